Context: an optimization exercise on an open-source flow, tuned for small area, a short achievable clock period and few clock cycles per item. The choices shown serve that exercise and are no tape-out recipe. Function was checked by simulation only, so behaviour that the tests miss may differ from the original. The runs stand in the order in which they began. Some may have run side by side, so a run need not build on the results above it, and the first need not be the original design. The series may have gaps, and a smaller design here may also do less where the tests do not look. Power figures rest on the tool's default switching activity, not on a simulated workload.

$ cat design/flow/config.mk
export PLATFORM = sky130hd
export DESIGN_NAME = stable_priority_queue
export DESIGN_NICKNAME = stable_priority_queue
export VERILOG_FILES = /design/flow/design.v
export SDC_FILE = /design/flow/constraint.sdc
export NUM_CORES = 4
export LEC_CHECK = 0
export CAP_MARGIN = 20
export CORE_MARGIN = 2
export CORE_UTILIZATION = 40
export SLEW_MARGIN = 20
$ cat design/flow/constraint.sdc
create_clock -name core_clock -period 5.0 [get_ports {clk}]
set_input_delay 1.0000 -clock core_clock [delete_from_list [all_inputs] [get_ports {clk}]]
set_output_delay 1.0000 -clock core_clock [all_outputs]
set_load 0.01 [all_outputs]
$ cat design/flow/design.v
package spq_pkg;
    localparam int DEPTH     = 16;
    localparam int DATA_BITS = 8;
    localparam int PRIO_BITS = 8;
    localparam int CNT_BITS  = $clog2(DEPTH + 1);
    localparam int IN_BITS   = DATA_BITS + PRIO_BITS;
    localparam int IN_BYTES  = (IN_BITS + 7) / 8;
    localparam int OUT_BITS  = DATA_BITS + 2 + DATA_BITS + 1 + CNT_BITS;
    localparam int OUT_BYTES = (OUT_BITS + 7) / 8;
    localparam logic MODE_PUSH = 1'b0;
    localparam logic MODE_POP  = 1'b1;
    typedef enum logic [1:0] {
        ST_OK    = 2'd0,
        ST_EMPTY = 2'd1,
        ST_FULL  = 2'd2
    } status_t;
    typedef enum logic {
        S_IDLE,
        S_EXEC
    } state_t;
    typedef struct packed {
        logic load;
        logic exec;
    } cmd_t;
endpackage
module spq_ctrl (
    input  logic          clk,
    input  logic          rst_n,
    input  logic          s_tvalid,
    output logic          s_tready,
    output logic          m_tvalid,
    input  logic          m_tready,
    output spq_pkg::cmd_t cmd
);
    spq_pkg::state_t state_reg;
    spq_pkg::state_t state_next;
    logic            out_valid_reg;
    logic            out_valid_next;
    always_ff @(posedge clk or negedge rst_n)
    begin
        if (!rst_n)
        begin
            state_reg     <= spq_pkg::S_IDLE;
            out_valid_reg <= 1'b0;
        end
        else
        begin
            state_reg     <= state_next;
            out_valid_reg <= out_valid_next;
        end
    end
    always_comb
    begin
        state_next     = state_reg;
        out_valid_next = out_valid_reg;
        s_tready       = 1'b0;
        cmd            = '0;
        if (out_valid_reg && m_tready)
        begin
            out_valid_next = 1'b0;
        end
        case (state_reg)
            spq_pkg::S_IDLE:
            begin
                s_tready = 1'b1;
                if (s_tvalid)
                begin
                    cmd.load   = 1'b1;
                    state_next = spq_pkg::S_EXEC;
                end
            end
            spq_pkg::S_EXEC:
            begin
                if (!out_valid_reg || m_tready)
                begin
                    cmd.exec       = 1'b1;
                    out_valid_next = 1'b1;
                    state_next     = spq_pkg::S_IDLE;
                end
            end
            default:
            begin
                state_next = spq_pkg::S_IDLE;
            end
        endcase
    end
    assign m_tvalid = out_valid_reg;
endmodule
module spq_datapath (
    input  logic                                clk,
    input  logic                                rst_n,
    input  spq_pkg::cmd_t                       cmd,
    input  logic                                in_mode,
    input  logic [spq_pkg::DATA_BITS-1:0]       in_data,
    input  logic [spq_pkg::PRIO_BITS-1:0]       in_prio,
    output logic [spq_pkg::OUT_BYTES*8-1:0]     result
);
    localparam int D = spq_pkg::DEPTH;
    logic                          mode_reg;
    logic [spq_pkg::DATA_BITS-1:0] data_reg;
    logic [spq_pkg::PRIO_BITS-1:0] prio_reg;
    logic [spq_pkg::DATA_BITS-1:0] slot_data_reg [D];
    logic [spq_pkg::PRIO_BITS-1:0] slot_prio_reg [D];
    logic [spq_pkg::DATA_BITS-1:0] slot_data_next [D];
    logic [spq_pkg::PRIO_BITS-1:0] slot_prio_next [D];
    logic [spq_pkg::CNT_BITS-1:0]  fill_reg;
    logic [spq_pkg::CNT_BITS-1:0]  fill_next;
    logic [spq_pkg::DATA_BITS-1:0] popped_reg;
    logic [spq_pkg::DATA_BITS-1:0] popped_next;
    spq_pkg::status_t              status_reg;
    spq_pkg::status_t              status_next;
    logic [spq_pkg::DATA_BITS-1:0] front_reg;
    logic [spq_pkg::DATA_BITS-1:0] front_next;
    logic                          fvalid_reg;
    logic [spq_pkg::CNT_BITS-1:0]  count_reg;
    logic [D-1:0] le;
    logic [D-1:0] le_prev;
    logic         full;
    logic         empty;
    always_ff @(posedge clk)
    begin
        if (cmd.load)
        begin
            mode_reg <= in_mode;
            data_reg <= in_data;
            prio_reg <= in_prio;
        end
    end
    always_comb
    begin
        for (int i = 0; i < D; i++)
        begin
            le[i] = (spq_pkg::CNT_BITS'(i) < fill_reg) && (slot_prio_reg[i] <= prio_reg);
        end
    end
    assign le_prev = {le[D-2:0], 1'b1};
    assign full    = (fill_reg == spq_pkg::CNT_BITS'(D));
    assign empty   = (fill_reg == '0);
    always_comb
    begin
        for (int i = 0; i < D; i++)
        begin
            slot_data_next[i] = slot_data_reg[i];
            slot_prio_next[i] = slot_prio_reg[i];
        end
        fill_next   = fill_reg;
        popped_next = '0;
        status_next = spq_pkg::ST_OK;
        if (mode_reg == spq_pkg::MODE_PUSH)
        begin
            if (full)
            begin
                status_next = spq_pkg::ST_FULL;
            end
            else
            begin
                if (!le[0])
                begin
                    slot_data_next[0] = data_reg;
                    slot_prio_next[0] = prio_reg;
                end
                for (int i = 1; i < D; i++)
                begin
                    if (!le[i])
                    begin
                        if (le_prev[i])
                        begin
                            slot_data_next[i] = data_reg;
                            slot_prio_next[i] = prio_reg;
                        end
                        else
                        begin
                            slot_data_next[i] = slot_data_reg[i-1];
                            slot_prio_next[i] = slot_prio_reg[i-1];
                        end
                    end
                end
                fill_next = fill_reg + 1'b1;
            end
        end
        else
        begin
            if (empty)
            begin
                status_next = spq_pkg::ST_EMPTY;
            end
            else
            begin
                popped_next = slot_data_reg[0];
                for (int i = 0; i < D - 1; i++)
                begin
                    slot_data_next[i] = slot_data_reg[i+1];
                    slot_prio_next[i] = slot_prio_reg[i+1];
                end
                fill_next = fill_reg - 1'b1;
            end
        end
        front_next = (fill_next != '0) ? slot_data_next[0] : '0;
    end
    always_ff @(posedge clk or negedge rst_n)
    begin
        if (!rst_n)
        begin
            fill_reg <= '0;
        end
        else if (cmd.exec)
        begin
            fill_reg <= fill_next;
        end
    end
    always_ff @(posedge clk)
    begin
        if (cmd.exec)
        begin
            for (int i = 0; i < D; i++)
            begin
                slot_data_reg[i] <= slot_data_next[i];
                slot_prio_reg[i] <= slot_prio_next[i];
            end
            popped_reg <= popped_next;
            status_reg <= status_next;
            front_reg  <= front_next;
            fvalid_reg <= (fill_next != '0);
            count_reg  <= fill_next;
        end
    end
    assign result = {{(spq_pkg::OUT_BYTES*8 - spq_pkg::OUT_BITS){1'b0}},
                     count_reg, fvalid_reg, front_reg, status_reg, popped_reg};
endmodule
module stable_priority_queue (
    input  logic                                clk,
    input  logic                                rst_n,
    input  logic                                s_tvalid,
    output logic                                s_tready,
    input  logic [spq_pkg::IN_BYTES*8-1:0]      s_tdata,
    input  logic                                s_tuser,
    output logic                                m_tvalid,
    input  logic                                m_tready,
    output logic [spq_pkg::OUT_BYTES*8-1:0]     m_tdata
);
    spq_pkg::cmd_t cmd;
    spq_ctrl u_ctrl (
        .clk      (clk),
        .rst_n    (rst_n),
        .s_tvalid (s_tvalid),
        .s_tready (s_tready),
        .m_tvalid (m_tvalid),
        .m_tready (m_tready),
        .cmd      (cmd)
    );
    spq_datapath u_datapath (
        .clk     (clk),
        .rst_n   (rst_n),
        .cmd     (cmd),
        .in_mode (s_tuser),
        .in_data (s_tdata[spq_pkg::DATA_BITS-1:0]),
        .in_prio (s_tdata[spq_pkg::IN_BITS-1:spq_pkg::DATA_BITS]),
        .result  (m_tdata)
    );
endmodule
$ cat design/flow/run.sh
#!/bin/bash
# synth_recipe.tcl (not shown) runs the flow's synth.tcl, then flattens the netlist and writes it again
# the make line also repeats each setting of config.mk as NAME=value (left out here)
make -C /OpenROAD-flow-scripts/flow DESIGN_CONFIG=/design/flow/config.mk WORK_HOME=/design/flow/orfs CLKGATE_MAP_FILE= SYNTH_SCRIPT=/design/flow/synth_recipe.tcl finish
==> flow_metrics.tcl, run 1 <==
set metrics [dict create \
    viasPerCell 5.656 \
    post_drt_wl_per_cell_um 21.32 \
    period_share_pct 83.83 \
    finalHoldViolCount 0 \
    io_pins 47 \
    wl_um 47630 \
    cts-resized-gates 0 \
    track_usage_pct 20.37 \
    slew_viol_final 0 \
    critical_path_class "flip-flop to flip-flop" \
    synth_fa_ha_area_share_pct 9.274 \
    slowest_delay_ps 850 \
    nets 1777 \
    final_cells 2234 \
    hold_ws_ps 516.4 \
    ir_drop_mv 0.2800 \
    synth-xor-area-share_pct 0.2459 \
    slew-limit-headroom_pct 28.70 \
    worstMarginPinSlew_ps 1069 \
    grt-ovfl-total 0 \
    crit_buf_inv 3 \
    synthesis.area_mm2 0.01781 \
    powerDensity_mw_per_mm2 646.1 \
    crit_arrival_ps 4430 \
    critPathLaunchType "flip-flop" \
    die_area_mm2 0.04623 \
    p_total_uw 12850 \
    die_y_um 215 \
    synth_nets 1768 \
    drc_errors 0 \
    grt_pass1_vias 12580 \
    yosys.cell_types.count 54 \
    worst_skew_pair.late_latency_ps 540 \
    postPlaceCellArea_mm2 0.01888 \
    path_common_cell "buf_4" \
    status "timing/DRC/antenna clean" \
    synth_simple_gate_area_share_pct 8.825 \
    period_minus_slack_ps 4192 \
    cts_tree "done" \
    seq_area_frac_synth_pct 51.06 \
    worstPathCellList "inv_1, ha_1, nand3_1, o221a_2, o211ai_1, a21oi_2, buf_4, a21boi_1, buf_4" \
    post_cts_buffers 0 \
    grt_max_degree 181 \
    path_clk_slew_ps 50 \
    critPathSlowestCell "edfxtp_1" \
    drive_gt1_share_pct 7.369 \
    place_congestion 0.8697 \
    synth_ff_type "edfxtp_1" \
    skew_ps 17.45 \
    rsz0062_at_grt "no" \
    start_util_pct 40.36 \
    worstRegToRegCells 9 \
    synth_comb_area_leader "compound AO/OA/AOI/OAI gates" \
    cp.depth 9 \
    htree_num_levels 2 \
    core-area_mm2 0.04412 \
    rows 77 \
    synth_enable_flop_cells 297 \
    antenna_found_initial 0 \
    placedCellCount 2178 \
    synth.area.mux_share_pct 13.02 \
    place_hpwl_um 32780 \
    cp.required_ps 5240 \
    diodes 0 \
    crit_family "compound AO/OA/AOI/OAI gates" \
    chipWidth_um 215 \
    critPathMaxFanout 17 \
    yosysWarningCount 6 \
    numCtsBuffers 36 \
    vias 12640 \
    ant_nets 0 \
    n_fill_cell 4179 \
    synth.avg_cell_area_um2 11.03 \
    cts_buffer_depth 3 \
    postCtsHoldBufs 0 \
    drv_cap 0 \
    firstDrtPassIters 5 \
    synth_async_sr_flop_share_pct 2.303 \
    syn_to_final_growth_pct 11.66 \
    setup_viol 0 \
    cts_root_buf "clkbuf_16" \
    synth_cells 1615 \
    fin_setup_tns_ps 0 \
    ys_ff_latch 304 \
    p_leak_uw 0.007752 \
    clock-sinks 304 \
    whs_path_depth 2 \
    min_path_type "flip-flop to flip-flop" \
    fin_area_mm2 0.01988 \
    worstSetupEndpointType "flip-flop" \
    synth_compound_area_share_pct 13.97 \
    max_freq_ghz 0.2386 \
    port_buffers 46 \
    drtIter0Drc 1203 \
    grt_first_pass_wirelength_um 74130 \
]
layout by cell type (no fill, tap or decap), drive strengths merged, types with 5 or more instances in the layout:
master         instances
edfxtp               297
nand2                253
o21ai                251
mux2i                208
ha                   132
a21oi                 58
clkbuf                48
clkdlybuf4s50         46
inv                   44
buf                   38
nor2                  28
mux2                  21
nand4                 19
a31oi                 18
nand3                 17
a2bb2oi               15
a21o                  14
and3                  14
o21a                  12
o211ai                12
nand2b                11
a32oi                  8
clkinv                 8
o22ai                  7
dfrtp                  7
nor2b                  7
or3                    6
a21boi                 5
where the power goes:
| group | leakage, µW | switching [µW] | internal, µW |
|---|---|---|---|
| clock network | 0.000487 | 1020 | 1330 |
| registers | 0.00286 | 790 | 4210 |
| logic | 0.00440 | 3230 | 2270 |
| total | 0.00775 | 5040 | 7810 |
worst paths after layout:
check                      slack [ps]                              from                                       end
setup / recovery                  810  u_datapath.prio_reg[2]$_DFFE_PP_  u_datapath.slot_data_reg[7][0]$_DFFE_PP_
hold / removal                    520    u_ctrl.out_valid_reg$_DFF_PN0_            u_ctrl.out_valid_reg$_DFF_PN0_
setup reg to reg                  810  u_datapath.prio_reg[2]$_DFFE_PP_  u_datapath.slot_data_reg[7][0]$_DFFE_PP_
hold reg to reg                   520    u_ctrl.out_valid_reg$_DFF_PN0_            u_ctrl.out_valid_reg$_DFF_PN0_
max in group asynchronous        4020                             rst_n                u_ctrl.state_reg$_DFF_PN0_
min in group asynchronous         740                             rst_n        u_datapath.fill_reg[3]$_DFFE_PN0P_
cells by family (layout without fill, tap and decap cells):
| family | Yosys count | after routing |
|---|---|---|
| fa+ha+maj | 132 | 132 |
| buf+inv | 157 | 184 |
| compound gates | 426 | 426 |
| mux | 229 | 229 |
| xor+xnor | 5 | 5 |
| flops | 304 | 304 |
| simple gates | 362 | 362 |
area by class of cell:
type                            instances  area (µm²)  area share [%]
Sequential cell                       304        9094           45.73
Multi-Input combinational cell       1154        8122           40.84
Clock buffer                           48       955.9           4.807
Timing Repair Buffer                   84       758.2           3.813
Tap cell                              592       740.7           3.725
Inverter                               44       165.2          0.8306
Clock inverter                          8       48.80          0.2454
metal layers:
layer	up-vias	track usage, %	wire, µm
li1	6051	-	-
met1	6090	28.10	21850
met2	413	32.77	21650
met3	81	3.086	2653
met4	0	7.034	1475
met5	-	0	0
synth_stat cells, drive strengths merged, types with 15 or more instances:
master	count	share of area [%]
edfxtp	297	50
nand2	253	5.3
o21ai	251	7.1
mux2i	208	12
ha	132	9.3
clkbuf	82	1.7
a21oi	58	1.7
inv	43	0.91
buf	31	0.94
nor2	28	0.59
mux2	21	1.3
nand4	19	0.67
a31oi	18	0.63
nand3	17	0.48
a2bb2oi	15	0.74
tightest hold or removal path, stage by stage (launching register included):
cell and delay, ps:
dfrtp_1 340, nand2b_1 70, nand2_1 70
metrics by stage:
step / setup slack [ps] / util (%)
global placement: 938.1 / 42.79
global route: 632.9 / 45.06
finish: 808.5 / 45.06
floorplan: 1037 / -
CTS: 873.4 / 45.06
detailed placement: 881.2 / 42.79
Testbench counts, summed over its fixed seeds: cycles 19,208, items 9,600.
==> run 2, diff against run 1 <==
==> design/flow/design.v (replaced) <==
package spq_pkg;
    localparam int DEPTH     = 16;
    localparam int DATA_BITS = 8;
    localparam int PRIO_BITS = 8;
    localparam int CNT_BITS  = $clog2(DEPTH + 1);
    localparam int IN_BITS   = DATA_BITS + PRIO_BITS;
    localparam int IN_BYTES  = (IN_BITS + 7) / 8;
    localparam int OUT_BITS  = DATA_BITS + 2 + DATA_BITS + 1 + CNT_BITS;
    localparam int OUT_BYTES = (OUT_BITS + 7) / 8;
    localparam logic MODE_PUSH = 1'b0;
    localparam logic MODE_POP  = 1'b1;
    typedef enum logic [1:0] {
        ST_OK    = 2'd0,
        ST_EMPTY = 2'd1,
        ST_FULL  = 2'd2
    } status_t;
endpackage
module spq_ctrl (
    input  logic clk,
    input  logic rst_n,
    input  logic s_tvalid,
    output logic s_tready,
    output logic m_tvalid,
    input  logic m_tready,
    output logic exec,
    output logic hold_valid
);
    logic in_valid;
    logic out_valid;
    assign s_tready = !(in_valid && hold_valid);
    assign exec     = in_valid && !hold_valid;
    assign m_tvalid = out_valid;
    always_ff @(posedge clk or negedge rst_n)
    begin
        if (!rst_n)
        begin
            in_valid   <= 1'b0;
            out_valid  <= 1'b0;
            hold_valid <= 1'b0;
        end
        else
        begin
            in_valid   <= (s_tvalid && s_tready) || (in_valid && !exec);
            out_valid  <= exec || (out_valid && !(m_tready && !hold_valid));
            hold_valid <= hold_valid ? !m_tready : (exec && out_valid && !m_tready);
        end
    end
endmodule
module spq_datapath (
    input  logic                          clk,
    input  logic                          rst_n,
    input  logic                          load,
    input  logic                          exec,
    input  logic                          hold_valid,
    input  logic                          s_mode,
    input  logic [spq_pkg::DATA_BITS-1:0] s_data,
    input  logic [spq_pkg::PRIO_BITS-1:0] s_prio,
    output logic [23:0]                   result
);
    localparam int D = spq_pkg::DEPTH;
    logic                          in_mode;
    logic [spq_pkg::DATA_BITS-1:0] in_data;
    logic [spq_pkg::PRIO_BITS-1:0] in_prio;
    logic [spq_pkg::DATA_BITS-1:0] slot_data [D];
    logic [spq_pkg::PRIO_BITS-1:0] slot_prio [D];
    logic [spq_pkg::CNT_BITS-1:0]  count;
    logic [spq_pkg::DATA_BITS-1:0] popped;
    logic [1:0]                    status;
    logic [23:0]                   hold;
    logic [23:0]                   live;
    logic [D-1:0] le;
    logic         full;
    logic         empty;
    logic         push_ok;
    logic         pop_ok;
    always_ff @(posedge clk)
    begin
        if (load)
        begin
            in_mode <= s_mode;
            in_data <= s_data;
            in_prio <= s_prio;
        end
    end
    assign full    = count[spq_pkg::CNT_BITS-1];
    assign empty   = (count == '0);
    assign push_ok = exec && (in_mode == spq_pkg::MODE_PUSH) && !full;
    assign pop_ok  = exec && (in_mode == spq_pkg::MODE_POP) && !empty;
    function automatic logic prio_le(input logic [spq_pkg::PRIO_BITS-1:0] a,
                                     input logic [spq_pkg::PRIO_BITS-1:0] b);
        logic gt;
        logic eq;
        gt = 1'b0;
        eq = 1'b1;
        for (int k = spq_pkg::PRIO_BITS - 1; k >= 0; k--)
        begin
            gt = gt | (eq & a[k] & ~b[k]);
            eq = eq & ~(a[k] ^ b[k]);
        end
        prio_le = ~gt;
    endfunction
    logic [D-1:0] valid;
    always_comb
    begin
        for (int i = 0; i < D; i++)
        begin
            valid[i] = count[4] | (count[3:0] > 4'(i));
        end
    end
    always_comb
    begin
        for (int i = 0; i < D; i++)
        begin
            le[i] = valid[i] && prio_le(slot_prio[i], in_prio);
        end
    end
    logic [D-1:0] sel_keep;
    logic [D-1:0] sel_next;
    logic [D-1:0] sel_prev;
    logic [D-1:0] sel_new;
    always_comb
    begin
        for (int i = 0; i < D; i++)
        begin
            sel_next[i] = (i < D - 1) ? pop_ok : 1'b0;
            sel_new[i]  = push_ok && !le[i] && ((i == 0) ? 1'b1 : le[(i > 0) ? i - 1 : 0]);
            sel_prev[i] = push_ok && !le[i] && ((i == 0) ? 1'b0 : !le[(i > 0) ? i - 1 : 0]);
            sel_keep[i] = !(sel_next[i] || sel_new[i] || sel_prev[i]);
        end
    end
    logic [spq_pkg::IN_BITS-1:0] slot_next [D];
    always_comb
    begin
        for (int i = 0; i < D; i++)
        begin
            slot_next[i] = ({spq_pkg::IN_BITS{sel_keep[i]}} & {slot_prio[i], slot_data[i]})
                         | ({spq_pkg::IN_BITS{sel_new[i]}}  & {in_prio, in_data})
                         | ({spq_pkg::IN_BITS{sel_next[i]}} & {slot_prio[(i < D - 1) ? i + 1 : i], slot_data[(i < D - 1) ? i + 1 : i]})
                         | ({spq_pkg::IN_BITS{sel_prev[i]}} & {slot_prio[(i > 0) ? i - 1 : 0], slot_data[(i > 0) ? i - 1 : 0]});
        end
    end
    always_ff @(posedge clk)
    begin
        for (int i = 0; i < D; i++)
        begin
            {slot_prio[i], slot_data[i]} <= slot_next[i];
        end
    end
    always_ff @(posedge clk or negedge rst_n)
    begin
        if (!rst_n)
        begin
            count <= '0;
        end
        else if (push_ok)
        begin
            count <= count + 1'b1;
        end
        else if (pop_ok)
        begin
            count <= count - 1'b1;
        end
    end
    always_ff @(posedge clk)
    begin
        if (exec)
        begin
            popped <= pop_ok ? slot_data[0] : '0;
            if (in_mode == spq_pkg::MODE_PUSH)
                status <= full ? spq_pkg::ST_FULL : spq_pkg::ST_OK;
            else
                status <= empty ? spq_pkg::ST_EMPTY : spq_pkg::ST_OK;
        end
        if (!hold_valid)
        begin
            hold <= live;
        end
    end
    assign live   = {count, !empty, empty ? '0 : slot_data[0], status, popped};
    assign result = hold_valid ? hold : live;
endmodule
module stable_priority_queue (
    input  logic                                clk,
    input  logic                                rst_n,
    input  logic                                s_tvalid,
    output logic                                s_tready,
    input  logic [spq_pkg::IN_BYTES*8-1:0]      s_tdata,
    input  logic                                s_tuser,
    output logic                                m_tvalid,
    input  logic                                m_tready,
    output logic [spq_pkg::OUT_BYTES*8-1:0]     m_tdata
);
    logic exec;
    logic hold_valid;
    spq_ctrl u_ctrl (
        .clk        (clk),
        .rst_n      (rst_n),
        .s_tvalid   (s_tvalid),
        .s_tready   (s_tready),
        .m_tvalid   (m_tvalid),
        .m_tready   (m_tready),
        .exec       (exec),
        .hold_valid (hold_valid)
    );
    spq_datapath u_datapath (
        .clk        (clk),
        .rst_n      (rst_n),
        .load       (s_tready),
        .exec       (exec),
        .hold_valid (hold_valid),
        .s_mode     (s_tuser),
        .s_data     (s_tdata[spq_pkg::DATA_BITS-1:0]),
        .s_prio     (s_tdata[spq_pkg::IN_BITS-1:spq_pkg::DATA_BITS]),
        .result     (m_tdata)
    );
endmodule
==> run 2 against run 1 <==
Compared with the run above: clock skew is essentially flat; wire length grew 13%; die area shrank 7.9%; global-route usage grew 4.6 points; setup slack gained 100 ps; utilization shrank 0.48 points; largest cell class is now multi-input combinational cells; largest power group is now registers.
==> flow_metrics.tcl, run 2 <==
set metrics [dict create \
    synth_async_sr_flop_share_pct 2.540 \
    worst_skew_pair.late_latency_ps 550 \
    viasPerCell 6.196 \
    synth.avg_cell_area_um2 8.743 \
    cts-resized-gates 0 \
    finalHoldViolCount 0 \
    worstSetupEndpointType "output pin" \
    yosysMostFrequentCell "nand2_1" \
    synth_ff_type "dfxtp_1" \
    critical_path_class "flip-flop to output pin" \
    period_minus_slack_ps 4090 \
    worstPathCellList "nor3_2, nand2_1, mux2_2, clkdlybuf4s50_1" \
    antenna_found_initial 0 \
    status "timing/DRC/antenna clean" \
    wl_met2_um 22170 \
    rsz0062_at_grt "no" \
    place_congestion 0.8874 \
    cp.required_ps 4000 \
    seq_area_frac_synth_pct 40.43 \
    p_total_uw 12050 \
    switchingPower_uw 4876 \
    numCtsBuffers 36 \
    final_core_util_pct 44.58 \
    ant_nets 0 \
    fin_setup_tns_ps 0 \
    nets 1864 \
    worstMarginPinSlew_ps 1265 \
    final_cell_mix "337 x nand2_1, 280 x dfxtp_1, 169 x o21ai_0" \
    die_y_um 206.3 \
    clock-sinks 315 \
    endpoint "m_tdata[18]" \
    cts_tree "done" \
    synth_top_area_share_pct 34.25 \
    wl_met3_um 4274 \
    r2r_setup_slack_ps 1190 \
    cts_root_buf "clkbuf_16" \
    whs_path_depth 2 \
    p_leak_uw 0.007027 \
    wl_um 53880 \
    post_drt_wl_per_cell_um 22.62 \
    io_pins 47 \
    drc_errors 0 \
    yosys.cell_types.count 83 \
    critPathSlowestCell "dfrtp_1" \
    setup_viol 0 \
    ir_drop_mv 0.2018 \
    combPwrFrac_pct 37.1 \
    slew_viol_final 0 \
    grt-ovfl-total 0 \
    skew_ps 17.66 \
    critPathLaunchType "flip-flop" \
    switching_share_pct 40.48 \
    syn_to_final_growth_pct 10.71 \
    clkPwrFrac_pct 21.1 \
    yosysWarningCount 5 \
    grt_pass1_vias 13620 \
    p_int_uw 7171 \
    synth_cells 1872 \
    port_buffers 46 \
    worstRegToRegCells 7 \
    sequentialPowerShare_pct 41.9 \
    synth_enable_flop_cells 27 \
    grt_max_degree 109 \
    synth_nets 1912 \
    ys_ff_latch 315 \
    slowest_delay_ps 600 \
    synth_common_cells "337 x nand2_1, 280 x dfxtp_1, 169 x o21ai_0, 155 x a221o_1, 84 x clkbuf_1" \
    rows 74 \
    htree_num_levels 2 \
    track_usage_pct 25.00 \
    detail_route.wirelength.met1_um 24780 \
    synth_top_area_cell "dfxtp_1" \
    max_freq_ghz 0.2445 \
    powerDensity_mw_per_mm2 664.9 \
    drive_gt1_share_pct 8.811 \
    timing.rr.end "u_datapath.slot_data[8][6]$_DFF_P_" \
    synthesis.area_mm2 0.01637 \
    startpoint "u_datapath.count[2]$_DFFE_PN0P_" \
    cts_buffer_depth 3 \
    yosys-top-cells-area "dfxtp_1 34%, a221o_1 9.5%, nand2_1 7.7%, o21ai_0 5.2%, edfxtp_1 5.0%" \
    diodes 0 \
    crit_arrival_ps 3090 \
    vias 14760 \
    die_area_mm2 0.04255 \
    critPathMaxFanout 14 \
    chipWidth_um 206.3 \
    firstDrtPassIters 6 \
    core-area_mm2 0.04065 \
    period_share_pct 81.80 \
    start_util_pct 40.27 \
    min_path_type "flip-flop to flip-flop" \
    reg2reg_from "u_datapath.in_prio[7]$_DFFE_PN_" \
    top_layer_used "met4" \
    grt_first_pass_wirelength_um 82650 \
    drv_cap 0 \
    slew-limit-headroom_pct 15.64 \
    hold_ws_ps 453.0 \
    postCtsHoldBufs 0 \
    mostFrequentLayoutCell "nand2_1" \
    path_clk_slew_ps 60 \
    drtIter0Drc 2046 \
    post_cts_buffers 0 \
    place_hpwl_um 35900 \
]
[run 2: cell count changes after synthesis, sizes merged, moves of 49 or more]
cell    previous run  this run
nor2              28        77
dfxtp              0       280
mux2i            208        80
nor3               1        72
ha               132        18
buf               31        82
edfxtp           297        27
a221o              0       155
o21ai            251       174
nand2            253       338
[run 2: per-stage QoR]
| stage | instances | setup slack, ps | instance area, µm² |
|---|---|---|---|
| after floorplan | 1872 | 2184 | 16370 |
| after global placement | 2318 | 1320 | 17000 |
| after detailed placement | 2318 | 1312 | 17000 |
| after CTS | 2382 | 890.3 | 18110 |
| after global routing | 2382 | 702.4 | 18120 |
| final | 2382 | 910.0 | 18120 |
[run 2: critical path: cells and delay by family, from the launching register on]
kind | cells | cell delay, ps
AND/OR/NAND/NOR | 2 | 1050
flip-flops | 1 | 600
buffers and inverters | 1 | 480
multiplexers | 1 | 420
[run 2: cell families (layout without fill, tap and decap cells)]
logic type	after synthesis	in the layout	share of synthesized area [%]
fa+ha+maj	34	34	2.446
mux	109	109	6.888
simple gates	604	604	16.26
flops	315	315	40.43
compound gates	587	587	27.04
xor+xnor	22	22	1.177
buf+inv	201	179	5.764
[run 2: final cells by class]
| cell class | count | area [µm²] |
|---|---|---|
| multi-input cells | 1356 | 8845 |
| flip-flops and latches | 315 | 6616 |
| clock buffers | 53 | 1037 |
| clock inverters | 11 | 71.32 |
| fillers | 3877 | 22530 |
| repair buffers | 80 | 753.2 |
| inverters | 35 | 131.4 |
| well taps | 532 | 665.6 |
[run 2: power groups by stage]
stage / logic (µW) / clock network, µW / registers, µW
5_1_grt: 4940 / 2670 / 5160
4_1_cts: 4410 / 2580 / 4980
3_5_place_dp: 4400 / 0 / 5020
6_report: 4460 / 2540 / 5040
3_3_place_gp: 4300 / 0 / 5010
2_1_floorplan: 3570 / 0 / 4400
[run 2: per-layer routing]
metal | vias up | track usage (%)
met5 | - | 0
met4 | 0 | 12.68
met3 | 137 | 4.305
met2 | 685 | 35.74
met1 | 7086 | 35.87
li1 | 6852 | -
[run 2: how the worst min path moves through the flow]
stage                                             start                             endpoint  slack [ps]
CTS                 u_datapath.slot_data[15][1]$_DFF_P_  u_datapath.slot_data[15][1]$_DFF_P_         450
global placement    u_datapath.slot_data[15][3]$_DFF_P_  u_datapath.slot_data[15][3]$_DFF_P_         440
floorplan           u_datapath.slot_data[15][0]$_DFF_P_  u_datapath.slot_data[15][0]$_DFF_P_         420
global route        u_datapath.slot_data[15][1]$_DFF_P_  u_datapath.slot_data[15][1]$_DFF_P_         470
finish              u_datapath.slot_data[15][1]$_DFF_P_  u_datapath.slot_data[15][1]$_DFF_P_         450
detailed placement  u_datapath.slot_data[15][1]$_DFF_P_  u_datapath.slot_data[15][1]$_DFF_P_         440
Testbench counts for the RTL of run 2, summed over its fixed seeds: cycles 9,616, items 9,600.
==> run 3, diff against run 2 <==
--- a/design/flow/config.mk
+++ b/design/flow/config.mk
@@ -8,4 +8,5 @@
 export CAP_MARGIN = 20
 export CORE_MARGIN = 2
 export CORE_UTILIZATION = 40
+export SETUP_SLACK_MARGIN = 3.2
 export SLEW_MARGIN = 20
==> run 3 against run 2 <==
Compared with the run above: still clean; clock skew increased by 3.5 ps; critical path depth rose by 1; sequential share of layout area is 8.8 points lower; combinational power up 77%; setup slack improved by 1200 ps; synthesized area did not move; hold slack worse by 7.4 ps; count of clock-buffer cells in the layout down 1; clock power increased by 6%; maximum frequency rose by 40%; largest cell class unchanged.
==> flow_metrics.tcl, run 3 <==
set metrics [dict create \
    yosysWarningCount 5 \
    slew_viol_final 0 \
    grt_first_pass_wirelength_um 102600 \
    critPathMaxFanout 4 \
    die_area_mm2 0.04255 \
    drtIter0Drc 2821 \
    seq_area_frac_synth_pct 40.43 \
    start_util_pct 40.27 \
    viasPerCell 6.508 \
    worst_skew_pair.late_latency_ps 550 \
    hold_path_startpoint "u_datapath.hold[11]$_DFF_P_" \
    drive_gt1_share_pct 34.59 \
    use_met2_pct 46.85 \
    chipWidth_um 206.3 \
    worstMarginPinSlew_ps 1172 \
    grt.met3_usage_pct 8.120 \
    synth_async_sr_flop_share_pct 2.540 \
    critPathLaunchType "flip-flop" \
    p_total_uw 15740 \
    startpoint "u_datapath.count[2]$_DFFE_PN0P_" \
    synthesis.area_mm2 0.01637 \
    cts_root_buf "clkbuf_16" \
    critical_path_class "flip-flop to output pin" \
    crit_family "flip-flops" \
    synth_top_area_share_pct 34.25 \
    crit_buf_inv 2 \
    core-area_mm2 0.04065 \
    status "timing/DRC/antenna clean" \
    skew_ps 21.20 \
    yosys-top-cells-area "dfxtp_1 34%, a221o_1 9.5%, nand2_1 7.7%, o21ai_0 5.2%, edfxtp_1 5.0%" \
    htree_num_levels 2 \
    port_buffers 46 \
    ant_nets 0 \
    rows 74 \
    place_congestion 0.8972 \
    setup_viol 0 \
    crit_arrival_ps 1920 \
    max_freq_ghz 0.3428 \
    r2r_setup_slack_ps 2150 \
    post_drt_wl_per_cell_um 26.67 \
    synth.avg_cell_area_um2 8.743 \
    nets 2158 \
    cts_buffer_depth 3 \
    powerDensity_mw_per_mm2 657.5 \
    n_fill_cell 3184 \
    ir_drop_mv 0.3195 \
    slew-limit-headroom_pct 21.89 \
    antenna_found_initial 1 \
    mostFrequentLayoutCell "nand2_1" \
    yosys.cell_types.count 83 \
    grt_max_degree 66 \
    path_common_cell "buf_6" \
    io_pins 47 \
    wl_um 71410 \
    slowest_delay_ps 500 \
    path_clk_slew_ps 60 \
    yosysMostFrequentCell "nand2_1" \
    finalHoldViolCount 0 \
    p_leak_uw 0.009501 \
    synth_enable_flop_cells 27 \
    worstSetupEndpointType "output pin" \
    period_minus_slack_ps 2917 \
    synth_common_cells "337 x nand2_1, 280 x dfxtp_1, 169 x o21ai_0, 155 x a221o_1, 84 x clkbuf_1" \
    track_usage_pct 31.82 \
    clock-sinks 315 \
    cp.required_ps 4000 \
    firstDrtPassIters 9 \
    synth_top_area_cell "dfxtp_1" \
    final_cell_mix "315 x nand2_1, 280 x dfxtp_1, 153 x a221o_1" \
    grt-ovfl-total 0 \
    met1_usage_pct 41.69 \
    period_share_pct 58.34 \
    rsz0062_at_grt "yes" \
    ys_ff_latch 315 \
    min_path_type "flip-flop to flip-flop" \
    die_y_um 206.3 \
    synth_ff_type "dfxtp_1" \
    busiest_layer "met2" \
    regArea_mm2 0.006629 \
    vias 17430 \
    cts_tree "done" \
    synth_nets 1912 \
    worstPathCellList "nor3_4, nand2_4, buf_6, mux2_4, buf_6" \
    numCtsBuffers 36 \
    drc_errors 0 \
    place_hpwl_um 36050 \
    reg2reg_from "u_datapath.in_prio[7]$_DFFE_PN_" \
    synth_cells 1872 \
    critPathSlowestCell "dfrtp_4" \
    syn_to_final_growth_pct 46.26 \
    fin_setup_tns_ps 0 \
    grt_pass1_vias 16420 \
    drv_cap 0 \
    multi_input_area_mm2 0.01101 \
]
[run 3: cell counts after synthesis]
No cell type changed its count.
[run 3: where the power goes]
part           leakage [µW]  switching [µW]  internal (µW)
sequential          0.00270            1470           3670
clock              0.000585            1130           1550
combinational       0.00622            3890           4020
total               0.00950            6500           9240
[run 3: worst reg2reg max path, delay by kind of cell, from the launching register on]
family	cells	cell delay, ps
and+or+nand+nor	1	260
adders and majority gates	1	280
buffers and inverters	7	1250
DFF	1	390
AOI/OAI and AO/OA	4	600
[run 3: final timing paths]
kind,to,depth (start not counted)
max reg2reg,u_datapath.slot_data[12][0]$_DFF_P_,13
max in group asynchronous,u_datapath.count[2]$_DFFE_PN0P_,1
max,m_tdata[18],5
min in group asynchronous,u_ctrl.in_valid$_DFF_PN0_,1
min,u_datapath.hold[11]$_DFF_P_,2
min reg2reg,u_datapath.hold[11]$_DFF_P_,2
[run 3: cell families after synthesis]
logic type / Yosys count / synth area share, %
DFF: 315 / 40.43
buffers and inverters: 201 / 5.764
and+or+nand+nor: 604 / 16.26
muxes: 109 / 6.888
xor gates and xnor gates: 22 / 1.177
AOI/OAI and AO/OA: 587 / 27.04
adders and majority gates: 34 / 2.446
[run 3: repair_timing]
item	4_1_cts	5_1_grt
resized for setup	546	154
pin swaps	154	89
endpoints found under the setup margin	331	295
gates cloned	48	6
setup buffers	201	38
hold buffers	0	0
[run 3: final cells by class]
| cell class | instances | area share [%] |
|---|---|---|
| Antenna cell | 1 | 0.01045 |
| Clock buffer | 52 | 4.490 |
| Clock inverter | 13 | 0.4495 |
| Inverter | 35 | 0.6899 |
| Multi-Input combinational cell | 1380 | 45.98 |
| Sequential cell | 315 | 27.69 |
| Tap cell | 532 | 2.781 |
| Timing Repair Buffer | 350 | 17.91 |
[run 3: metrics by stage]
stage / setup WS [ps] / utilization (%) / area (µm²) / cells / hold slack (ps)
after floorplan: 2396 / - / 16870 / 1872 / 423.8
after global placement: 1467 / 42.57 / 17300 / 2319 / 433.4
after detailed placement: 1473 / 42.57 / 17300 / 2319 / 437.6
after CTS: 2045 / 56.03 / 22770 / 2633 / 447.6
after global routing: 2062 / 58.89 / 23940 / 2677 / 468.1
final: 2083 / 58.89 / 23940 / 2678 / 445.6
[run 3: layer usage]
layer / part of all wire [%] / vias to the layer above
li1: - / 7516
met1: 39 / 8294
met2: 43 / 1268
met3: 12 / 350
met4: 6.8 / 0
met5: 0 / -
==> run 4, diff against run 3 <==
==> design/flow/design.v (replaced) <==
package spq_pkg;
    localparam int DEPTH     = 16;
    localparam int DATA_BITS = 8;
    localparam int PRIO_BITS = 8;
    localparam int CNT_BITS  = $clog2(DEPTH + 1);
    localparam int IN_BITS   = DATA_BITS + PRIO_BITS;
    localparam int IN_BYTES  = (IN_BITS + 7) / 8;
    localparam int OUT_BITS  = DATA_BITS + 2 + DATA_BITS + 1 + CNT_BITS;
    localparam int OUT_BYTES = (OUT_BITS + 7) / 8;
    localparam logic MODE_PUSH = 1'b0;
    localparam logic MODE_POP  = 1'b1;
    typedef enum logic [1:0] {
        ST_OK    = 2'd0,
        ST_EMPTY = 2'd1,
        ST_FULL  = 2'd2
    } status_t;
endpackage
module spq_ctrl (
    input  logic clk,
    input  logic rst_n,
    input  logic s_tvalid,
    output logic s_tready,
    output logic m_tvalid,
    input  logic m_tready,
    output logic exec,
    output logic out_load_next,
    output logic out_load_live
);
    logic in_valid;
    logic out_valid;
    logic skid_valid;
    logic out_free;
    assign s_tready = !(in_valid && skid_valid);
    assign exec     = in_valid && !skid_valid;
    assign m_tvalid = out_valid;
    assign out_free = !out_valid || m_tready;
    assign out_load_next = exec && out_free;
    assign out_load_live = skid_valid && m_tready;
    always_ff @(posedge clk or negedge rst_n)
    begin
        if (!rst_n)
        begin
            in_valid   <= 1'b0;
            out_valid  <= 1'b0;
            skid_valid <= 1'b0;
        end
        else
        begin
            in_valid   <= (s_tvalid && s_tready) || (in_valid && !exec);
            out_valid  <= exec || skid_valid || (out_valid && !m_tready);
            skid_valid <= skid_valid ? !m_tready : (exec && !out_free);
        end
    end
endmodule
module spq_datapath (
    input  logic                          clk,
    input  logic                          rst_n,
    input  logic                          load,
    input  logic                          exec,
    input  logic                          out_load_next,
    input  logic                          out_load_live,
    input  logic                          s_mode,
    input  logic [spq_pkg::DATA_BITS-1:0] s_data,
    input  logic [spq_pkg::PRIO_BITS-1:0] s_prio,
    output logic [23:0]                   result
);
    localparam int D  = spq_pkg::DEPTH;
    localparam int W  = spq_pkg::IN_BITS;
    localparam int DB = spq_pkg::DATA_BITS;
    localparam int CB = spq_pkg::CNT_BITS;
    logic          in_mode;
    logic [DB-1:0] in_data;
    logic [spq_pkg::PRIO_BITS-1:0] in_prio;
    logic [W-1:0]  slot [D];
    logic [CB-1:0] count;
    logic [DB-1:0] popped;
    logic [1:0]    status;
    logic [23:0]   out_word;
    logic [D-1:0]  valid;
    logic [D-1:0]  le;
    logic          full;
    logic          empty;
    logic          is_push;
    logic          push_ok;
    logic          pop_ok;
    always_ff @(posedge clk)
    begin
        if (load)
        begin
            in_mode <= s_mode;
            in_data <= s_data;
            in_prio <= s_prio;
        end
    end
    assign full    = count[CB-1];
    assign empty   = (count == '0);
    assign is_push = (in_mode == spq_pkg::MODE_PUSH);
    assign push_ok = exec && is_push && !full;
    assign pop_ok  = exec && !is_push && !empty;
    function automatic logic prio_le(input logic [spq_pkg::PRIO_BITS-1:0] a,
                                     input logic [spq_pkg::PRIO_BITS-1:0] b);
        logic gt;
        logic eq;
        gt = 1'b0;
        eq = 1'b1;
        for (int k = spq_pkg::PRIO_BITS - 1; k >= 0; k--)
        begin
            gt = gt | (eq & a[k] & ~b[k]);
            eq = eq & ~(a[k] ^ b[k]);
        end
        prio_le = ~gt;
    endfunction
    always_comb
    begin
        for (int i = 0; i < D; i++)
        begin
            valid[i] = count[CB-1] | (count[CB-2:0] > (CB-1)'(i));
            le[i]    = valid[i] && prio_le(slot[i][W-1:DB], in_prio);
        end
    end
    logic [D-1:0] sel_keep;
    logic [D-1:0] sel_next;
    logic [D-1:0] sel_prev;
    logic [D-1:0] sel_new;
    logic [W-1:0] slot_next [D];
    always_comb
    begin
        for (int i = 0; i < D; i++)
        begin
            sel_next[i] = (i < D - 1) ? pop_ok : 1'b0;
            sel_new[i]  = push_ok && !le[i] && ((i == 0) ? 1'b1 : le[(i > 0) ? i - 1 : 0]);
            sel_prev[i] = push_ok && !le[i] && ((i == 0) ? 1'b0 : !le[(i > 0) ? i - 1 : 0]);
            sel_keep[i] = !(sel_next[i] || sel_new[i] || sel_prev[i]);
            slot_next[i] = ({W{sel_keep[i]}} & slot[i])
                         | ({W{sel_new[i]}}  & {in_prio, in_data})
                         | ({W{sel_next[i]}} & slot[(i < D - 1) ? i + 1 : i])
                         | ({W{sel_prev[i]}} & slot[(i > 0) ? i - 1 : 0]);
        end
    end
    always_ff @(posedge clk)
    begin
        for (int i = 0; i < D; i++)
        begin
            slot[i] <= slot_next[i];
        end
    end
    logic [CB-1:0] count_next;
    always_comb
    begin
        count_next = count;
        if (push_ok)
            count_next = count + 1'b1;
        else if (pop_ok)
            count_next = count - 1'b1;
    end
    always_ff @(posedge clk or negedge rst_n)
    begin
        if (!rst_n)
            count <= '0;
        else
            count <= count_next;
    end
    logic [DB-1:0] popped_next;
    logic [1:0]    status_next;
    logic [DB-1:0] front_next;
    logic [23:0]   result_next;
    logic [23:0]   result_live;
    always_comb
    begin
        popped_next = pop_ok ? slot[0][DB-1:0] : '0;
        if (is_push)
            status_next = full ? spq_pkg::ST_FULL : spq_pkg::ST_OK;
        else
            status_next = empty ? spq_pkg::ST_EMPTY : spq_pkg::ST_OK;
        if (pop_ok)
            front_next = valid[1] ? slot[1][DB-1:0] : '0;
        else if (push_ok && !le[0])
            front_next = in_data;
        else
            front_next = empty ? '0 : slot[0][DB-1:0];
    end
    assign result_next = {count_next, count_next != '0, front_next, status_next, popped_next};
    assign result_live = {count, !empty, empty ? '0 : slot[0][DB-1:0], status, popped};
    always_ff @(posedge clk)
    begin
        if (exec)
        begin
            popped <= popped_next;
            status <= status_next;
        end
        if (out_load_next)
            out_word <= result_next;
        else if (out_load_live)
            out_word <= result_live;
    end
    assign result = out_word;
endmodule
module stable_priority_queue (
    input  logic                                clk,
    input  logic                                rst_n,
    input  logic                                s_tvalid,
    output logic                                s_tready,
    input  logic [spq_pkg::IN_BYTES*8-1:0]      s_tdata,
    input  logic                                s_tuser,
    output logic                                m_tvalid,
    input  logic                                m_tready,
    output logic [spq_pkg::OUT_BYTES*8-1:0]     m_tdata
);
    logic exec;
    logic out_load_next;
    logic out_load_live;
    spq_ctrl u_ctrl (
        .clk        (clk),
        .rst_n      (rst_n),
        .s_tvalid   (s_tvalid),
        .s_tready   (s_tready),
        .m_tvalid   (m_tvalid),
        .m_tready   (m_tready),
        .exec          (exec),
        .out_load_next (out_load_next),
        .out_load_live (out_load_live)
    );
    spq_datapath u_datapath (
        .clk        (clk),
        .rst_n      (rst_n),
        .load       (s_tready),
        .exec          (exec),
        .out_load_next (out_load_next),
        .out_load_live (out_load_live),
        .s_mode     (s_tuser),
        .s_data     (s_tdata[spq_pkg::DATA_BITS-1:0]),
        .s_prio     (s_tdata[spq_pkg::IN_BITS-1:spq_pkg::DATA_BITS]),
        .result     (m_tdata)
    );
endmodule
--- a/design/flow/config.mk
+++ b/design/flow/config.mk
@@ -8,5 +8,6 @@
 export CAP_MARGIN = 20
 export CORE_MARGIN = 2
 export CORE_UTILIZATION = 40
-export SETUP_SLACK_MARGIN = 3.2
+export SETUP_SLACK_MARGIN = 3.0
 export SLEW_MARGIN = 20
+export TNS_END_PERCENT = 0
==> run 4 against run 3 <==
Compared with the run above: utilization is 9.9 points lower; die area is 0.37% lower; synthesized area is 0.37% lower; count of clock-buffer cells in the layout is 9 higher; flip-flop and latch count stayed put; critical path type is now flip-flop to flip-flop; critical endpoint is now u_datapath.slot[1][5]$_DFF_P_; largest cell class unchanged; largest power group is now registers.
==> flow_metrics.tcl, run 4 <==
set metrics [dict create \
    postCtsHoldBufs 0 \
    place_ws_ps 1007 \
    fin_setup_tns_ps 0 \
    rsz0062_at_grt "yes" \
    drc_errors 0 \
    ant_nets 0 \
    critPathSlowestCell "edfxtp_1" \
    drv_cap 0 \
    max_freq_ghz 0.3791 \
    path_common_cell "buf_4" \
    start_util_pct 40.76 \
    synth_top_area_cell "dfxtp_1" \
    largest_reg_flops 256 \
    fin_area_mm2 0.01959 \
    grt-ovfl-total 0 \
    synth_enable_flop_cells 51 \
    powerDensity_mw_per_mm2 602.0 \
    regArea_mm2 0.006860 \
    slew-limit-headroom_pct 30.07 \
    worstPathCellList "clkinvlp_4, buf_4, buf_4, ha_4, or3b_4, a221oi_4, buf_6, o21ai_0, a221o_1" \
    synth_top_area_share_pct 31.43 \
    cts_tree "done" \
    grt_first_pass_wirelength_um 89440 \
    yosys-top-cells-area "dfxtp_1 31%, edfxtp_1 9.4%, a221o_1 8.4%, nand2_1 7.9%, mux2i_1 5.2%" \
    die_y_um 205.9 \
    numCtsBuffers 37 \
    post_drt_wl_per_cell_um 23.99 \
    diodes 0 \
    rows 73 \
    slew_viol_final 0 \
    viasPerCell 6.404 \
    track_usage_pct 27.10 \
    clock-sinks 315 \
    path_clk_slew_ps 60 \
    worstRegToRegCells 9 \
    hold_path_startpoint "u_datapath.slot[15][6]$_DFF_P_" \
    finalHoldViolCount 0 \
    nets 1929 \
    synthesis.area_mm2 0.01631 \
    grt_pass1_vias 15110 \
    place_congestion 0.8792 \
    largest_register "u_datapath.slot" \
    period_share_pct 52.75 \
    place_hpwl_um 38390 \
    multi_input_area_mm2 0.009133 \
    startpoint "u_datapath.in_prio[7]$_DFFE_PN_" \
    final_cells 2440 \
    critPathLaunchType "flip-flop" \
    whs_path_depth 2 \
    vias 15630 \
    die_area_mm2 0.04239 \
    synth_async_sr_flop_share_pct 2.540 \
    period_minus_slack_ps 2638 \
    min_path_type "flip-flop to flip-flop" \
    io_pins 47 \
    syn_to_final_growth_pct 20.17 \
    port_buffers 46 \
    status "timing/DRC/antenna clean" \
    hold_ws_ps 454.1 \
    cts_buffer_depth 3 \
    wl_um 58540 \
    final_cell_mix "335 x nand2_1, 256 x dfxtp_1, 137 x a221o_1" \
    yosysWarningCount 4 \
    synth_common_cells "343 x nand2_1, 256 x dfxtp_1, 137 x a221o_1, 116 x o21ai_0, 85 x mux2i_1" \
    synth_cells 1841 \
    yosys.cell_types.count 78 \
    synth_nets 1881 \
    worst_skew_pair.late_latency_ps 540 \
    worstSetupEndpointType "flip-flop" \
    setup_slack_ps 2362 \
    seq_area_frac_synth_pct 42.05 \
    yosysMostFrequentCell "nand2_1" \
    postPlaceCellArea_mm2 0.01713 \
    drtIter0Drc 1706 \
    cp.required_ps 5420 \
    worstMarginPinSlew_ps 1049 \
    firstDrtPassIters 6 \
    skew_ps 20.26 \
    htree_num_levels 2 \
    slowest_delay_ps 420 \
    setup_viol 0 \
    core-area_mm2 0.04001 \
    placedCellCount 2299 \
    critical_path_class "flip-flop to flip-flop" \
    drive_gt1_share_pct 14.73 \
    synth_ff_type "dfxtp_1" \
    critPathMaxFanout 17 \
    n_fill_cell 3727 \
    antenna_found_initial 1 \
    reg2reg_from "u_datapath.in_prio[7]$_DFFE_PN_" \
    chipWidth_um 205.9 \
    synth.avg_cell_area_um2 8.857 \
    ir_drop_mv 0.3184 \
    cts_root_buf "clkbuf_16" \
    ys_ff_latch 315 \
    p_leak_uw 0.007603 \
    crit_arrival_ps 3060 \
    grt_max_degree 76 \
    mostFrequentLayoutCell "nand2_1" \
]
## run 4: cell count changes in the layout (fill, tap and decap cells not counted), moves of 25 or more
cell / before / now
a22oi_1: 5 / 68
buf_6: 112 / 8
o21ai_0: 86 / 115
o221ai_1: 1 / 56
buf_4: 125 / 91
buf_12: 48 / 11
inv_1: 24 / 52
o22ai_1: 7 / 39
o21ai_1: 59 / 3
clkdlybuf4s50_1: 20 / 45
## run 4: through the flow
step	utilization, %	total power (µW)
finish	48.98	11800
global route	48.98	12400
CTS	48.31	11590
detailed placement	42.82	8584
global placement	42.82	8486
floorplan	-	7366
## run 4: final cells by class
type	instances	area share [%]
well taps	525	3.352
repair buffers	158	7.618
flip-flops and latches	315	35.01
clock inverters	4	0.1213
clock buffers	61	5.920
multi-input cells	1315	46.61
repair inverters	1	0.03831
inverters	61	1.328
## run 4: critical path, delay by kind of cell, from the launching register on
| family | cells | cell delay, ps |
|---|---|---|
| buf+inv | 4 | 690 |
| simple gates | 1 | 410 |
| compound gates | 3 | 720 |
| flops | 1 | 420 |
| fa+ha+maj | 1 | 280 |
## run 4: worst paths after layout
path                       slack (ps)                              to
setup / recovery                 2360   u_datapath.slot[1][5]$_DFF_P_
hold / removal                    450  u_datapath.slot[15][6]$_DFF_P_
setup reg to reg                 2360   u_datapath.slot[1][5]$_DFF_P_
hold reg to reg                   450  u_datapath.slot[15][6]$_DFF_P_
max in group asynchronous        3920   u_datapath.count[4]$_DFF_PN0_
min in group asynchronous         760   u_datapath.count[1]$_DFF_PN0_
## run 4: cells by family after synthesis
family | after synthesis | share of synthesized area (%)
AO/OA/AOI/OAI | 610 | 28.47
flip-flops | 315 | 42.05
AND/OR/NAND/NOR | 566 | 15.11
adder cells (fa/ha/maj) | 36 | 2.509
multiplexers | 89 | 5.494
XOR/XNOR | 9 | 0.4835
buffers and inverters | 216 | 5.885
## run 4: routing by layer
layer | share of wire, % | wire, µm | up-vias | GRT usage (%)
li1 | - | - | 7068 | -
met1 | 42 | 24520 | 7690 | 35.43
met2 | 47 | 27540 | 704 | 44.72
met3 | 6.9 | 4057 | 161 | 4.052
met4 | 4.1 | 2414 | 2 | 11.33
met5 | 0.022 | 13 | - | 0
## run 4: repair_timing
| item | in CTS | in global routing |
|---|---|---|
| resized for setup | 113 | 25 |
| pin swaps | 28 | 11 |
| setup buffers | 57 | 12 |
| endpoints found under the setup margin | 343 | 335 |
| cloned | 4 | 3 |
## run 4: where the power goes
part / total (µW) / internal, µW / leakage [µW] / switching, µW
Sequential: 4980 / 3670 / 0.00270 / 1310
Clock: 2660 / 1580 / 0.000582 / 1080
Combinational: 4150 / 1990 / 0.00432 / 2170
Total: 11800 / 7230 / 0.00760 / 4560
Testbench counts for the RTL of run 4, summed over its fixed seeds: cycles 9,616, items 9,600.
==> run 5, diff against run 4 <==
--- a/design/flow/design.v
+++ b/design/flow/design.v
@@ -110,14 +110,20 @@
         end
         prio_le = ~gt;
     endfunction
+    logic [D-1:0] cmp;
+    logic         cmp_ins;
+    logic [D-1:0] le_q;
+    logic [D-1:0] le_next;
     always_comb
     begin
         for (int i = 0; i < D; i++)
         begin
             valid[i] = count[CB-1] | (count[CB-2:0] > (CB-1)'(i));
-            le[i]    = valid[i] && prio_le(slot[i][W-1:DB], in_prio);
-        end
-    end
+            cmp[i]   = valid[i] && prio_le(slot[i][W-1:DB], s_prio);
+        end
+        cmp_ins = prio_le(in_prio, s_prio);
+    end
+    assign le = le_q;
     logic [D-1:0] sel_keep;
     logic [D-1:0] sel_next;
     logic [D-1:0] sel_prev;
@@ -135,6 +141,17 @@
                          | ({W{sel_new[i]}}  & {in_prio, in_data})
                          | ({W{sel_next[i]}} & slot[(i < D - 1) ? i + 1 : i])
                          | ({W{sel_prev[i]}} & slot[(i > 0) ? i - 1 : 0]);
+            le_next[i]   = (sel_keep[i] && cmp[i] && !((i == D - 1) && pop_ok))
+                         | (sel_new[i]  && cmp_ins)
+                         | (sel_next[i] && cmp[(i < D - 1) ? i + 1 : i])
+                         | (sel_prev[i] && cmp[(i > 0) ? i - 1 : 0]);
+        end
+    end
+    always_ff @(posedge clk)
+    begin
+        if (load)
+        begin
+            le_q <= le_next;
         end
     end
     always_ff @(posedge clk)
==> run 5 against run 4 <==
Compared with the run above: final cell count down 2.1%; first-iteration DRC count up 48%; still clean on timing, DRC and antenna; critical endpoint is now u_datapath.le_q[8]$_DFFE_PN_; clock skew up 0.60 ps; synthesized cell count down 2.4%; global-route usage down 2.5 points; largest cell class unchanged; via count down 4.0%; count of clock-buffer cells in the layout up 1; die area down 0.53%.
==> flow_metrics.tcl, run 5 <==
set metrics [dict create \
    cts_tree "done" \
    firstDrtPassIters 13 \
    grt_max_degree 105 \
    synth_top_area_share_pct 31.60 \
    mostFrequentLayoutCell "nand2_1" \
    fin_setup_tns_ps 0 \
    endpoint "u_datapath.le_q[8]$_DFFE_PN_" \
    place_congestion 0.8658 \
    period_minus_slack_ps 2469 \
    period_share_pct 49.37 \
    yosys.cell_types.count 82 \
    finalHoldViolCount 0 \
    p_int_uw 7046 \
    yosysWarningCount 4 \
    viasPerCell 6.276 \
    n_fill_cell 3674 \
    synthesis.area_mm2 0.01622 \
    crit_arrival_ps 2750 \
    critical_path_class "input port to flip-flop" \
    syn_to_final_growth_pct 18.64 \
    clkPwrFrac_pct 25.3 \
    startpoint "s_tdata[9]" \
    ir_drop_mv 0.1973 \
    multi_input_area_mm2 0.008429 \
    track_usage_pct 24.55 \
    drive_gt1_share_pct 15.24 \
    min_path_type "flip-flop to flip-flop" \
    worstMarginPinSlew_ps 951.6 \
    antenna_found_initial 1 \
    p_leak_uw 0.007945 \
    synth_common_cells "541 x nand2_1, 256 x dfxtp_1, 233 x a222oi_1, 75 x clkbuf_1, 67 x edfxtp_1" \
    ys_ff_latch 331 \
    r2r_setup_slack_ps 2580 \
    critPathLaunchType "input port" \
    place_hpwl_um 34250 \
    switchingPower_uw 4127 \
    fin_area_mm2 0.01924 \
    synth_async_sr_flop_share_pct 2.417 \
    synth_nets 1839 \
    worst_skew_pair.late_latency_ps 550 \
    cts_root_buf "clkbuf_16" \
    rows 73 \
    slew_viol_final 0 \
    die_y_um 205.4 \
    io_pins 47 \
    reg2reg_from "u_datapath.count[2]$_DFF_PN0_" \
    vias 14990 \
    hold_ws_ps 454.1 \
    p_total_uw 11170 \
    diodes 0 \
    cts_buffer_depth 3 \
    status "timing/DRC/antenna clean" \
    combPwrFrac_pct 25.5 \
    powerDensity_mw_per_mm2 580.7 \
    chipWidth_um 205.4 \
    max_freq_ghz 0.4051 \
    synth_enable_flop_cells 67 \
    final_cell_mix "538 x nand2_1, 256 x dfxtp_1, 233 x a222oi_1" \
    synth_top_area_cell "dfxtp_1" \
    synth.avg_cell_area_um2 9.024 \
    die_area_mm2 0.04217 \
    seq_area_frac_synth_pct 45.24 \
    grt-ovfl-total 0 \
    timing.rr.end "u_datapath.out_word[17]$_DFFE_PP_" \
    yosys-top-cells-area "dfxtp_1 32%, a222oi_1 14%, nand2_1 13%, edfxtp_1 12%, buf_2 2.0%" \
    rsz0062_at_grt "yes" \
    skew_ps 20.86 \
    nets 1877 \
    post_drt_wl_per_cell_um 21.95 \
    slew-limit-headroom_pct 36.35 \
    wl_um 52440 \
    path_clk_slew_ps 60 \
    synth_cells 1797 \
    drtIter0Drc 2522 \
    worstSetupEndpointType "flip-flop" \
    clock-sinks 331 \
    setup_viol 0 \
    grt_pass1_vias 14290 \
    largest_register "u_datapath.slot" \
    postCtsHoldBufs 0 \
    synth_ff_type "dfxtp_1" \
    critPathMaxFanout 7 \
    grt_first_pass_wirelength_um 82480 \
    start_util_pct 40.63 \
    ant_nets 0 \
    cp.required_ps 5280 \
    htree_num_levels 2 \
    switching_share_pct 36.94 \
    core-area_mm2 0.03991 \
    drv_cap 0 \
    yosysMostFrequentCell "nand2_1" \
    largest_reg_flops 256 \
    sequentialPowerShare_pct 49.2 \
    postPlaceCellArea_mm2 0.01693 \
    drc_errors 0 \
    port_buffers 46 \
    worstRegToRegCells 6 \
    numCtsBuffers 39 \
    regArea_mm2 0.007348 \
]
==> run 5: per-stage QoR <==
stage / util [%] / std cells / worst slack, ps
floorplan: - / 1797 / 2126
global placement: 42.40 / 2249 / 1183
detailed placement: 42.42 / 2249 / 1101
CTS: 47.45 / 2373 / 2541
global route: 48.20 / 2389 / 2480
finish: 48.20 / 2389 / 2531
==> run 5: layer usage <==
| metal | GRT usage [%] | vias up | share of wire [%] |
|---|---|---|---|
| met1 | 34.60 | 7297 | 44 |
| met4 | 7.040 | 0 | 1.9 |
| li1 | - | 6909 | - |
| met2 | 39.54 | 708 | 47 |
| met5 | 0 | - | 0 |
| met3 | 2.946 | 79 | 7.4 |
==> run 5: timing repair <==
item | 4_1_cts | 5_1_grt
pin swaps | 21 | 13
gates resized for setup | 118 | 34
cloned | 7 | 1
endpoints found under the setup margin | 358 | 355
setup buffers | 47 | 15
==> run 5: kinds of logic after synthesis <==
family | count (synthesis) | synth area share, %
compound gates | 446 | 23.59
xor+xnor | 23 | 1.242
fa+ha+maj | 38 | 2.693
buf+inv | 185 | 5.185
flops | 331 | 45.24
mux | 30 | 1.960
simple gates | 744 | 20.08
==> run 5: layout make-up <==
cell class	instances	area share, %
multi-input cells	1283	43.81
flip-flops and latches	331	38.19
repair buffers	147	7.115
clock buffers	62	6.419
well taps	525	3.414
inverters	30	0.7154
clock inverters	8	0.2406
repair inverters	3	0.09105
==> run 5: worst max-delay path: stages <==
cell and delay [ps]:
buf_2 160, nor2_1 110, buf_4 160, a21oi_1 90, o211ai_1 390, a221oi_4 150
buf_6 170, a22o_1 220, or3_1 290
==> run 5: worst min path at each step <==
| stage | start | to | slack, ps | cells past startpoint |
|---|---|---|---|---|
| floorplan | u_datapath.slot[15][0]$_DFF_P_ | u_datapath.slot[15][0]$_DFF_P_ | 420 | 2 |
| global placement | u_datapath.slot[15][3]$_DFF_P_ | u_datapath.slot[15][3]$_DFF_P_ | 440 | 2 |
| detailed placement | u_datapath.slot[15][7]$_DFF_P_ | u_datapath.slot[15][7]$_DFF_P_ | 450 | 2 |
| CTS | u_datapath.slot[14][3]$_DFF_P_ | u_datapath.slot[14][3]$_DFF_P_ | 460 | 2 |
| global route | u_datapath.slot[14][3]$_DFF_P_ | u_datapath.slot[14][3]$_DFF_P_ | 470 | 2 |
| finish | u_datapath.slot[15][7]$_DFF_P_ | u_datapath.slot[15][7]$_DFF_P_ | 450 | 2 |
==> run 5: power by group through the flow <==
| stage | logic (µW) | registers, µW | clock network (µW) |
|---|---|---|---|
| after global routing | 3210 | 5620 | 2980 |
| after CTS | 2710 | 5420 | 2860 |
| after floorplan | 2020 | 4900 | 0 |
| final | 2850 | 5490 | 2830 |
| after global placement | 2430 | 5460 | 0 |
| after detailed placement | 2520 | 5480 | 0 |
Testbench counts for the RTL of run 5, summed over its fixed seeds: cycles 9,616, items 9,600.
==> run 6, diff against run 5 <==
--- a/design/flow/config.mk
+++ b/design/flow/config.mk
@@ -7,7 +7,9 @@
 export LEC_CHECK = 0
 export CAP_MARGIN = 20
 export CORE_MARGIN = 2
-export CORE_UTILIZATION = 40
+export CORE_UTILIZATION = 65
+export CTS_CLUSTER_DIAMETER = 60
+export CTS_CLUSTER_SIZE = 30
 export SETUP_SLACK_MARGIN = 3.0
 export SLEW_MARGIN = 20
 export TNS_END_PERCENT = 0
==> run 6 against run 5 <==
Compared with the run above: largest cell class unchanged; count of clock-buffer cells in the layout down 33; sequential power about the same; highest routed layer unchanged; hold slack better by 7.8 ps; still clean on timing, DRC and antenna; largest power group unchanged; critical endpoint unchanged; final cell count down 10%; maximum frequency down 0.74%; setup slack worse by 18 ps; critical path depth up 3; clock skew up 7.9 ps; register-to-register slack worse by 50 ps; critical path type unchanged; utilization up 28 points; synthesized cell count unchanged.
==> flow_metrics.tcl, run 6 <==
set metrics [dict create \
    status "timing/DRC/antenna clean" \
    worstRegToRegCells 10 \
    cts_root_buf "clkbuf_16" \
    crit_arrival_ps 2780 \
    finalHoldViolCount 0 \
    viasPerCell 7.098 \
    worstSetupEndpointType "flip-flop" \
    sequentialPowerShare_pct 51.4 \
    placedCellCount 2042 \
    switching_share_pct 38.85 \
    postCtsHoldBufs 0 \
    yosys-top-cells-area "dfxtp_1 32%, a222oi_1 14%, nand2_1 13%, edfxtp_1 12%, buf_2 2.0%" \
    cp.required_ps 5300 \
    antenna_found_initial 0 \
    drv_cap 0 \
    wl_um 49120 \
    slew_viol_final 0 \
    largest_reg_flops 256 \
    grt_first_pass_wirelength_um 78000 \
    chipWidth_um 162.0 \
    fin_setup_tns_ps 0 \
    synthesis.area_mm2 0.01622 \
    place_hpwl_um 31830 \
    critPathSlowestCell "or3_1" \
    yosys.cell_types.count 82 \
    synth_cells 1797 \
    track_usage_pct 36.34 \
    skew_ps 28.73 \
    post_drt_wl_per_cell_um 22.85 \
    die_y_um 162.0 \
    grt_max_degree 86 \
    p_int_uw 6497 \
    yosysWarningCount 4 \
    rows 57 \
    synth_nets 1839 \
    powerDensity_mw_per_mm2 571.8 \
    whs_path_depth 2 \
    port_buffers 46 \
    numCtsBuffers 27 \
    synth_ff_type "dfxtp_1" \
    final_cell_mix "537 x nand2_1, 256 x dfxtp_1, 233 x a222oi_1" \
    grt-ovfl-total 0 \
    max_freq_ghz 0.4021 \
    io_pins 47 \
    largest_register "u_datapath.slot" \
    diodes 0 \
    worstPathCellList "buf_8, clkinvlp_4, buf_12, buf_12, ha_4, o2111ai_2, inv_1, a221oi_2, buf_4, buf_6, a22o_1, or3_1" \
    start_util_pct 66.49 \
    setup_slack_ps 2513 \
    critical_path_class "input port to flip-flop" \
    critPathLaunchType "input port" \
    grt_pass1_vias 14500 \
    synth_common_cells "541 x nand2_1, 256 x dfxtp_1, 233 x a222oi_1, 75 x clkbuf_1, 67 x edfxtp_1" \
    yosysMostFrequentCell "nand2_1" \
    synth_top_area_cell "dfxtp_1" \
    htree_num_levels 1 \
    synth_top_area_share_pct 31.60 \
    cts_tree "done" \
    min_path_type "flip-flop to flip-flop" \
    p_leak_uw 0.007744 \
    final_cells 2150 \
    place_congestion 0.9258 \
    ant_nets 0 \
    seq_area_frac_synth_pct 45.24 \
    synth_async_sr_flop_share_pct 2.417 \
    combPwrFrac_pct 26.5 \
    switchingPower_uw 4128 \
    mostFrequentLayoutCell "nand2_1" \
    firstDrtPassIters 14 \
    worstMarginPinSlew_ps 837.0 \
    slew-limit-headroom_pct 44.02 \
    synth_enable_flop_cells 67 \
    path_common_cell "buf_12" \
    drive_gt1_share_pct 13.96 \
    setup_viol 0 \
    synth.avg_cell_area_um2 9.024 \
    die_area_mm2 0.02623 \
    rsz0062_at_grt "yes" \
    path_clk_slew_ps 100 \
    ir_drop_mv 0.4205 \
    period_share_pct 49.74 \
    place_ws_ps 1090 \
    slowest_delay_ps 300 \
    clkPwrFrac_pct 22.0 \
    worst_skew_pair.late_latency_ps 570 \
    nets 1848 \
    core-area_mm2 0.02439 \
    critPathMaxFanout 6 \
    period_minus_slack_ps 2487 \
    cts_buffer_depth 3 \
    syn_to_final_growth_pct 14.58 \
    drc_errors 0 \
    drtIter0Drc 3167 \
    vias 15260 \
    ys_ff_latch 331 \
    clock-sinks 331 \
]
==> run 6: timing repair <==
action / in CTS / in global routing
gates resized for setup: 135 / 17
setup buffers: 47 / 3
endpoints found under the setup margin: 357 / 341
cloned: 7 / 0
pin swaps: 22 / 4
==> run 6: per-layer routing <==
metal  vias up  track usage (%)  part of all wire (%)
li1       6838                -                     -
met1      7310            49.09                    39
met2       991            60.50                    48
met3       122            5.005                    10
met4         0            12.15                   2.9
met5         -                0                     0
==> run 6: power groups by stage <==
stage          Combinational, µW  Clock, µW  Sequential, µW
3_5_place_dp                2460          0            5460
4_1_cts                     2680       2350            5400
2_1_floorplan               2020          0            4900
5_1_grt                     3120       2460            5580
3_3_place_gp                2350          0            5430
6_report                    2820       2340            5470
==> run 6: critical path, delay by kind of cell <==
| family | cells | cell delay (ps) |
|---|---|---|
| buf+inv | 7 | 830 |
| compound gates | 3 | 390 |
| fa+ha+maj | 1 | 260 |
| simple gates | 1 | 300 |
==> run 6: cell type report <==
type	count	area (µm²)
multi-input cells	1282	8372
flip-flops and latches	331	7346
fillers	1725	5809
repair buffers	132	1334
clock buffers	29	704.4
well taps	324	405.4
clock inverters	20	271.5
inverters	30	136.4
repair inverters	2	12.51
==> run 6: cells by family (layout without fill, tap and decap cells) <==
logic type               after synthesis  after routing  synth area share [%]
AO/OA/AOI/OAI                        446            446                 23.59
XOR/XNOR                              23             23                 1.242
adder cells (fa/ha/maj)               38             38                 2.693
buffers and inverters                185            213                 5.185
flip-flops                           331            331                 45.24
multiplexers                          30             30                 1.960
AND/OR/NAND/NOR                      744            745                 20.08
==> run 6: path summary, 6_finish.rpt <==
kind | startpoint | endpoint | slack [ps]
min in group asynchronous | rst_n | u_datapath.count[3]$_DFF_PN0_ | 730
worst min register to register | u_datapath.slot[2][0]$_DFF_P_ | u_datapath.slot[2][0]$_DFF_P_ | 460
worst max-delay path | s_tdata[15] | u_datapath.le_q[8]$_DFFE_PN_ | 2510
worst max register to register | u_datapath.count[1]$_DFF_PN0_ | u_datapath.le_q[10]$_DFFE_PN_ | 2530
worst min-delay path | u_datapath.slot[2][0]$_DFF_P_ | u_datapath.slot[2][0]$_DFF_P_ | 460
max in group asynchronous | rst_n | u_datapath.count[2]$_DFF_PN0_ | 3920
==> run 6: per-stage QoR <==
step	instance area, µm²	util, %	hold WS, ps	power, µW
after detailed placement	16630	68.16	446.2	7921
after floorplan	16230	-	424.0	6923
after CTS	18450	75.63	459.5	10430
after global routing	18580	76.18	481.3	11160
after global placement	16620	68.13	438.8	7782
final	18580	76.18	461.9	10630
==> run 7, diff against run 6 <==
--- a/design/flow/design.v
+++ b/design/flow/design.v
@@ -23,6 +23,7 @@
     output logic m_tvalid,
     input  logic m_tready,
     output logic exec,
+    output logic load,
     output logic out_load_next,
     output logic out_load_live
 );
@@ -30,12 +31,18 @@
     logic out_valid;
     logic skid_valid;
     logic out_free;
-    assign s_tready = !(in_valid && skid_valid);
+    logic in_valid_next;
+    logic skid_valid_next;
+    logic ready_q;
+    assign s_tready = ready_q;
+    assign load     = !(in_valid && skid_valid);
     assign exec     = in_valid && !skid_valid;
     assign m_tvalid = out_valid;
     assign out_free = !out_valid || m_tready;
     assign out_load_next = exec && out_free;
     assign out_load_live = skid_valid && m_tready;
+    assign in_valid_next   = (s_tvalid && load) || (in_valid && !exec);
+    assign skid_valid_next = skid_valid ? !m_tready : (exec && !out_free);
     always_ff @(posedge clk or negedge rst_n)
     begin
         if (!rst_n)
@@ -43,12 +50,14 @@
             in_valid   <= 1'b0;
             out_valid  <= 1'b0;
             skid_valid <= 1'b0;
+            ready_q    <= 1'b1;
         end
         else
         begin
-            in_valid   <= (s_tvalid && s_tready) || (in_valid && !exec);
+            in_valid   <= in_valid_next;
             out_valid  <= exec || skid_valid || (out_valid && !m_tready);
-            skid_valid <= skid_valid ? !m_tready : (exec && !out_free);
+            skid_valid <= skid_valid_next;
+            ready_q    <= !(in_valid_next && skid_valid_next);
         end
     end
 endmodule
@@ -93,7 +102,7 @@
         end
     end
     assign full    = count[CB-1];
-    assign empty   = (count == '0);
+    assign empty   = !nonempty;
     assign is_push = (in_mode == spq_pkg::MODE_PUSH);
     assign push_ok = exec && is_push && !full;
     assign pop_ok  = exec && !is_push && !empty;
@@ -180,24 +189,34 @@
     logic [DB-1:0] popped_next;
     logic [1:0]    status_next;
     logic [DB-1:0] front_next;
+    logic          fvalid_next;
     logic [23:0]   result_next;
     logic [23:0]   result_live;
     always_comb
     begin
         popped_next = pop_ok ? slot[0][DB-1:0] : '0;
+        fvalid_next = is_push | valid[1];
         if (is_push)
+        begin
             status_next = full ? spq_pkg::ST_FULL : spq_pkg::ST_OK;
+            front_next  = (!full && !le[0]) ? in_data : slot[0][DB-1:0];
+        end
         else
+        begin
             status_next = empty ? spq_pkg::ST_EMPTY : spq_pkg::ST_OK;
-        if (pop_ok)
-            front_next = valid[1] ? slot[1][DB-1:0] : '0;
-        else if (push_ok && !le[0])
-            front_next = in_data;
-        else
-            front_next = empty ? '0 : slot[0][DB-1:0];
-    end
-    assign result_next = {count_next, count_next != '0, front_next, status_next, popped_next};
-    assign result_live = {count, !empty, empty ? '0 : slot[0][DB-1:0], status, popped};
+            front_next  = valid[1] ? slot[1][DB-1:0] : '0;
+        end
+    end
+    logic nonempty;
+    always_ff @(posedge clk or negedge rst_n)
+    begin
+        if (!rst_n)
+            nonempty <= 1'b0;
+        else if (exec)
+            nonempty <= fvalid_next;
+    end
+    assign result_next = {count_next, fvalid_next, front_next, status_next, popped_next};
+    assign result_live = {count, nonempty, nonempty ? slot[0][DB-1:0] : '0, status, popped};
     always_ff @(posedge clk)
     begin
         if (exec)
@@ -224,6 +243,7 @@
     output logic [spq_pkg::OUT_BYTES*8-1:0]     m_tdata
 );
     logic exec;
+    logic load;
     logic out_load_next;
     logic out_load_live;
     spq_ctrl u_ctrl (
@@ -234,13 +254,14 @@
         .m_tvalid   (m_tvalid),
         .m_tready   (m_tready),
         .exec          (exec),
+        .load          (load),
         .out_load_next (out_load_next),
         .out_load_live (out_load_live)
     );
     spq_datapath u_datapath (
         .clk        (clk),
         .rst_n      (rst_n),
-        .load       (s_tready),
+        .load       (load),
         .exec          (exec),
         .out_load_next (out_load_next),
         .out_load_live (out_load_live),
--- a/design/flow/config.mk
+++ b/design/flow/config.mk
@@ -10,6 +10,6 @@
 export CORE_UTILIZATION = 65
 export CTS_CLUSTER_DIAMETER = 60
 export CTS_CLUSTER_SIZE = 30
-export SETUP_SLACK_MARGIN = 3.0
+export SETUP_SLACK_MARGIN = 2.8
 export SLEW_MARGIN = 20
-export TNS_END_PERCENT = 0
+export TNS_END_PERCENT = 100
==> run 7 against run 6 <==
Compared with the run above: still clean on timing, DRC and antenna; non-clock buffer count increased by 55; sequential power decreased by 1%; via count increased by 4.0%; combinational power increased by 16%; first-iteration DRC count decreased by 13%; register-to-register slack improved by 140 ps; critical path type unchanged; largest cell class unchanged.
==> flow_metrics.tcl, run 7 <==
set metrics [dict create \
    setup_viol 0 \
    p_leak_uw 0.008073 \
    min_path_type "flip-flop to flip-flop" \
    wl_um 53170 \
    antenna_found_initial 0 \
    numCtsBuffers 29 \
    finalHoldViolCount 0 \
    nets 1898 \
    yosysMostFrequentCell "a22oi_1" \
    slew_viol_final 0 \
    crit_family "compound AO/OA/AOI/OAI gates" \
    synth_ff_type "dfxtp_1" \
    slew-limit-headroom_pct 26.22 \
    regArea_mm2 0.007392 \
    synthesis.area_mm2 0.01677 \
    crit_arrival_ps 2690 \
    cp.required_ps 5330 \
    htree_num_levels 1 \
    vias 15880 \
    port_buffers 46 \
    yosysWarningCount 4 \
    chipWidth_um 164.6 \
    post_drt_wl_per_cell_um 24.08 \
    mostFrequentLayoutCell "a22oi_1" \
    critPathLaunchType "input port" \
    core-area_mm2 0.02525 \
    synth_top_area_share_pct 30.56 \
    viasPerCell 7.192 \
    ys_ff_latch 333 \
    final_cell_mix "365 x a22oi_1, 321 x nand2_1, 256 x dfxtp_1" \
    synth_cells 1790 \
    path_clk_slew_ps 90 \
    io_pins 47 \
    die_area_mm2 0.02710 \
    drtIter0Drc 2751 \
    grt_pass1_vias 14790 \
    synth_nets 1832 \
    die_y_um 164.6 \
    ir_drop_mv 0.4336 \
    worst_skew_pair.late_latency_ps 590 \
    cts_tree "done" \
    multi_input_area_mm2 0.009064 \
    fin_setup_tns_ps 0 \
    syn_to_final_growth_pct 18.24 \
    clock-sinks 333 \
    ant_nets 0 \
    seq_area_frac_synth_pct 44.06 \
    n_fill_cell 1624 \
    synth.avg_cell_area_um2 9.368 \
    critPathSlowestCell "o311ai_4" \
    critPathMaxFanout 7 \
    drc_errors 0 \
    place_congestion 0.9157 \
    largest_register "u_datapath.slot" \
    worstMarginPinSlew_ps 1103 \
    slowest_delay_ps 410 \
    firstDrtPassIters 12 \
    crit_buf_inv 6 \
    start_util_pct 66.40 \
    rows 58 \
    synth_async_sr_flop_share_pct 3.003 \
    yosys-top-cells-area "dfxtp_1 31%, a22oi_1 17%, edfxtp_1 12%, nand2_1 7.4%, a222oi_1 2.6%" \
    p_total_uw 11130 \
    powerDensity_mw_per_mm2 561.6 \
    grt-ovfl-total 0 \
    worstSetupEndpointType "flip-flop" \
    period_share_pct 47.02 \
    critical_path_class "input port to flip-flop" \
    grt_max_degree 70 \
    cts_buffer_depth 3 \
    skew_ps 26.96 \
    place_hpwl_um 32530 \
    drv_cap 0 \
    max_freq_ghz 0.4253 \
    worstPathCellList "buf_6, buf_8, clkinvlp_4, buf_6, o22ai_4, o311ai_4, a221oi_4, buf_12, buf_6, o2bb2ai_2, a221o_1" \
    path_common_cell "buf_6" \
    cts_root_buf "clkbuf_16" \
    drive_gt1_share_pct 20.29 \
    status "timing/DRC/antenna clean" \
    period_minus_slack_ps 2351 \
    rsz0062_at_grt "yes" \
    diodes 0 \
    grt_first_pass_wirelength_um 78840 \
    synth_enable_flop_cells 67 \
    synth_top_area_cell "dfxtp_1" \
    synth_common_cells "369 x a22oi_1, 329 x nand2_1, 256 x dfxtp_1, 67 x edfxtp_1, 66 x clkbuf_1" \
    track_usage_pct 36.08 \
    largest_reg_flops 256 \
    yosys.cell_types.count 83 \
]
## run 7: worst paths after layout
| check | startpoint | to | slack, ps | depth (start not counted) |
|---|---|---|---|---|
| setup / recovery | s_tdata[10] | u_datapath.le_q[1]$_DFFE_PN_ | 2650 | 11 |
| hold / removal | u_datapath.slot[8][0]$_DFF_P_ | u_datapath.slot[8][0]$_DFF_P_ | 470 | 2 |
| hold reg to reg | u_datapath.slot[8][0]$_DFF_P_ | u_datapath.slot[8][0]$_DFF_P_ | 470 | 2 |
| setup reg to reg | u_ctrl.skid_valid$_DFF_PN0_ | u_datapath.le_q[4]$_DFFE_PN_ | 2670 | 7 |
| min in group asynchronous | rst_n | u_ctrl.skid_valid$_DFF_PN0_ | 720 | 1 |
| max in group asynchronous | rst_n | u_datapath.count[1]$_DFF_PN0_ | 3900 | 1 |
## run 7: per-stage QoR
stage	worst slack, ps	hold WS (ps)	cells	cell area (µm²)	utilization [%]
CTS	2617	466.7	2148	19070	75.51
finish	2649	467.1	2208	19830	78.51
global route	2606	479.2	2208	19830	78.51
global placement	1220	436.7	2039	17160	67.95
floorplan	2316	425.5	1790	16900	-
detailed placement	1172	450.6	2040	17190	68.08
## run 7: cell families (layout without fill, tap and decap cells)
logic type	after synthesis	after routing	synth area share (%)
compound gates	662	663	29.81
simple gates	495	498	13.98
flops	333	333	44.06
buf+inv	200	284	5.992
fa+ha+maj	41	41	2.761
mux	30	30	1.880
xor+xnor	29	29	1.515
## run 7: routing by layer
layer | wire length, µm | vias to the layer above | part of all wire [%] | global-route usage, %
li1 | - | 6957 | - | -
met1 | 21290 | 7694 | 40 | 49.16
met2 | 24750 | 1036 | 47 | 58.52
met3 | 4923 | 192 | 9.3 | 4.822
met4 | 2214 | 0 | 4.2 | 14.11
met5 | 0 | - | 0 | 0
## run 7: tightest hold or removal path, stage by stage, from the launching register on
cell and delay (ps):
dfxtp_1 330, nand2_1 60, nand2_1 40
## run 7: area by class of cell
cell class	instances	share of cell area (%)
Multi-Input combinational cell	1261	45.72
Sequential cell	333	37.28
Timing Repair Buffer	187	8.564
Clock buffer	29	3.660
Tap cell	330	2.083
Clock inverter	24	1.628
Inverter	42	0.9845
Timing Repair inverter	2	0.08204
## run 7: repair_timing
item | 4_1_cts | 5_1_grt
setup buffers | 50 | 58
hold buffers | 0 | 0
setup endpoints to repair | 324 | 272
gates cloned | 5 | 2
resized for setup | 227 | 88
pin swaps | 32 | 43
## run 7: where the power goes
| part | total [µW] | leakage (µW) | internal, µW | switching [µW] |
|---|---|---|---|---|
| Clock | 2480 | 0.000512 | 1190 | 1290 |
| Sequential | 5390 | 0.00286 | 3940 | 1450 |
| Combinational | 3260 | 0.00470 | 1570 | 1690 |
| Total | 11100 | 0.00807 | 6700 | 4440 |
Testbench counts for the RTL of run 7, summed over its fixed seeds: cycles 9,616, items 9,600.
==> run 8, diff against run 7 <==
--- a/design/flow/design.v
+++ b/design/flow/design.v
@@ -23,10 +23,13 @@
     output logic m_tvalid,
     input  logic m_tready,
     output logic exec,
+    output logic a_load,
     output logic load,
     output logic out_load_next,
     output logic out_load_live
 );
+    logic a_valid;
+    logic a_valid_next;
     logic in_valid;
     logic out_valid;
     logic skid_valid;
@@ -36,17 +39,20 @@
     logic ready_q;
     assign s_tready = ready_q;
     assign load     = !(in_valid && skid_valid);
+    assign a_load   = !a_valid || load;
     assign exec     = in_valid && !skid_valid;
     assign m_tvalid = out_valid;
     assign out_free = !out_valid || m_tready;
     assign out_load_next = exec && out_free;
     assign out_load_live = skid_valid && m_tready;
-    assign in_valid_next   = (s_tvalid && load) || (in_valid && !exec);
+    assign a_valid_next    = (s_tvalid && a_load) || (a_valid && !load);
+    assign in_valid_next   = (a_valid && load) || (in_valid && !exec);
     assign skid_valid_next = skid_valid ? !m_tready : (exec && !out_free);
     always_ff @(posedge clk or negedge rst_n)
     begin
         if (!rst_n)
         begin
+            a_valid    <= 1'b0;
             in_valid   <= 1'b0;
             out_valid  <= 1'b0;
             skid_valid <= 1'b0;
@@ -54,16 +60,18 @@
         end
         else
         begin
+            a_valid    <= a_valid_next;
             in_valid   <= in_valid_next;
             out_valid  <= exec || skid_valid || (out_valid && !m_tready);
             skid_valid <= skid_valid_next;
-            ready_q    <= !(in_valid_next && skid_valid_next);
+            ready_q    <= !a_valid_next || !(in_valid_next && skid_valid_next);
         end
     end
 endmodule
 module spq_datapath (
     input  logic                          clk,
     input  logic                          rst_n,
+    input  logic                          a_load,
     input  logic                          load,
     input  logic                          exec,
     input  logic                          out_load_next,
@@ -77,6 +85,9 @@
     localparam int W  = spq_pkg::IN_BITS;
     localparam int DB = spq_pkg::DATA_BITS;
     localparam int CB = spq_pkg::CNT_BITS;
+    logic          a_mode;
+    logic [DB-1:0] a_data;
+    logic [spq_pkg::PRIO_BITS-1:0] a_prio;
     logic          in_mode;
     logic [DB-1:0] in_data;
     logic [spq_pkg::PRIO_BITS-1:0] in_prio;
@@ -92,13 +103,20 @@
     logic          is_push;
     logic          push_ok;
     logic          pop_ok;
-    always_ff @(posedge clk)
-    begin
+    logic          nonempty;
+    always_ff @(posedge clk)
+    begin
+        if (a_load)
+        begin
+            a_mode <= s_mode;
+            a_data <= s_data;
+            a_prio <= s_prio;
+        end
         if (load)
         begin
-            in_mode <= s_mode;
-            in_data <= s_data;
-            in_prio <= s_prio;
+            in_mode <= a_mode;
+            in_data <= a_data;
+            in_prio <= a_prio;
         end
     end
     assign full    = count[CB-1];
@@ -128,9 +146,9 @@
         for (int i = 0; i < D; i++)
         begin
             valid[i] = count[CB-1] | (count[CB-2:0] > (CB-1)'(i));
-            cmp[i]   = valid[i] && prio_le(slot[i][W-1:DB], s_prio);
-        end
-        cmp_ins = prio_le(in_prio, s_prio);
+            cmp[i]   = valid[i] && prio_le(slot[i][W-1:DB], a_prio);
+        end
+        cmp_ins = prio_le(in_prio, a_prio);
     end
     assign le = le_q;
     logic [D-1:0] sel_keep;
@@ -207,7 +225,6 @@
             front_next  = valid[1] ? slot[1][DB-1:0] : '0;
         end
     end
-    logic nonempty;
     always_ff @(posedge clk or negedge rst_n)
     begin
         if (!rst_n)
@@ -243,6 +260,7 @@
     output logic [spq_pkg::OUT_BYTES*8-1:0]     m_tdata
 );
     logic exec;
+    logic a_load;
     logic load;
     logic out_load_next;
     logic out_load_live;
@@ -254,6 +272,7 @@
         .m_tvalid   (m_tvalid),
         .m_tready   (m_tready),
         .exec          (exec),
+        .a_load        (a_load),
         .load          (load),
         .out_load_next (out_load_next),
         .out_load_live (out_load_live)
@@ -261,6 +280,7 @@
     spq_datapath u_datapath (
         .clk        (clk),
         .rst_n      (rst_n),
+        .a_load     (a_load),
         .load       (load),
         .exec          (exec),
         .out_load_next (out_load_next),
==> run 8 against run 7 <==
Compared with the run above: wire length shrank 3.9%; via count fell by 2.4%; sequential share of layout area grew 2.7 points; clock power fell by 7%; flip-flop and latch count rose by 18; critical path depth decreased by 2; die area is 1.1% higher; synthesized cell count is 1.9% lower; non-clock buffer count down 13; critical path type is now flip-flop to flip-flop; largest cell class unchanged; largest power group unchanged.
==> flow_metrics.tcl, run 8 <==
set metrics [dict create \
    final_core_util_pct 76.83 \
    worst_skew_pair.late_latency_ps 560 \
    ys_ff_latch 351 \
    viasPerCell 7.175 \
    synth_top_area_share_pct 30.21 \
    synthesis.area_mm2 0.01696 \
    worstSetupEndpointType "flip-flop" \
    synth_ff_type "dfxtp_1" \
    mostFrequentLayoutCell "nand2_1" \
    yosys.cell_types.count 76 \
    start_util_pct 65.66 \
    critPathMaxFanout 9 \
    grt_pass1_vias 14440 \
    seq_area_frac_synth_pct 46.71 \
    synth.avg_cell_area_um2 9.660 \
    yosysMostFrequentCell "nand2_1" \
    grt_first_pass_wirelength_um 78470 \
    grt-ovfl-total 0 \
    rsz0062_at_grt "yes" \
    place_ws_ps 1643 \
    critPathLaunchType "flip-flop" \
    cts_tree "done" \
    path_clk_slew_ps 100 \
    track_usage_pct 35.86 \
    finalHoldViolCount 0 \
    synth.area.mux_share_pct 1.674 \
    largest_reg_flops 256 \
    port_buffers 46 \
    ir_drop_mv 0.4375 \
    firstDrtPassIters 10 \
    final_cells 2159 \
    numCtsBuffers 26 \
    largest_register "u_datapath.slot" \
    setup_slack_ps 2629 \
    syn_to_final_growth_pct 17.02 \
    fin_setup_tns_ps 0 \
    clock-sinks 351 \
    antenna_found_initial 0 \
    final_cell_mix "318 x nand2_1, 256 x dfxtp_1, 221 x a22oi_1" \
    rows 59 \
    cp.required_ps 5300 \
    skew_ps 16.64 \
    powerDensity_mw_per_mm2 570.0 \
    critical_path_class "flip-flop to flip-flop" \
    post_drt_wl_per_cell_um 23.66 \
    grt_max_degree 75 \
    drc_errors 0 \
    synth_enable_flop_cells 84 \
    synth_fa_ha_area_share_pct 3.090 \
    chipWidth_um 165.6 \
    p_leak_uw 0.008099 \
    placedCellCount 2003 \
    yosysWarningCount 4 \
    wl_um 51080 \
    synth_async_sr_flop_share_pct 3.134 \
    ant_nets 0 \
    nets 1847 \
    synth_comb_area_leader "compound AO/OA/AOI/OAI gates" \
    die_area_mm2 0.02741 \
    period_minus_slack_ps 2371 \
    htree_num_levels 1 \
    vias 15490 \
    synth_compound_area_share_pct 29.25 \
    io_pins 47 \
    worstMarginPinSlew_ps 980.4 \
    setup_viol 0 \
    synth_top_area_cell "dfxtp_1" \
    cts_root_buf "clkbuf_16" \
    synth_simple_gate_area_share_pct 13.13 \
    place_congestion 0.8645 \
    postCtsHoldBufs 0 \
    core-area_mm2 0.02584 \
    drv_cap 0 \
    period_share_pct 47.42 \
    die_y_um 165.6 \
    drive_gt1_share_pct 18.48 \
    crit_arrival_ps 2670 \
    slew_viol_final 0 \
    drtIter0Drc 2435 \
    slew-limit-headroom_pct 34.46 \
    status "timing/DRC/antenna clean" \
    n_fill_cell 1776 \
    synth-xor-area-share_pct 1.291 \
    cts_buffer_depth 3 \
    max_freq_ghz 0.4217 \
    place_hpwl_um 31580 \
    synth_nets 1798 \
    synth_cells 1756 \
    diodes 0 \
    yosys-top-cells-area "dfxtp_1 30%, edfxtp_1 15%, a22oi_1 9.8%, nand2_1 7.1%, a222oi_1 4.3%" \
    min_path_type "flip-flop to flip-flop" \
    synth_common_cells "321 x nand2_1, 256 x dfxtp_1, 221 x a22oi_1, 84 x edfxtp_1" \
]
## run 8: changes by cell type after synthesis, moves of 12 or more
cell and change:
a22oi_1 -148, a22o_1 +49, a221o_1 +40, a222oi_1 +29, edfxtp_1 +17, inv_1 -17, buf_4 -15, buf_2 +13
nor2_1 +12
## run 8: timing repair
item	CTS	global route
resized for setup	176	60
setup buffers	72	27
pin swaps	27	20
gates cloned	8	2
setup endpoints to repair	335	185
## run 8: path summary, 6_finish.rpt
kind | start | end | slack [ps] | depth (start not counted)
worst max register to register | u_datapath.a_prio[7]$_DFFE_PN_ | u_datapath.le_q[5]$_DFFE_PN_ | 2630 | 9
worst min-delay path | u_datapath.a_data[3]$_DFFE_PN_ | u_datapath.in_data[3]$_DFFE_PN_ | 430 | 0
worst max-delay path | u_datapath.a_prio[7]$_DFFE_PN_ | u_datapath.le_q[5]$_DFFE_PN_ | 2630 | 9
worst min register to register | u_datapath.a_data[3]$_DFFE_PN_ | u_datapath.in_data[3]$_DFFE_PN_ | 430 | 0
min in group asynchronous | rst_n | u_ctrl.in_valid$_DFF_PN0_ | 780 | 1
max in group asynchronous | rst_n | u_datapath.count[3]$_DFF_PN0_ | 3830 | 1
## run 8: metrics by stage
step	power, µW	hold WS, ps	cell area [µm²]
after floorplan	7358	400.3	16970
after global placement	8226	401.9	17320
after detailed placement	8364	405.1	17330
after CTS	11000	434.0	19500
after global routing	11860	436.6	19850
final	11310	432.7	19850
## run 8: where the power goes
part	switching [µW]	total [µW]	leakage, µW	internal [µW]
clock	1170	2310	0.000464	1140
combinational	1730	3400	0.00459	1670
sequential	1450	5600	0.00304	4150
total	4360	11300	0.00810	6960
## run 8: cells by family after synthesis
group / after synthesis
AO/OA/AOI/OAI: 629
XOR/XNOR: 25
adder cells (fa/ha/maj): 46
buffers and inverters: 186
flip-flops: 351
multiplexers: 27
AND/OR/NAND/NOR: 492
## run 8: cell type report
cell class	count	area, µm²	area share, %
clock buffer	31	743.2	3.744
inverter	27	136.4	0.6870
multi-input combinational	1223	8805	44.35
timing repair buffer	174	1617	8.143
clock inverter	16	193.9	0.9769
timing repair inverter	2	7.507	0.03782
tap	335	419.2	2.111
sequential	351	7930	39.95
## run 8: worst max-delay path: stages (launching register included)
cell	delay [ps]
edfxtp_1	390
clkinvlp_4	120
buf_12	150
buf_4	150
ha_1	290
o21ai_1	80
o41ai_2	340
buf_4	170
nor2_1	40
a2111o_1	360
## run 8: metal layers
| layer | vias up | track usage (%) | wire length [µm] |
|---|---|---|---|
| met3 | 170 | 4.645 | 4538 |
| met4 | 0 | 13.79 | 2049 |
| li1 | 6889 | - | - |
| met1 | 7517 | 48.90 | 20820 |
| met5 | - | 0 | 0 |
| met2 | 915 | 58.28 | 23680 |
Testbench counts for the RTL of run 8, summed over its fixed seeds: cycles 9,624, items 9,600.
==> run 9, diff against run 8 <==
--- a/design/flow/design.v
+++ b/design/flow/design.v
@@ -23,6 +23,7 @@
     output logic m_tvalid,
     input  logic m_tready,
     output logic exec,
+    output logic exec_next,
     output logic a_load,
     output logic load,
     output logic out_load_next,
@@ -40,7 +41,8 @@
     assign s_tready = ready_q;
     assign load     = !(in_valid && skid_valid);
     assign a_load   = !a_valid || load;
-    assign exec     = in_valid && !skid_valid;
+    logic exec_q;
+    assign exec     = exec_q;
     assign m_tvalid = out_valid;
     assign out_free = !out_valid || m_tready;
     assign out_load_next = exec && out_free;
@@ -48,6 +50,7 @@
     assign a_valid_next    = (s_tvalid && a_load) || (a_valid && !load);
     assign in_valid_next   = (a_valid && load) || (in_valid && !exec);
     assign skid_valid_next = skid_valid ? !m_tready : (exec && !out_free);
+    assign exec_next       = in_valid_next && !skid_valid_next;
     always_ff @(posedge clk or negedge rst_n)
     begin
         if (!rst_n)
@@ -57,6 +60,7 @@
             out_valid  <= 1'b0;
             skid_valid <= 1'b0;
             ready_q    <= 1'b1;
+            exec_q     <= 1'b0;
         end
         else
         begin
@@ -65,6 +69,7 @@
             out_valid  <= exec || skid_valid || (out_valid && !m_tready);
             skid_valid <= skid_valid_next;
             ready_q    <= !a_valid_next || !(in_valid_next && skid_valid_next);
+            exec_q     <= exec_next;
         end
     end
 endmodule
@@ -74,6 +79,7 @@
     input  logic                          a_load,
     input  logic                          load,
     input  logic                          exec,
+    input  logic                          exec_next,
     input  logic                          out_load_next,
     input  logic                          out_load_live,
     input  logic                          s_mode,
@@ -122,8 +128,10 @@
     assign full    = count[CB-1];
     assign empty   = !nonempty;
     assign is_push = (in_mode == spq_pkg::MODE_PUSH);
-    assign push_ok = exec && is_push && !full;
-    assign pop_ok  = exec && !is_push && !empty;
+    logic push_ok_q;
+    logic pop_ok_q;
+    assign push_ok = push_ok_q;
+    assign pop_ok  = pop_ok_q;
     function automatic logic prio_le(input logic [spq_pkg::PRIO_BITS-1:0] a,
                                      input logic [spq_pkg::PRIO_BITS-1:0] b);
         logic gt;
@@ -225,12 +233,24 @@
             front_next  = valid[1] ? slot[1][DB-1:0] : '0;
         end
     end
+    logic nonempty_next;
+    logic in_mode_next;
+    assign nonempty_next = exec ? fvalid_next : nonempty;
+    assign in_mode_next  = load ? a_mode : in_mode;
     always_ff @(posedge clk or negedge rst_n)
     begin
         if (!rst_n)
-            nonempty <= 1'b0;
-        else if (exec)
-            nonempty <= fvalid_next;
+        begin
+            nonempty  <= 1'b0;
+            push_ok_q <= 1'b0;
+            pop_ok_q  <= 1'b0;
+        end
+        else
+        begin
+            nonempty  <= nonempty_next;
+            push_ok_q <= exec_next && (in_mode_next == spq_pkg::MODE_PUSH) && !count_next[CB-1];
+            pop_ok_q  <= exec_next && (in_mode_next == spq_pkg::MODE_POP) && nonempty_next;
+        end
     end
     assign result_next = {count_next, fvalid_next, front_next, status_next, popped_next};
     assign result_live = {count, nonempty, nonempty ? slot[0][DB-1:0] : '0, status, popped};
@@ -260,6 +280,7 @@
     output logic [spq_pkg::OUT_BYTES*8-1:0]     m_tdata
 );
     logic exec;
+    logic exec_next;
     logic a_load;
     logic load;
     logic out_load_next;
@@ -272,6 +293,7 @@
         .m_tvalid   (m_tvalid),
         .m_tready   (m_tready),
         .exec          (exec),
+        .exec_next     (exec_next),
         .a_load        (a_load),
         .load          (load),
         .out_load_next (out_load_next),
@@ -283,6 +305,7 @@
         .a_load     (a_load),
         .load       (load),
         .exec          (exec),
+        .exec_next     (exec_next),
         .out_load_next (out_load_next),
         .out_load_live (out_load_live),
         .s_mode     (s_tuser),
==> run 9 against run 8 <==
Compared with the run above: non-clock buffer count is 58 lower; critical path depth stayed put; first-iteration DRC count is 18% lower; largest power group unchanged.
==> flow_metrics.tcl, run 9 <==
set metrics [dict create \
    status "timing/DRC/antenna clean" \
    place_congestion 0.8794 \
    core-area_mm2 0.02584 \
    final_cell_mix "472 x a22oi_1, 329 x nand2_1, 257 x dfxtp_1" \
    diodes 0 \
    numCtsBuffers 27 \
    largest_reg_flops 256 \
    place_hpwl_um 31850 \
    switching_share_pct 43.75 \
    critPathMaxFanout 6 \
    r2r_setup_slack_ps 2620 \
    worst_skew_pair.late_latency_ps 580 \
    yosys.cell_types.count 68 \
    ant_nets 0 \
    crit_arrival_ps 2670 \
    fin_setup_tns_ps 0 \
    worstMarginPinSlew_ps 871.6 \
    yosys-top-cells-area "dfxtp_1 30%, a22oi_1 21%, edfxtp_1 15%, nand2_1 7.4%, clkbuf_1 2.8%" \
    synth_enable_flop_cells 83 \
    antenna_found_initial 0 \
    cts_root_buf "clkbuf_16" \
    synth-xor-area-share_pct 1.501 \
    crit_family "compound AO/OA/AOI/OAI gates" \
    use_met2_pct 56.52 \
    start_util_pct 65.50 \
    io_pins 47 \
    worstSetupEndpointType "flip-flop" \
    wl_um 48190 \
    clock-sinks 354 \
    synth_top_area_share_pct 30.40 \
    timing.rr.end "u_datapath.le_q[7]$_DFFE_PN_" \
    grt-ovfl-total 0 \
    htree_num_levels 1 \
    skew_ps 34.73 \
    critPathLaunchType "flip-flop" \
    drtIter0Drc 2006 \
    synth_cells 1830 \
    drv_cap 0 \
    synth_simple_gate_area_share_pct 12.13 \
    postPlaceCellArea_mm2 0.01744 \
    grt_first_pass_wirelength_um 75610 \
    track_usage_pct 34.23 \
    critPathSlowestCell "edfxtp_1" \
    crit_buf_inv 2 \
    post_drt_wl_per_cell_um 22.21 \
    cts_buffer_depth 3 \
    syn_to_final_growth_pct 12.23 \
    period_minus_slack_ps 2377 \
    drive_gt1_share_pct 12.75 \
    die_area_mm2 0.02734 \
    grt_pass1_vias 14430 \
    reg2reg_from "u_datapath.a_prio[0]$_DFFE_PN_" \
    seq_area_frac_synth_pct 47.21 \
    startpoint "u_datapath.a_prio[0]$_DFFE_PN_" \
    ys_ff_latch 354 \
    setup_viol 0 \
    switchingPower_uw 5758 \
    die_y_um 165.4 \
    viasPerCell 6.931 \
    drc_errors 0 \
    synth_nets 1871 \
    yosysWarningCount 4 \
    rows 59 \
    synth_fa_ha_area_share_pct 2.455 \
    synth_async_sr_flop_share_pct 3.955 \
    finalHoldViolCount 0 \
    synth_common_cells "473 x a22oi_1, 333 x nand2_1, 257 x dfxtp_1, 124 x clkbuf_1, 83 x edfxtp_1" \
    worstRegToRegCells 9 \
    synth_top_area_cell "dfxtp_1" \
    largest_register "u_datapath.slot" \
    synth.area.mux_share_pct 1.870 \
    grt.met3_usage_pct 3.621 \
    synth_ff_type "dfxtp_1" \
    p_leak_uw 0.007677 \
    postCtsHoldBufs 0 \
    cp.depth 9 \
    sequentialPowerShare_pct 41.1 \
    clkPwrFrac_pct 18.5 \
    hold_path_startpoint "u_datapath.a_data[0]$_DFFE_PN_" \
    worstPathCellList "buf_6, nand2b_4, a222oi_1, a221oi_2, o211ai_1, buf_4, nor2_1, a221oi_1, o31ai_1" \
    min_path_type "flip-flop to flip-flop" \
    period_share_pct 47.55 \
    port_buffers 46 \
    firstDrtPassIters 6 \
    busiest_layer "met2" \
    synth_compound_area_share_pct 30.03 \
    powerDensity_mw_per_mm2 693.0 \
    final_core_util_pct 73.51 \
    p_int_uw 7404 \
    slew-limit-headroom_pct 41.89 \
    combPwrFrac_pct 40.4 \
    grt_max_degree 96 \
    yosysMostFrequentCell "a22oi_1" \
    critical_path_class "flip-flop to flip-flop" \
    endpoint "u_datapath.le_q[7]$_DFFE_PN_" \
    mostFrequentLayoutCell "a22oi_1" \
    whs_path_depth 0 \
    vias 15040 \
    nets 1855 \
    slowest_delay_ps 430 \
    chipWidth_um 165.4 \
    fin_area_mm2 0.01899 \
    max_freq_ghz 0.4206 \
    synth_comb_area_leader "compound AO/OA/AOI/OAI gates" \
    cts_tree "done" \
    rsz0062_at_grt "yes" \
    slew_viol_final 0 \
    met1_usage_pct 46.83 \
    path_clk_slew_ps 90 \
    synthesis.area_mm2 0.01692 \
    cp.required_ps 5290 \
    ir_drop_mv 0.4422 \
    synth.avg_cell_area_um2 9.248 \
]
==> run 9: logic make-up (layout without fill, tap and decap cells) <==
family | count (synthesis) | count (layout)
compound gates | 701 | 701
xor+xnor | 29 | 29
fa+ha+maj | 36 | 36
buf+inv | 201 | 205
flops | 354 | 354
mux | 30 | 30
simple gates | 479 | 480
==> run 9: area by class of cell <==
class                      count  area [µm²]
clock inverter                23       351.6
multi-input combinational   1276        8423
clock buffer                  27       675.6
timing repair buffer         116       948.4
sequential                   354        8000
inverter                      38       167.7
tap                          335       419.2
fill                        1938        6844
timing repair inverter         1       7.507
==> run 9: power by group through the flow <==
| stage | clock network, µW | logic [µW] | registers, µW |
|---|---|---|---|
| floorplan | 0 | 3670 | 4980 |
| global placement | 0 | 4590 | 5450 |
| detailed placement | 0 | 4780 | 5480 |
| CTS | 2450 | 5070 | 5340 |
| global route | 2560 | 5830 | 5520 |
| finish | 2440 | 5320 | 5410 |
==> run 9: what timing repair did <==
action / CTS / global route
resized for setup: 112 / 62
setup buffers: 28 / 4
endpoints found under the setup margin: 298 / 112
cloned: 2 / 0
pin swaps: 6 / 11
endpoints found under the hold margin: 0 / 0
==> run 9: per-stage QoR <==
stage / power [µW] / hold slack (ps) / setup WS (ps) / instances
after floorplan: 8652 / 400.3 / 2836 / 1830
after global placement: 10050 / 400.5 / 2150 / 2084
after detailed placement: 10260 / 406.5 / 2015 / 2086
after CTS: 12860 / 428.0 / 2704 / 2166
after global routing: 13910 / 444.8 / 2552 / 2170
final: 13160 / 426.5 / 2623 / 2170
==> run 9: worst min-delay path by stage <==
stage	end	slack [ps]
floorplan	u_datapath.in_data[0]$_DFFE_PN_	400
global placement	u_datapath.in_data[5]$_DFFE_PN_	400
detailed placement	u_datapath.in_data[0]$_DFFE_PN_	410
CTS	u_datapath.in_data[0]$_DFFE_PN_	430
global route	u_datapath.in_data[4]$_DFFE_PN_	440
finish	u_datapath.in_data[0]$_DFFE_PN_	430
==> run 9: per-layer routing <==
| metal | part of all wire, % | vias up |
|---|---|---|
| li1 | - | 6881 |
| met1 | 43 | 7366 |
| met2 | 48 | 676 |
| met3 | 6.6 | 118 |
| met4 | 3.1 | 0 |
| met5 | 0 | - |
Testbench counts for the RTL of run 9, summed over its fixed seeds: cycles 9,624, items 9,600.
==> run 10, diff against run 9 <==
--- a/design/flow/config.mk
+++ b/design/flow/config.mk
@@ -10,6 +10,6 @@
 export CORE_UTILIZATION = 65
 export CTS_CLUSTER_DIAMETER = 60
 export CTS_CLUSTER_SIZE = 30
-export SETUP_SLACK_MARGIN = 2.8
+export SETUP_SLACK_MARGIN = 2.6
 export SLEW_MARGIN = 20
 export TNS_END_PERCENT = 100
==> run 10 against run 9 <==
Compared with the run above: synthesized cell count stayed put; critical path type unchanged; still clean on timing, DRC and antenna; maximum frequency is 1.9% lower; clock power hardly changed; flip-flop and latch count stayed put; global-route usage hardly changed; sequential share of layout area is 0.094 points higher; combinational power is 3% lower; via count is 0.76% lower; hold slack worse by 7.9 ps; count of clock-buffer cells in the layout is 5 higher; non-clock buffer count is 5 lower; critical path depth is 1 lower.
==> flow_metrics.tcl, run 10 <==
set metrics [dict create \
    synth_async_sr_flop_share_pct 3.955 \
    min_path_type "flip-flop to flip-flop" \
    final_cell_mix "473 x a22oi_1, 331 x nand2_1, 257 x dfxtp_1" \
    synth_common_cells "473 x a22oi_1, 333 x nand2_1, 257 x dfxtp_1, 124 x clkbuf_1, 83 x edfxtp_1" \
    die_area_mm2 0.02734 \
    setup_viol 0 \
    viasPerCell 6.885 \
    crit_arrival_ps 2730 \
    syn_to_final_growth_pct 11.93 \
    worst_skew_pair.late_latency_ps 590 \
    port_buffers 46 \
    rsz0062_at_grt "yes" \
    vias 14930 \
    setup_slack_ps 2577 \
    synth_ff_type "dfxtp_1" \
    grt-ovfl-total 0 \
    switching_share_pct 43.11 \
    max_freq_ghz 0.4128 \
    period_minus_slack_ps 2423 \
    critPathMaxFanout 5 \
    finalHoldViolCount 0 \
    cp.required_ps 5310 \
    yosysWarningCount 4 \
    ys_ff_latch 354 \
    largest_reg_flops 256 \
    ant_nets 0 \
    worstSetupEndpointType "flip-flop" \
    grt_pass1_vias 14060 \
    chipWidth_um 165.4 \
    io_pins 47 \
    crit_buf_inv 1 \
    cts_buffer_depth 3 \
    place_congestion 0.9069 \
    wl_um 48140 \
    crit_family "compound AO/OA/AOI/OAI gates" \
    yosys-top-cells-area "dfxtp_1 30%, a22oi_1 21%, edfxtp_1 15%, nand2_1 7.4%, clkbuf_1 2.8%" \
    switchingPower_uw 5638 \
    postCtsHoldBufs 0 \
    start_util_pct 65.50 \
    drv_cap 0 \
    sequentialPowerShare_pct 42.1 \
    p_int_uw 7441 \
    numCtsBuffers 29 \
    htree_num_levels 1 \
    place_ws_ps 2023 \
    critPathSlowestCell "edfxtp_1" \
    slew-limit-headroom_pct 28.18 \
    synth_top_area_cell "dfxtp_1" \
    period_share_pct 48.45 \
    cts_tree "done" \
    track_usage_pct 34.26 \
    largest_register "u_datapath.slot" \
    nets 1851 \
    combPwrFrac_pct 39.4 \
    slowest_delay_ps 440 \
    ir_drop_mv 0.5290 \
    synth_cells 1830 \
    slew_viol_final 0 \
    p_leak_uw 0.007667 \
    synthesis.area_mm2 0.01692 \
    synth_enable_flop_cells 83 \
    clkPwrFrac_pct 18.5 \
    clock-sinks 354 \
    rows 59 \
    core-area_mm2 0.02584 \
    path_clk_slew_ps 80 \
    die_y_um 165.4 \
    place_hpwl_um 31280 \
    status "timing/DRC/antenna clean" \
    critical_path_class "flip-flop to flip-flop" \
    firstDrtPassIters 6 \
    grt_first_pass_wirelength_um 75320 \
    post_drt_wl_per_cell_um 22.20 \
    drtIter0Drc 1994 \
    yosysMostFrequentCell "a22oi_1" \
    seq_area_frac_synth_pct 47.21 \
    worstMarginPinSlew_ps 1074 \
    diodes 0 \
    cts_root_buf "clkbuf_16" \
    synth_nets 1871 \
    mostFrequentLayoutCell "a22oi_1" \
    grt_max_degree 78 \
    skew_ps 20.42 \
    synth.avg_cell_area_um2 9.248 \
    yosys.cell_types.count 68 \
    drc_errors 0 \
    critPathLaunchType "flip-flop" \
    powerDensity_mw_per_mm2 690.5 \
    antenna_found_initial 0 \
    fin_setup_tns_ps 0 \
    synth_top_area_share_pct 30.40 \
    worstPathCellList "buf_6, nand2b_1, a222oi_1, a221oi_2, o211ai_1, nor3_1, a221oi_1, o221ai_1" \
    drive_gt1_share_pct 10.97 \
]
run 10: cell counts after synthesis:
Identical to the previous run, type by type.
run 10: final timing paths:
path	startpoint	end	slack, ps	cells past startpoint
worst max-delay path	u_datapath.a_prio[0]$_DFFE_PN_	u_datapath.le_q[9]$_DFFE_PN_	2580	8
worst min-delay path	u_datapath.a_data[1]$_DFFE_PN_	u_datapath.in_data[1]$_DFFE_PN_	420	0
worst max register to register	u_datapath.a_prio[0]$_DFFE_PN_	u_datapath.le_q[9]$_DFFE_PN_	2580	8
worst min register to register	u_datapath.a_data[1]$_DFFE_PN_	u_datapath.in_data[1]$_DFFE_PN_	420	0
max in group asynchronous	rst_n	u_datapath.pop_ok_q$_DFF_PN0_	3730	1
min in group asynchronous	rst_n	u_ctrl.a_valid$_DFF_PN0_	800	1
run 10: worst register-to-register path, stage by stage (launching register included):
cell and delay [ps]:
edfxtp_1 440, buf_6 170, nand2b_1 140, a222oi_1 430, a221oi_2 140, o211ai_1 330, nor3_1 120, a221oi_1 220
o221ai_1 160
run 10: kinds of logic after synthesis:
group,count (synthesis),share of synthesized area [%]
compound gates,701,30.03
xor+xnor,29,1.501
fa+ha+maj,36,2.455
buf+inv,201,4.806
flops,354,47.21
mux,30,1.870
simple gates,479,12.13
run 10: timing repair:
action / in CTS / in global routing
gates cloned: 2 / 0
endpoints found under the setup margin: 225 / 58
gates resized for setup: 43 / 33
pin swaps: 1 / 8
setup buffers: 21 / 16
run 10: area by class of cell:
class / instances / area (µm²)
fill: 1959 / 6895
multi-input combinational: 1275 / 8333
timing repair buffer: 111 / 1008
clock inverter: 22 / 259.0
sequential: 354 / 7996
clock buffer: 32 / 758.2
tap: 335 / 419.2
timing repair inverter: 1 / 7.507
inverter: 38 / 160.2
run 10: power groups by stage:
stage | Sequential, µW | Combinational, µW | Clock, µW
finish | 5510 | 5150 | 2420
global route | 5620 | 5650 | 2540
CTS | 5460 | 4840 | 2440
detailed placement | 5610 | 4620 | 0
global placement | 5580 | 4460 | 0
floorplan | 4980 | 3670 | 0
run 10: routing by layer:
layer / part of all wire, % / vias up / GRT usage, %
met5: 0 / - / 0
met4: 2.4 / 0 / 9.679
li1: - / 6878 / -
met3: 7.5 / 89 / 3.472
met1: 43 / 7246 / 48.25
met2: 47 / 714 / 56.46
run 10: through the flow:
step | area [µm²] | util (%) | power [µW] | cells | hold slack [ps]
6_report | 18940 | 73.31 | 13080 | 2168 | 418.6
3_5_place_dp | 17360 | 67.21 | 10230 | 2075 | 406.2
4_1_cts | 18630 | 72.10 | 12730 | 2152 | 420.1
2_1_floorplan | 16920 | - | 8648 | 1830 | 400.3
5_1_grt | 18940 | 73.31 | 13810 | 2168 | 420.1
3_3_place_gp | 17350 | 67.15 | 10040 | 2074 | 402.8
==> run 11, diff against run 10 <==
--- a/design/flow/design.v
+++ b/design/flow/design.v
@@ -94,6 +94,7 @@
     logic          a_mode;
     logic [DB-1:0] a_data;
     logic [spq_pkg::PRIO_BITS-1:0] a_prio;
+    logic [spq_pkg::PRIO_BITS-1:0] a_prio_n;
     logic          in_mode;
     logic [DB-1:0] in_data;
     logic [spq_pkg::PRIO_BITS-1:0] in_prio;
@@ -117,6 +118,7 @@
             a_mode <= s_mode;
             a_data <= s_data;
             a_prio <= s_prio;
+            a_prio_n <= ~s_prio;
         end
         if (load)
         begin
@@ -154,9 +156,9 @@
         for (int i = 0; i < D; i++)
         begin
             valid[i] = count[CB-1] | (count[CB-2:0] > (CB-1)'(i));
-            cmp[i]   = valid[i] && prio_le(slot[i][W-1:DB], a_prio);
+            cmp[i]   = valid[i] && prio_le(slot[i][W-1:DB], (i < D / 2) ? a_prio : ~a_prio_n);
         end
-        cmp_ins = prio_le(in_prio, a_prio);
+        cmp_ins = prio_le(in_prio, ~a_prio_n);
     end
     assign le = le_q;
     logic [D-1:0] sel_keep;
--- a/design/flow/config.mk
+++ b/design/flow/config.mk
@@ -10,6 +10,6 @@
 export CORE_UTILIZATION = 65
 export CTS_CLUSTER_DIAMETER = 60
 export CTS_CLUSTER_SIZE = 30
-export SETUP_SLACK_MARGIN = 2.6
+export SETUP_SLACK_MARGIN = 2.8
 export SLEW_MARGIN = 20
 export TNS_END_PERCENT = 100
==> run 11 against run 10 <==
Compared with the run above: sequential share of layout area down 0.37 points; synthesized area up 2.6%; count of clock-buffer cells in the layout down 2.
==> flow_metrics.tcl, run 11 <==
set metrics [dict create \
    diodes 0 \
    synth_fa_ha_area_share_pct 2.161 \
    clock-sinks 362 \
    mostFrequentLayoutCell "a22oi_1" \
    synth_common_cells "376 x a22oi_1, 286 x nand2_1, 257 x dfxtp_1, 95 x clkbuf_1, 91 x edfxtp_1" \
    seq_area_frac_synth_pct 47.38 \
    grt_first_pass_wirelength_um 78110 \
    hold_ws_ps 426.3 \
    setup_viol 0 \
    synth_enable_flop_cells 91 \
    worstRegToRegCells 6 \
    rows 59 \
    synth_async_sr_flop_share_pct 3.867 \
    slew-limit-headroom_pct 40.16 \
    yosysMostFrequentCell "a22oi_1" \
    final_core_util_pct 75.32 \
    ir_drop_mv 0.3991 \
    critical_path_class "flip-flop to flip-flop" \
    yosysWarningCount 4 \
    placedCellCount 2053 \
    hold_path_startpoint "u_datapath.a_data[5]$_DFFE_PN_" \
    status "timing/DRC/antenna clean" \
    powerDensity_mw_per_mm2 694.2 \
    rsz0062_at_grt "yes" \
    fin_setup_tns_ps 0 \
    wl_um 49170 \
    synth_top_area_share_pct 29.63 \
    drtIter0Drc 1901 \
    post_drt_wl_per_cell_um 22.58 \
    synth_compound_area_share_pct 30.79 \
    yosys-top-cells-area "dfxtp_1 30%, a22oi_1 16%, edfxtp_1 16%, nand2_1 6.2%, a22o_1 3.1%" \
    synth_top_area_cell "dfxtp_1" \
    reg2reg_from "u_datapath.a_prio[0]$_DFFE_PN_" \
    final_cells 2177 \
    largest_reg_flops 256 \
    critPathLaunchType "flip-flop" \
    place_hpwl_um 31490 \
    synth-xor-area-share_pct 1.463 \
    drive_gt1_share_pct 14.22 \
    final_cell_mix "373 x a22oi_1, 285 x nand2_1, 257 x dfxtp_1" \
    synth_comb_area_leader "compound AO/OA/AOI/OAI gates" \
    min_path_type "flip-flop to flip-flop" \
    cts_root_buf "clkbuf_16" \
    track_usage_pct 33.83 \
    synth.area.mux_share_pct 1.823 \
    io_pins 47 \
    worst_skew_pair.late_latency_ps 570 \
    drv_cap 0 \
    port_buffers 46 \
    hold_end "u_datapath.in_data[5]$_DFFE_PN_" \
    viasPerCell 7.074 \
    die_y_um 167.5 \
    period_share_pct 45.24 \
    largest_register "u_datapath.slot" \
    path_clk_slew_ps 80 \
    antenna_found_initial 0 \
    p_leak_uw 0.007983 \
    finalHoldViolCount 0 \
    chipWidth_um 167.5 \
    worstMarginPinSlew_ps 896.6 \
    synth_nets 1852 \
    start_util_pct 66.46 \
    n_fill_cell 1843 \
    r2r_setup_slack_ps 2740 \
    cp.required_ps 5290 \
    synth_cells 1811 \
    drc_errors 0 \
    period_minus_slack_ps 2262 \
    cts_tree "done" \
    whs_path_depth 0 \
    max_freq_ghz 0.4421 \
    grt-ovfl-total 0 \
    synth_simple_gate_area_share_pct 11.30 \
    yosys.cell_types.count 77 \
    vias 15400 \
    cts_buffer_depth 3 \
    grt_max_degree 88 \
    nets 1861 \
    synthesis.area_mm2 0.01737 \
    numCtsBuffers 28 \
    skew_ps 25.74 \
    crit_arrival_ps 2560 \
    syn_to_final_growth_pct 13.34 \
    critPathMaxFanout 10 \
    htree_num_levels 1 \
    ys_ff_latch 362 \
    synth_ff_type "dfxtp_1" \
    ant_nets 0 \
    worstSetupEndpointType "flip-flop" \
    place_congestion 0.8926 \
    synth.avg_cell_area_um2 9.590 \
    postCtsHoldBufs 0 \
    core-area_mm2 0.02613 \
    slew_viol_final 0 \
    die_area_mm2 0.02804 \
    grt_pass1_vias 14540 \
    firstDrtPassIters 18 \
    timing.rr.end "u_datapath.le_q[5]$_DFFE_PN_" \
]
[run 11: cell types whose count changed in the layout (fill, tap and decap cells not counted), sizes merged, moves of 10 or more]
cell,previous run,this run
a22o,7,61
a21oi,57,47
dlygate4sd2,26,0
a221o,1,53
a22oi,473,376
nand2,333,286
buf,64,117
[run 11: metal layers]
layer	vias to the layer above	global-route usage, %	wire [µm]
li1	6944	-	-
met1	7532	48.14	20490
met2	823	54.74	23270
met3	102	4.325	4214
met4	0	9.452	1189
met5	-	0.1739	0
[run 11: cells by family (layout without fill, tap and decap cells)]
kind of cell	after synthesis	after routing
XOR/XNOR	29	29
AO/OA/AOI/OAI	705	705
multiplexers	30	30
flip-flops	362	362
buffers and inverters	206	237
AND/OR/NAND/NOR	447	447
adder cells (fa/ha/maj)	32	32
[run 11: through the flow]
step	worst slack (ps)	power, µW	cell area (µm²)
floorplan	2836	8871	17370
global placement	2067	10240	17710
detailed placement	2005	10430	17760
CTS	2743	13240	19350
global route	2616	14390	19680
finish	2738	13670	19680
[run 11: report_power, final]
| part | leakage, µW | total, µW | switching, µW | internal (µW) |
|---|---|---|---|---|
| Sequential | 0.00322 | 5550 | 1260 | 4290 |
| Clock | 0.000509 | 2520 | 1290 | 1230 |
| Combinational | 0.00425 | 5600 | 3260 | 2340 |
| Total | 0.00798 | 13700 | 5810 | 7850 |
[run 11: worst max path at each step]
stage	from	endpoint	slack, ps	depth (start not counted)
6_report	u_datapath.a_prio[0]$_DFFE_PN_	u_datapath.le_q[5]$_DFFE_PN_	2740	6
5_1_grt	u_datapath.a_prio[0]$_DFFE_PN_	u_datapath.le_q[5]$_DFFE_PN_	2620	6
4_1_cts	u_datapath.push_ok_q$_DFF_PN0_	u_datapath.le_q[8]$_DFFE_PN_	2740	5
3_5_place_dp	m_tready	u_datapath.out_word[13]$_DFFE_PP_	2010	5
3_3_place_gp	m_tready	u_datapath.out_word[14]$_DFFE_PP_	2070	5
2_1_floorplan	m_tready	u_datapath.out_word[20]$_DFFE_PP_	2840	5
[run 11: area by class of cell]
class | instances | area, µm² | area share [%]
flip-flops and latches | 362 | 8237 | 41.84
clock buffers | 30 | 729.5 | 3.706
inverters | 41 | 163.9 | 0.8327
multi-input cells | 1243 | 8567 | 43.52
well taps | 335 | 419.2 | 2.129
clock inverters | 22 | 329.1 | 1.672
repair buffers | 144 | 1239 | 6.293
[run 11: critical path, cell delays in order (launching register included)]
cell	delay, ps
edfxtp_1	550
nand2b_1	220
maj3_1	360
o21ai_1	320
a221oi_2	160
a222oi_1	270
o31ai_1	120
[run 11: repair_timing]
item | 4_1_cts | 5_1_grt
gates resized for setup | 120 | 56
endpoints found under the setup margin | 294 | 84
pin swaps | 7 | 9
gates cloned | 2 | 0
endpoints found under the hold margin | 0 | 0
setup buffers | 50 | 20
Testbench counts for the RTL of run 11, summed over its fixed seeds: cycles 9,624, items 9,600.
==> run 12, diff against run 11 <==
--- a/design/flow/design.v
+++ b/design/flow/design.v
@@ -24,13 +24,10 @@
     input  logic m_tready,
     output logic exec,
     output logic exec_next,
-    output logic a_load,
     output logic load,
     output logic out_load_next,
     output logic out_load_live
 );
-    logic a_valid;
-    logic a_valid_next;
     logic in_valid;
     logic out_valid;
     logic skid_valid;
@@ -40,22 +37,19 @@
     logic ready_q;
     assign s_tready = ready_q;
     assign load     = !(in_valid && skid_valid);
-    assign a_load   = !a_valid || load;
     logic exec_q;
     assign exec     = exec_q;
     assign m_tvalid = out_valid;
     assign out_free = !out_valid || m_tready;
     assign out_load_next = exec && out_free;
     assign out_load_live = skid_valid && m_tready;
-    assign a_valid_next    = (s_tvalid && a_load) || (a_valid && !load);
-    assign in_valid_next   = (a_valid && load) || (in_valid && !exec);
+    assign in_valid_next   = (s_tvalid && load) || (in_valid && !exec);
     assign skid_valid_next = skid_valid ? !m_tready : (exec && !out_free);
     assign exec_next       = in_valid_next && !skid_valid_next;
     always_ff @(posedge clk or negedge rst_n)
     begin
         if (!rst_n)
         begin
-            a_valid    <= 1'b0;
             in_valid   <= 1'b0;
             out_valid  <= 1'b0;
             skid_valid <= 1'b0;
@@ -64,11 +58,10 @@
         end
         else
         begin
-            a_valid    <= a_valid_next;
             in_valid   <= in_valid_next;
             out_valid  <= exec || skid_valid || (out_valid && !m_tready);
             skid_valid <= skid_valid_next;
-            ready_q    <= !a_valid_next || !(in_valid_next && skid_valid_next);
+            ready_q    <= !(in_valid_next && skid_valid_next);
             exec_q     <= exec_next;
         end
     end
@@ -76,7 +69,6 @@
 module spq_datapath (
     input  logic                          clk,
     input  logic                          rst_n,
-    input  logic                          a_load,
     input  logic                          load,
     input  logic                          exec,
     input  logic                          exec_next,
@@ -91,10 +83,6 @@
     localparam int W  = spq_pkg::IN_BITS;
     localparam int DB = spq_pkg::DATA_BITS;
     localparam int CB = spq_pkg::CNT_BITS;
-    logic          a_mode;
-    logic [DB-1:0] a_data;
-    logic [spq_pkg::PRIO_BITS-1:0] a_prio;
-    logic [spq_pkg::PRIO_BITS-1:0] a_prio_n;
     logic          in_mode;
     logic [DB-1:0] in_data;
     logic [spq_pkg::PRIO_BITS-1:0] in_prio;
@@ -113,18 +101,11 @@
     logic          nonempty;
     always_ff @(posedge clk)
     begin
-        if (a_load)
-        begin
-            a_mode <= s_mode;
-            a_data <= s_data;
-            a_prio <= s_prio;
-            a_prio_n <= ~s_prio;
-        end
         if (load)
         begin
-            in_mode <= a_mode;
-            in_data <= a_data;
-            in_prio <= a_prio;
+            in_mode <= s_mode;
+            in_data <= s_data;
+            in_prio <= s_prio;
         end
     end
     assign full    = count[CB-1];
@@ -156,9 +137,9 @@
         for (int i = 0; i < D; i++)
         begin
             valid[i] = count[CB-1] | (count[CB-2:0] > (CB-1)'(i));
-            cmp[i]   = valid[i] && prio_le(slot[i][W-1:DB], (i < D / 2) ? a_prio : ~a_prio_n);
+            cmp[i]   = valid[i] && prio_le(slot[i][W-1:DB], s_prio);
         end
-        cmp_ins = prio_le(in_prio, ~a_prio_n);
+        cmp_ins = prio_le(in_prio, s_prio);
     end
     assign le = le_q;
     logic [D-1:0] sel_keep;
@@ -238,7 +219,7 @@
     logic nonempty_next;
     logic in_mode_next;
     assign nonempty_next = exec ? fvalid_next : nonempty;
-    assign in_mode_next  = load ? a_mode : in_mode;
+    assign in_mode_next  = load ? s_mode : in_mode;
     always_ff @(posedge clk or negedge rst_n)
     begin
         if (!rst_n)
@@ -283,7 +264,6 @@
 );
     logic exec;
     logic exec_next;
-    logic a_load;
     logic load;
     logic out_load_next;
     logic out_load_live;
@@ -296,7 +276,6 @@
         .m_tready   (m_tready),
         .exec          (exec),
         .exec_next     (exec_next),
-        .a_load        (a_load),
         .load          (load),
         .out_load_next (out_load_next),
         .out_load_live (out_load_live)
@@ -304,7 +283,6 @@
     spq_datapath u_datapath (
         .clk        (clk),
         .rst_n      (rst_n),
-        .a_load     (a_load),
         .load       (load),
         .exec          (exec),
         .exec_next     (exec_next),
==> run 12 against run 11 <==
Compared with the run above: still clean; count of clock-buffer cells in the layout down 3; non-clock buffer count down 16; setup slack worse by 35 ps; critical path depth up 2; final cell count down 1.4%; largest cell class unchanged; largest power group unchanged.
==> flow_metrics.tcl, run 12 <==
set metrics [dict create \
    largest_register "u_datapath.slot" \
    rsz0062_at_grt "yes" \
    final_cell_mix "414 x a22oi_1, 291 x nand2_1, 257 x dfxtp_1" \
    finalHoldViolCount 0 \
    numCtsBuffers 26 \
    grt-ovfl-total 0 \
    critPathMaxFanout 7 \
    yosys.cell_types.count 79 \
    diodes 0 \
    grt_max_degree 86 \
    grt_pass1_vias 14110 \
    hold_ws_ps 458.8 \
    place_hpwl_um 32240 \
    setup_viol 0 \
    post_drt_wl_per_cell_um 22.97 \
    synthesis.area_mm2 0.01657 \
    mostFrequentLayoutCell "a22oi_1" \
    worstMarginPinSlew_ps 976.5 \
    path_clk_slew_ps 80 \
    final_core_util_pct 75.55 \
    min_path_type "flip-flop to flip-flop" \
    viasPerCell 7.106 \
    fin_setup_tns_ps 0 \
    worstSetupEndpointType "flip-flop" \
    clock-sinks 336 \
    place_congestion 0.9260 \
    skew_ps 23.33 \
    final_cells 2146 \
    yosys-top-cells-area "dfxtp_1 31%, a22oi_1 19%, edfxtp_1 12%, nand2_1 6.7%, clkbuf_1 3.0%" \
    io_pins 47 \
    cts_buffer_depth 3 \
    p_leak_uw 0.007648 \
    nets 1838 \
    ant_nets 0 \
    synth_common_cells "415 x a22oi_1, 296 x nand2_1, 257 x dfxtp_1, 133 x clkbuf_1, 66 x edfxtp_1" \
    drv_cap 0 \
    period_share_pct 45.95 \
    cp.required_ps 5420 \
    cts_tree "done" \
    yosysWarningCount 4 \
    powerDensity_mw_per_mm2 688.8 \
    chipWidth_um 163.7 \
    postCtsHoldBufs 0 \
    start_util_pct 66.00 \
    yosysMostFrequentCell "a22oi_1" \
    ir_drop_mv 0.4311 \
    port_buffers 46 \
    largest_reg_flops 256 \
    firstDrtPassIters 6 \
    vias 15250 \
    critical_path_class "input port to flip-flop" \
    syn_to_final_growth_pct 14.48 \
    synth_enable_flop_cells 66 \
    wl_um 49300 \
    placedCellCount 2044 \
    synth_top_area_share_pct 31.05 \
    crit_arrival_ps 2720 \
    synth_cells 1803 \
    die_y_um 163.7 \
    synth_async_sr_flop_share_pct 3.869 \
    drtIter0Drc 2109 \
    synth_ff_type "dfxtp_1" \
    p_total_uw 13070 \
    slew_viol_final 0 \
    antenna_found_initial 0 \
    ys_ff_latch 336 \
    grt_first_pass_wirelength_um 77420 \
    slew-limit-headroom_pct 34.90 \
    track_usage_pct 35.75 \
    worst_skew_pair.late_latency_ps 580 \
    max_freq_ghz 0.4353 \
    die_area_mm2 0.02679 \
    synth.avg_cell_area_um2 9.191 \
    drc_errors 0 \
    status "timing/DRC/antenna clean" \
    drive_gt1_share_pct 15.42 \
    core-area_mm2 0.02511 \
    period_minus_slack_ps 2297 \
    critPathLaunchType "input port" \
    synth_top_area_cell "dfxtp_1" \
    rows 58 \
    cts_root_buf "clkbuf_16" \
    htree_num_levels 1 \
    synth_nets 1845 \
    seq_area_frac_synth_pct 44.98 \
]
-- run 12: repair_timing --
action | CTS | global route
setup endpoints to repair | 251 | 84
resized for setup | 198 | 60
gates cloned | 3 | 0
setup buffers | 41 | 10
pin swaps | 18 | 26
-- run 12: through the flow --
stage	instance area, µm²	setup WS, ps
6_report	18970	2703
3_5_place_dp	17110	1077
3_3_place_gp	17060	1146
4_1_cts	18710	2751
5_1_grt	18970	2615
2_1_floorplan	16630	2274
-- run 12: power by group --
part	switching [µW]	internal [µW]
clock	1200	1120
sequential	1240	4030
combinational	3220	2250
-- run 12: layout make-up --
cell class,count,area (µm²)
Clock buffer,27,664.4
Clock inverter,21,290.3
Fill cell,1798,6138
Inverter,35,173.9
Multi-Input combinational cell,1268,8760
Sequential cell,336,7462
Tap cell,330,412.9
Timing Repair Buffer,128,1199
Timing Repair inverter,1,8.758
-- run 12: logic make-up after synthesis --
family / Yosys count / share of synthesized area [%]
flip-flops: 336 / 44.98
AO/OA/AOI/OAI: 701 / 31.68
buffers and inverters: 199 / 4.689
adder cells (fa/ha/maj): 40 / 2.763
multiplexers: 32 / 2.039
AND/OR/NAND/NOR: 473 / 12.69
XOR/XNOR: 22 / 1.163
-- run 12: layer usage --
| layer | track usage, % | up-vias | part of all wire [%] |
|---|---|---|---|
| met4 | 12.08 | 0 | 2.7 |
| met1 | 50.11 | 7515 | 43 |
| met5 | 0 | - | 0 |
| met2 | 57.47 | 780 | 47 |
| met3 | 4.368 | 110 | 7.4 |
| li1 | - | 6845 | - |
-- run 12: worst max-delay path, stage by stage --
cell,delay [ps]
buf_8,80
buf_12,130
inv_12,40
a222oi_1,640
a2111oi_4,190
a2111oi_4,380
mux2i_1,140
o21ai_1,120
-- run 12: path summary, 6_finish.rpt --
| kind | startpoint | end | slack, ps | cells past startpoint |
|---|---|---|---|---|
| hold / removal | u_datapath.slot[0][8]$_DFF_P_ | u_datapath.slot[0][8]$_DFF_P_ | 460 | 2 |
| min in group asynchronous | rst_n | u_datapath.count[3]$_DFF_PN0_ | 770 | 1 |
| max in group asynchronous | rst_n | u_datapath.pop_ok_q$_DFF_PN0_ | 3800 | 1 |
| hold reg to reg | u_datapath.slot[0][8]$_DFF_P_ | u_datapath.slot[0][8]$_DFF_P_ | 460 | 2 |
| setup / recovery | s_tdata[11] | u_datapath.le_q[15]$_DFFE_PN_ | 2700 | 8 |
| setup reg to reg | u_datapath.in_prio[6]$_DFFE_PN_ | u_datapath.le_q[12]$_DFFE_PN_ | 2720 | 6 |
Testbench counts for the RTL of run 12, summed over its fixed seeds: cycles 9,616, items 9,600.
==> run 13, diff against run 12 <==
==> design/flow/design.v: back to that of run 11 <==
--- a/design/flow/config.mk
+++ b/design/flow/config.mk
@@ -10,6 +10,6 @@
 export CORE_UTILIZATION = 65
 export CTS_CLUSTER_DIAMETER = 60
 export CTS_CLUSTER_SIZE = 30
-export SETUP_SLACK_MARGIN = 2.8
+export SETUP_SLACK_MARGIN = 3.0
 export SLEW_MARGIN = 20
 export TNS_END_PERCENT = 100
==> run 13 against run 12 <==
Compared with the run above: via count is 2.3% higher; largest cell class unchanged; sequential power increased by 7.0%; design area up 5.0%; critical path depth stayed put; wire length is 2.8% higher; critical endpoint is now u_datapath.le_q[11]$_DFFE_PN_; synthesized cell count rose by 0.44%; hold slack got worse by 40 ps; register-to-register slack improved by 20 ps; synthesized area grew 4.8%; sequential share of layout area is 2.0 points higher; total power is 6.1% higher.
==> flow_metrics.tcl, run 13 <==
set metrics [dict create \
    worstMarginPinSlew_ps 918.9 \
    yosysWarningCount 4 \
    diodes 0 \
    htree_num_levels 1 \
    cts_buffer_depth 3 \
    drv_cap 0 \
    rows 59 \
    crit_family "compound AO/OA/AOI/OAI gates" \
    synth_common_cells "376 x a22oi_1, 286 x nand2_1, 257 x dfxtp_1, 95 x clkbuf_1, 91 x edfxtp_1" \
    grt_max_degree 73 \
    postCtsHoldBufs 0 \
    final_cells 2184 \
    rsz0062_at_grt "yes" \
    critical_path_class "flip-flop to flip-flop" \
    slew-limit-headroom_pct 38.74 \
    antenna_found_initial 0 \
    skew_ps 18.37 \
    finalHoldViolCount 0 \
    crit_buf_inv 2 \
    crit_arrival_ps 2560 \
    min_path_type "flip-flop to flip-flop" \
    grt.met3_usage_pct 3.214 \
    synth.avg_cell_area_um2 9.590 \
    period_minus_slack_ps 2257 \
    r2r_setup_slack_ps 2740 \
    synth_enable_flop_cells 91 \
    ant_nets 0 \
    yosys.cell_types.count 77 \
    wl_um 50680 \
    grt_first_pass_wirelength_um 79050 \
    fin_setup_tns_ps 0 \
    synthesis.area_mm2 0.01737 \
    synth_ff_type "dfxtp_1" \
    placedCellCount 2052 \
    use_met2_pct 55.28 \
    syn_to_final_growth_pct 14.68 \
    numCtsBuffers 27 \
    timing.rr.end "u_datapath.le_q[11]$_DFFE_PN_" \
    critPathMaxFanout 7 \
    worst_skew_pair.late_latency_ps 560 \
    core-area_mm2 0.02613 \
    worstRegToRegCells 8 \
    place_hpwl_um 32240 \
    p_leak_uw 0.008061 \
    reg2reg_from "u_datapath.a_prio_n[7]$_DFFE_PN_" \
    period_share_pct 45.14 \
    final_core_util_pct 76.21 \
    place_ws_ps 2292 \
    slowest_delay_ps 550 \
    whs_path_depth 0 \
    cts_root_buf "clkbuf_16" \
    slew_viol_final 0 \
    mostFrequentLayoutCell "a22oi_1" \
    yosys-top-cells-area "dfxtp_1 30%, a22oi_1 16%, edfxtp_1 16%, nand2_1 6.2%, a22o_1 3.1%" \
    path_common_cell "a211oi_4" \
    cts_tree "done" \
    worstPathCellList "ha_4, o2111ai_4, a211oi_4, a211oi_4, buf_12, buf_8, a22o_1, a211o_1" \
    post_drt_wl_per_cell_um 23.21 \
    synth_top_area_share_pct 29.63 \
    io_pins 47 \
    track_usage_pct 34.45 \
    drtIter0Drc 2146 \
    drive_gt1_share_pct 16.50 \
    die_y_um 167.5 \
    grt_pass1_vias 14680 \
    place_congestion 0.9231 \
    hold_path_startpoint "u_datapath.a_data[3]$_DFFE_PN_" \
    yosysMostFrequentCell "a22oi_1" \
    firstDrtPassIters 18 \
    port_buffers 46 \
    chipWidth_um 167.5 \
    final_cell_mix "371 x a22oi_1, 281 x nand2_1, 257 x dfxtp_1" \
    hold_end "u_datapath.in_data[3]$_DFFE_PN_" \
    largest_register "u_datapath.slot" \
    synth_async_sr_flop_share_pct 3.867 \
    setup_viol 0 \
    start_util_pct 66.46 \
    grt-ovfl-total 0 \
    critPathSlowestCell "edfxtp_1" \
    nets 1870 \
    status "timing/DRC/antenna clean" \
    seq_area_frac_synth_pct 47.38 \
    max_freq_ghz 0.4431 \
    vias 15600 \
    p_total_uw 13860 \
    die_area_mm2 0.02804 \
    clock-sinks 362 \
    ys_ff_latch 362 \
    synth_cells 1811 \
    synth_nets 1852 \
    worstSetupEndpointType "flip-flop" \
    cp.required_ps 5300 \
    powerDensity_mw_per_mm2 696.1 \
    viasPerCell 7.143 \
    cp.depth 8 \
    setup_slack_ps 2743 \
    path_clk_slew_ps 80 \
    largest_reg_flops 256 \
    busiest_layer "met2" \
    drc_errors 0 \
    met1_usage_pct 49.36 \
    critPathLaunchType "flip-flop" \
    ir_drop_mv 0.4694 \
    synth_top_area_cell "dfxtp_1" \
]
-- run 13: cell types whose count changed in the layout (fill, tap and decap cells not counted), moves of 8 or more --
| cell | before | now |
|---|---|---|
| nor2b_1 | 31 | 16 |
| a22o_1 | 32 | 61 |
| buf_4 | 63 | 83 |
| clkdlybuf4s50_1 | 12 | 20 |
| nand3_1 | 16 | 7 |
| buf_2 | 14 | 25 |
| a22oi_1 | 414 | 371 |
| nand2b_1 | 25 | 17 |
| nand2_1 | 291 | 281 |
| nor2_2 | 13 | 4 |
| edfxtp_1 | 66 | 91 |
| clkbuf_2 | 9 | 0 |
| nor2_4 | 3 | 12 |
| a221o_1 | 31 | 53 |
-- run 13: worst max path at each step --
stage	from	end	slack, ps
4_1_cts	u_datapath.a_prio_n[7]$_DFFE_PN_	u_datapath.le_q[10]$_DFFE_PN_	2790
3_5_place_dp	u_datapath.push_ok_q$_DFF_PN0_	u_datapath.le_q[11]$_DFFE_PN_	2290
6_report	u_datapath.a_prio_n[7]$_DFFE_PN_	u_datapath.le_q[11]$_DFFE_PN_	2740
3_3_place_gp	u_datapath.pop_ok_q$_DFF_PN0_	u_datapath.le_q[13]$_DFFE_PN_	2310
2_1_floorplan	m_tready	u_datapath.out_word[20]$_DFFE_PP_	2910
5_1_grt	u_datapath.a_prio_n[7]$_DFFE_PN_	u_datapath.le_q[11]$_DFFE_PN_	2710
-- run 13: per-layer routing --
layer | wire, µm | vias up
li1 | - | 6955
met1 | 21170 | 7680
met2 | 23730 | 852
met3 | 4141 | 114
met4 | 1644 | 0
met5 | 0 | -
-- run 13: repair_timing --
action,in CTS,in global routing
setup buffers,54,26
pin swaps,11,19
gates cloned,1,2
resized for setup,182,67
setup endpoints to repair,338,217
-- run 13: final cells by class --
type,count,area (µm²)
Timing Repair Buffer,152,1318
Clock inverter,21,324.1
Clock buffer,28,700.7
Sequential cell,362,8242
Tap cell,335,419.2
Multi-Input combinational cell,1245,8752
Fill cell,1837,6216
Inverter,41,161.4
-- run 13: per-stage QoR --
step	hold WS [ps]	instance area (µm²)
floorplan	400.3	17430
detailed placement	407.0	17790
global placement	400.1	17750
finish	418.7	19920
CTS	424.4	19410
global route	429.2	19920
-- run 13: power by group --
part / switching, µW / internal [µW] / leakage (µW) / total, µW
combinational: 3320 / 2400 / 0.00434 / 5720
clock: 1200 / 1300 / 0.000498 / 2500
sequential: 1350 / 4290 / 0.00322 / 5640
total: 5870 / 7990 / 0.00806 / 13900
-- run 13: cell families (layout without fill, tap and decap cells) --
| family | Yosys count | in the layout | synth area share [%] |
|---|---|---|---|
| buf+inv | 206 | 242 | 5.079 |
| flops | 362 | 362 | 47.38 |
| xor+xnor | 29 | 29 | 1.463 |
| compound gates | 705 | 705 | 30.79 |
| mux | 30 | 30 | 1.823 |
| simple gates | 447 | 449 | 11.30 |
| fa+ha+maj | 32 | 32 | 2.161 |
Testbench counts for the RTL of run 13, summed over its fixed seeds: cycles 9,624, items 9,600.
==> run 14, diff against run 13 <==
--- a/design/flow/design.v
+++ b/design/flow/design.v
@@ -24,13 +24,10 @@
     input  logic m_tready,
     output logic exec,
     output logic exec_next,
-    output logic a_load,
     output logic load,
     output logic out_load_next,
     output logic out_load_live
 );
-    logic a_valid;
-    logic a_valid_next;
     logic in_valid;
     logic out_valid;
     logic skid_valid;
@@ -40,22 +37,19 @@
     logic ready_q;
     assign s_tready = ready_q;
     assign load     = !(in_valid && skid_valid);
-    assign a_load   = !a_valid || load;
     logic exec_q;
     assign exec     = exec_q;
     assign m_tvalid = out_valid;
     assign out_free = !out_valid || m_tready;
     assign out_load_next = exec && out_free;
     assign out_load_live = skid_valid && m_tready;
-    assign a_valid_next    = (s_tvalid && a_load) || (a_valid && !load);
-    assign in_valid_next   = (a_valid && load) || (in_valid && !exec);
+    assign in_valid_next   = (s_tvalid && load) || (in_valid && !exec);
     assign skid_valid_next = skid_valid ? !m_tready : (exec && !out_free);
     assign exec_next       = in_valid_next && !skid_valid_next;
     always_ff @(posedge clk or negedge rst_n)
     begin
         if (!rst_n)
         begin
-            a_valid    <= 1'b0;
             in_valid   <= 1'b0;
             out_valid  <= 1'b0;
             skid_valid <= 1'b0;
@@ -64,11 +58,10 @@
         end
         else
         begin
-            a_valid    <= a_valid_next;
             in_valid   <= in_valid_next;
             out_valid  <= exec || skid_valid || (out_valid && !m_tready);
             skid_valid <= skid_valid_next;
-            ready_q    <= !a_valid_next || !(in_valid_next && skid_valid_next);
+            ready_q    <= !(in_valid_next && skid_valid_next);
             exec_q     <= exec_next;
         end
     end
@@ -76,7 +69,6 @@
 module spq_datapath (
     input  logic                          clk,
     input  logic                          rst_n,
-    input  logic                          a_load,
     input  logic                          load,
     input  logic                          exec,
     input  logic                          exec_next,
@@ -91,13 +83,10 @@
     localparam int W  = spq_pkg::IN_BITS;
     localparam int DB = spq_pkg::DATA_BITS;
     localparam int CB = spq_pkg::CNT_BITS;
-    logic          a_mode;
-    logic [DB-1:0] a_data;
-    logic [spq_pkg::PRIO_BITS-1:0] a_prio;
-    logic [spq_pkg::PRIO_BITS-1:0] a_prio_n;
     logic          in_mode;
     logic [DB-1:0] in_data;
     logic [spq_pkg::PRIO_BITS-1:0] in_prio;
+    logic [spq_pkg::PRIO_BITS-1:0] in_prio_n;
     logic [W-1:0]  slot [D];
     logic [CB-1:0] count;
     logic [DB-1:0] popped;
@@ -113,18 +102,12 @@
     logic          nonempty;
     always_ff @(posedge clk)
     begin
-        if (a_load)
-        begin
-            a_mode <= s_mode;
-            a_data <= s_data;
-            a_prio <= s_prio;
-            a_prio_n <= ~s_prio;
-        end
         if (load)
         begin
-            in_mode <= a_mode;
-            in_data <= a_data;
-            in_prio <= a_prio;
+            in_mode <= s_mode;
+            in_data <= s_data;
+            in_prio <= s_prio;
+            in_prio_n <= ~s_prio;
         end
     end
     assign full    = count[CB-1];
@@ -156,9 +139,9 @@
         for (int i = 0; i < D; i++)
         begin
             valid[i] = count[CB-1] | (count[CB-2:0] > (CB-1)'(i));
-            cmp[i]   = valid[i] && prio_le(slot[i][W-1:DB], (i < D / 2) ? a_prio : ~a_prio_n);
+            cmp[i]   = valid[i] && prio_le(slot[i][W-1:DB], s_prio);
         end
-        cmp_ins = prio_le(in_prio, ~a_prio_n);
+        cmp_ins = prio_le(~in_prio_n, s_prio);
     end
     assign le = le_q;
     logic [D-1:0] sel_keep;
@@ -238,7 +221,7 @@
     logic nonempty_next;
     logic in_mode_next;
     assign nonempty_next = exec ? fvalid_next : nonempty;
-    assign in_mode_next  = load ? a_mode : in_mode;
+    assign in_mode_next  = load ? s_mode : in_mode;
     always_ff @(posedge clk or negedge rst_n)
     begin
         if (!rst_n)
@@ -283,7 +266,6 @@
 );
     logic exec;
     logic exec_next;
-    logic a_load;
     logic load;
     logic out_load_next;
     logic out_load_live;
@@ -296,7 +278,6 @@
         .m_tready   (m_tready),
         .exec          (exec),
         .exec_next     (exec_next),
-        .a_load        (a_load),
         .load          (load),
         .out_load_next (out_load_next),
         .out_load_live (out_load_live)
@@ -304,7 +285,6 @@
     spq_datapath u_datapath (
         .clk        (clk),
         .rst_n      (rst_n),
-        .a_load     (a_load),
         .load       (load),
         .exec          (exec),
         .exec_next     (exec_next),
--- a/design/flow/config.mk
+++ b/design/flow/config.mk
@@ -10,6 +10,6 @@
 export CORE_UTILIZATION = 65
 export CTS_CLUSTER_DIAMETER = 60
 export CTS_CLUSTER_SIZE = 30
-export SETUP_SLACK_MARGIN = 3.0
+export SETUP_SLACK_MARGIN = 2.8
 export SLEW_MARGIN = 20
 export TNS_END_PERCENT = 100
==> run 14 against run 13 <==
Compared with the run above: hold slack better by 48 ps; largest power group unchanged; first-iteration DRC count is 11% lower; sequential share of layout area decreased by 1.3 points; final cell count decreased by 1.3%; via count decreased by 2.4%; critical path depth increased by 2; sequential power down 5.0%; synthesized cell count is 0.61% higher; largest cell class unchanged.
==> flow_metrics.tcl, run 14 <==
set metrics [dict create \
    io_pins 47 \
    htree_num_levels 1 \
    nets 1844 \
    synth_nets 1863 \
    slew-limit-headroom_pct 38.49 \
    numCtsBuffers 29 \
    powerDensity_mw_per_mm2 687.0 \
    cts_root_buf "clkbuf_16" \
    synth_cells 1822 \
    fin_setup_tns_ps 0 \
    status "timing/DRC/antenna clean" \
    hold_path_startpoint "u_datapath.slot[0][8]$_DFF_P_" \
    track_usage_pct 34.39 \
    worstMarginPinSlew_ps 921.7 \
    finalHoldViolCount 0 \
    final_cell_mix "432 x a22oi_1, 306 x nand2_1, 257 x dfxtp_1" \
    crit_family "buffers and inverters" \
    yosys-top-cells-area "dfxtp_1 31%, a22oi_1 20%, edfxtp_1 13%, nand2_1 7.0%, clkbuf_1 2.5%" \
    hold_end "u_datapath.slot[0][8]$_DFF_P_" \
    critical_path_class "input port to flip-flop" \
    place_congestion 0.9583 \
    worstPathCellList "buf_6, buf_12, nor2_1, maj3_1, a21o_1, a21oi_4, buf_12, buf_6, nand2_1, o311ai_1" \
    crit_buf_inv 4 \
    hold_ws_ps 466.7 \
    yosysWarningCount 4 \
    timing.rr.end "u_datapath.le_q[10]$_DFFE_PN_" \
    start_util_pct 66.57 \
    yosys.cell_types.count 79 \
    rows 58 \
    reg2reg_from "u_datapath.count[1]$_DFF_PN0_" \
    post_drt_wl_per_cell_um 22.83 \
    period_share_pct 45.50 \
    diodes 0 \
    critPathLaunchType "input port" \
    port_buffers 46 \
    rsz0062_at_grt "yes" \
    mostFrequentLayoutCell "a22oi_1" \
    cp.required_ps 5390 \
    p_leak_uw 0.007652 \
    clock-sinks 344 \
    firstDrtPassIters 6 \
    grt_max_degree 193 \
    worst_skew_pair.late_latency_ps 570 \
    postPlaceCellArea_mm2 0.01722 \
    seq_area_frac_synth_pct 45.77 \
    cts_tree "done" \
    antenna_found_initial 0 \
    place_hpwl_um 31710 \
    r2r_setup_slack_ps 2850 \
    period_minus_slack_ps 2275 \
    wl_um 49210 \
    skew_ps 16.34 \
    drive_gt1_share_pct 15.73 \
    synth_common_cells "437 x a22oi_1, 312 x nand2_1, 257 x dfxtp_1, 114 x clkbuf_1, 74 x edfxtp_1" \
    grt-ovfl-total 0 \
    min_path_type "flip-flop to flip-flop" \
    whs_path_depth 2 \
    ant_nets 0 \
    largest_register "u_datapath.slot" \
    critPathMaxFanout 11 \
    grt_first_pass_wirelength_um 75580 \
    grt_pass1_vias 14280 \
    cts_buffer_depth 3 \
    ys_ff_latch 344 \
    synth_ff_type "dfxtp_1" \
    crit_arrival_ps 2660 \
    worstSetupEndpointType "flip-flop" \
    setup_viol 0 \
    vias 15230 \
    synth_enable_flop_cells 74 \
    die_y_um 164.8 \
    synth_top_area_share_pct 30.60 \
    largest_reg_flops 256 \
    synthesis.area_mm2 0.01681 \
    core-area_mm2 0.02525 \
    critPathSlowestCell "maj3_1" \
    ir_drop_mv 0.4004 \
    fin_area_mm2 0.01921 \
    path_clk_slew_ps 90 \
    postCtsHoldBufs 0 \
    chipWidth_um 164.8 \
    die_area_mm2 0.02717 \
    worstRegToRegCells 8 \
    yosysMostFrequentCell "a22oi_1" \
    slowest_delay_ps 350 \
    syn_to_final_growth_pct 14.28 \
    n_fill_cell 1739 \
    slew_viol_final 0 \
    drtIter0Drc 1908 \
    synth_async_sr_flop_share_pct 3.779 \
    drv_cap 0 \
    viasPerCell 7.066 \
    max_freq_ghz 0.4396 \
    drc_errors 0 \
    synth.avg_cell_area_um2 9.227 \
    synth_top_area_cell "dfxtp_1" \
]
run 14: changes by cell type after synthesis, moves of 6 or more:
cell,before,now
a221o_1,53,18
xor2_1,11,5
o21a_1,1,8
nand2_1,286,312
a22oi_1,376,437
buf_2,50,28
clkbuf_1,95,114
edfxtp_1,91,74
a22o_1,61,22
nor2b_1,19,31
o21ai_0,53,43
nand4_1,11,2
run 14: cell families after synthesis:
logic type      after synthesis  synth area share [%]
fa+ha+maj                    35                 2.397
compound gates              694                 30.64
buf+inv                     207                 5.269
mux                          30                 1.883
xor+xnor                     27                 1.407
simple gates                485                 12.64
flops                       344                 45.77
run 14: tightest hold or removal path, stage by stage, from the launching register on:
cell	delay (ps)
dfxtp_1	320
nand2_1	50
nand2_1	50
run 14: per-layer routing:
metal | vias up | track usage, % | wire length (µm)
li1 | 6849 | - | -
met1 | 7471 | 47.77 | 20370
met2 | 787 | 56.24 | 23300
met3 | 121 | 4.068 | 4190
met4 | 0 | 11.11 | 1345
met5 | - | 0 | 0
run 14: worst max path at each step:
stage                                        from                            to  slack [ps]  depth (start not counted)
floorplan                             s_tdata[15]  u_datapath.le_q[4]$_DFFE_PN_        2350                          7
global placement                      s_tdata[11]  u_datapath.le_q[4]$_DFFE_PN_        1320                          7
detailed placement                    s_tdata[14]  u_datapath.le_q[7]$_DFFE_PN_        1290                          7
CTS                 u_datapath.pop_ok_q$_DFF_PN0_  u_datapath.le_q[7]$_DFFE_PN_        2760                          4
global route                          s_tdata[15]  u_datapath.le_q[5]$_DFFE_PN_        2680                         10
finish                                s_tdata[13]  u_datapath.le_q[9]$_DFFE_PN_        2730                         10
run 14: final cells by class:
class	count	area (µm²)	share of cell area, %
inverter	41	185.2	0.9639
timing repair inverter	1	7.507	0.03908
timing repair buffer	115	1016	5.288
tap	330	412.9	2.149
multi-input combinational	1271	8855	46.09
clock inverter	21	276.5	1.439
clock buffer	32	757.0	3.940
sequential	344	7702	40.09
run 14: power by group:
part / internal, µW / switching [µW]
Clock: 1190 / 1230
Sequential: 4120 / 1240
Combinational: 2170 / 3240
Total: 7480 / 5720
run 14: through the flow:
stage	setup slack [ps]	utilization, %	instances	power (µW)
CTS	2757	74.49	2142	12660
global route	2683	76.08	2155	13900
detailed placement	1287	68.17	2059	10060
global placement	1324	68.10	2059	9867
floorplan	2349	-	1822	8530
finish	2725	76.08	2155	13200
run 14: what timing repair did:
| action | 4_1_cts | 5_1_grt |
|---|---|---|
| gates cloned | 3 | 2 |
| pin swaps | 19 | 38 |
| setup endpoints to repair | 174 | 136 |
| setup buffers | 27 | 11 |
| resized for setup | 173 | 94 |
Testbench counts for the RTL of run 14, summed over its fixed seeds: cycles 9,616, items 9,600.
==> run 15, diff against run 14 <==
--- a/design/flow/design.v
+++ b/design/flow/design.v
@@ -86,9 +86,9 @@
     logic          in_mode;
     logic [DB-1:0] in_data;
     logic [spq_pkg::PRIO_BITS-1:0] in_prio;
-    logic [spq_pkg::PRIO_BITS-1:0] in_prio_n;
     logic [W-1:0]  slot [D];
     logic [CB-1:0] count;
+    logic [CB-1:0] count_next;
     logic [DB-1:0] popped;
     logic [1:0]    status;
     logic [23:0]   out_word;
@@ -107,7 +107,6 @@
             in_mode <= s_mode;
             in_data <= s_data;
             in_prio <= s_prio;
-            in_prio_n <= ~s_prio;
         end
     end
     assign full    = count[CB-1];
@@ -130,18 +129,16 @@
         end
         prio_le = ~gt;
     endfunction
-    logic [D-1:0] cmp;
-    logic         cmp_ins;
+    logic [D-1:0] valid_next;
     logic [D-1:0] le_q;
     logic [D-1:0] le_next;
     always_comb
     begin
         for (int i = 0; i < D; i++)
         begin
-            valid[i] = count[CB-1] | (count[CB-2:0] > (CB-1)'(i));
-            cmp[i]   = valid[i] && prio_le(slot[i][W-1:DB], s_prio);
-        end
-        cmp_ins = prio_le(~in_prio_n, s_prio);
+            valid[i]      = count[CB-1] | (count[CB-2:0] > (CB-1)'(i));
+            valid_next[i] = count_next[CB-1] | (count_next[CB-2:0] > (CB-1)'(i));
+        end
     end
     assign le = le_q;
     logic [D-1:0] sel_keep;
@@ -161,10 +158,7 @@
                          | ({W{sel_new[i]}}  & {in_prio, in_data})
                          | ({W{sel_next[i]}} & slot[(i < D - 1) ? i + 1 : i])
                          | ({W{sel_prev[i]}} & slot[(i > 0) ? i - 1 : 0]);
-            le_next[i]   = (sel_keep[i] && cmp[i] && !((i == D - 1) && pop_ok))
-                         | (sel_new[i]  && cmp_ins)
-                         | (sel_next[i] && cmp[(i < D - 1) ? i + 1 : i])
-                         | (sel_prev[i] && cmp[(i > 0) ? i - 1 : 0]);
+            le_next[i]   = valid_next[i] && prio_le(slot_next[i][W-1:DB], s_prio);
         end
     end
     always_ff @(posedge clk)
@@ -181,7 +175,6 @@
             slot[i] <= slot_next[i];
         end
     end
-    logic [CB-1:0] count_next;
     always_comb
     begin
         count_next = count;
==> run 15 against run 14 <==
Compared with the run above: flip-flop and latch count down 8; non-clock buffer count increased by 95; utilization rose by 4.9 points; largest cell class unchanged; total power increased by 19%; register-to-register slack got worse by 740 ps; wire length up 7.0%; synthesized cell count is 6.8% higher; design area grew 10%.
==> flow_metrics.tcl, run 15 <==
set metrics [dict create \
    synth_cells 1945 \
    slew_viol_final 0 \
    port_buffers 46 \
    yosysWarningCount 4 \
    synth_simple_gate_area_share_pct 16.11 \
    status "timing/DRC/antenna clean" \
    final_core_util_pct 80.98 \
    p_leak_uw 0.008913 \
    synth.avg_cell_area_um2 8.952 \
    cts_buffer_depth 3 \
    synth.area.mux_share_pct 9.931 \
    reg2reg_from "u_datapath.pop_ok_q$_DFF_PN0_" \
    post_drt_wl_per_cell_um 22.12 \
    place_ws_ps 1235 \
    critical_path_class "flip-flop to flip-flop" \
    crit_family "compound AO/OA/AOI/OAI gates" \
    synth_compound_area_share_pct 20.65 \
    ir_drop_mv 0.4465 \
    synth_enable_flop_cells 66 \
    ys_ff_latch 336 \
    synthesis.area_mm2 0.01741 \
    die_y_um 167.7 \
    synth_common_cells "411 x nand2_1, 257 x dfxtp_1, 148 x mux2i_1, 123 x clkbuf_1, 103 x a22oi_1" \
    worstRegToRegCells 12 \
    drive_gt1_share_pct 22.32 \
    yosys-top-cells-area "dfxtp_1 30%, edfxtp_1 11%, nand2_1 8.9%, mux2i_1 8.5%, o221ai_1 4.7%" \
    drc_errors 0 \
    critPathLaunchType "flip-flop" \
    worstSetupEndpointType "flip-flop" \
    mostFrequentLayoutCell "nand2_1" \
    slew-limit-headroom_pct 50.31 \
    synth_async_sr_flop_share_pct 3.869 \
    min_path_type "flip-flop to flip-flop" \
    io_pins 47 \
    drv_cap 0 \
    synth_top_area_share_pct 29.55 \
    slowest_delay_ps 510 \
    period_minus_slack_ps 2890 \
    setup_viol 0 \
    whs_path_depth 2 \
    nets 2060 \
    chipWidth_um 167.7 \
    cts_tree "done" \
    rows 59 \
    fin_setup_tns_ps 0 \
    drtIter0Drc 1615 \
    largest_register "u_datapath.slot" \
    final_cell_mix "398 x nand2_1, 256 x dfxtp_1, 148 x mux2i_1" \
    grt_pass1_vias 15390 \
    largest_reg_flops 256 \
    period_share_pct 57.81 \
    powerDensity_mw_per_mm2 742.4 \
    synth_nets 1985 \
    r2r_setup_slack_ps 2110 \
    vias 15930 \
    track_usage_pct 34.75 \
    grt_max_degree 125 \
    p_total_uw 15760 \
    viasPerCell 6.694 \
    crit_buf_inv 5 \
    yosysMostFrequentCell "nand2_1" \
    setup_slack_ps 2110 \
    cp.required_ps 5300 \
    grt-ovfl-total 0 \
    synth_ff_type "dfxtp_1" \
    worstMarginPinSlew_ps 745.4 \
    synth_comb_area_leader "compound AO/OA/AOI/OAI gates" \
    hold_path_startpoint "u_datapath.slot[15][3]$_DFF_P_" \
    path_common_cell "buf_12" \
    hold_end "u_datapath.slot[15][3]$_DFF_P_" \
    htree_num_levels 1 \
    firstDrtPassIters 8 \
    worstPathCellList "buf_12, buf_12, buf_16, buf_12, buf_6, nand2_2, o221a_4, maj3_2, maj3_2, a221o_1, a221oi_2, nor2_1" \
    critPathMaxFanout 6 \
    grt_first_pass_wirelength_um 79920 \
    ant_nets 0 \
    place_hpwl_um 30400 \
    seq_area_frac_synth_pct 42.81 \
    timing.rr.end "u_datapath.le_q[8]$_DFFE_PN_" \
    rsz0062_at_grt "yes" \
    synth_fa_ha_area_share_pct 4.132 \
    max_freq_ghz 0.3460 \
    critPathSlowestCell "dfrtp_4" \
    worst_skew_pair.late_latency_ps 580 \
    antenna_found_initial 1 \
    synth_top_area_cell "dfxtp_1" \
    clock-sinks 336 \
    path_clk_slew_ps 90 \
    yosys.cell_types.count 72 \
    cts_root_buf "clkbuf_16" \
    wl_um 52630 \
    start_util_pct 66.44 \
    numCtsBuffers 29 \
    die_area_mm2 0.02811 \
    crit_arrival_ps 3190 \
    synth-xor-area-share_pct 0.8048 \
    place_congestion 0.8999 \
    skew_ps 18.71 \
    hold_ws_ps 456.7 \
    core-area_mm2 0.02621 \
    finalHoldViolCount 0 \
    syn_to_final_growth_pct 21.88 \
]
## run 15: cell types whose count changed after synthesis, sizes merged, moves of 11 or more
cell and change:
and3 +11, mux2i +131, nor2b -18, nand2 +99, o221ai +89, maj3 +32
inv +36, o21ai +21, nand3 +44, o221a +27, a221oi +18, a31oi +12
a22oi -334
## run 15: layout make-up
class	instances	area, µm²
inverters	78	312.8
fillers	1655	4985
diodes	1	2.502
repair buffers	210	2252
clock inverters	23	305.3
multi-input cells	1365	9716
clock buffers	31	754.5
flip-flops and latches	336	7460
well taps	335	419.2
## run 15: kinds of logic (layout without fill, tap and decap cells)
logic type,after synthesis,in the layout
AO/OA/AOI/OAI,471,471
XOR/XNOR,16,16
adder cells (fa/ha/maj),66,66
buffers and inverters,247,342
flip-flops,336,336
multiplexers,170,170
other,0,1
AND/OR/NAND/NOR,639,642
## run 15: worst min-delay path: cells and delay by family (launching register included)
family / cells / cell delay [ps]
and+or+nand+nor: 1 / 40
AOI/OAI and AO/OA: 1 / 50
DFF: 1 / 330
## run 15: what timing repair did
| item | in CTS | in global routing |
|---|---|---|
| hold buffers | 0 | 0 |
| resized for setup | 228 | 82 |
| endpoints found under the setup margin | 202 | 66 |
| gates cloned | 13 | 2 |
| setup buffers | 107 | 17 |
| pin swaps | 44 | 30 |
## run 15: power breakdown
| part | switching [µW] | internal, µW | total (µW) |
|---|---|---|---|
| sequential | 1090 | 4030 | 5120 |
| combinational | 4430 | 3730 | 8160 |
| clock | 1240 | 1240 | 2480 |
## run 15: metal layers
| metal | vias to the layer above | GRT usage [%] | wire length, µm |
|---|---|---|---|
| li1 | 7272 | - | - |
| met1 | 7564 | 42.56 | 20720 |
| met2 | 861 | 60.53 | 24840 |
| met3 | 229 | 5.223 | 4063 |
| met4 | 0 | 16.18 | 3012 |
| met5 | - | 0 | 0 |
## run 15: worst max path at each step
stage | start | end | depth (start not counted)
3_5_place_dp | s_tdata[8] | u_datapath.le_q[12]$_DFFE_PN_ | 7
5_1_grt | u_datapath.push_ok_q$_DFF_PN0_ | u_datapath.le_q[8]$_DFFE_PN_ | 10
2_1_floorplan | s_tdata[8] | u_datapath.le_q[12]$_DFFE_PN_ | 6
3_3_place_gp | s_tdata[8] | u_datapath.le_q[12]$_DFFE_PN_ | 7
6_report | u_datapath.pop_ok_q$_DFF_PN0_ | u_datapath.le_q[8]$_DFFE_PN_ | 12
4_1_cts | u_datapath.push_ok_q$_DFF_PN0_ | u_datapath.le_q[12]$_DFFE_PN_ | 9
## run 15: stage by stage
step,cell area (µm²),std cells
finish,21220,2379
global route,21220,2379
CTS,20800,2359
detailed placement,17950,2185
global placement,17940,2184
floorplan,17750,1945
Testbench counts for the RTL of run 15, summed over its fixed seeds: cycles 9,616, items 9,600.
==> run 16, diff against run 15 <==
--- a/design/flow/design.v
+++ b/design/flow/design.v
@@ -86,9 +86,9 @@
     logic          in_mode;
     logic [DB-1:0] in_data;
     logic [spq_pkg::PRIO_BITS-1:0] in_prio;
+    logic [spq_pkg::PRIO_BITS-1:0] in_prio_n;
     logic [W-1:0]  slot [D];
     logic [CB-1:0] count;
-    logic [CB-1:0] count_next;
     logic [DB-1:0] popped;
     logic [1:0]    status;
     logic [23:0]   out_word;
@@ -107,6 +107,7 @@
             in_mode <= s_mode;
             in_data <= s_data;
             in_prio <= s_prio;
+            in_prio_n <= ~s_prio;
         end
     end
     assign full    = count[CB-1];
@@ -129,16 +130,18 @@
         end
         prio_le = ~gt;
     endfunction
-    logic [D-1:0] valid_next;
+    logic [D-1:0] cmp;
+    logic         cmp_ins;
     logic [D-1:0] le_q;
     logic [D-1:0] le_next;
     always_comb
     begin
         for (int i = 0; i < D; i++)
         begin
-            valid[i]      = count[CB-1] | (count[CB-2:0] > (CB-1)'(i));
-            valid_next[i] = count_next[CB-1] | (count_next[CB-2:0] > (CB-1)'(i));
-        end
+            valid[i] = count[CB-1] | (count[CB-2:0] > (CB-1)'(i));
+            cmp[i]   = valid[i] && prio_le(slot[i][W-1:DB], s_prio);
+        end
+        cmp_ins = prio_le(~in_prio_n, s_prio);
     end
     assign le = le_q;
     logic [D-1:0] sel_keep;
@@ -158,7 +161,10 @@
                          | ({W{sel_new[i]}}  & {in_prio, in_data})
                          | ({W{sel_next[i]}} & slot[(i < D - 1) ? i + 1 : i])
                          | ({W{sel_prev[i]}} & slot[(i > 0) ? i - 1 : 0]);
-            le_next[i]   = valid_next[i] && prio_le(slot_next[i][W-1:DB], s_prio);
+            le_next[i]   = (sel_keep[i] && cmp[i] && !((i == D - 1) && pop_ok))
+                         | (sel_new[i]  && cmp_ins)
+                         | (sel_next[i] && cmp[(i < D - 1) ? i + 1 : i])
+                         | (sel_prev[i] && cmp[(i > 0) ? i - 1 : 0]);
         end
     end
     always_ff @(posedge clk)
@@ -175,6 +181,7 @@
             slot[i] <= slot_next[i];
         end
     end
+    logic [CB-1:0] count_next;
     always_comb
     begin
         count_next = count;
--- a/design/flow/config.mk
+++ b/design/flow/config.mk
@@ -12,4 +12,4 @@
 export CTS_CLUSTER_SIZE = 30
 export SETUP_SLACK_MARGIN = 2.8
 export SLEW_MARGIN = 20
-export TNS_END_PERCENT = 100
+export TNS_END_PERCENT = 30
==> run 16 against run 15 <==
Compared with the run above: sequential power up 6.1%; still clean on timing, DRC and antenna; hold slack improved by 13 ps; flip-flop and latch count rose by 8; critical endpoint is now m_tdata[15]; total power down 18%; global-route usage grew 1.1 points; utilization decreased by 6.8 points; critical path depth is 11 lower; register-to-register slack gained 640 ps; first-iteration DRC count grew 17%; largest cell class unchanged; final cell count down 11%; wire length decreased by 7.0%; largest power group is now registers; die area is 3.4% lower.
==> flow_metrics.tcl, run 16 <==
set metrics [dict create \
    slowest_delay_ps 540 \
    rows 58 \
    synth_common_cells "437 x a22oi_1, 312 x nand2_1, 257 x dfxtp_1, 114 x clkbuf_1, 74 x edfxtp_1" \
    slew_viol_final 0 \
    yosysWarningCount 4 \
    numCtsBuffers 26 \
    start_util_pct 66.57 \
    place_hpwl_um 33170 \
    final_core_util_pct 74.14 \
    port_buffers 46 \
    grt_first_pass_wirelength_um 78490 \
    p_leak_uw 0.007556 \
    firstDrtPassIters 6 \
    nets 1819 \
    hold_end "u_datapath.slot[15][0]$_DFF_P_" \
    ant_nets 0 \
    critPathMaxFanout 1 \
    viasPerCell 7.086 \
    grt_pass1_vias 14560 \
    crit_family "buffers and inverters" \
    status "timing/DRC/antenna clean" \
    synth_nets 1863 \
    cts_root_buf "clkbuf_16" \
    period_minus_slack_ps 2451 \
    htree_num_levels 1 \
    max_freq_ghz 0.4080 \
    critical_path_class "flip-flop to output pin" \
    place_congestion 0.8898 \
    synth_top_area_share_pct 30.60 \
    largest_register "u_datapath.slot" \
    place_ws_ps 1310 \
    critPathLaunchType "flip-flop" \
    grt-ovfl-total 0 \
    synth_top_area_cell "dfxtp_1" \
    final_cell_mix "435 x a22oi_1, 309 x nand2_1, 257 x dfxtp_1" \
    setup_viol 0 \
    n_fill_cell 1812 \
    whs_path_depth 2 \
    largest_reg_flops 256 \
    setup_slack_ps 2549 \
    r2r_setup_slack_ps 2750 \
    die_area_mm2 0.02717 \
    synth.avg_cell_area_um2 9.227 \
    clock-sinks 344 \
    timing.rr.end "u_datapath.slot[3][15]$_DFF_P_" \
    period_share_pct 49.02 \
    cts_buffer_depth 3 \
    hold_path_startpoint "u_datapath.slot[15][0]$_DFF_P_" \
    synthesis.area_mm2 0.01681 \
    worstPathCellList "clkdlybuf4s50_1" \
    core-area_mm2 0.02525 \
    skew_ps 31.60 \
    finalHoldViolCount 0 \
    vias 15080 \
    p_total_uw 12930 \
    drive_gt1_share_pct 10.34 \
    powerDensity_mw_per_mm2 690.7 \
    slew-limit-headroom_pct 35.56 \
    mostFrequentLayoutCell "a22oi_1" \
    grt_max_degree 68 \
    drtIter0Drc 1885 \
    fin_setup_tns_ps 0 \
    syn_to_final_growth_pct 11.37 \
    critPathSlowestCell "clkdlybuf4s50_1" \
    rsz0062_at_grt "yes" \
    yosys-top-cells-area "dfxtp_1 31%, a22oi_1 20%, edfxtp_1 13%, nand2_1 7.0%, clkbuf_1 2.5%" \
    synth_async_sr_flop_share_pct 3.779 \
    seq_area_frac_synth_pct 45.77 \
    track_usage_pct 35.83 \
    path_clk_slew_ps 90 \
    wl_um 48940 \
    post_drt_wl_per_cell_um 23.00 \
    die_y_um 164.8 \
    drv_cap 0 \
    worstMarginPinSlew_ps 966.6 \
    yosysMostFrequentCell "a22oi_1" \
    hold_ws_ps 470.2 \
    worstRegToRegCells 5 \
    ys_ff_latch 344 \
    reg2reg_from "u_datapath.pop_ok_q$_DFF_PN0_" \
    synth_ff_type "dfxtp_1" \
    worstSetupEndpointType "output pin" \
    yosys.cell_types.count 79 \
    worst_skew_pair.late_latency_ps 580 \
    crit_buf_inv 1 \
    io_pins 47 \
    diodes 0 \
    cp.required_ps 4000 \
    chipWidth_um 164.8 \
    min_path_type "flip-flop to flip-flop" \
    synth_cells 1822 \
    synth_enable_flop_cells 74 \
    ir_drop_mv 0.5189 \
    drc_errors 0 \
    cts_tree "done" \
    antenna_found_initial 0 \
    crit_arrival_ps 1450 \
]
[run 16: changes by cell type after synthesis, moves of 12 or more]
cell	change
nor2b_1	+18
a22oi_1	+334
nand2_1	-99
o221ai_1	-89
o221a_2	-27
maj3_1	-25
a221oi_1	-20
nand3_1	-44
o21ai_0	-21
mux2i_1	-131
a31oi_1	-12
inv_1	-41
[run 16: where the power goes]
| group | internal [µW] | total, µW | switching (µW) |
|---|---|---|---|
| Clock | 1120 | 2390 | 1270 |
| Combinational | 2070 | 5110 | 3040 |
| Sequential | 4110 | 5430 | 1310 |
| Total | 7300 | 12900 | 5630 |
[run 16: repair_timing]
action / CTS / global route
cloned: 2 / 0
hold buffers: 0 / 0
gates resized for setup: 113 / 11
pin swaps: 9 / 0
setup buffers: 16 / 0
setup endpoints to repair: 216 / 115
[run 16: worst max path at each step]
stage	cells past startpoint	from	slack (ps)	end
final	1	u_datapath.out_word[15]$_DFFE_PP_	2550	m_tdata[15]
after global routing	1	u_datapath.out_word[4]$_DFFE_PP_	2520	m_tdata[4]
after CTS	1	u_datapath.out_word[0]$_DFFE_PP_	2520	m_tdata[0]
after detailed placement	7	s_tdata[14]	1310	u_datapath.le_q[7]$_DFFE_PN_
after global placement	7	s_tdata[11]	1360	u_datapath.le_q[8]$_DFFE_PN_
after floorplan	7	s_tdata[15]	2350	u_datapath.le_q[4]$_DFFE_PN_
[run 16: area by class of cell]
class	instances	area, µm²	area share, %
tap	330	412.9	2.205
multi-input combinational	1272	8513	45.47
sequential	344	7701	41.13
inverter	41	175.2	0.9356
clock inverter	20	322.8	1.724
clock buffer	28	679.4	3.629
timing repair buffer	93	918.4	4.905
[run 16: logic make-up after synthesis]
family,after synthesis,synth area share [%]
DFF,344,45.77
AOI/OAI and AO/OA,694,30.64
buffers and inverters,207,5.269
xor gates and xnor gates,27,1.407
and+or+nand+nor,485,12.64
muxes,30,1.883
adders and majority gates,35,2.397
[run 16: layer usage]
layer	share of wire [%]	GRT usage, %	vias to the layer above
li1	-	-	6808
met1	43	50.03	7378
met2	47	58.03	772
met3	8.0	4.345	122
met4	2.7	11.86	0
met5	0	0	-
[run 16: through the flow]
step	std cells	cell area, µm²
after CTS	2128	18680
final	2128	18720
after detailed placement	2062	17220
after global placement	2060	17190
after floorplan	1822	16820
after global routing	2128	18720
Testbench counts for the RTL of run 16, summed over its fixed seeds: cycles 9,616, items 9,600.
==> run 17, diff against run 16 <==
--- a/design/flow/config.mk
+++ b/design/flow/config.mk
@@ -7,9 +7,9 @@
 export LEC_CHECK = 0
 export CAP_MARGIN = 20
 export CORE_MARGIN = 2
-export CORE_UTILIZATION = 65
+export CORE_UTILIZATION = 72
 export CTS_CLUSTER_DIAMETER = 60
 export CTS_CLUSTER_SIZE = 30
 export SETUP_SLACK_MARGIN = 2.8
 export SLEW_MARGIN = 20
-export TNS_END_PERCENT = 30
+export TNS_END_PERCENT = 100
==> run 17 against run 16 <==
Compared with the run above: global-route usage is 5.1 points higher; clock power is 5% lower; synthesized cell count stayed put; count of clock-buffer cells in the layout stayed put; final cell count is 0.38% higher; synthesized area stayed put; critical endpoint is now u_datapath.le_q[7]$_DFFE_PN_; combinational power is about 10% higher; wire length is 6.7% higher; setup slack better by 190 ps; hold slack hardly changed; via count is 5.5% higher; critical path depth is 7 higher.
==> flow_metrics.tcl, run 17 <==
set metrics [dict create \
    status "timing/DRC/antenna clean" \
    worstMarginPinSlew_ps 901.0 \
    setup_slack_ps 2738 \
    cts_buffer_depth 3 \
    finalHoldViolCount 0 \
    die_y_um 156.8 \
    fin_setup_tns_ps 0 \
    synth_enable_flop_cells 74 \
    timing.rr.end "u_datapath.out_word[23]$_DFFE_PP_" \
    slew_viol_final 0 \
    worstRegToRegCells 6 \
    synth_common_cells "437 x a22oi_1, 312 x nand2_1, 257 x dfxtp_1, 114 x clkbuf_1, 74 x edfxtp_1" \
    die_area_mm2 0.02459 \
    worst_skew_pair.late_latency_ps 570 \
    htree_num_levels 1 \
    nets 1846 \
    grt_pass1_vias 15130 \
    multi_input_area_mm2 0.008886 \
    rsz0062_at_grt "yes" \
    post_drt_wl_per_cell_um 24.44 \
    period_share_pct 45.24 \
    syn_to_final_growth_pct 14.77 \
    whs_path_depth 2 \
    synth_top_area_share_pct 30.60 \
    vias 15910 \
    period_minus_slack_ps 2262 \
    synth_top_area_cell "dfxtp_1" \
    critPathMaxFanout 15 \
    grt_first_pass_wirelength_um 80800 \
    n_fill_cell 1283 \
    final_cell_mix "432 x a22oi_1, 309 x nand2_1, 257 x dfxtp_1" \
    critical_path_class "input port to flip-flop" \
    final_core_util_pct 84.70 \
    viasPerCell 7.446 \
    rows 55 \
    yosysWarningCount 4 \
    synth_cells 1822 \
    r2r_setup_slack_ps 2800 \
    synth.avg_cell_area_um2 9.227 \
    yosys.cell_types.count 79 \
    drive_gt1_share_pct 14.81 \
    min_path_type "flip-flop to flip-flop" \
    regArea_mm2 0.007704 \
    port_buffers 46 \
    seq_area_frac_synth_pct 45.77 \
    cp.required_ps 5390 \
    hold_end "u_datapath.slot[15][0]$_DFF_P_" \
    crit_arrival_ps 2650 \
    drv_cap 0 \
    grt-ovfl-total 0 \
    place_hpwl_um 32720 \
    cts_tree "done" \
    track_usage_pct 40.97 \
    start_util_pct 73.80 \
    place_congestion 0.8919 \
    worstSetupEndpointType "flip-flop" \
    chipWidth_um 156.8 \
    setup_viol 0 \
    core-area_mm2 0.02278 \
    max_freq_ghz 0.4421 \
    critPathLaunchType "input port" \
    largest_register "u_datapath.slot" \
    ir_drop_mv 0.5498 \
    synthesis.area_mm2 0.01681 \
    firstDrtPassIters 7 \
    diodes 0 \
    mostFrequentLayoutCell "a22oi_1" \
    synth_async_sr_flop_share_pct 3.779 \
    io_pins 47 \
    ant_nets 0 \
    yosysMostFrequentCell "a22oi_1" \
    wl_um 52210 \
    placedCellCount 2042 \
    synth_ff_type "dfxtp_1" \
    antenna_found_initial 0 \
    final_cells 2136 \
    clock-sinks 344 \
    largest_reg_flops 256 \
    ys_ff_latch 344 \
    path_clk_slew_ps 100 \
    grt_max_degree 85 \
    yosys-top-cells-area "dfxtp_1 31%, a22oi_1 20%, edfxtp_1 13%, nand2_1 7.0%, clkbuf_1 2.5%" \
    numCtsBuffers 25 \
    drc_errors 0 \
    drtIter0Drc 2291 \
    postCtsHoldBufs 0 \
    synth_nets 1863 \
    cts_root_buf "clkbuf_16" \
    p_leak_uw 0.007691 \
    skew_ps 20.86 \
    hold_path_startpoint "u_datapath.slot[15][0]$_DFF_P_" \
    slew-limit-headroom_pct 39.93 \
    powerDensity_mw_per_mm2 690.2 \
    place_ws_ps 1216 \
    reg2reg_from "u_datapath.pop_ok_q$_DFF_PN0_" \
]
-- run 17: power breakdown --
group	total (µW)	switching [µW]	internal, µW
registers	5440	1320	4120
logic	5620	3370	2250
clock network	2260	1200	1060
total	13300	5880	7430
-- run 17: area by class of cell --
cell class,instances,share of cell area (%)
sequential,344,39.93
inverter,41,0.9663
timing repair inverter,1,0.03891
clock buffer,28,3.463
tap,313,2.030
timing repair buffer,121,6.245
clock inverter,17,1.271
multi-input combinational,1271,46.06
-- run 17: worst max-delay path by stage --
| stage | from | endpoint | cells past startpoint |
|---|---|---|---|
| 2_1_floorplan | s_tdata[15] | u_datapath.le_q[4]$_DFFE_PN_ | 7 |
| 3_3_place_gp | s_tdata[12] | u_datapath.le_q[8]$_DFFE_PN_ | 7 |
| 3_5_place_dp | s_tdata[12] | u_datapath.le_q[8]$_DFFE_PN_ | 7 |
| 4_1_cts | s_tdata[15] | u_datapath.le_q[4]$_DFFE_PN_ | 9 |
| 5_1_grt | s_tdata[9] | u_datapath.le_q[7]$_DFFE_PN_ | 8 |
| 6_report | s_tdata[9] | u_datapath.le_q[7]$_DFFE_PN_ | 8 |
-- run 17: kinds of logic after synthesis --
family	after synthesis	synth area share [%]
multiplexers	30	1.883
adder cells (fa/ha/maj)	35	2.397
AO/OA/AOI/OAI	694	30.64
XOR/XNOR	27	1.407
buffers and inverters	207	5.269
flip-flops	344	45.77
AND/OR/NAND/NOR	485	12.64
-- run 17: timing repair --
| action | 4_1_cts | 5_1_grt |
|---|---|---|
| endpoints found under the setup margin | 330 | 104 |
| gates cloned | 3 | 0 |
| setup buffers | 39 | 7 |
| gates resized for setup | 187 | 85 |
| pin swaps | 25 | 24 |
-- run 17: per-layer routing --
| layer | up-vias | part of all wire (%) | global-route usage (%) | wire [µm] |
|---|---|---|---|---|
| met2 | 1186 | 46 | 65.04 | 23790 |
| li1 | 6850 | - | - | - |
| met3 | 232 | 11 | 5.788 | 5743 |
| met5 | - | 0 | 0 | 0 |
| met1 | 7637 | 38 | 55.23 | 19990 |
| met4 | 0 | 5.1 | 20.01 | 2681 |
-- run 17: stage by stage --
stage	cell area, µm²	hold slack, ps	total power [µW]
after CTS	18890	468.1	12660
after global placement	17160	437.1	9852
after detailed placement	17170	450.5	10110
final	19290	469.8	13320
after global routing	19290	498.4	13900
after floorplan	16820	426.0	8530
-- run 17: critical path: stages --
cell and delay (ps):
buf_8 130, inv_6 80, maj3_2 320, a211o_1 380, a21oi_4 230, buf_12 160, o2bb2a_1 240, o211ai_1 120
==> run 18, diff against run 17 <==
--- a/design/flow/design.v
+++ b/design/flow/design.v
@@ -24,10 +24,13 @@
     input  logic m_tready,
     output logic exec,
     output logic exec_next,
+    output logic a_load,
     output logic load,
     output logic out_load_next,
     output logic out_load_live
 );
+    logic a_valid;
+    logic a_valid_next;
     logic in_valid;
     logic out_valid;
     logic skid_valid;
@@ -37,19 +40,22 @@
     logic ready_q;
     assign s_tready = ready_q;
     assign load     = !(in_valid && skid_valid);
+    assign a_load   = !a_valid || load;
     logic exec_q;
     assign exec     = exec_q;
     assign m_tvalid = out_valid;
     assign out_free = !out_valid || m_tready;
     assign out_load_next = exec && out_free;
     assign out_load_live = skid_valid && m_tready;
-    assign in_valid_next   = (s_tvalid && load) || (in_valid && !exec);
+    assign a_valid_next    = (s_tvalid && a_load) || (a_valid && !load);
+    assign in_valid_next   = (a_valid && load) || (in_valid && !exec);
     assign skid_valid_next = skid_valid ? !m_tready : (exec && !out_free);
     assign exec_next       = in_valid_next && !skid_valid_next;
     always_ff @(posedge clk or negedge rst_n)
     begin
         if (!rst_n)
         begin
+            a_valid    <= 1'b0;
             in_valid   <= 1'b0;
             out_valid  <= 1'b0;
             skid_valid <= 1'b0;
@@ -58,10 +64,11 @@
         end
         else
         begin
+            a_valid    <= a_valid_next;
             in_valid   <= in_valid_next;
             out_valid  <= exec || skid_valid || (out_valid && !m_tready);
             skid_valid <= skid_valid_next;
-            ready_q    <= !(in_valid_next && skid_valid_next);
+            ready_q    <= !a_valid_next || !(in_valid_next && skid_valid_next);
             exec_q     <= exec_next;
         end
     end
@@ -69,6 +76,7 @@
 module spq_datapath (
     input  logic                          clk,
     input  logic                          rst_n,
+    input  logic                          a_load,
     input  logic                          load,
     input  logic                          exec,
     input  logic                          exec_next,
@@ -83,6 +91,10 @@
     localparam int W  = spq_pkg::IN_BITS;
     localparam int DB = spq_pkg::DATA_BITS;
     localparam int CB = spq_pkg::CNT_BITS;
+    logic          a_mode;
+    logic [DB-1:0] a_data;
+    logic [spq_pkg::PRIO_BITS-1:0] a_prio;
+    logic [spq_pkg::PRIO_BITS-1:0] a_prio_n;
     logic          in_mode;
     logic [DB-1:0] in_data;
     logic [spq_pkg::PRIO_BITS-1:0] in_prio;
@@ -102,12 +114,19 @@
     logic          nonempty;
     always_ff @(posedge clk)
     begin
+        if (a_load)
+        begin
+            a_mode <= s_mode;
+            a_data <= s_data;
+            a_prio <= s_prio;
+            a_prio_n <= ~s_prio;
+        end
         if (load)
         begin
-            in_mode <= s_mode;
-            in_data <= s_data;
-            in_prio <= s_prio;
-            in_prio_n <= ~s_prio;
+            in_mode <= a_mode;
+            in_data <= a_data;
+            in_prio <= a_prio;
+            in_prio_n <= a_prio_n;
         end
     end
     assign full    = count[CB-1];
@@ -139,9 +158,9 @@
         for (int i = 0; i < D; i++)
         begin
             valid[i] = count[CB-1] | (count[CB-2:0] > (CB-1)'(i));
-            cmp[i]   = valid[i] && prio_le(slot[i][W-1:DB], s_prio);
+            cmp[i]   = valid[i] && prio_le(slot[i][W-1:DB], (i < D / 2) ? a_prio : ~a_prio_n);
         end
-        cmp_ins = prio_le(~in_prio_n, s_prio);
+        cmp_ins = prio_le(~in_prio_n, a_prio);
     end
     assign le = le_q;
     logic [D-1:0] sel_keep;
@@ -221,7 +240,7 @@
     logic nonempty_next;
     logic in_mode_next;
     assign nonempty_next = exec ? fvalid_next : nonempty;
-    assign in_mode_next  = load ? s_mode : in_mode;
+    assign in_mode_next  = load ? a_mode : in_mode;
     always_ff @(posedge clk or negedge rst_n)
     begin
         if (!rst_n)
@@ -266,6 +285,7 @@
 );
     logic exec;
     logic exec_next;
+    logic a_load;
     logic load;
     logic out_load_next;
     logic out_load_live;
@@ -278,6 +298,7 @@
         .m_tready   (m_tready),
         .exec          (exec),
         .exec_next     (exec_next),
+        .a_load        (a_load),
         .load          (load),
         .out_load_next (out_load_next),
         .out_load_live (out_load_live)
@@ -285,6 +306,7 @@
     spq_datapath u_datapath (
         .clk        (clk),
         .rst_n      (rst_n),
+        .a_load     (a_load),
         .load       (load),
         .exec          (exec),
         .exec_next     (exec_next),
--- a/design/flow/config.mk
+++ b/design/flow/config.mk
@@ -7,7 +7,7 @@
 export LEC_CHECK = 0
 export CAP_MARGIN = 20
 export CORE_MARGIN = 2
-export CORE_UTILIZATION = 72
+export CORE_UTILIZATION = 65
 export CTS_CLUSTER_DIAMETER = 60
 export CTS_CLUSTER_SIZE = 30
 export SETUP_SLACK_MARGIN = 2.8
==> run 18 against run 17 <==
Compared with the run above: synthesized cell count up 0.93%; global-route usage down 8.5 points; sequential share of layout area up 3.3 points; maximum frequency down 1.1%; critical path depth up 1; clock power up 15%; non-clock buffer count up 8; count of clock-buffer cells in the layout up 4; critical endpoint is now u_datapath.le_q[14]$_DFFE_PN_.
==> flow_metrics.tcl, run 18 <==
set metrics [dict create \
    status "timing/DRC/antenna clean" \
    antenna_found_initial 0 \
    numCtsBuffers 31 \
    synth_async_sr_flop_share_pct 3.784 \
    crit_arrival_ps 2620 \
    critical_path_class "flip-flop to flip-flop" \
    cts_root_buf "clkbuf_16" \
    synth_top_area_share_pct 29.73 \
    grt_pass1_vias 14420 \
    worstPathCellList "buf_4, buf_4, o31ai_4, a21oi_2, o21ai_2, a221oi_4, buf_6, a22o_1, a221o_1" \
    setup_slack_ps 2712 \
    synth_top_area_cell "dfxtp_1" \
    drv_cap 0 \
    seq_area_frac_synth_pct 48.94 \
    fin_area_mm2 0.01963 \
    worstMarginPinSlew_ps 980.4 \
    nets 1879 \
    postPlaceCellArea_mm2 0.01773 \
    slowest_delay_ps 450 \
    worstSetupEndpointType "flip-flop" \
    cts_buffer_depth 3 \
    synth_common_cells "458 x a22oi_1, 321 x nand2_1, 257 x dfxtp_1, 137 x clkbuf_1, 99 x edfxtp_1" \
    p_leak_uw 0.008015 \
    timing.rr.end "u_datapath.le_q[14]$_DFFE_PN_" \
    place_congestion 0.8743 \
    grt_first_pass_wirelength_um 75420 \
    largest_register "u_datapath.slot" \
    p_total_uw 13470 \
    slew_viol_final 0 \
    start_util_pct 66.23 \
    viasPerCell 6.873 \
    mostFrequentLayoutCell "a22oi_1" \
    diodes 0 \
    path_common_cell "buf_4" \
    place_hpwl_um 31010 \
    io_pins 47 \
    ir_drop_mv 0.4627 \
    die_y_um 167.2 \
    post_drt_wl_per_cell_um 21.40 \
    ant_nets 0 \
    track_usage_pct 32.47 \
    place_ws_ps 2011 \
    yosysWarningCount 4 \
    postCtsHoldBufs 0 \
    grt-ovfl-total 0 \
    vias 15110 \
    synth_cells 1839 \
    rsz0062_at_grt "yes" \
    period_share_pct 45.76 \
    ys_ff_latch 370 \
    r2r_setup_slack_ps 2710 \
    core-area_mm2 0.02613 \
    yosys-top-cells-area "dfxtp_1 30%, a22oi_1 20%, edfxtp_1 17%, nand2_1 7.0%, clkbuf_1 3.0%" \
    critPathSlowestCell "edfxtp_1" \
    finalHoldViolCount 0 \
    synth_nets 1880 \
    chipWidth_um 167.2 \
    port_buffers 46 \
    grt_max_degree 87 \
    path_clk_slew_ps 90 \
    hold_end "u_datapath.in_data[4]$_DFFE_PN_" \
    startpoint "u_datapath.a_prio[0]$_DFFE_PN_" \
    skew_ps 19.33 \
    synth.avg_cell_area_um2 9.411 \
    n_fill_cell 1872 \
    yosys.cell_types.count 64 \
    fin_setup_tns_ps 0 \
    max_freq_ghz 0.4371 \
    synth_enable_flop_cells 99 \
    worst_skew_pair.late_latency_ps 590 \
    cp.required_ps 5340 \
    reg2reg_from "u_datapath.a_prio[0]$_DFFE_PN_" \
    critPathMaxFanout 7 \
    hold_path_startpoint "u_datapath.a_data[4]$_DFFE_PN_" \
    final_cell_mix "457 x a22oi_1, 319 x nand2_1, 257 x dfxtp_1" \
    powerDensity_mw_per_mm2 686.3 \
    whs_path_depth 0 \
    synthesis.area_mm2 0.01731 \
    synth_ff_type "dfxtp_1" \
    clock-sinks 370 \
    largest_reg_flops 256 \
    slew-limit-headroom_pct 34.64 \
    htree_num_levels 1 \
    setup_viol 0 \
    worstRegToRegCells 9 \
    firstDrtPassIters 19 \
    min_path_type "flip-flop to flip-flop" \
    drc_errors 0 \
    wl_um 47050 \
    yosysMostFrequentCell "a22oi_1" \
    syn_to_final_growth_pct 13.42 \
    cts_tree "done" \
    drive_gt1_share_pct 14.65 \
    critPathLaunchType "flip-flop" \
    period_minus_slack_ps 2288 \
    die_area_mm2 0.02795 \
    drtIter0Drc 1796 \
    rows 59 \
    hold_ws_ps 428.8 \
]
## run 18: report_power, final
part	switching (µW)	leakage (µW)	internal (µW)
clock	1330	0.000539	1280
combinational	3050	0.00417	2080
sequential	1320	0.00330	4410
## run 18: through the flow
step,instances,util [%]
detailed placement,2078,67.86
finish,2198,75.11
global placement,2078,67.85
global route,2198,75.11
CTS,2183,74.26
floorplan,1839,-
## run 18: kinds of logic (layout without fill, tap and decap cells)
family,count (synthesis),count (layout),synth area share (%)
adder cells (fa/ha/maj),39,39,2.574
XOR/XNOR,25,25,1.265
AND/OR/NAND/NOR,467,467,11.38
buffers and inverters,205,229,4.533
multiplexers,31,31,1.887
flip-flops,370,370,48.94
AO/OA/AOI/OAI,702,702,29.42
## run 18: final cells by class
cell class	count	area (µm²)	share of cell area (%)
timing repair buffer	129	1049	5.342
inverter	42	171.4	0.8733
clock inverter	26	316.6	1.613
multi-input combinational	1264	8389	42.74
tap	335	419.2	2.135
clock buffer	32	800.8	4.080
sequential	370	8483	43.22
## run 18: worst max-delay path by stage
stage / end / slack, ps / cells past startpoint
6_report: u_datapath.le_q[14]$_DFFE_PN_ / 2710 / 9
5_1_grt: u_datapath.le_q[3]$_DFFE_PN_ / 2590 / 8
4_1_cts: u_datapath.le_q[8]$_DFFE_PN_ / 2700 / 8
3_5_place_dp: u_datapath.out_word[11]$_DFFE_PP_ / 2010 / 5
3_3_place_gp: u_datapath.out_word[14]$_DFFE_PP_ / 2130 / 4
2_1_floorplan: u_datapath.out_word[20]$_DFFE_PP_ / 2840 / 5
## run 18: layer usage
metal  vias up  share of wire [%]  track usage (%)
met5         -                  0                0
met4         0                2.3            9.603
met1      7373                 43            45.67
met3        87                7.6            4.254
met2       686                 47            52.93
li1       6960                  -                -
## run 18: what timing repair did
item                                    4_1_cts  5_1_grt
setup buffers                                46       15
cloned                                        1        0
hold endpoints to repair                      0        0
endpoints found under the setup margin      329       65
pin swaps                                    18       18
resized for setup                           157       50
## run 18: critical path: cells and delay by family (launching register included)
| kind | cells | cell delay [ps] |
|---|---|---|
| flip-flops | 1 | 450 |
| AO/OA/AOI/OAI | 6 | 1090 |
| buffers and inverters | 3 | 500 |
Testbench counts for the RTL of run 18, summed over its fixed seeds: cycles 9,624, items 9,600.
==> run 19, diff against run 18 <==
==> design/flow/design.v: back to that of run 14 <==
--- a/design/flow/config.mk
+++ b/design/flow/config.mk
@@ -7,9 +7,9 @@
 export LEC_CHECK = 0
 export CAP_MARGIN = 20
 export CORE_MARGIN = 2
-export CORE_UTILIZATION = 65
+export CORE_UTILIZATION = 72
 export CTS_CLUSTER_DIAMETER = 60
 export CTS_CLUSTER_SIZE = 30
-export SETUP_SLACK_MARGIN = 2.8
+export SETUP_SLACK_MARGIN = 2.7
 export SLEW_MARGIN = 20
 export TNS_END_PERCENT = 100
==> run 19 against run 18 <==
Compared with the run above: utilization is 7.1 points higher; clock power is 15% lower; global-route usage is 6.6 points higher; critical endpoint is now u_datapath.le_q[4]$_DFFE_PN_; critical path type is now input port to flip-flop; synthesized area is 2.9% lower; combinational power is 2% higher; sequential share of layout area is 2.1 points lower; non-clock buffer count is 29 lower; count of clock-buffer cells in the layout is 3 lower; design area is 4.6% lower; die area is 12% lower; first-iteration DRC count is 22% higher; sequential power is 5.8% lower.
==> flow_metrics.tcl, run 19 <==
set metrics [dict create \
    status "timing/DRC/antenna clean" \
    htree_num_levels 1 \
    place_congestion 0.9643 \
    cp.required_ps 5320 \
    chipWidth_um 156.8 \
    core-area_mm2 0.02278 \
    powerDensity_mw_per_mm2 686.2 \
    crit_family "compound AO/OA/AOI/OAI gates" \
    crit_buf_inv 3 \
    start_util_pct 73.80 \
    critical_path_class "input port to flip-flop" \
    synth_nets 1863 \
    synth_top_area_cell "dfxtp_1" \
    finalHoldViolCount 0 \
    numCtsBuffers 25 \
    slew-limit-headroom_pct 20.68 \
    largest_register "u_datapath.slot" \
    yosysMostFrequentCell "a22oi_1" \
    grt_first_pass_wirelength_um 77910 \
    vias 15450 \
    path_common_cell "buf_8" \
    synth_cells 1822 \
    skew_ps 18.42 \
    rsz0062_at_grt "yes" \
    grt-ovfl-total 0 \
    diodes 0 \
    viasPerCell 7.301 \
    ant_nets 0 \
    nets 1825 \
    ys_ff_latch 344 \
    postCtsHoldBufs 0 \
    firstDrtPassIters 6 \
    path_clk_slew_ps 100 \
    worstSetupEndpointType "flip-flop" \
    worst_skew_pair.late_latency_ps 560 \
    yosysWarningCount 4 \
    synth_ff_type "dfxtp_1" \
    synth_enable_flop_cells 74 \
    worstMarginPinSlew_ps 1190 \
    largest_reg_flops 256 \
    drc_errors 0 \
    critPathMaxFanout 5 \
    setup_viol 0 \
    place_hpwl_um 31920 \
    final_core_util_pct 82.22 \
    clock-sinks 344 \
    seq_area_frac_synth_pct 45.77 \
    max_freq_ghz 0.4194 \
    mostFrequentLayoutCell "a22oi_1" \
    crit_arrival_ps 2700 \
    io_pins 47 \
    synth_async_sr_flop_share_pct 3.779 \
    postPlaceCellArea_mm2 0.01718 \
    wl_um 49620 \
    syn_to_final_growth_pct 11.41 \
    port_buffers 46 \
    antenna_found_initial 0 \
    final_cell_mix "436 x a22oi_1, 308 x nand2_1, 257 x dfxtp_1" \
    post_drt_wl_per_cell_um 23.45 \
    cts_tree "done" \
    yosys.cell_types.count 79 \
    worstPathCellList "buf_8, clkinvlp_4, buf_8, ha_1, o2111ai_1, o21a_1, a32o_1, a221o_1" \
    die_y_um 156.8 \
    synth_top_area_share_pct 30.60 \
    drtIter0Drc 2184 \
    slew_viol_final 0 \
    synthesis.area_mm2 0.01681 \
    grt_max_degree 174 \
    yosys-top-cells-area "dfxtp_1 31%, a22oi_1 20%, edfxtp_1 13%, nand2_1 7.0%, clkbuf_1 2.5%" \
    grt_pass1_vias 14750 \
    fin_area_mm2 0.01873 \
    drv_cap 0 \
    synth.avg_cell_area_um2 9.227 \
    p_leak_uw 0.007517 \
    die_area_mm2 0.02459 \
    min_path_type "flip-flop to flip-flop" \
    slowest_delay_ps 310 \
    critPathLaunchType "input port" \
    critPathSlowestCell "ha_1" \
    synth_common_cells "437 x a22oi_1, 312 x nand2_1, 257 x dfxtp_1, 114 x clkbuf_1, 74 x edfxtp_1" \
    drive_gt1_share_pct 11.43 \
    period_minus_slack_ps 2385 \
    n_fill_cell 1414 \
    cts_root_buf "clkbuf_16" \
    period_share_pct 47.69 \
    ir_drop_mv 0.3920 \
    track_usage_pct 39.10 \
    rows 55 \
    fin_setup_tns_ps 0 \
    cts_buffer_depth 3 \
    hold_ws_ps 465.3 \
]
run 19: cell count changes in the layout (fill, tap and decap cells not counted), sizes merged, moves of 11 or more:
cell / previous run / this run
o21ai: 64 / 47
dlygate4sd2: 0 / 25
nor2b: 20 / 31
a22oi: 458 / 437
buf: 98 / 59
nand2b: 13 / 24
edfxtp: 99 / 74
run 19: report_power, final:
part	switching [µW]	total, µW	internal (µW)
clock network	1130	2210	1080
logic	3180	5250	2060
registers	1280	5400	4120
run 19: what timing repair did:
| action | CTS | global route |
|---|---|---|
| setup buffers | 16 | 10 |
| pin swaps | 8 | 21 |
| gates cloned | 2 | 1 |
| gates resized for setup | 110 | 49 |
| endpoints found under the setup margin | 171 | 79 |
run 19: final timing paths:
kind | depth (start not counted) | end | from | slack (ps)
worst min register to register | 2 | u_datapath.slot[15][1]$_DFF_P_ | u_datapath.slot[15][1]$_DFF_P_ | 470
min in group asynchronous | 1 | u_ctrl.in_valid$_DFF_PN0_ | rst_n | 810
worst min-delay path | 2 | u_datapath.slot[15][1]$_DFF_P_ | u_datapath.slot[15][1]$_DFF_P_ | 470
max in group asynchronous | 1 | u_datapath.pop_ok_q$_DFF_PN0_ | rst_n | 3760
worst max register to register | 6 | u_datapath.le_q[15]$_DFFE_PN_ | u_datapath.count[2]$_DFF_PN0_ | 2780
worst max-delay path | 8 | u_datapath.le_q[4]$_DFFE_PN_ | s_tdata[15] | 2620
run 19: worst register-to-register path, cell delays in order (launching register included):
cell     delay (ps)
dfrtp_1         730
nand2_1         310
nor2_1          280
nor2_1           70
nor3_1          350
a31oi_1         150
o22ai_1         160
run 19: through the flow:
stage                     power (µW)  instances  setup slack (ps)
after CTS                      12380       2105              2589
final                          12850       2116              2615
after floorplan                 8527       1822              2349
after global placement          9837       2040              1401
after detailed placement       10090       2041              1318
after global routing           13470       2116              2625
run 19: per-layer routing:
metal / vias to the layer above / routed length [µm] / global-route usage, %
li1: 6808 / - / -
met1: 7425 / 19880 / 52.84
met2: 1015 / 22850 / 63.39
met3: 200 / 4722 / 5.400
met4: 0 / 2169 / 16.25
met5: - / 0 / 0
run 19: logic make-up (layout without fill, tap and decap cells):
kind of cell,Yosys count,after routing,synth area share [%]
muxes,30,30,1.883
AOI/OAI and AO/OA,694,694,30.64
buffers and inverters,207,188,5.269
xor gates and xnor gates,27,27,1.407
DFF,344,344,45.77
adders and majority gates,35,35,2.397
and+or+nand+nor,485,485,12.64
run 19: final cells by class:
type	instances	area [µm²]	area share [%]
timing repair inverter	1	7.507	0.04008
inverter	41	181.4	0.9687
multi-input combinational	1271	8573	45.77
tap	313	391.6	2.091
sequential	344	7701	41.12
clock inverter	17	224.0	1.196
timing repair buffer	100	979.7	5.231
clock buffer	29	670.6	3.581
Testbench counts for the RTL of run 19, summed over its fixed seeds: cycles 9,616, items 9,600.
==> run 20, diff against run 19 <==
--- a/design/flow/config.mk
+++ b/design/flow/config.mk
@@ -10,6 +10,6 @@
 export CORE_UTILIZATION = 72
 export CTS_CLUSTER_DIAMETER = 60
 export CTS_CLUSTER_SIZE = 30
-export SETUP_SLACK_MARGIN = 2.7
+export SETUP_SLACK_MARGIN = 2.9
 export SLEW_MARGIN = 20
 export TNS_END_PERCENT = 100
==> run 20 against run 19 <==
Compared with the run above: non-clock buffer count up 12; still clean; sequential power about the same; critical path depth up 1.
==> flow_metrics.tcl, run 20 <==
set metrics [dict create \
    fin_setup_tns_ps 0 \
    grt_pass1_vias 15410 \
    drv_cap 0 \
    worst_skew_pair.late_latency_ps 560 \
    synth_top_area_share_pct 30.60 \
    chipWidth_um 156.8 \
    place_hpwl_um 31840 \
    place_congestion 0.9678 \
    worstPathCellList "buf_8, clkinvlp_4, buf_12, buf_16, ha_4, o2111ai_4, o221ai_4, o32a_1, o311ai_2" \
    wl_um 51750 \
    firstDrtPassIters 10 \
    mostFrequentLayoutCell "a22oi_1" \
    ys_ff_latch 344 \
    cp.depth 9 \
    powerDensity_mw_per_mm2 690.3 \
    yosys.cell_types.count 79 \
    drive_gt1_share_pct 16.10 \
    start_util_pct 73.80 \
    critPathMaxFanout 5 \
    nets 1837 \
    sequentialPowerShare_pct 40.8 \
    largest_reg_flops 256 \
    p_int_uw 7339 \
    numCtsBuffers 25 \
    switching_share_pct 44.55 \
    synth_async_sr_flop_share_pct 3.779 \
    track_usage_pct 40.59 \
    final_core_util_pct 84.17 \
    setup_viol 0 \
    crit_family "compound AO/OA/AOI/OAI gates" \
    multi_input_area_mm2 0.009015 \
    startpoint "s_tdata[15]" \
    synth_top_area_cell "dfxtp_1" \
    finalHoldViolCount 0 \
    grt_max_degree 86 \
    synth_enable_flop_cells 74 \
    combPwrFrac_pct 42.7 \
    cts_root_buf "clkbuf_16" \
    io_pins 47 \
    largest_register "u_datapath.slot" \
    synth.avg_cell_area_um2 9.227 \
    min_path_type "flip-flop to flip-flop" \
    r2r_setup_slack_ps 2730 \
    ir_drop_mv 0.4262 \
    crit_buf_inv 4 \
    placedCellCount 2042 \
    critPathLaunchType "input port" \
    cts_tree "done" \
    synthesis.area_mm2 0.01681 \
    clkPwrFrac_pct 16.5 \
    worstRegToRegCells 5 \
    reg2reg_from "u_datapath.push_ok_q$_DFF_PN0_" \
    path_clk_slew_ps 100 \
    status "timing/DRC/antenna clean" \
    drtIter0Drc 2416 \
    n_fill_cell 1228 \
    regArea_mm2 0.007701 \
    clock-sinks 344 \
    grt-ovfl-total 0 \
    seq_area_frac_synth_pct 45.77 \
    synth_common_cells "437 x a22oi_1, 312 x nand2_1, 257 x dfxtp_1, 114 x clkbuf_1, 74 x edfxtp_1" \
    worstMarginPinSlew_ps 909.4 \
    period_minus_slack_ps 2370 \
    skew_ps 15.59 \
    rsz0062_at_grt "yes" \
    timing.rr.end "u_datapath.le_q[4]$_DFFE_PN_" \
    rows 55 \
    p_leak_uw 0.007617 \
    period_share_pct 47.40 \
    crit_arrival_ps 2670 \
    die_y_um 156.8 \
    slew-limit-headroom_pct 39.37 \
    cp.required_ps 5300 \
    core-area_mm2 0.02278 \
    syn_to_final_growth_pct 14.05 \
    yosysMostFrequentCell "a22oi_1" \
    post_drt_wl_per_cell_um 24.33 \
    antenna_found_initial 0 \
    grt_first_pass_wirelength_um 80940 \
    postCtsHoldBufs 0 \
    worstSetupEndpointType "flip-flop" \
    diodes 0 \
    final_cell_mix "433 x a22oi_1, 308 x nand2_1, 257 x dfxtp_1" \
    viasPerCell 7.498 \
    port_buffers 46 \
    max_freq_ghz 0.4219 \
    vias 15950 \
    drc_errors 0 \
    slew_viol_final 0 \
    synth_ff_type "dfxtp_1" \
    yosys-top-cells-area "dfxtp_1 31%, a22oi_1 20%, edfxtp_1 13%, nand2_1 7.0%, clkbuf_1 2.5%" \
    die_area_mm2 0.02459 \
    endpoint "u_datapath.le_q[9]$_DFFE_PN_" \
    final_cells 2127 \
    switchingPower_uw 5897 \
    synth_cells 1822 \
    yosysWarningCount 4 \
    slowest_delay_ps 290 \
    htree_num_levels 1 \
    critPathSlowestCell "ha_4" \
    ant_nets 0 \
    critical_path_class "input port to flip-flop" \
    cts_buffer_depth 3 \
    synth_nets 1863 \
]
==> run 20: cell count changes in the layout (fill, tap and decap cells not counted), sizes merged, moves of 3 or more <==
cell	before	now
clkinv	10	7
dlygate4sd2	25	0
buf	59	98
clkbuf	32	27
inv	45	49
==> run 20: how the worst min path moves through the flow <==
stage                                               from                              to  slack [ps]  depth (start not counted)
after global placement    u_datapath.slot[15][5]$_DFF_P_  u_datapath.slot[15][5]$_DFF_P_         440                          2
after global routing      u_datapath.slot[15][7]$_DFF_P_  u_datapath.slot[15][7]$_DFF_P_         500                          2
after detailed placement  u_datapath.slot[15][7]$_DFF_P_  u_datapath.slot[15][7]$_DFF_P_         450                          2
after CTS                  u_datapath.slot[0][8]$_DFF_P_   u_datapath.slot[0][8]$_DFF_P_         470                          2
final                     u_datapath.slot[15][7]$_DFF_P_  u_datapath.slot[15][7]$_DFF_P_         470                          2
after floorplan           u_datapath.slot[15][0]$_DFF_P_  u_datapath.slot[15][0]$_DFF_P_         430                          2
==> run 20: worst reg2reg max path: stages, from the launching register on <==
cell and delay, ps:
dfrtp_1 340, buf_4 360, nand2b_1 260, and2_1 460, a32o_1 330, a221o_1 270
==> run 20: power groups by stage <==
stage / clock [µW] / combinational (µW) / sequential [µW]
after CTS: 2180 / 5130 / 5310
final: 2180 / 5650 / 5400
after global placement: 0 / 4480 / 5350
after floorplan: 0 / 3640 / 4890
after detailed placement: 0 / 4690 / 5380
after global routing: 2270 / 6050 / 5490
==> run 20: cell type report <==
cell class	instances	share of cell area [%]
multi-input combinational	1272	47.02
sequential	344	40.17
timing repair buffer	112	5.201
clock buffer	26	3.289
tap	313	2.043
clock inverter	19	1.266
inverter	41	1.018
==> run 20: cells by family (layout without fill, tap and decap cells) <==
family | count (synthesis) | after routing | share of synthesized area (%)
muxes | 30 | 30 | 1.883
buffers and inverters | 207 | 198 | 5.269
and+or+nand+nor | 485 | 486 | 12.64
DFF | 344 | 344 | 45.77
adders and majority gates | 35 | 35 | 2.397
AOI/OAI and AO/OA | 694 | 694 | 30.64
xor gates and xnor gates | 27 | 27 | 1.407
==> run 20: through the flow <==
stage | hold slack (ps) | worst slack, ps | power (µW) | instance area (µm²)
2_1_floorplan | 426.0 | 2349 | 8535 | 16830
3_3_place_gp | 437.2 | 1316 | 9824 | 17160
3_5_place_dp | 449.7 | 1265 | 10060 | 17180
4_1_cts | 467.7 | 2741 | 12620 | 18950
5_1_grt | 498.7 | 2616 | 13810 | 19170
6_report | 465.3 | 2630 | 13240 | 19170
==> run 20: repair_timing <==
action / CTS / global route
pin swaps: 50 / 15
gates cloned: 2 / 1
setup buffers: 32 / 5
resized for setup: 283 / 42
endpoints found under the setup margin: 335 / 165
==> run 20: layer usage <==
metal  vias to the layer above  GRT usage (%)  wire length [µm]
li1                       6836              -                 -
met1                      7660          53.45             19790
met2                      1206          65.81             24050
met3                       247          5.539              5322
met4                         0          20.40              2579
met5                         -              0                 0
==> run 21, diff against run 20 <==
--- a/design/flow/design.v
+++ b/design/flow/design.v
@@ -201,8 +201,7 @@
     logic [1:0]    status_next;
     logic [DB-1:0] front_next;
     logic          fvalid_next;
-    logic [23:0]   result_next;
-    logic [23:0]   result_live;
+    logic [23:0]   result_word;
     always_comb
     begin
         popped_next = pop_ok ? slot[0][DB-1:0] : '0;
@@ -237,8 +236,10 @@
             pop_ok_q  <= exec_next && (in_mode_next == spq_pkg::MODE_POP) && nonempty_next;
         end
     end
-    assign result_next = {count_next, fvalid_next, front_next, status_next, popped_next};
-    assign result_live = {count, nonempty, nonempty ? slot[0][DB-1:0] : '0, status, popped};
+    assign result_word = {count_next, nonempty_next,
+                          exec ? front_next : (nonempty ? slot[0][DB-1:0] : '0),
+                          exec ? status_next : status,
+                          exec ? popped_next : popped};
     always_ff @(posedge clk)
     begin
         if (exec)
@@ -246,10 +247,8 @@
             popped <= popped_next;
             status <= status_next;
         end
-        if (out_load_next)
-            out_word <= result_next;
-        else if (out_load_live)
-            out_word <= result_live;
+        if (out_load_next || out_load_live)
+            out_word <= result_word;
     end
     assign result = out_word;
 endmodule
--- a/design/flow/config.mk
+++ b/design/flow/config.mk
@@ -10,6 +10,6 @@
 export CORE_UTILIZATION = 72
 export CTS_CLUSTER_DIAMETER = 60
 export CTS_CLUSTER_SIZE = 30
-export SETUP_SLACK_MARGIN = 2.9
+export SETUP_SLACK_MARGIN = 2.8
 export SLEW_MARGIN = 20
 export TNS_END_PERCENT = 100
==> run 21 against run 20 <==
Compared with the run above: still clean on timing, DRC and antenna; hold slack improved by 3.6 ps; combinational power is 4.1% lower; global-route usage down 1.5 points; non-clock buffer count grew 28; first-iteration DRC count grew 3.2%; register-to-register slack lost 110 ps; die area down 1.7%; maximum frequency decreased by 2.4%.
==> flow_metrics.tcl, run 21 <==
set metrics [dict create \
    cts_buffer_depth 3 \
    p_leak_uw 0.007762 \
    core-area_mm2 0.02257 \
    synth_nets 1842 \
    antenna_found_initial 0 \
    slew_viol_final 0 \
    drive_gt1_share_pct 15.75 \
    synth_compound_area_share_pct 31.31 \
    yosysMostFrequentCell "a22oi_1" \
    max_freq_ghz 0.4117 \
    combPwrFrac_pct 41.1 \
    synth_common_cells "426 x a22oi_1, 301 x nand2_1, 267 x dfxtp_1, 122 x clkbuf_1, 64 x edfxtp_1" \
    status "timing/DRC/antenna clean" \
    diodes 0 \
    synth_top_area_cell "dfxtp_1" \
    grt_max_degree 70 \
    seq_area_frac_synth_pct 45.98 \
    worstSetupEndpointType "flip-flop" \
    yosysWarningCount 4 \
    critPathMaxFanout 8 \
    largest_reg_flops 256 \
    rows 55 \
    slew-limit-headroom_pct 39.90 \
    period_share_pct 48.58 \
    min_path_type "flip-flop to flip-flop" \
    cp.required_ps 5320 \
    synth_enable_flop_cells 64 \
    yosys-top-cells-area "dfxtp_1 32%, a22oi_1 19%, edfxtp_1 12%, nand2_1 6.8%, clkbuf_1 2.8%" \
    synth-xor-area-share_pct 1.061 \
    io_pins 47 \
    post_drt_wl_per_cell_um 23.60 \
    detail_route.wirelength.met1_um 19510 \
    syn_to_final_growth_pct 15.58 \
    place_hpwl_um 31000 \
    viasPerCell 7.388 \
    setup_viol 0 \
    critPathSlowestCell "a2111o_1" \
    synth_fa_ha_area_share_pct 2.955 \
    synth.area.mux_share_pct 1.409 \
    synth_top_area_share_pct 32.37 \
    cts_root_buf "clkbuf_16" \
    p_int_uw 7391 \
    chipWidth_um 155.5 \
    grt_first_pass_wirelength_um 77070 \
    top_layer_used "met4" \
    drtIter0Drc 2494 \
    skew_ps 18.29 \
    synth_comb_area_leader "compound AO/OA/AOI/OAI gates" \
    synthesis.area_mm2 0.01651 \
    yosys.cell_types.count 74 \
    slowest_delay_ps 400 \
    nets 1856 \
    die_y_um 155.5 \
    switchingPower_uw 5808 \
    final_cell_mix "422 x a22oi_1, 300 x nand2_1, 267 x dfxtp_1" \
    path_clk_slew_ps 100 \
    grt-ovfl-total 0 \
    period_minus_slack_ps 2429 \
    wl_met2_um 23430 \
    drv_cap 0 \
    largest_register "u_datapath.slot" \
    synth.avg_cell_area_um2 9.170 \
    grt_pass1_vias 14950 \
    clock-sinks 344 \
    place_congestion 0.9006 \
    synth_async_sr_flop_share_pct 3.779 \
    htree_num_levels 1 \
    crit_arrival_ps 2750 \
    place_ws_ps 1079 \
    finalHoldViolCount 0 \
    worstPathCellList "buf_12, nor2_4, buf_6, a21oi_2, nor3_2, a211oi_2, o41ai_2, nor2_1, a2111o_1" \
    port_buffers 46 \
    setup_slack_ps 2571 \
    wl_um 50030 \
    switching_share_pct 44.00 \
    sequentialPowerShare_pct 40.9 \
    ir_drop_mv 0.4298 \
    die_area_mm2 0.02416 \
    ant_nets 0 \
    synth_ff_type "dfxtp_1" \
    wl_met3_um 4884 \
    start_util_pct 73.17 \
    clkPwrFrac_pct 18.0 \
    track_usage_pct 39.11 \
    numCtsBuffers 26 \
    fin_setup_tns_ps 0 \
    cts_tree "done" \
    critPathLaunchType "input port" \
    synth_simple_gate_area_share_pct 11.80 \
    drc_errors 0 \
    rsz0062_at_grt "yes" \
    worstMarginPinSlew_ps 901.5 \
    powerDensity_mw_per_mm2 691.5 \
    critical_path_class "input port to flip-flop" \
    mostFrequentLayoutCell "a22oi_1" \
    worst_skew_pair.late_latency_ps 570 \
    synth_cells 1801 \
    vias 15660 \
    ys_ff_latch 344 \
    firstDrtPassIters 7 \
]
[run 21: final cells by class]
cell class	count	area, µm²
Timing Repair Buffer	140	1294
Tap cell	285	356.6
Clock buffer	28	679.4
Timing Repair inverter	3	18.77
Multi-Input combinational cell	1234	8557
Fill cell	1303	3485
Inverter	66	276.5
Clock inverter	20	299.0
Sequential cell	344	7606
[run 21: path summary, 6_finish.rpt]
check / endpoint / cells past startpoint / slack (ps) / start
setup / recovery: u_datapath.le_q[4]$_DFFE_PN_ / 9 / 2570 / s_tdata[8]
hold / removal: u_datapath.status[0]$_DFF_P_ / 2 / 470 / u_datapath.status[0]$_DFF_P_
setup reg to reg: u_datapath.le_q[14]$_DFFE_PN_ / 7 / 2620 / u_datapath.count[0]$_DFF_PN0_
hold reg to reg: u_datapath.status[0]$_DFF_P_ / 2 / 470 / u_datapath.status[0]$_DFF_P_
max in group asynchronous: u_datapath.push_ok_q$_DFF_PN0_ / 1 / 3730 / rst_n
min in group asynchronous: u_ctrl.out_valid$_DFF_PN0_ / 1 / 810 / rst_n
[run 21: worst max-delay path: cells and delay by family]
kind	cells	cell delay, ps
compound gates	4	910
simple gates	3	570
buf+inv	2	270
[run 21: power by group through the flow]
stage	registers [µW]	clock network, µW	logic, µW
after global placement	5400	0	4380
after detailed placement	5420	0	4590
after floorplan	4830	0	3680
final	5400	2370	5420
after global routing	5490	2480	5860
after CTS	5300	2360	5020
[run 21: stage by stage]
| stage | hold slack (ps) | utilization, % | instances | power (µW) | area (µm²) |
|---|---|---|---|---|---|
| floorplan | 425.0 | - | 1801 | 8508 | 16610 |
| finish | 468.9 | 84.56 | 2120 | 13200 | 19090 |
| global route | 501.7 | 84.56 | 2120 | 13830 | 19090 |
| CTS | 470.6 | 83.57 | 2103 | 12680 | 18860 |
| global placement | 438.5 | 75.28 | 2003 | 9779 | 16990 |
| detailed placement | 448.5 | 75.42 | 2005 | 10010 | 17020 |
[run 21: metal layers]
| layer | up-vias | track usage [%] |
|---|---|---|
| met4 | 0 | 19.70 |
| li1 | 6840 | - |
| met2 | 1079 | 62.49 |
| met1 | 7541 | 52.20 |
| met5 | - | 0 |
| met3 | 203 | 5.738 |
[run 21: kinds of logic after synthesis]
| logic type | Yosys count |
|---|---|
| AO/OA/AOI/OAI | 691 |
| XOR/XNOR | 20 |
| adder cells (fa/ha/maj) | 43 |
| buffers and inverters | 224 |
| flip-flops | 344 |
| multiplexers | 23 |
| AND/OR/NAND/NOR | 456 |
[run 21: repair_timing]
action | CTS | global route
hold endpoints to repair | 0 | 0
setup endpoints to repair | 308 | 157
resized for setup | 200 | 54
cloned | 5 | 0
hold buffers | 0 | 0
pin swaps | 39 | 22
setup buffers | 45 | 17
Testbench counts for the RTL of run 21, summed over its fixed seeds: cycles 9,616, items 9,600.
==> run 22, diff against run 21 <==
--- a/design/flow/design.v
+++ b/design/flow/design.v
@@ -161,10 +161,8 @@
                          | ({W{sel_new[i]}}  & {in_prio, in_data})
                          | ({W{sel_next[i]}} & slot[(i < D - 1) ? i + 1 : i])
                          | ({W{sel_prev[i]}} & slot[(i > 0) ? i - 1 : 0]);
-            le_next[i]   = (sel_keep[i] && cmp[i] && !((i == D - 1) && pop_ok))
-                         | (sel_new[i]  && cmp_ins)
-                         | (sel_next[i] && cmp[(i < D - 1) ? i + 1 : i])
-                         | (sel_prev[i] && cmp[(i > 0) ? i - 1 : 0]);
+            le_next[i]   = pop_ok ? ((i < D - 1) ? cmp[(i < D - 1) ? i + 1 : i] : 1'b0)
+                                  : (cmp[i] | (push_ok && cmp_ins && ((i == 0) ? 1'b1 : cmp[(i > 0) ? i - 1 : 0])));
         end
     end
     always_ff @(posedge clk)
@@ -201,7 +199,8 @@
     logic [1:0]    status_next;
     logic [DB-1:0] front_next;
     logic          fvalid_next;
-    logic [23:0]   result_word;
+    logic [23:0]   result_next;
+    logic [23:0]   result_live;
     always_comb
     begin
         popped_next = pop_ok ? slot[0][DB-1:0] : '0;
@@ -236,10 +235,8 @@
             pop_ok_q  <= exec_next && (in_mode_next == spq_pkg::MODE_POP) && nonempty_next;
         end
     end
-    assign result_word = {count_next, nonempty_next,
-                          exec ? front_next : (nonempty ? slot[0][DB-1:0] : '0),
-                          exec ? status_next : status,
-                          exec ? popped_next : popped};
+    assign result_next = {count_next, fvalid_next, front_next, status_next, popped_next};
+    assign result_live = {count, nonempty, nonempty ? slot[0][DB-1:0] : '0, status, popped};
     always_ff @(posedge clk)
     begin
         if (exec)
@@ -247,8 +244,10 @@
             popped <= popped_next;
             status <= status_next;
         end
-        if (out_load_next || out_load_live)
-            out_word <= result_word;
+        if (out_load_next)
+            out_word <= result_next;
+        else if (out_load_live)
+            out_word <= result_live;
     end
     assign result = out_word;
 endmodule
==> run 22 against run 21 <==
Compared with the run above: still clean; global-route usage up 2.4 points; sequential power up 4.3%; clock power up 11%; first-iteration DRC count down 0.96%; count of clock-buffer cells in the layout up 5; flip-flop and latch count unchanged; design area up 8.8%; via count up 8.4%; synthesized cell count up 13%; clock skew up 1.4 ps; utilization down 1.4 points; critical path type unchanged; largest cell class unchanged.
==> flow_metrics.tcl, run 22 <==
set metrics [dict create \
    setup_viol 0 \
    critical_path_class "input port to flip-flop" \
    cts_buffer_depth 3 \
    period_minus_slack_ps 2396 \
    rsz0062_at_grt "yes" \
    clock-sinks 344 \
    numCtsBuffers 30 \
    ant_nets 0 \
    viasPerCell 7.183 \
    syn_to_final_growth_pct 14.72 \
    place_hpwl_um 34130 \
    min_path_type "flip-flop to flip-flop" \
    path_common_cell "maj3_2" \
    yosysMostFrequentCell "nand2_1" \
    ys_ff_latch 344 \
    post_drt_wl_per_cell_um 24.42 \
    drv_cap 0 \
    grt_max_degree 196 \
    yosys-top-cells-area "dfxtp_1 28%, edfxtp_1 12%, mux2i_1 11%, nand2_1 11%, o221ai_1 9.2%" \
    largest_reg_flops 256 \
    drc_errors 0 \
    synthesis.area_mm2 0.01811 \
    finalHoldViolCount 0 \
    p_leak_uw 0.008239 \
    synth_ff_type "dfxtp_1" \
    postCtsHoldBufs 0 \
    yosys.cell_types.count 67 \
    synth_nets 2079 \
    status "timing/DRC/antenna clean" \
    drtIter0Drc 2470 \
    largest_register "u_datapath.slot" \
    place_congestion 0.9304 \
    slew_viol_final 0 \
    crit_family "adder cells" \
    worstSetupEndpointType "flip-flop" \
    synth_common_cells "523 x nand2_1, 257 x dfxtp_1, 203 x mux2i_1, 191 x o221ai_1, 163 x clkbuf_1" \
    die_y_um 162.6 \
    path_clk_slew_ps 80 \
    slew-limit-headroom_pct 21.93 \
    io_pins 47 \
    cts_tree "done" \
    critPathLaunchType "input port" \
    drive_gt1_share_pct 15.01 \
    grt_first_pass_wirelength_um 86540 \
    critPathSlowestCell "maj3_2" \
    synth_top_area_cell "dfxtp_1" \
    start_util_pct 72.53 \
    nets 2049 \
    port_buffers 46 \
    slowest_delay_ps 310 \
    synth_cells 2038 \
    yosysWarningCount 4 \
    grt-ovfl-total 0 \
    mostFrequentLayoutCell "nand2_1" \
    powerDensity_mw_per_mm2 693.1 \
    synth.avg_cell_area_um2 8.885 \
    vias 16970 \
    track_usage_pct 41.46 \
    worstMarginPinSlew_ps 1171 \
    cp.required_ps 5430 \
    worstPathCellList "buf_12, buf_12, clkinvlp_4, buf_4, maj3_2, maj3_2, maj3_2, a21o_1, mux2i_1" \
    cts_root_buf "clkbuf_16" \
    core-area_mm2 0.02496 \
    critPathMaxFanout 4 \
    firstDrtPassIters 9 \
    grt_pass1_vias 15640 \
    final_core_util_pct 83.21 \
    antenna_found_initial 0 \
    synth_top_area_share_pct 28.41 \
    ir_drop_mv 0.5087 \
    die_area_mm2 0.02643 \
    period_share_pct 47.92 \
    wl_um 57700 \
    max_freq_ghz 0.4174 \
    synth_enable_flop_cells 74 \
    worst_skew_pair.late_latency_ps 580 \
    seq_area_frac_synth_pct 42.49 \
    skew_ps 19.73 \
    synth_async_sr_flop_share_pct 3.779 \
    chipWidth_um 162.6 \
    final_cell_mix "514 x nand2_1, 257 x dfxtp_1, 203 x mux2i_1" \
    htree_num_levels 1 \
    crit_arrival_ps 2830 \
    fin_setup_tns_ps 0 \
    crit_buf_inv 4 \
    rows 58 \
]
run 22: metrics by stage:
stage	hold WS, ps	total power, µW	worst slack, ps	area (µm²)	cells
finish	459.1	14400	2604	20770	2363
detailed placement	444.3	11050	1006	18560	2250
global route	482.9	15020	2601	20770	2362
CTS	462.6	13900	2708	20450	2347
global placement	435.0	10780	1112	18550	2250
floorplan	425.4	9347	2318	18190	2038
run 22: kinds of logic after synthesis:
group / share of synthesized area (%)
adders and majority gates: 2.501
and+or+nand+nor: 15.29
DFF: 42.49
AOI/OAI and AO/OA: 21.82
xor gates and xnor gates: 0.8223
muxes: 12.09
buffers and inverters: 4.982
run 22: routing by layer:
layer	vias to the layer above	share of wire, %	track usage (%)
li1	7449	-	-
met1	8084	39	54.17
met2	1135	46	65.69
met3	306	9.2	6.239
met4	0	6.1	24.66
met5	-	0	0
run 22: worst min-delay path: stages, from the launching register on:
cell and delay [ps]:
dfxtp_1 330, nand2_1 40, o21ai_0 60
run 22: path summary, 6_finish.rpt:
| path | slack [ps] | startpoint | cells after the start | to |
|---|---|---|---|---|
| max in group asynchronous | 3710 | rst_n | 1 | u_datapath.pop_ok_q$_DFF_PN0_ |
| max reg2reg | 2750 | u_datapath.push_ok_q$_DFF_PN0_ | 6 | u_datapath.slot[0][5]$_DFF_P_ |
| max | 2600 | s_tdata[10] | 9 | u_datapath.le_q[14]$_DFFE_PN_ |
| min in group asynchronous | 810 | rst_n | 1 | u_ctrl.out_valid$_DFF_PN0_ |
| min reg2reg | 460 | u_datapath.slot[15][0]$_DFF_P_ | 2 | u_datapath.slot[15][0]$_DFF_P_ |
| min | 460 | u_datapath.slot[15][0]$_DFF_P_ | 2 | u_datapath.slot[15][0]$_DFF_P_ |
run 22: power breakdown:
part           total [µW]  internal (µW)  switching, µW
clock                2620           1370           1250
sequential           5630           4110           1520
combinational        6150           2580           3570
run 22: cell type report:
cell class / count / area (µm²)
clock inverters: 23 / 319.1
clock buffers: 33 / 803.3
multi-input cells: 1461 / 10050
inverters: 40 / 168.9
repair buffers: 131 / 1313
flip-flops and latches: 344 / 7700
fillers: 1531 / 4192
well taps: 330 / 412.9
diodes: 1 / 2.502
run 22: what timing repair did:
item                                    4_1_cts  5_1_grt
endpoints found under the setup margin      138       75
cloned                                        3        0
resized for setup                           213       67
setup buffers                                38       14
pin swaps                                    38       37
Testbench counts for the RTL of run 22, summed over its fixed seeds: cycles 9,616, items 9,600.
==> run 23, diff against run 22 <==
--- a/design/flow/design.v
+++ b/design/flow/design.v
@@ -86,7 +86,6 @@
     logic          in_mode;
     logic [DB-1:0] in_data;
     logic [spq_pkg::PRIO_BITS-1:0] in_prio;
-    logic [spq_pkg::PRIO_BITS-1:0] in_prio_n;
     logic [W-1:0]  slot [D];
     logic [CB-1:0] count;
     logic [DB-1:0] popped;
@@ -107,7 +106,6 @@
             in_mode <= s_mode;
             in_data <= s_data;
             in_prio <= s_prio;
-            in_prio_n <= ~s_prio;
         end
     end
     assign full    = count[CB-1];
@@ -141,7 +139,7 @@
             valid[i] = count[CB-1] | (count[CB-2:0] > (CB-1)'(i));
             cmp[i]   = valid[i] && prio_le(slot[i][W-1:DB], s_prio);
         end
-        cmp_ins = prio_le(~in_prio_n, s_prio);
+        cmp_ins = prio_le(in_prio, s_prio);
     end
     assign le = le_q;
     logic [D-1:0] sel_keep;
@@ -161,8 +159,10 @@
                          | ({W{sel_new[i]}}  & {in_prio, in_data})
                          | ({W{sel_next[i]}} & slot[(i < D - 1) ? i + 1 : i])
                          | ({W{sel_prev[i]}} & slot[(i > 0) ? i - 1 : 0]);
-            le_next[i]   = pop_ok ? ((i < D - 1) ? cmp[(i < D - 1) ? i + 1 : i] : 1'b0)
-                                  : (cmp[i] | (push_ok && cmp_ins && ((i == 0) ? 1'b1 : cmp[(i > 0) ? i - 1 : 0])));
+            le_next[i]   = (sel_keep[i] && cmp[i] && !((i == D - 1) && pop_ok))
+                         | (sel_new[i]  && cmp_ins)
+                         | (sel_next[i] && cmp[(i < D - 1) ? i + 1 : i])
+                         | (sel_prev[i] && cmp[(i > 0) ? i - 1 : 0]);
         end
     end
     always_ff @(posedge clk)
==> run 23 against run 22 <==
Compared with the run above: first-iteration DRC count down 1.6%; register-to-register slack worse by 140 ps; die area down 8.3%; wire length down 12%; via count down 7.9%; critical path depth up 1; synthesized cell count down 12%; design area down 9.1%; clock skew up 1.5 ps; clock power down 21%; largest cell class unchanged; highest routed layer unchanged.
==> flow_metrics.tcl, run 23 <==
set metrics [dict create \
    rsz0062_at_grt "yes" \
    synth.avg_cell_area_um2 9.191 \
    drc_errors 0 \
    place_ws_ps 1087 \
    htree_num_levels 1 \
    drv_cap 0 \
    grt-ovfl-total 0 \
    yosysMostFrequentCell "a22oi_1" \
    period_minus_slack_ps 2424 \
    viasPerCell 7.476 \
    firstDrtPassIters 9 \
    place_congestion 0.9242 \
    seq_area_frac_synth_pct 44.98 \
    chipWidth_um 155.7 \
    final_cells 2092 \
    yosys-top-cells-area "dfxtp_1 31%, a22oi_1 19%, edfxtp_1 12%, nand2_1 6.7%, clkbuf_1 3.0%" \
    min_path_type "flip-flop to flip-flop" \
    critPathMaxFanout 6 \
    worst_skew_pair.late_latency_ps 550 \
    place_hpwl_um 32010 \
    synth_ff_type "dfxtp_1" \
    die_y_um 155.7 \
    yosys.cell_types.count 79 \
    largest_reg_flops 256 \
    powerDensity_mw_per_mm2 687.1 \
    synth_async_sr_flop_share_pct 3.869 \
    fin_setup_tns_ps 0 \
    worstMarginPinSlew_ps 933.5 \
    p_leak_uw 0.007574 \
    track_usage_pct 40.10 \
    cts_root_buf "clkbuf_16" \
    synth_common_cells "415 x a22oi_1, 296 x nand2_1, 257 x dfxtp_1, 133 x clkbuf_1, 66 x edfxtp_1" \
    placedCellCount 1996 \
    r2r_setup_slack_ps 2610 \
    clock-sinks 336 \
    synth_top_area_share_pct 31.05 \
    slew-limit-headroom_pct 37.70 \
    worstRegToRegCells 7 \
    port_buffers 46 \
    synth_cells 1803 \
    drtIter0Drc 2431 \
    status "timing/DRC/antenna clean" \
    yosysWarningCount 4 \
    startpoint "s_tdata[15]" \
    worstSetupEndpointType "flip-flop" \
    rows 55 \
    drive_gt1_share_pct 14.78 \
    numCtsBuffers 24 \
    grt_pass1_vias 14830 \
    vias 15640 \
    wl_um 50820 \
    grt_first_pass_wirelength_um 79030 \
    postCtsHoldBufs 0 \
    setup_viol 0 \
    cts_buffer_depth 3 \
    synthesis.area_mm2 0.01657 \
    max_freq_ghz 0.4125 \
    critPathLaunchType "input port" \
    syn_to_final_growth_pct 13.93 \
    clkPwrFrac_pct 16.1 \
    start_util_pct 73.19 \
    ir_drop_mv 0.4566 \
    core-area_mm2 0.02264 \
    timing.rr.end "u_datapath.le_q[12]$_DFFE_PN_" \
    antenna_found_initial 0 \
    skew_ps 21.21 \
    combPwrFrac_pct 43.0 \
    die_area_mm2 0.02424 \
    sequentialPowerShare_pct 40.9 \
    cp.required_ps 5310 \
    finalHoldViolCount 0 \
    diodes 0 \
    io_pins 47 \
    synth_enable_flop_cells 66 \
    nets 1831 \
    ant_nets 0 \
    switching_share_pct 43.91 \
    post_drt_wl_per_cell_um 24.29 \
    setup_slack_ps 2576 \
    synth_top_area_cell "dfxtp_1" \
    cts_tree "done" \
    ys_ff_latch 336 \
    final_cell_mix "412 x a22oi_1, 291 x nand2_1, 257 x dfxtp_1" \
    endpoint "u_datapath.le_q[12]$_DFFE_PN_" \
    fin_area_mm2 0.01888 \
    critical_path_class "input port to flip-flop" \
    path_clk_slew_ps 100 \
    grt_max_degree 149 \
    postPlaceCellArea_mm2 0.01703 \
    slew_viol_final 0 \
    period_share_pct 48.48 \
    p_int_uw 7277 \
    largest_register "u_datapath.slot" \
    synth_nets 1845 \
    reg2reg_from "u_datapath.in_prio[5]$_DFFE_PN_" \
    mostFrequentLayoutCell "a22oi_1" \
    switchingPower_uw 5695 \
    crit_arrival_ps 2730 \
]
==> run 23: cell count changes in the layout (fill, tap and decap cells not counted), sizes merged, moves of 27 or more <==
cell / before / now
nand2: 523 / 296
o221ai: 191 / 9
a221o: 4 / 31
mux2i: 203 / 18
a22oi: 90 / 415
a22o: 3 / 32
==> run 23: cells by family after synthesis <==
kind of cell | count (synthesis) | synth area share, %
AO/OA/AOI/OAI | 701 | 31.68
XOR/XNOR | 22 | 1.163
adder cells (fa/ha/maj) | 40 | 2.763
buffers and inverters | 199 | 4.689
flip-flops | 336 | 44.98
multiplexers | 32 | 2.039
AND/OR/NAND/NOR | 473 | 12.69
==> run 23: per-layer routing <==
layer  vias up  global-route usage (%)  share of wire [%]
li1       6820                       -                  -
met2      1130                   63.74                 46
met1      7480                   54.43                 39
met3       210                   6.167                 10
met5         -                       0                  0
met4         0                   18.39                5.2
==> run 23: worst min-delay path by stage <==
stage,from,end,depth (start not counted)
after floorplan,u_datapath.slot[15][9]$_DFF_P_,u_datapath.slot[15][9]$_DFF_P_,2
after global placement,u_datapath.slot[15][9]$_DFF_P_,u_datapath.slot[15][9]$_DFF_P_,2
after detailed placement,u_datapath.slot[15][3]$_DFF_P_,u_datapath.slot[15][3]$_DFF_P_,2
after CTS,u_datapath.slot[0][8]$_DFF_P_,u_datapath.slot[0][8]$_DFF_P_,2
after global routing,u_datapath.slot[0][8]$_DFF_P_,u_datapath.slot[0][8]$_DFF_P_,2
final,u_datapath.slot[15][5]$_DFF_P_,u_datapath.slot[15][5]$_DFF_P_,2
==> run 23: layout make-up <==
type,instances,area (µm²)
clock buffers,25,625.6
clock inverters,19,195.2
fillers,1307,3761
inverters,35,183.9
multi-input cells,1268,8851
flip-flops and latches,336,7461
well taps,285,356.6
repair buffers,124,1206
==> run 23: per-stage QoR <==
stage | hold WS (ps) | total power, µW | utilization, %
6_report | 470.9 | 12970 | 83.39
5_1_grt | 499.9 | 13590 | 83.39
4_1_cts | 467.6 | 12500 | 82.21
3_5_place_dp | 451.3 | 10150 | 75.22
3_3_place_gp | 438.9 | 9860 | 74.95
2_1_floorplan | 425.0 | 8537 | -
==> run 23: critical path, stage by stage <==
cell and delay [ps]:
buf_8 90, clkinvlp_4 140, ha_4 340, nand2_4 60, a21oi_4 170, a311o_1 240, a21oi_4 80, buf_12 150
a22o_1 200, a221o_1 250
==> run 23: power groups by stage <==
stage                     registers (µW)  clock network, µW  logic (µW)
after floorplan                     4800                  0        3730
after global placement              5320                  0        4540
after detailed placement            5370                  0        4780
after CTS                           5210               2090        5200
after global routing                5400               2170        6020
final                               5310               2080        5580
==> run 23: repair_timing <==
action                                  4_1_cts  5_1_grt
pin swaps                                    27       30
gates cloned                                  2        0
setup buffers                                43        7
endpoints found under the setup margin      198       83
gates resized for setup                     183       65
Testbench counts for the RTL of run 23, summed over its fixed seeds: cycles 9,616, items 9,600.

afterwards: timing with drivers on the ports:
In the flow no input, the clock included, has a driving cell. The finished layouts below were timed again as built, in two steps.
Step 1 sets driving cells, clkbuf_16 on the clock port and buf_2 on the other inputs (assumed; they add their load-dependent delay and slew).
Step 2, shift: input delay + t, output delay - t, t = (earliest + latest rising clock arrival at the registers) / 2. This alone moves slack from input paths to output paths.
Three values: ideal, step 1, step 2; two values: the first two.
run	t (ns)	setup slack, ns	worst setup path after step 2	latest minus earliest clock arrival (ns)
run 1	0.577	0.808 / 0.808 / 0.808	register to register	0.019 / 0.019
run 2	0.593	0.910 / 0.861 / 1.193	register to register	0.019 / 0.019
run 3	0.603	2.083 / 2.025 / 2.147	register to register	0.023 / 0.022
run 4	0.583	2.362 / 2.362 / 2.070	input to register	0.021 / 0.021
run 5	0.587	2.531 / 2.515 / 1.970	input to register	0.021 / 0.021
run 6	0.609	2.513 / 2.507 / 1.899	input to register	0.029 / 0.029
run 7	0.627	2.649 / 2.667 / 2.040	input to register	0.027 / 0.027
run 8	0.607	2.629 / 2.629 / 2.292	input to register	0.017 / 0.017
run 9	0.619	2.623 / 2.623 / 2.320	input to register	0.036 / 0.035
run 10	0.627	2.577 / 2.577 / 2.250	input to register	0.024 / 0.025
run 11	0.611	2.738 / 2.738 / 2.310	input to register	0.027 / 0.027
run 12	0.623	2.703 / 2.705 / 2.082	input to register	0.024 / 0.024
run 13	0.603	2.743 / 2.743 / 2.414	input to register	0.019 / 0.018
run 14	0.620	2.725 / 2.728 / 2.108	input to register	0.024 / 0.024
run 15	0.619	2.110 / 2.110 / 1.647	input to register	0.019 / 0.019
run 16	0.615	2.549 / 2.497 / 2.084	input to register	0.032 / 0.032
run 17	0.611	2.738 / 2.737 / 2.126	input to register	0.026 / 0.027
run 18	0.634	2.712 / 2.712 / 2.320	input to register	0.020 / 0.020
run 19	0.605	2.615 / 2.615 / 2.010	input to register	0.022 / 0.023
run 20	0.601	2.630 / 2.626 / 2.025	input to register	0.017 / 0.016
run 21	0.613	2.571 / 2.571 / 1.958	input to register	0.019 / 0.019
run 22	0.627	2.604 / 2.591 / 1.963	input to register	0.021 / 0.021
run 23	0.593	2.576 / 2.579 / 1.985	input to register	0.023 / 0.023
After both steps setup and hold are still met in every run listed. The setup slack of run 22, which loses most, moves by -0.013 ns with the drivers and by -0.641 ns with both steps.
